This is an optimization exercise on Yosys and OpenROAD, whose aim is small area, a short achievable clock period and few clock cycles, not a production implementation. RTL that was checked went through simulation tests only; none was proved equivalent to the original. The runs stand in the order in which they began. Some may have run side by side, so a run need not build on the results above it, and the first need not be the original design. Some runs may be left out. An edit can pass the tests and still lose a function that they never use. No functional check of the RTL was part of run 12. Power is estimated from default activity; no workload was simulated.

`flow/design.v`:
```
`timescale 1ns / 1ps
package dts_pkg;
  localparam int SINE_TABLE_DEPTH_DEF = 1024;
  localparam int INDEX_WIDTH_DEF      = 20;
  localparam int FREQ_W      = 15;
  localparam int PSTEP_W     = 32;
  localparam int COUNT_W     = 20;
  localparam int ESTEP_W     = 16;
  localparam int PHASE_W     = 33;
  localparam int ENV_W       = 16;
  localparam int SAMPLE_W    = 16;
  localparam int CFG_IDX_W   = 2;
  localparam int CFG_DATA_W  = 32;
  localparam int MIX_W       = 32;
  localparam int ACC_W       = 49;
  localparam int SCALED_W    = 18;
  localparam logic [FREQ_W-1:0]  FREQ_RST   = 15'd500;
  localparam logic [PSTEP_W-1:0] PSTEP_RST  = 32'd48695733;
  localparam logic [COUNT_W-1:0] COUNT_RST  = 20'd4410;
  localparam logic [ESTEP_W-1:0] ESTEP_RST  = 16'd15;
  localparam logic [FREQ_W-1:0]        HALF_ENABLE_HZ = 15'd200;
  localparam logic [ENV_W-1:0]         ENV_FULL       = 16'hFFFF;
  localparam logic signed [15:0]       GAIN_MAIN      = 16'sd9830;
  localparam logic signed [15:0]       GAIN_HALF      = 16'sd3277;
  localparam logic signed [SAMPLE_W-1:0] SAMPLE_MAX   = 16'sh7FFF;
  localparam logic signed [SAMPLE_W-1:0] SAMPLE_MIN   = 16'sh8000;
  localparam longint unsigned Q30_ONE = 64'd1073741824;
  localparam longint unsigned SIN_C1  = 64'd1686629713;
  localparam longint unsigned SIN_C3  = 64'd693598669;
  localparam longint unsigned SIN_C5  = 64'd85569306;
  localparam longint unsigned SIN_C7  = 64'd5026995;
  localparam longint unsigned SIN_C9  = 64'd172272;
  typedef enum logic [CFG_IDX_W-1:0] {
    REG_FREQUENCY_HZ  = 2'd0,
    REG_PHASE_STEP    = 2'd1,
    REG_SAMPLE_COUNT  = 2'd2,
    REG_ENVELOPE_STEP = 2'd3
  } cfg_reg_t;
  typedef enum logic [1:0] {
    ST_IDLE   = 2'd0,
    ST_LOOKUP = 2'd1,
    ST_MIX    = 2'd2,
    ST_FINISH = 2'd3
  } state_t;
  typedef struct packed {
    logic cfg_we;
    logic accept;
    logic finish;
  } cmd_t;
  function automatic logic signed [15:0] sine_entry(input longint unsigned f);
    longint unsigned x;
    longint unsigned x2;
    longint unsigned p;
    longint unsigned s;
    longint unsigned r;
    logic [1:0]      quad;
    logic signed [15:0] rv;
    quad = f[31:30];
    x = f & (Q30_ONE - 64'd1);
    if (quad[0]) begin
      x = Q30_ONE - x;
    end
    x2 = (x * x) >> 30;
    p  = SIN_C9;
    p  = SIN_C7 - ((x2 * p) >> 30);
    p  = SIN_C5 - ((x2 * p) >> 30);
    p  = SIN_C3 - ((x2 * p) >> 30);
    p  = SIN_C1 - ((x2 * p) >> 30);
    s  = (x * p) >> 30;
    r  = (s * 64'd32767 + (64'd1 << 29)) >> 30;
    if (r > 64'd32767) begin
      r = 64'd32767;
    end
    rv = 16'(r);
    sine_entry = quad[1] ? -rv : rv;
  endfunction
endpackage
`timescale 1ns / 1ps
module dts_sine_rom #(
  parameter int SINE_TABLE_DEPTH = dts_pkg::SINE_TABLE_DEPTH_DEF
) (
  input  logic               clk,
  input  logic [31:0]        phase_main,
  input  logic [31:0]        phase_half,
  output logic signed [15:0] sin_main,
  output logic signed [15:0] sin_half
);
  localparam int ADDR_W  = (SINE_TABLE_DEPTH > 1) ? $clog2(SINE_TABLE_DEPTH) : 1;
  localparam int DEPTH_W = $clog2(SINE_TABLE_DEPTH + 1);
  localparam int PROD_W  = 32 + DEPTH_W;
  logic signed [15:0] rom [SINE_TABLE_DEPTH];
  logic [PROD_W-1:0]  prod_main;
  logic [PROD_W-1:0]  prod_half;
  logic [ADDR_W-1:0]  addr_main;
  logic [ADDR_W-1:0]  addr_half;
  for (genvar k = 0; k < SINE_TABLE_DEPTH; k++) begin : g_rom
    localparam longint unsigned ANGLE = (longint'(k) << 32) / SINE_TABLE_DEPTH;
    assign rom[k] = dts_pkg::sine_entry(ANGLE);
  end
  assign prod_main = PROD_W'(phase_main) * PROD_W'(SINE_TABLE_DEPTH);
  assign prod_half = PROD_W'(phase_half) * PROD_W'(SINE_TABLE_DEPTH);
  assign addr_main = prod_main[32 +: ADDR_W];
  assign addr_half = prod_half[32 +: ADDR_W];
  always_ff @(posedge clk) begin
    sin_main <= rom[addr_main];
    sin_half <= rom[addr_half];
  end
endmodule
`timescale 1ns / 1ps
module dts_ctrl (
  input  logic          clk,
  input  logic          rst,
  input  logic          in_valid,
  output logic          in_ready,
  output logic          out_valid,
  input  logic          out_ready,
  input  logic          cfg_valid,
  output logic          cfg_ready,
  output dts_pkg::cmd_t cmd
);
  dts_pkg::state_t state;
  dts_pkg::state_t state_next;
  logic            out_free;
  assign out_free = !out_valid || out_ready;
  always_ff @(posedge clk) begin
    if (rst) begin
      state     <= dts_pkg::ST_IDLE;
      out_valid <= 1'b0;
    end else begin
      state <= state_next;
      if (cmd.finish) begin
        out_valid <= 1'b1;
      end else if (out_ready) begin
        out_valid <= 1'b0;
      end
    end
  end
  always_comb begin
    state_next = state;
    unique case (state)
      dts_pkg::ST_IDLE:   if (in_valid) state_next = dts_pkg::ST_LOOKUP;
      dts_pkg::ST_LOOKUP: state_next = dts_pkg::ST_MIX;
      dts_pkg::ST_MIX:    state_next = dts_pkg::ST_FINISH;
      dts_pkg::ST_FINISH: if (out_free) state_next = dts_pkg::ST_IDLE;
      default:            state_next = dts_pkg::ST_IDLE;
    endcase
  end
  always_comb begin
    in_ready   = 1'b0;
    cmd.finish = 1'b0;
    unique case (state)
      dts_pkg::ST_IDLE:   in_ready = 1'b1;
      dts_pkg::ST_LOOKUP: ;
      dts_pkg::ST_MIX:    ;
      dts_pkg::ST_FINISH: cmd.finish = out_free;
      default:            ;
    endcase
    cmd.accept = in_ready && in_valid;
    cmd.cfg_we = cfg_valid;
    cfg_ready  = 1'b1;
  end
endmodule
`timescale 1ns / 1ps
module dts_datapath #(
  parameter int SINE_TABLE_DEPTH = dts_pkg::SINE_TABLE_DEPTH_DEF,
  parameter int INDEX_WIDTH      = dts_pkg::INDEX_WIDTH_DEF
) (
  input  logic                                  clk,
  input  logic                                  rst,
  input  dts_pkg::cmd_t                         cmd,
  input  logic                                  start_req,
  input  logic [dts_pkg::CFG_IDX_W-1:0]         cfg_index,
  input  logic [dts_pkg::CFG_DATA_W-1:0]        cfg_data,
  output logic signed [dts_pkg::SAMPLE_W-1:0]   sample,
  output logic                                  done_res
);
  localparam longint unsigned INDEX_MAX = (64'd1 << INDEX_WIDTH) - 64'd1;
  localparam longint unsigned IDX_RST   =
    (64'(dts_pkg::COUNT_RST) > INDEX_MAX) ? INDEX_MAX : 64'(dts_pkg::COUNT_RST);
  localparam int CMP_W = (INDEX_WIDTH > dts_pkg::COUNT_W) ? INDEX_WIDTH : dts_pkg::COUNT_W;
  localparam logic signed [dts_pkg::ACC_W-1:0] ROUND_HALF = 49'sd1073741824;
  logic [dts_pkg::FREQ_W-1:0]    frequency_hz;
  logic [dts_pkg::PSTEP_W-1:0]   phase_step;
  logic [dts_pkg::COUNT_W-1:0]   sample_count;
  logic [dts_pkg::ESTEP_W-1:0]   envelope_step;
  logic [INDEX_WIDTH-1:0]        sample_index;
  logic [dts_pkg::PHASE_W-1:0]   phase_acc;
  logic [dts_pkg::ENV_W-1:0]     envelope_level;
  logic signed [15:0]            sin_main;
  logic signed [15:0]            sin_half;
  logic signed [dts_pkg::MIX_W-1:0] mix;
  logic signed [dts_pkg::MIX_W-1:0] mix_next;
  logic signed [dts_pkg::ACC_W-1:0] acc;
  logic signed [dts_pkg::ACC_W-1:0] biased;
  logic signed [dts_pkg::SCALED_W-1:0] scaled;
  logic signed [dts_pkg::SAMPLE_W-1:0] sat;
  logic                          burst_over;
  logic [dts_pkg::ENV_W-1:0]     env_dec;
  dts_sine_rom #(
    .SINE_TABLE_DEPTH(SINE_TABLE_DEPTH)
  ) u_rom (
    .clk        (clk),
    .phase_main (phase_acc[31:0]),
    .phase_half (phase_acc[32:1]),
    .sin_main   (sin_main),
    .sin_half   (sin_half)
  );
  always_comb begin
    mix_next = dts_pkg::MIX_W'(sin_main) * dts_pkg::MIX_W'(dts_pkg::GAIN_MAIN);
    if (frequency_hz > dts_pkg::HALF_ENABLE_HZ) begin
      mix_next = mix_next +
                 dts_pkg::MIX_W'(sin_half) * dts_pkg::MIX_W'(dts_pkg::GAIN_HALF);
    end
  end
  always_ff @(posedge clk) begin
    mix <= mix_next;
  end
  always_comb begin
    acc    = dts_pkg::ACC_W'(mix) * $signed(dts_pkg::ACC_W'(envelope_level));
    biased = acc + ROUND_HALF;
    scaled = dts_pkg::SCALED_W'(biased >>> 31);
    if (scaled > dts_pkg::SCALED_W'(dts_pkg::SAMPLE_MAX)) begin
      sat = dts_pkg::SAMPLE_MAX;
    end else if (scaled < dts_pkg::SCALED_W'(dts_pkg::SAMPLE_MIN)) begin
      sat = dts_pkg::SAMPLE_MIN;
    end else begin
      sat = dts_pkg::SAMPLE_W'(scaled);
    end
    burst_over = (CMP_W'(sample_index) >= CMP_W'(sample_count)) ||
                 (sample_index == {INDEX_WIDTH{1'b1}});
    env_dec = (envelope_level > envelope_step) ? envelope_level - envelope_step : '0;
  end
  always_ff @(posedge clk) begin
    if (rst) begin
      frequency_hz  <= dts_pkg::FREQ_RST;
      phase_step    <= dts_pkg::PSTEP_RST;
      sample_count  <= dts_pkg::COUNT_RST;
      envelope_step <= dts_pkg::ESTEP_RST;
    end else if (cmd.cfg_we) begin
      unique case (cfg_index)
        dts_pkg::REG_FREQUENCY_HZ:  frequency_hz  <= cfg_data[dts_pkg::FREQ_W-1:0];
        dts_pkg::REG_PHASE_STEP:    phase_step    <= cfg_data[dts_pkg::PSTEP_W-1:0];
        dts_pkg::REG_SAMPLE_COUNT:  sample_count  <= cfg_data[dts_pkg::COUNT_W-1:0];
        dts_pkg::REG_ENVELOPE_STEP: envelope_step <= cfg_data[dts_pkg::ESTEP_W-1:0];
        default: ;
      endcase
    end
  end
  always_ff @(posedge clk) begin
    if (rst) begin
      sample_index   <= INDEX_WIDTH'(IDX_RST);
      phase_acc      <= '0;
      envelope_level <= '0;
    end else if (cmd.accept && start_req) begin
      sample_index   <= '0;
      phase_acc      <= '0;
      envelope_level <= dts_pkg::ENV_FULL;
    end else if (cmd.finish && !burst_over) begin
      sample_index   <= sample_index + INDEX_WIDTH'(1);
      phase_acc      <= phase_acc + dts_pkg::PHASE_W'(phase_step);
      envelope_level <= env_dec;
    end
  end
  always_ff @(posedge clk) begin
    if (cmd.finish) begin
      sample   <= burst_over ? '0 : sat;
      done_res <= burst_over;
    end
  end
endmodule
`timescale 1ns / 1ps
module decaying_tone_synth #(
  parameter int SINE_TABLE_DEPTH = dts_pkg::SINE_TABLE_DEPTH_DEF,
  parameter int INDEX_WIDTH      = dts_pkg::INDEX_WIDTH_DEF
) (
  input  logic                                clk,
  input  logic                                rst,
  input  logic                                in_valid,
  output logic                                in_ready,
  input  logic                                start_req,
  output logic                                out_valid,
  input  logic                                out_ready,
  output logic signed [dts_pkg::SAMPLE_W-1:0] sample,
  output logic                                done_res,
  input  logic                                cfg_valid,
  output logic                                cfg_ready,
  input  logic [dts_pkg::CFG_IDX_W-1:0]       cfg_index,
  input  logic [dts_pkg::CFG_DATA_W-1:0]      cfg_data
);
  dts_pkg::cmd_t cmd;
  dts_ctrl u_ctrl (
    .clk       (clk),
    .rst       (rst),
    .in_valid  (in_valid),
    .in_ready  (in_ready),
    .out_valid (out_valid),
    .out_ready (out_ready),
    .cfg_valid (cfg_valid),
    .cfg_ready (cfg_ready),
    .cmd       (cmd)
  );
  dts_datapath #(
    .SINE_TABLE_DEPTH (SINE_TABLE_DEPTH),
    .INDEX_WIDTH      (INDEX_WIDTH)
  ) u_datapath (
    .clk       (clk),
    .rst       (rst),
    .cmd       (cmd),
    .start_req (start_req),
    .cfg_index (cfg_index),
    .cfg_data  (cfg_data),
    .sample    (sample),
    .done_res  (done_res)
  );
endmodule
```
`flow/run.sh`:
```
#!/bin/bash
# synth_recipe.tcl (not shown) runs the flow's synth.tcl, then flattens the netlist and writes it again
# the make line also repeats each setting of config.mk as NAME=value (left out here)
make -C /OpenROAD-flow-scripts/flow DESIGN_CONFIG=/design/flow/config.mk WORK_HOME=/design/flow/orfs CLKGATE_MAP_FILE= SYNTH_SCRIPT=/design/flow/synth_recipe.tcl finish
```
`flow/config.mk`:
```
export PLATFORM = sky130hd
export DESIGN_NAME = decaying_tone_synth
export DESIGN_NICKNAME = decaying_tone_synth
export VERILOG_FILES = /design/flow/design.v
export SDC_FILE = /design/flow/constraint.sdc
export NUM_CORES = 4
export LEC_CHECK = 0
export CAP_MARGIN = 20
export CORE_MARGIN = 2
export CORE_UTILIZATION = 25
export PLACE_DENSITY = 0.45
export SLEW_MARGIN = 20
```
`flow/constraint.sdc`:
```
create_clock -name core_clock -period 10.0 [get_ports {clk}]
set_input_delay 2.0000 -clock core_clock [delete_from_list [all_inputs] [get_ports {clk}]]
set_output_delay 2.0000 -clock core_clock [all_outputs]
set_load 0.01 [all_outputs]
```
==> flow_metrics.env, run 1 <==
export IMPL_outcome="no timing/DRC/antenna violations"
export IMPL_grt_pass1_vias=69666
export IMPL_setup_viol=0
export IMPL_synth_top_cell_by_area="fa_1"
export IMPL_grt_usage=0.341
export IMPL_p_seq_frac=0.131
export IMPL_power_internal_uw=5860
export IMPL_setup_slack_ns=1.91
export IMPL_hp_start="u_datapath.envelope_step[13]"
export IMPL_utilization=0.282
export IMPL_root_buffer="clkbuf_16"
export IMPL_path_class="register to register"
export IMPL_pwr_share_clk=0.085
export IMPL_pin_count=60
export IMPL_period_needed_ns=8.09
export IMPL_synth_seq_cells=236
export IMPL_start_kind="register"
export IMPL_slowest_stage="dfxtp_1"
export IMPL_synth_edff_count=17
export IMPL_grt_max_degree=140
export IMPL_fin_skew_ns=0.0273
export IMPL_synth_simple_area_share=0.304
export IMPL_cp_cell_sequence="buf_4, and2_1, fa_1, fa_1, fa_1, fa_1, fa_1, inv_1, fa_1, inv_1, ha_1, a21oi_1, o21ai_0, a2111oi_0, and3_1, a21o_1, o21a_1, o311ai_0, o31ai_1, a221oi_2, buf_4, or2_2"
export IMPL_finalWirelength_um=440000
export IMPL_io_buffers=58
export IMPL_drc=0
export IMPL_synth_comb_area_leader="simple AND/OR/NAND/NOR gates"
export IMPL_critPathRequiredTime_ns=10.38
export IMPL_worstSetupStartpoint="u_datapath.envelope_level[11]"
export IMPL_cp_end_kind="register"
export IMPL_vias=71230
export IMPL_drive_gt1_frac=0.0949
export IMPL_rr_worst_depth=22
export IMPL_cp_num_buf_inv=4
export IMPL_timing_slew_headroom=0.0387
export IMPL_clk_transition_reported_paths_ns=0.07
export IMPL_hold_path_cell_count=2
export IMPL_rr_endpoint="u_datapath.sample[6]"
export IMPL_rr_startpoint="u_datapath.envelope_level[11]"
export IMPL_syn_area_per_cell_um2=7.36
export IMPL_gr_total_overflow=0
export IMPL_clock_fmax_mhz=124
export IMPL_detail_route_antenna_nets=0
export IMPL_critPathTopFamily="adder cells"
export IMPL_finalCritPeriodShare=0.809
export IMPL_drv_slew=0
export IMPL_grt_pass1_wl_um=595000
export IMPL_synth_area_mm2=0.0611
export IMPL_yosysWarnings=4
export IMPL_numCtsBuffers=29
export IMPL_place_congestion=1.16
export IMPL_muxShareOfSynthArea=0.00616
export IMPL_p_leak_uw=0.0314
export IMPL_worst_pin_slew_ns=1.43
export IMPL_p_sw_uw=7020
export IMPL_final_cell_mix="inv_1, nand2_1, fa_1, nor3_1, nand3_1"
export IMPL_cts_resized=0
export IMPL_die_h_um=499
export IMPL_area_growth_pct=12.2
export IMPL_peakVddDrop_mv=0.305
export IMPL_fillers=26636
export IMPL_grt_setup_unrepaired="no"
export IMPL_ys_flop_type="dfxtp_1"
export IMPL_wl_per_cell_um=38.3
export IMPL_dp_hpwl_um=339000
export IMPL_synth_compound_area_frac=0.184
export IMPL_viasPerCell=6.20
export IMPL_power_frac_comb=0.784
export IMPL_htreeDepth=1
export IMPL_insertion_delay_ns=0.63
export IMPL_post_place_ws_ns=1.91
export IMPL_cts_tree="done"
export IMPL_cpMostUsedCell="fa_1"
export IMPL_placementRows=181
export IMPL_async_reset_ff_frac=0
export IMPL_nets=9317
export IMPL_maxCapViolCount=0
export IMPL_ys_top_cells_by_area="fa_1, ha_1, dfxtp_1"
export IMPL_firstDrtPassIters=7
export IMPL_tns_ns=0
export IMPL_holdPathEnd="u_datapath.envelope_step[13]"
export IMPL_synth_fa_ha_area_frac=0.294
export IMPL_switching_share=0.545
export IMPL_dieArea_mm2=0.249
export IMPL_cts_buffer_depth=3
export IMPL_mostFrequentLayoutCell="inv_1"
export IMPL_yosysSeqAreaShare=0.0801
export IMPL_hold_viol_final=0
export IMPL_synthCells=8308
export IMPL_core_mm2=0.243
export IMPL_crit_path_max_fanout=18
export IMPL_powerDensity_mw_per_mm2=188
export IMPL_start_util=0.251
export IMPL_synth_distinct_cells=98
export IMPL_slowest_delay_ns=0.81
export IMPL_cts_setup_buffers=0
export IMPL_hold_buffers=0
export IMPL_arrival_ns=8.46
export IMPL_total_power_uw=12900
export IMPL_die_w_um=499
export IMPL_dr_first_iter_drc_count=10198
export IMPL_antenna_found_initial=73
export IMPL_cts_sinks=236
export IMPL_ff2ff_setup_slack_ns=1.91
export IMPL_hold_class="register to register"
export IMPL_synth_top_area_frac=0.207
export IMPL_syn_nets=9407
export IMPL_synth_xor_area_frac=0.0225
## power groups by stage
stage	Combinational, uW	Sequential [uW]	Clock, uW
floorplan	7470	1340	0
global placement	10100	1690	0
detailed placement	10200	1710	0
CTS	10200	1690	1140
global route	11500	1710	1170
finish	10100	1680	1100
## synthesized netlist by cell type (all sizes together), types with 34 or more instances
master  number
a211oi      34
a21o        88
a21oi      376
a31oi      284
a41oi       40
and2       401
and3        77
and4        36
buf        258
clkbuf     365
dfxtp      219
fa         631
ha         428
inv       1018
nand2      808
nand2b      39
nand3      466
nand3b      46
nand4      214
nand4b      42
nor2       417
nor2b       35
nor3       479
nor4       147
nor4b       40
o21a        50
o21ai      241
o31a        61
o31ai      194
or3         42
or4         46
xnor2      106
xor2        51
## area by class of cell
class                      count  area, um^2  share of cell area
multi-input combinational   6431       50800               0.740
sequential                   236        4920              0.0717
timing repair buffer         502        4040              0.0589
tap                         3202        4010              0.0584
inverter                    1018        3830              0.0559
clock buffer                  31         733              0.0107
clock inverter                23         211             0.00308
antenna                       42         105             0.00153
## logic make-up (layout without fill, tap and decap cells)
family	count (synthesis)	in the layout
and+or+nand+nor	3489	3489
AOI/OAI and AO/OA	1689	1689
buffers and inverters	1641	1574
xor gates and xnor gates	157	157
adders and majority gates	1059	1059
other	1	43
muxes	36	36
DFF	236	236
## worst max path at each step
| stage | slack (ns) | cells after the start | end |
|---|---|---|---|
| after CTS | 1.87 | 22 | u_datapath.sample[6] |
| after detailed placement | 1.91 | 23 | u_datapath.sample[6] |
| after floorplan | 2.79 | 21 | u_datapath.sample[10] |
| after global routing | 1.48 | 22 | u_datapath.sample[6] |
| after global placement | 1.96 | 24 | u_datapath.sample[6] |
| final | 1.91 | 22 | u_datapath.sample[6] |
## worst reg2reg max path: stages (launching register included)
cell and delay [ns]:
dfxtp_1 0.81, buf_4 0.38, and2_1 0.20, fa_1 0.42
fa_1 0.54, fa_1 0.45, fa_1 0.44, fa_1 0.54
inv_1 0.06, fa_1 0.48, inv_1 0.05, ha_1 0.29
a21oi_1 0.14, o21ai_0 0.14, a2111oi_0 0.68, and3_1 0.29
a21o_1 0.35, o21a_1 0.33, o311ai_0 0.31, o31ai_1 0.34
a221oi_2 0.09, buf_4 0.20, or2_2 0.30
## flip-flops by register name (all words and copies together) (netlist names)
register                   count
u_datapath.sample             16
u_datapath.u_rom.sin_main     16
u_ctrl.state                   2
u_datapath.frequency_hz       15
u_datapath.phase_acc          33
u_datapath.envelope_step      16
u_datapath.sample_count       20
u_datapath.envelope_level     16
u_datapath.done_res            1
u_datapath.sample_index       20
u_datapath.u_rom.sin_half     16
u_datapath.mix                32
u_ctrl.out_valid               1
u_datapath.phase_step         32
## per-layer routing
layer | share of wire | up-vias | track usage
li1 | - | 29143 | -
met1 | 0.39 | 35587 | 0.418
met2 | 0.40 | 4928 | 0.492
met3 | 0.12 | 1538 | 0.136
met4 | 0.083 | 34 | 0.222
met5 | 0.00056 | - | 0.00328
## per-stage QoR
stage	instances	hold slack, ns	cell area (um^2)
6_report	11485	0.455	68600
3_3_place_gp	11386	0.442	67400
4_1_cts	11441	0.456	68400
3_5_place_dp	11387	0.448	67500
2_1_floorplan	8308	0.436	61100
5_1_grt	11451	0.474	68500
Testbench counts, summed over its fixed seeds: cycles 49,392.
==> run 2: changes to the inputs <==
==> flow/design.v (replaced) <==
`timescale 1ns / 1ps
package dts_pkg;
  localparam int FREQ_W      = 15;
  localparam int PSTEP_W     = 32;
  localparam int COUNT_W     = 20;
  localparam int ESTEP_W     = 16;
  localparam int PHASE_W     = 33;
  localparam int ENV_W       = 16;
  localparam int SAMPLE_W    = 16;
  localparam int CFG_IDX_W   = 2;
  localparam int CFG_DATA_W  = 32;
  localparam int MIX_W       = 30;
  localparam int Y_W         = 15;
  localparam logic [FREQ_W-1:0]  FREQ_RST   = 15'd500;
  localparam logic [PSTEP_W-1:0] PSTEP_RST  = 32'd48695733;
  localparam logic [COUNT_W-1:0] COUNT_RST  = 20'd4410;
  localparam logic [ESTEP_W-1:0] ESTEP_RST  = 16'd15;
  localparam logic [FREQ_W-1:0]  HALF_ENABLE_HZ = 15'd200;
  localparam logic [ENV_W-1:0]   ENV_FULL       = 16'hFFFF;
  localparam int                 GAIN_MAIN      = 9830;
  localparam int                 GAIN_HALF      = 3277;
  localparam int CREDITS     = 4;
endpackage
`timescale 1ns / 1ps
module dts_sine_rom (
  input  logic [9:0]  k,
  output logic [14:0] m,
  output logic        s
);
  logic [8:0] j;
  assign j = k[8] ? (9'd256 - {1'b0, k[7:0]}) : {1'b0, k[7:0]};
  assign s = k[9];
  always_comb begin
    case (j)
      9'd0: m = 15'd0;
      9'd1: m = 15'd201;
      9'd2: m = 15'd402;
      9'd3: m = 15'd603;
      9'd4: m = 15'd804;
      9'd5: m = 15'd1005;
      9'd6: m = 15'd1206;
      9'd7: m = 15'd1407;
      9'd8: m = 15'd1608;
      9'd9: m = 15'd1809;
      9'd10: m = 15'd2009;
      9'd11: m = 15'd2210;
      9'd12: m = 15'd2410;
      9'd13: m = 15'd2611;
      9'd14: m = 15'd2811;
      9'd15: m = 15'd3012;
      9'd16: m = 15'd3212;
      9'd17: m = 15'd3412;
      9'd18: m = 15'd3612;
      9'd19: m = 15'd3811;
      9'd20: m = 15'd4011;
      9'd21: m = 15'd4210;
      9'd22: m = 15'd4410;
      9'd23: m = 15'd4609;
      9'd24: m = 15'd4808;
      9'd25: m = 15'd5007;
      9'd26: m = 15'd5205;
      9'd27: m = 15'd5404;
      9'd28: m = 15'd5602;
      9'd29: m = 15'd5800;
      9'd30: m = 15'd5998;
      9'd31: m = 15'd6195;
      9'd32: m = 15'd6393;
      9'd33: m = 15'd6590;
      9'd34: m = 15'd6786;
      9'd35: m = 15'd6983;
      9'd36: m = 15'd7179;
      9'd37: m = 15'd7375;
      9'd38: m = 15'd7571;
      9'd39: m = 15'd7767;
      9'd40: m = 15'd7962;
      9'd41: m = 15'd8157;
      9'd42: m = 15'd8351;
      9'd43: m = 15'd8545;
      9'd44: m = 15'd8739;
      9'd45: m = 15'd8933;
      9'd46: m = 15'd9126;
      9'd47: m = 15'd9319;
      9'd48: m = 15'd9512;
      9'd49: m = 15'd9704;
      9'd50: m = 15'd9896;
      9'd51: m = 15'd10087;
      9'd52: m = 15'd10278;
      9'd53: m = 15'd10469;
      9'd54: m = 15'd10659;
      9'd55: m = 15'd10849;
      9'd56: m = 15'd11039;
      9'd57: m = 15'd11228;
      9'd58: m = 15'd11417;
      9'd59: m = 15'd11605;
      9'd60: m = 15'd11793;
      9'd61: m = 15'd11980;
      9'd62: m = 15'd12167;
      9'd63: m = 15'd12353;
      9'd64: m = 15'd12539;
      9'd65: m = 15'd12725;
      9'd66: m = 15'd12910;
      9'd67: m = 15'd13094;
      9'd68: m = 15'd13279;
      9'd69: m = 15'd13462;
      9'd70: m = 15'd13645;
      9'd71: m = 15'd13828;
      9'd72: m = 15'd14010;
      9'd73: m = 15'd14191;
      9'd74: m = 15'd14372;
      9'd75: m = 15'd14553;
      9'd76: m = 15'd14732;
      9'd77: m = 15'd14912;
      9'd78: m = 15'd15090;
      9'd79: m = 15'd15269;
      9'd80: m = 15'd15446;
      9'd81: m = 15'd15623;
      9'd82: m = 15'd15800;
      9'd83: m = 15'd15976;
      9'd84: m = 15'd16151;
      9'd85: m = 15'd16325;
      9'd86: m = 15'd16499;
      9'd87: m = 15'd16673;
      9'd88: m = 15'd16846;
      9'd89: m = 15'd17018;
      9'd90: m = 15'd17189;
      9'd91: m = 15'd17360;
      9'd92: m = 15'd17530;
      9'd93: m = 15'd17700;
      9'd94: m = 15'd17869;
      9'd95: m = 15'd18037;
      9'd96: m = 15'd18204;
      9'd97: m = 15'd18371;
      9'd98: m = 15'd18537;
      9'd99: m = 15'd18703;
      9'd100: m = 15'd18868;
      9'd101: m = 15'd19032;
      9'd102: m = 15'd19195;
      9'd103: m = 15'd19357;
      9'd104: m = 15'd19519;
      9'd105: m = 15'd19680;
      9'd106: m = 15'd19841;
      9'd107: m = 15'd20000;
      9'd108: m = 15'd20159;
      9'd109: m = 15'd20317;
      9'd110: m = 15'd20475;
      9'd111: m = 15'd20631;
      9'd112: m = 15'd20787;
      9'd113: m = 15'd20942;
      9'd114: m = 15'd21096;
      9'd115: m = 15'd21250;
      9'd116: m = 15'd21403;
      9'd117: m = 15'd21554;
      9'd118: m = 15'd21705;
      9'd119: m = 15'd21856;
      9'd120: m = 15'd22005;
      9'd121: m = 15'd22154;
      9'd122: m = 15'd22301;
      9'd123: m = 15'd22448;
      9'd124: m = 15'd22594;
      9'd125: m = 15'd22739;
      9'd126: m = 15'd22884;
      9'd127: m = 15'd23027;
      9'd128: m = 15'd23170;
      9'd129: m = 15'd23311;
      9'd130: m = 15'd23452;
      9'd131: m = 15'd23592;
      9'd132: m = 15'd23731;
      9'd133: m = 15'd23870;
      9'd134: m = 15'd24007;
      9'd135: m = 15'd24143;
      9'd136: m = 15'd24279;
      9'd137: m = 15'd24413;
      9'd138: m = 15'd24547;
      9'd139: m = 15'd24680;
      9'd140: m = 15'd24811;
      9'd141: m = 15'd24942;
      9'd142: m = 15'd25072;
      9'd143: m = 15'd25201;
      9'd144: m = 15'd25329;
      9'd145: m = 15'd25456;
      9'd146: m = 15'd25582;
      9'd147: m = 15'd25708;
      9'd148: m = 15'd25832;
      9'd149: m = 15'd25955;
      9'd150: m = 15'd26077;
      9'd151: m = 15'd26198;
      9'd152: m = 15'd26319;
      9'd153: m = 15'd26438;
      9'd154: m = 15'd26556;
      9'd155: m = 15'd26674;
      9'd156: m = 15'd26790;
      9'd157: m = 15'd26905;
      9'd158: m = 15'd27019;
      9'd159: m = 15'd27133;
      9'd160: m = 15'd27245;
      9'd161: m = 15'd27356;
      9'd162: m = 15'd27466;
      9'd163: m = 15'd27575;
      9'd164: m = 15'd27683;
      9'd165: m = 15'd27790;
      9'd166: m = 15'd27896;
      9'd167: m = 15'd28001;
      9'd168: m = 15'd28105;
      9'd169: m = 15'd28208;
      9'd170: m = 15'd28310;
      9'd171: m = 15'd28411;
      9'd172: m = 15'd28510;
      9'd173: m = 15'd28609;
      9'd174: m = 15'd28706;
      9'd175: m = 15'd28803;
      9'd176: m = 15'd28898;
      9'd177: m = 15'd28992;
      9'd178: m = 15'd29085;
      9'd179: m = 15'd29177;
      9'd180: m = 15'd29268;
      9'd181: m = 15'd29358;
      9'd182: m = 15'd29447;
      9'd183: m = 15'd29535;
      9'd184: m = 15'd29621;
      9'd185: m = 15'd29706;
      9'd186: m = 15'd29791;
      9'd187: m = 15'd29874;
      9'd188: m = 15'd29956;
      9'd189: m = 15'd30037;
      9'd190: m = 15'd30117;
      9'd191: m = 15'd30195;
      9'd192: m = 15'd30273;
      9'd193: m = 15'd30349;
      9'd194: m = 15'd30424;
      9'd195: m = 15'd30498;
      9'd196: m = 15'd30571;
      9'd197: m = 15'd30643;
      9'd198: m = 15'd30714;
      9'd199: m = 15'd30783;
      9'd200: m = 15'd30852;
      9'd201: m = 15'd30919;
      9'd202: m = 15'd30985;
      9'd203: m = 15'd31050;
      9'd204: m = 15'd31113;
      9'd205: m = 15'd31176;
      9'd206: m = 15'd31237;
      9'd207: m = 15'd31297;
      9'd208: m = 15'd31356;
      9'd209: m = 15'd31414;
      9'd210: m = 15'd31470;
      9'd211: m = 15'd31526;
      9'd212: m = 15'd31580;
      9'd213: m = 15'd31633;
      9'd214: m = 15'd31685;
      9'd215: m = 15'd31736;
      9'd216: m = 15'd31785;
      9'd217: m = 15'd31833;
      9'd218: m = 15'd31880;
      9'd219: m = 15'd31926;
      9'd220: m = 15'd31971;
      9'd221: m = 15'd32014;
      9'd222: m = 15'd32057;
      9'd223: m = 15'd32098;
      9'd224: m = 15'd32137;
      9'd225: m = 15'd32176;
      9'd226: m = 15'd32213;
      9'd227: m = 15'd32250;
      9'd228: m = 15'd32285;
      9'd229: m = 15'd32318;
      9'd230: m = 15'd32351;
      9'd231: m = 15'd32382;
      9'd232: m = 15'd32412;
      9'd233: m = 15'd32441;
      9'd234: m = 15'd32469;
      9'd235: m = 15'd32495;
      9'd236: m = 15'd32521;
      9'd237: m = 15'd32545;
      9'd238: m = 15'd32567;
      9'd239: m = 15'd32589;
      9'd240: m = 15'd32609;
      9'd241: m = 15'd32628;
      9'd242: m = 15'd32646;
      9'd243: m = 15'd32663;
      9'd244: m = 15'd32678;
      9'd245: m = 15'd32692;
      9'd246: m = 15'd32705;
      9'd247: m = 15'd32717;
      9'd248: m = 15'd32728;
      9'd249: m = 15'd32737;
      9'd250: m = 15'd32745;
      9'd251: m = 15'd32752;
      9'd252: m = 15'd32757;
      9'd253: m = 15'd32762;
      9'd254: m = 15'd32765;
      9'd255: m = 15'd32766;
      9'd256: m = 15'd32767;
      default: m = 15'd0;
    endcase
  end
endmodule
`timescale 1ns / 1ps
module dts_ctrl (
  input  logic                         clk,
  input  logic                         rst,
  input  logic                         in_valid,
  output logic                         in_ready,
  output logic                         out_valid,
  input  logic                         out_ready,
  input  logic                         cfg_valid,
  output logic                         cfg_ready,
  output logic                         accept,
  output logic                         cfg_we,
  input  logic                         res_valid,
  input  logic                         res_done,
  input  logic [dts_pkg::Y_W-1:0]      res_y,
  output logic [dts_pkg::SAMPLE_W-1:0] sample,
  output logic                         done_res
);
  localparam int CREDITS = dts_pkg::CREDITS;
  localparam int QDEPTH  = CREDITS - 1;
  localparam int CNT_W   = $clog2(CREDITS + 1);
  localparam int QCNT_W  = $clog2(QDEPTH + 1);
  localparam int ENTRY_W = dts_pkg::Y_W + 1;
  logic               pop;
  logic [CNT_W-1:0]   inflight;
  logic [CNT_W-1:0]   inflight_next;
  assign pop       = out_valid && out_ready;
  assign accept    = in_valid && in_ready;
  assign cfg_we    = cfg_valid;
  assign cfg_ready = 1'b1;
  always_comb begin
    inflight_next = inflight;
    if (accept && !pop) begin
      inflight_next = inflight + CNT_W'(1);
    end else if (pop && !accept) begin
      inflight_next = inflight - CNT_W'(1);
    end
  end
  always_ff @(posedge clk) begin
    if (rst) begin
      inflight <= '0;
      in_ready <= 1'b1;
    end else begin
      inflight <= inflight_next;
      in_ready <= inflight_next < CNT_W'(CREDITS);
    end
  end
  logic [ENTRY_W-1:0] mem [QDEPTH];
  logic [QDEPTH-1:0]  wr_ptr;
  logic [QDEPTH-1:0]  rd_ptr;
  logic [QCNT_W-1:0]  qcount;
  logic               head_free;
  logic [ENTRY_W-1:0] mem_rd;
  logic [ENTRY_W-1:0] head_next;
  assign head_free = !out_valid || out_ready;
  always_comb begin
    mem_rd = '0;
    for (int i = 0; i < QDEPTH; i++) begin
      if (rd_ptr[i]) mem_rd = mem_rd | mem[i];
    end
    head_next = (qcount != '0) ? mem_rd : {res_done, res_y};
  end
  always_ff @(posedge clk) begin
    for (int i = 0; i < QDEPTH; i++) begin
      if (res_valid && wr_ptr[i]) mem[i] <= {res_done, res_y};
    end
  end
  always_ff @(posedge clk) begin
    if (rst) begin
      wr_ptr    <= QDEPTH'(1);
      rd_ptr    <= QDEPTH'(1);
      qcount    <= '0;
      out_valid <= 1'b0;
    end else begin
      if (res_valid) begin
        wr_ptr <= {wr_ptr[QDEPTH-2:0], wr_ptr[QDEPTH-1]};
      end
      if (head_free) begin
        if (qcount != '0 || res_valid) begin
          rd_ptr    <= {rd_ptr[QDEPTH-2:0], rd_ptr[QDEPTH-1]};
          out_valid <= 1'b1;
        end else begin
          out_valid <= 1'b0;
        end
        if (qcount != '0 && !res_valid) begin
          qcount <= qcount - QCNT_W'(1);
        end
      end else if (res_valid) begin
        qcount <= qcount + QCNT_W'(1);
      end
    end
  end
  always_ff @(posedge clk) begin
    if (head_free) begin
      done_res <= head_next[ENTRY_W-1];
      sample   <= {head_next[ENTRY_W-2], head_next[ENTRY_W-2:0]};
    end
  end
endmodule
`timescale 1ns / 1ps
module dts_datapath (
  input  logic                                clk,
  input  logic                                rst,
  input  logic                                accept,
  input  logic                                start_req,
  input  logic                                cfg_we,
  input  logic [dts_pkg::CFG_IDX_W-1:0]       cfg_index,
  input  logic [dts_pkg::CFG_DATA_W-1:0]      cfg_data,
  output logic                                res_valid,
  output logic                                res_done,
  output logic [dts_pkg::Y_W-1:0]             res_y
);
  logic [dts_pkg::FREQ_W-1:0]    frequency_hz;
  logic [dts_pkg::PSTEP_W-1:0]   phase_step;
  logic [dts_pkg::COUNT_W-1:0]   sample_count;
  logic [dts_pkg::ESTEP_W-1:0]   envelope_step;
  logic [dts_pkg::COUNT_W-1:0]   sample_index;
  logic [dts_pkg::PHASE_W-1:0]   phase_acc;
  logic [dts_pkg::ENV_W-1:0]     envelope_level;
  always_ff @(posedge clk) begin
    if (rst) begin
      frequency_hz  <= dts_pkg::FREQ_RST;
      phase_step    <= dts_pkg::PSTEP_RST;
      sample_count  <= dts_pkg::COUNT_RST;
      envelope_step <= dts_pkg::ESTEP_RST;
    end else if (cfg_we) begin
      case (cfg_index)
        2'd0: frequency_hz  <= cfg_data[dts_pkg::FREQ_W-1:0];
        2'd1: phase_step    <= cfg_data[dts_pkg::PSTEP_W-1:0];
        2'd2: sample_count  <= cfg_data[dts_pkg::COUNT_W-1:0];
        default: envelope_step <= cfg_data[dts_pkg::ESTEP_W-1:0];
      endcase
    end
  end
  logic                          over_run;
  logic                          count_zero;
  logic [dts_pkg::ENV_W:0]       env_diff;
  logic [dts_pkg::ENV_W-1:0]     env_dec;
  logic                          over;
  assign over_run   = sample_index >= sample_count;
  assign count_zero = sample_count == '0;
  assign env_diff   = {1'b0, envelope_level} - {1'b0, envelope_step};
  assign env_dec    = env_diff[dts_pkg::ENV_W] ? '0 : env_diff[dts_pkg::ENV_W-1:0];
  assign over       = start_req ? count_zero : over_run;
  always_ff @(posedge clk) begin
    if (rst) begin
      sample_index   <= dts_pkg::COUNT_RST;
      phase_acc      <= '0;
      envelope_level <= '0;
    end else if (accept) begin
      if (start_req) begin
        if (count_zero) begin
          sample_index   <= '0;
          phase_acc      <= '0;
          envelope_level <= dts_pkg::ENV_FULL;
        end else begin
          sample_index   <= dts_pkg::COUNT_W'(1);
          phase_acc      <= {1'b0, phase_step};
          envelope_level <= ~envelope_step;
        end
      end else if (!over_run) begin
        sample_index   <= sample_index + dts_pkg::COUNT_W'(1);
        phase_acc      <= phase_acc + {1'b0, phase_step};
        envelope_level <= env_dec;
      end
    end
  end
  logic [14:0] rom_main_m, rom_half_m;
  logic        rom_main_s, rom_half_s;
  dts_sine_rom u_rom_main (
    .k (phase_acc[31:22]),
    .m (rom_main_m),
    .s (rom_main_s)
  );
  dts_sine_rom u_rom_half (
    .k (phase_acc[32:23]),
    .m (rom_half_m),
    .s (rom_half_s)
  );
  logic                      s1_valid, s1_over;
  logic [14:0]               s1_main_m, s1_half_m;
  logic                      s1_main_s, s1_half_s;
  logic [dts_pkg::ENV_W-1:0] s1_env;
  always_ff @(posedge clk) begin
    if (rst) begin
      s1_valid <= 1'b0;
    end else begin
      s1_valid <= accept;
    end
    s1_over   <= over;
    s1_main_m <= start_req ? '0 : rom_main_m;
    s1_main_s <= rom_main_s && !start_req;
    s1_half_m <= start_req ? '0 : rom_half_m;
    s1_half_s <= rom_half_s && !start_req;
    s1_env    <= start_req ? dts_pkg::ENV_FULL : envelope_level;
  end
  logic                              half_en;
  logic signed [15:0]                t_main, t_half;
  logic signed [dts_pkg::MIX_W-1:0]  mix;
  assign half_en = frequency_hz > dts_pkg::HALF_ENABLE_HZ;
  assign t_main  = s1_main_s ? -$signed({1'b0, s1_main_m}) : $signed({1'b0, s1_main_m});
  assign t_half  = s1_half_s ? -$signed({1'b0, s1_half_m}) : $signed({1'b0, s1_half_m});
  assign mix     = dts_pkg::MIX_W'(t_main) * dts_pkg::MIX_W'(dts_pkg::GAIN_MAIN) +
                   (half_en ? dts_pkg::MIX_W'(t_half) * dts_pkg::MIX_W'(dts_pkg::GAIN_HALF)
                            : dts_pkg::MIX_W'(0));
  logic                              s2_valid, s2_over;
  logic signed [dts_pkg::MIX_W-1:0]  s2_mix;
  logic [dts_pkg::ENV_W-1:0]         s2_env;
  always_ff @(posedge clk) begin
    if (rst) begin
      s2_valid <= 1'b0;
    end else begin
      s2_valid <= s1_valid;
    end
    s2_over <= s1_over;
    s2_mix  <= mix;
    s2_env  <= s1_env;
  end
  localparam int PROD_W = dts_pkg::MIX_W + dts_pkg::ENV_W;
  logic signed [PROD_W-1:0] prod;
  assign prod = s2_mix * $signed({1'b0, s2_env}) + PROD_W'(64'sd1073741824);
  assign res_valid = s2_valid;
  assign res_done  = s2_over;
  assign res_y     = s2_over ? '0 : prod[31 +: dts_pkg::Y_W];
endmodule
`timescale 1ns / 1ps
module decaying_tone_synth (
  input  logic                                clk,
  input  logic                                rst,
  input  logic                                in_valid,
  output logic                                in_ready,
  input  logic                                start_req,
  output logic                                out_valid,
  input  logic                                out_ready,
  output logic signed [dts_pkg::SAMPLE_W-1:0] sample,
  output logic                                done_res,
  input  logic                                cfg_valid,
  output logic                                cfg_ready,
  input  logic [dts_pkg::CFG_IDX_W-1:0]       cfg_index,
  input  logic [dts_pkg::CFG_DATA_W-1:0]      cfg_data
);
  logic                   accept;
  logic                   cfg_we;
  logic                   res_valid;
  logic                   res_done;
  logic [dts_pkg::Y_W-1:0] res_y;
  dts_ctrl u_ctrl (
    .clk       (clk),
    .rst       (rst),
    .in_valid  (in_valid),
    .in_ready  (in_ready),
    .out_valid (out_valid),
    .out_ready (out_ready),
    .cfg_valid (cfg_valid),
    .cfg_ready (cfg_ready),
    .accept    (accept),
    .cfg_we    (cfg_we),
    .res_valid (res_valid),
    .res_done  (res_done),
    .res_y     (res_y),
    .sample    (sample),
    .done_res  (done_res)
  );
  dts_datapath u_datapath (
    .clk       (clk),
    .rst       (rst),
    .accept    (accept),
    .start_req (start_req),
    .cfg_we    (cfg_we),
    .cfg_index (cfg_index),
    .cfg_data  (cfg_data),
    .res_valid (res_valid),
    .res_done  (res_done),
    .res_y     (res_y)
  );
endmodule
==> run 2 against run 1 <==
Net effect: the run now fails in 1_2_yosys.
==> flow_metrics.env, run 2 <==
export IMPL_lastStage="1_2_yosys"
export IMPL_outcome="did not finish"
export IMPL_error="ERROR: TCL interpreter returned an error: Source files actually used in the design:"
export IMPL_yosysWarnings=4
Testbench counts for the RTL of run 2, summed over its fixed seeds: cycles 12,624.
==> run 3: too many edits to list; what changed since run 2 <==
flow/design.v: 571 -> 2054 lines; modules unchanged: 3
  dts_datapath: edited, 125 -> 1608 lines, shown in part
  code outside the modules changed too, not shown
==> module dts_datapath, changes in run 3, first 42 of 1559 lines <==
@@ -78,8 +78,8 @@
     .s (rom_half_s)
   );
   logic                      s1_valid, s1_over;
-  logic [14:0]               s1_main_m, s1_half_m;
-  logic                      s1_main_s, s1_half_s;
+  logic [14:0]               s1_mm, s1_hm;
+  logic                      s1_ms, s1_hs;
   logic [dts_pkg::ENV_W-1:0] s1_env;
   always_ff @(posedge clk) begin
     if (rst) begin
@@ -87,25 +87,670 @@
     end else begin
       s1_valid <= accept;
     end
-    s1_over   <= over;
-    s1_main_m <= start_req ? '0 : rom_main_m;
-    s1_main_s <= rom_main_s && !start_req;
-    s1_half_m <= start_req ? '0 : rom_half_m;
-    s1_half_s <= rom_half_s && !start_req;
-    s1_env    <= start_req ? dts_pkg::ENV_FULL : envelope_level;
-  end
-  logic                              half_en;
-  logic signed [15:0]                t_main, t_half;
-  logic signed [dts_pkg::MIX_W-1:0]  mix;
+    s1_over <= over;
+    s1_mm   <= start_req ? '0 : rom_main_m;
+    s1_ms   <= rom_main_s && !start_req;
+    s1_hm   <= start_req ? '0 : rom_half_m;
+    s1_hs   <= rom_half_s && !start_req;
+    s1_env  <= start_req ? dts_pkg::ENV_FULL : envelope_level;
+  end
+  logic half_en;
   assign half_en = frequency_hz > dts_pkg::HALF_ENABLE_HZ;
-  assign t_main  = s1_main_s ? -$signed({1'b0, s1_main_m}) : $signed({1'b0, s1_main_m});
-  assign t_half  = s1_half_s ? -$signed({1'b0, s1_half_m}) : $signed({1'b0, s1_half_m});
-  assign mix     = dts_pkg::MIX_W'(t_main) * dts_pkg::MIX_W'(dts_pkg::GAIN_MAIN) +
-                   (half_en ? dts_pkg::MIX_W'(t_half) * dts_pkg::MIX_W'(dts_pkg::GAIN_HALF)
-                            : dts_pkg::MIX_W'(0));
-  logic                              s2_valid, s2_over;
-  logic signed [dts_pkg::MIX_W-1:0]  s2_mix;
-  logic [dts_pkg::ENV_W-1:0]         s2_env;
--- a/flow/config.mk
+++ b/flow/config.mk
@@ -10,3 +10,4 @@
 export CORE_UTILIZATION = 25
 export PLACE_DENSITY = 0.45
 export SLEW_MARGIN = 20
+export SYNTH_MEMORY_MAX_BITS = 16384
==> run 3 against run 2 <==
Net effect: the run now finishes clean.
==> flow_metrics.env, run 3 <==
export IMPL_outcome="no timing/DRC/antenna violations"
export IMPL_place_congestion=0.942
export IMPL_seq_area_mm2=0.0107
export IMPL_path_class="register to register"
export IMPL_start_util=0.252
export IMPL_cp_num_buf_inv=2
export IMPL_synth_area_mm2=0.0437
export IMPL_fillers=18744
export IMPL_tns_ns=0
export IMPL_ys_flop_type="dfxtp_1"
export IMPL_syn_area_per_cell_um2=8.53
export IMPL_cts_setup_buffers=0
export IMPL_antenna_found_initial=2
export IMPL_hp_start="u_datapath.s1_env[6]"
export IMPL_drv_slew=0
export IMPL_rr_worst_depth=15
export IMPL_timing_slew_headroom=0.241
export IMPL_hold_buffers=0
export IMPL_dr_first_iter_drc_count=3388
export IMPL_critPathRequiredTime_ns=10.51
export IMPL_yosysSeqAreaShare=0.245
export IMPL_final_cell_mix="inv_1, nand2_1, dfxtp_1, fa_1, nor2_1"
export IMPL_area_growth_pct=10.7
export IMPL_die_w_um=422
export IMPL_slowest_stage="dfxtp_2"
export IMPL_synth_seq_cells=487
export IMPL_drive_gt1_frac=0.0608
export IMPL_synthCells=5118
export IMPL_ys_top_cells_by_area="dfxtp_1, fa_1, edfxtp_1"
export IMPL_worst_pin_slew_ns=1.13
export IMPL_crit_path_max_fanout=30
export IMPL_synth_top_area_frac=0.179
export IMPL_synth_top_cell_by_area="dfxtp_1"
export IMPL_numCtsBuffers=54
export IMPL_rr_startpoint="u_datapath.s3_neg[0]"
export IMPL_placementRows=153
export IMPL_finalCritPeriodShare=0.560
export IMPL_firstDrtPassIters=8
export IMPL_start_kind="register"
export IMPL_mostFrequentLayoutCell="inv_1"
export IMPL_largest_reg_flops=80
export IMPL_drc=0
export IMPL_period_needed_ns=5.60
export IMPL_dp_hpwl_um=106000
export IMPL_multi_input_area_mm2=0.0295
export IMPL_grt_setup_unrepaired="no"
export IMPL_detail_route_antenna_nets=0
export IMPL_critPathTopFamily="adder cells"
export IMPL_syn_nets=5731
export IMPL_synth_distinct_cells=94
export IMPL_top_regs="u_ctrl.mem x80, u_datapath.phase_acc x33, u_datapath.phase_step x32"
export IMPL_fin_skew_ns=0.0586
export IMPL_clock_fmax_mhz=179
export IMPL_maxCapViolCount=0
export IMPL_slowest_delay_ns=0.95
export IMPL_pin_count=60
export IMPL_arrival_ns=6.10
export IMPL_gr_total_overflow=0
export IMPL_hold_path_cell_count=0
export IMPL_insertion_delay_ns=0.66
export IMPL_wl_per_cell_um=20.1
export IMPL_root_buffer="clkbuf_16"
export IMPL_cp_cell_sequence="xnor2_1, fa_1, inv_1, fa_1, inv_1, fa_1, fa_1, a31oi_1, nor2_1, maj3_1, maj3_2, maj3_2, maj3_2, maj3_1, maj3_2"
export IMPL_vias=37286
export IMPL_cts_tree="done"
export IMPL_hold_class="register to register"
export IMPL_cts_sinks=487
export IMPL_synth_edff_count=96
export IMPL_dieArea_mm2=0.178
export IMPL_grt_usage=0.160
export IMPL_cts_buffer_depth=3
export IMPL_largest_register="u_ctrl.mem"
export IMPL_yosysMostFrequentCell="inv_1"
export IMPL_antenna_cells=0
export IMPL_holdPathEnd="u_datapath.s2_env[6]"
export IMPL_grt_pass1_vias=36936
export IMPL_grt_pass1_wl_um=228000
export IMPL_htreeDepth=2
export IMPL_setup_viol=0
export IMPL_synth_common_cells="inv_1, nand2_1, dfxtp_1"
export IMPL_rr_endpoint="u_datapath.s4_g[2]"
export IMPL_core_mm2=0.174
export IMPL_yosysWarnings=4
export IMPL_finalWirelength_um=147000
export IMPL_clk_transition_reported_paths_ns=0.07
export IMPL_cts_resized=0
export IMPL_viasPerCell=5.11
export IMPL_io_buffers=58
export IMPL_cp_end_kind="register"
export IMPL_async_reset_ff_frac=0
export IMPL_grt_max_degree=85
export IMPL_die_h_um=422
export IMPL_nets=5538
export IMPL_ff2ff_setup_slack_ns=4.40
export IMPL_hold_viol_final=0
[run 3: layer usage]
layer,routed length [um],GRT usage,vias up
li1,-,-,17438
met1,66500,0.221,18245
met5,28,0,-
met3,8580,0.0210,259
met2,67200,0.257,1340
met4,4550,0.0486,4
[run 3: final cells by class]
type	count	share of cell area
sequential	487	0.222
clock buffer	68	0.0311
inverter	497	0.0386
multi-input combinational	3711	0.610
tap	2325	0.0601
timing repair buffer	174	0.0299
clock inverter	33	0.00846
[run 3: kinds of logic (layout without fill, tap and decap cells)]
logic type               after synthesis  count (layout)  synth area share
AO/OA/AOI/OAI                       1435            1435             0.224
XOR/XNOR                             400             400            0.0806
adder cells (fa/ha/maj)              587             587             0.230
buffers and inverters                920             772            0.0824
flip-flops                           487             487             0.245
multiplexers                          25              25           0.00670
other                                  1               1         0.0000859
AND/OR/NAND/NOR                     1263            1263             0.132
[run 3: worst max-delay path by stage]
stage | from | endpoint | slack (ns) | cells after the start
final | u_datapath.s3_neg[0] | u_datapath.s4_g[2] | 4.40 | 15
after global routing | u_datapath.s3_neg[0] | u_datapath.s4_g[2] | 4.14 | 15
after CTS | u_datapath.s3_neg[0] | u_datapath.s4_g[2] | 4.36 | 15
after detailed placement | u_datapath.s3_neg[0] | u_datapath.s4_g[2] | 4.42 | 15
after global placement | u_datapath.s3_neg[0] | u_datapath.s4_g[2] | 4.38 | 15
after floorplan | u_datapath.s3_neg[0] | u_datapath.s4_g[2] | 4.35 | 17
[run 3: stage by stage]
step / setup WS (ns) / area, um^2 / utilization / hold WS [ns] / instances
2_1_floorplan: 4.35 / 43700 / - / 0.310 / 5118
3_3_place_gp: 4.38 / 46400 / 0.268 / 0.311 / 7194
3_5_place_dp: 4.42 / 46500 / 0.268 / 0.312 / 7194
4_1_cts: 4.36 / 48400 / 0.279 / 0.327 / 7295
5_1_grt: 4.14 / 48400 / 0.279 / 0.339 / 7295
6_report: 4.40 / 48400 / 0.279 / 0.326 / 7295
Testbench counts for the RTL of run 3, summed over its fixed seeds: cycles 12,720.
Power of run 3 is not shown: the default activity estimate is doubtful for this run.
==> run 4: changes to the inputs <==
--- a/flow/design.v
+++ b/flow/design.v
@@ -19,17 +19,13 @@
   localparam logic [ENV_W-1:0]   ENV_FULL       = 16'hFFFF;
   localparam int                 GAIN_MAIN      = 9830;
   localparam int                 GAIN_HALF      = 3277;
-  localparam int CREDITS     = 6;
+  localparam int CREDITS     = 7;
 endpackage
 `timescale 1ns / 1ps
 module dts_sine_rom (
-  input  logic [9:0]  k,
-  output logic [14:0] m,
-  output logic        s
+  input  logic [8:0]  j,
+  output logic [14:0] m
 );
-  logic [8:0] j;
-  assign j = k[8] ? (9'd256 - {1'b0, k[7:0]}) : {1'b0, k[7:0]};
-  assign s = k[9];
   always_comb begin
     case (j)
       9'd0: m = 15'd0;
@@ -460,275 +456,292 @@
       end
     end
   end
+  logic [8:0]                j_main, j_half;
+  logic                      s0_valid, s0_over;
+  logic [8:0]                s0_jm, s0_jh;
+  logic                      s0_ms, s0_hs;
+  logic [dts_pkg::ENV_W-1:0] s0_env;
+  assign j_main = phase_acc[30] ? (9'd256 - {1'b0, phase_acc[29:22]}) : {1'b0, phase_acc[29:22]};
+  assign j_half = phase_acc[31] ? (9'd256 - {1'b0, phase_acc[30:23]}) : {1'b0, phase_acc[30:23]};
+  always_ff @(posedge clk) begin
+    if (rst) begin
+      s0_valid <= 1'b0;
+    end else begin
+      s0_valid <= accept;
+    end
+    s0_over <= over;
+    s0_jm   <= start_req ? '0 : j_main;
+    s0_ms   <= phase_acc[31] && !start_req;
+    s0_jh   <= start_req ? '0 : j_half;
+    s0_hs   <= phase_acc[32] && !start_req;
+    s0_env  <= start_req ? dts_pkg::ENV_FULL : envelope_level;
+  end
   logic [14:0] rom_main_m, rom_half_m;
-  logic        rom_main_s, rom_half_s;
+  logic        half_en;
+  assign half_en = frequency_hz > dts_pkg::HALF_ENABLE_HZ;
   dts_sine_rom u_rom_main (
-    .k (phase_acc[31:22]),
-    .m (rom_main_m),
-    .s (rom_main_s)
+    .j (s0_jm),
+    .m (rom_main_m)
   );
   dts_sine_rom u_rom_half (
-    .k (phase_acc[32:23]),
-    .m (rom_half_m),
-    .s (rom_half_s)
+    .j (s0_jh),
+    .m (rom_half_m)
   );
   logic                      s1_valid, s1_over;
-  logic [14:0]               s1_mm, s1_hm;
+  logic [15:0]               s1_x, s1_y;
   logic                      s1_ms, s1_hs;
   logic [dts_pkg::ENV_W-1:0] s1_env;
   always_ff @(posedge clk) begin
     if (rst) begin
       s1_valid <= 1'b0;
     end else begin
-      s1_valid <= accept;
+      s1_valid <= s0_valid;
     end
-    s1_over <= over;
-    s1_mm   <= start_req ? '0 : rom_main_m;
-    s1_ms   <= rom_main_s && !start_req;
-    s1_hm   <= start_req ? '0 : rom_half_m;
-    s1_hs   <= rom_half_s && !start_req;
-    s1_env  <= start_req ? dts_pkg::ENV_FULL : envelope_level;
+    s1_over <= s0_over;
+    s1_x    <= {s0_ms, rom_main_m ^ {15{s0_ms}}};
+    s1_ms   <= s0_ms;
+    s1_y    <= {16{half_en}} & {s0_hs, rom_half_m ^ {15{s0_hs}}};
+    s1_hs   <= s0_hs && half_en;
+    s1_env  <= s0_env;
   end
-  logic half_en;
-  assign half_en = frequency_hz > dts_pkg::HALF_ENABLE_HZ;
-  wire mx_1 = ((s1_hm[0] ^ s1_hs) & half_en);
-  wire mx_2 = (s1_hs & half_en);
-  wire mx_3 = ((s1_hm[1] ^ s1_hs) & half_en);
-  wire mx_4 = (s1_mm[0] ^ s1_ms);
+  wire mx_1 = s1_y[0];
+  wire mx_2 = s1_hs;
+  wire mx_3 = s1_y[1];
+  wire mx_4 = s1_x[0];
   wire mx_5 = s1_ms;
-  wire mx_6 = ((s1_hm[2] ^ s1_hs) & half_en);
-  wire mx_7 = (s1_mm[1] ^ s1_ms);
-  wire mx_8 = (s1_mm[0] ^ s1_ms);
+  wire mx_6 = s1_y[2];
+  wire mx_7 = s1_x[1];
+  wire mx_8 = s1_x[0];
   wire mx_9 = s1_ms;
-  wire mx_10 = ((s1_hm[0] ^ s1_hs) & half_en);
-  wire mx_11 = (s1_hs & half_en);
-  wire mx_12 = ((s1_hm[3] ^ s1_hs) & half_en);
-  wire mx_13 = (s1_mm[2] ^ s1_ms);
-  wire mx_14 = (s1_mm[1] ^ s1_ms);
-  wire mx_15 = ((s1_hm[1] ^ s1_hs) & half_en);
-  wire mx_16 = ((s1_hm[0] ^ s1_hs) & half_en);
-  wire mx_17 = (s1_hs & half_en);
-  wire mx_18 = ((s1_hm[4] ^ s1_hs) & half_en);
-  wire mx_19 = (s1_mm[3] ^ s1_ms);
-  wire mx_20 = (s1_mm[2] ^ s1_ms);
-  wire mx_21 = ((s1_hm[2] ^ s1_hs) & half_en);
-  wire mx_22 = ((s1_hm[1] ^ s1_hs) & half_en);
-  wire mx_23 = ((s1_hm[5] ^ s1_hs) & half_en);
-  wire mx_24 = (s1_mm[4] ^ s1_ms);
-  wire mx_25 = (s1_mm[3] ^ s1_ms);
-  wire mx_26 = ((s1_hm[3] ^ s1_hs) & half_en);
-  wire mx_27 = ((s1_hm[2] ^ s1_hs) & half_en);
-  wire mx_28 = (s1_mm[0] ^ s1_ms);
+  wire mx_10 = s1_y[0];
+  wire mx_11 = s1_hs;
+  wire mx_12 = s1_y[3];
+  wire mx_13 = s1_x[2];
+  wire mx_14 = s1_x[1];
+  wire mx_15 = s1_y[1];
+  wire mx_16 = s1_y[0];
+  wire mx_17 = s1_hs;
+  wire mx_18 = s1_y[4];
+  wire mx_19 = s1_x[3];
+  wire mx_20 = s1_x[2];
+  wire mx_21 = s1_y[2];
+  wire mx_22 = s1_y[1];
+  wire mx_23 = s1_y[5];
+  wire mx_24 = s1_x[4];
+  wire mx_25 = s1_x[3];
+  wire mx_26 = s1_y[3];
+  wire mx_27 = s1_y[2];
+  wire mx_28 = s1_x[0];
   wire mx_29 = s1_ms;
-  wire mx_30 = ((s1_hm[6] ^ s1_hs) & half_en);
-  wire mx_31 = (s1_mm[5] ^ s1_ms);
-  wire mx_32 = (s1_mm[4] ^ s1_ms);
-  wire mx_33 = ((s1_hm[4] ^ s1_hs) & half_en);
-  wire mx_34 = ((s1_hm[3] ^ s1_hs) & half_en);
-  wire mx_35 = (s1_mm[1] ^ s1_ms);
-  wire mx_36 = (s1_mm[0] ^ s1_ms);
+  wire mx_30 = s1_y[6];
+  wire mx_31 = s1_x[5];
+  wire mx_32 = s1_x[4];
+  wire mx_33 = s1_y[4];
+  wire mx_34 = s1_y[3];
+  wire mx_35 = s1_x[1];
+  wire mx_36 = s1_x[0];
   wire mx_37 = s1_ms;
-  wire mx_38 = ((s1_hm[0] ^ s1_hs) & half_en);
-  wire mx_39 = (s1_hs & half_en);
-  wire mx_40 = ((s1_hm[7] ^ s1_hs) & half_en);
-  wire mx_41 = (s1_mm[6] ^ s1_ms);
-  wire mx_42 = (s1_mm[5] ^ s1_ms);
-  wire mx_43 = ((s1_hm[5] ^ s1_hs) & half_en);
-  wire mx_44 = ((s1_hm[4] ^ s1_hs) & half_en);
-  wire mx_45 = (s1_mm[2] ^ s1_ms);
-  wire mx_46 = (s1_mm[1] ^ s1_ms);
-  wire mx_47 = ((s1_hm[1] ^ s1_hs) & half_en);
-  wire mx_48 = ((s1_hm[0] ^ s1_hs) & half_en);
-  wire mx_49 = (s1_hs & half_en);
-  wire mx_50 = ((s1_hm[8] ^ s1_hs) & half_en);
-  wire mx_51 = (s1_mm[7] ^ s1_ms);
-  wire mx_52 = (s1_mm[6] ^ s1_ms);
-  wire mx_53 = ((s1_hm[6] ^ s1_hs) & half_en);
-  wire mx_54 = ((s1_hm[5] ^ s1_hs) & half_en);
-  wire mx_55 = (s1_mm[3] ^ s1_ms);
-  wire mx_56 = (s1_mm[2] ^ s1_ms);
-  wire mx_57 = ((s1_hm[2] ^ s1_hs) & half_en);
-  wire mx_58 = ((s1_hm[1] ^ s1_hs) & half_en);
-  wire mx_59 = ((s1_hm[9] ^ s1_hs) & half_en);
-  wire mx_60 = (s1_mm[8] ^ s1_ms);
-  wire mx_61 = (s1_mm[7] ^ s1_ms);
-  wire mx_62 = ((s1_hm[7] ^ s1_hs) & half_en);
-  wire mx_63 = ((s1_hm[6] ^ s1_hs) & half_en);
-  wire mx_64 = (s1_mm[4] ^ s1_ms);
-  wire mx_65 = (s1_mm[3] ^ s1_ms);
-  wire mx_66 = ((s1_hm[3] ^ s1_hs) & half_en);
-  wire mx_67 = ((s1_hm[2] ^ s1_hs) & half_en);
-  wire mx_68 = (s1_mm[0] ^ s1_ms);
+  wire mx_38 = s1_y[0];
+  wire mx_39 = s1_hs;
+  wire mx_40 = s1_y[7];
+  wire mx_41 = s1_x[6];
+  wire mx_42 = s1_x[5];
+  wire mx_43 = s1_y[5];
+  wire mx_44 = s1_y[4];
+  wire mx_45 = s1_x[2];
+  wire mx_46 = s1_x[1];
+  wire mx_47 = s1_y[1];
+  wire mx_48 = s1_y[0];
+  wire mx_49 = s1_hs;
+  wire mx_50 = s1_y[8];
+  wire mx_51 = s1_x[7];
+  wire mx_52 = s1_x[6];
+  wire mx_53 = s1_y[6];
+  wire mx_54 = s1_y[5];
+  wire mx_55 = s1_x[3];
+  wire mx_56 = s1_x[2];
+  wire mx_57 = s1_y[2];
+  wire mx_58 = s1_y[1];
+  wire mx_59 = s1_y[9];
+  wire mx_60 = s1_x[8];
+  wire mx_61 = s1_x[7];
+  wire mx_62 = s1_y[7];
+  wire mx_63 = s1_y[6];
+  wire mx_64 = s1_x[4];
+  wire mx_65 = s1_x[3];
+  wire mx_66 = s1_y[3];
+  wire mx_67 = s1_y[2];
+  wire mx_68 = s1_x[0];
   wire mx_69 = s1_ms;
-  wire mx_70 = ((s1_hm[10] ^ s1_hs) & half_en);
-  wire mx_71 = (s1_mm[9] ^ s1_ms);
-  wire mx_72 = (s1_mm[8] ^ s1_ms);
-  wire mx_73 = ((s1_hm[8] ^ s1_hs) & half_en);
-  wire mx_74 = ((s1_hm[7] ^ s1_hs) & half_en);
-  wire mx_75 = (s1_mm[5] ^ s1_ms);
-  wire mx_76 = (s1_mm[4] ^ s1_ms);
-  wire mx_77 = ((s1_hm[4] ^ s1_hs) & half_en);
-  wire mx_78 = ((s1_hm[3] ^ s1_hs) & half_en);
-  wire mx_79 = (s1_mm[1] ^ s1_ms);
-  wire mx_80 = (s1_mm[0] ^ s1_ms);
+  wire mx_70 = s1_y[10];
+  wire mx_71 = s1_x[9];
+  wire mx_72 = s1_x[8];
+  wire mx_73 = s1_y[8];
+  wire mx_74 = s1_y[7];
+  wire mx_75 = s1_x[5];
+  wire mx_76 = s1_x[4];
+  wire mx_77 = s1_y[4];
+  wire mx_78 = s1_y[3];
+  wire mx_79 = s1_x[1];
+  wire mx_80 = s1_x[0];
   wire mx_81 = s1_ms;
-  wire mx_82 = ((s1_hm[0] ^ s1_hs) & half_en);
-  wire mx_83 = (s1_hs & half_en);
-  wire mx_84 = ((s1_hm[11] ^ s1_hs) & half_en);
-  wire mx_85 = (s1_mm[10] ^ s1_ms);
-  wire mx_86 = (s1_mm[9] ^ s1_ms);
-  wire mx_87 = ((s1_hm[9] ^ s1_hs) & half_en);
-  wire mx_88 = ((s1_hm[8] ^ s1_hs) & half_en);
-  wire mx_89 = (s1_mm[6] ^ s1_ms);
-  wire mx_90 = (s1_mm[5] ^ s1_ms);
-  wire mx_91 = ((s1_hm[5] ^ s1_hs) & half_en);
-  wire mx_92 = ((s1_hm[4] ^ s1_hs) & half_en);
-  wire mx_93 = (s1_mm[2] ^ s1_ms);
-  wire mx_94 = (s1_mm[1] ^ s1_ms);
-  wire mx_95 = ((s1_hm[1] ^ s1_hs) & half_en);
-  wire mx_96 = ((s1_hm[0] ^ s1_hs) & half_en);
-  wire mx_97 = (s1_hs & half_en);
-  wire mx_98 = ((s1_hm[12] ^ s1_hs) & half_en);
-  wire mx_99 = (s1_mm[11] ^ s1_ms);
-  wire mx_100 = (s1_mm[10] ^ s1_ms);
-  wire mx_101 = ((s1_hm[10] ^ s1_hs) & half_en);
-  wire mx_102 = ((s1_hm[9] ^ s1_hs) & half_en);
-  wire mx_103 = (s1_mm[7] ^ s1_ms);
-  wire mx_104 = (s1_mm[6] ^ s1_ms);
-  wire mx_105 = ((s1_hm[6] ^ s1_hs) & half_en);
-  wire mx_106 = ((s1_hm[5] ^ s1_hs) & half_en);
-  wire mx_107 = (s1_mm[3] ^ s1_ms);
-  wire mx_108 = (s1_mm[2] ^ s1_ms);
-  wire mx_109 = ((s1_hm[2] ^ s1_hs) & half_en);
-  wire mx_110 = ((s1_hm[1] ^ s1_hs) & half_en);
-  wire mx_111 = ((s1_hm[13] ^ s1_hs) & half_en);
-  wire mx_112 = (s1_mm[12] ^ s1_ms);
-  wire mx_113 = (s1_mm[11] ^ s1_ms);
-  wire mx_114 = ((s1_hm[11] ^ s1_hs) & half_en);
-  wire mx_115 = ((s1_hm[10] ^ s1_hs) & half_en);
-  wire mx_116 = (s1_mm[8] ^ s1_ms);
-  wire mx_117 = (s1_mm[7] ^ s1_ms);
-  wire mx_118 = ((s1_hm[7] ^ s1_hs) & half_en);
-  wire mx_119 = ((s1_hm[6] ^ s1_hs) & half_en);
-  wire mx_120 = (s1_mm[4] ^ s1_ms);
-  wire mx_121 = (s1_mm[3] ^ s1_ms);
-  wire mx_122 = ((s1_hm[3] ^ s1_hs) & half_en);
-  wire mx_123 = ((s1_hm[2] ^ s1_hs) & half_en);
-  wire mx_124 = (s1_mm[0] ^ s1_ms);
+  wire mx_82 = s1_y[0];
+  wire mx_83 = s1_hs;
+  wire mx_84 = s1_y[11];
+  wire mx_85 = s1_x[10];
+  wire mx_86 = s1_x[9];
+  wire mx_87 = s1_y[9];
+  wire mx_88 = s1_y[8];
+  wire mx_89 = s1_x[6];
+  wire mx_90 = s1_x[5];
+  wire mx_91 = s1_y[5];
+  wire mx_92 = s1_y[4];
+  wire mx_93 = s1_x[2];
+  wire mx_94 = s1_x[1];
+  wire mx_95 = s1_y[1];
+  wire mx_96 = s1_y[0];
+  wire mx_97 = s1_hs;
+  wire mx_98 = s1_y[12];
+  wire mx_99 = s1_x[11];
+  wire mx_100 = s1_x[10];
+  wire mx_101 = s1_y[10];
+  wire mx_102 = s1_y[9];
+  wire mx_103 = s1_x[7];
+  wire mx_104 = s1_x[6];
+  wire mx_105 = s1_y[6];
+  wire mx_106 = s1_y[5];
+  wire mx_107 = s1_x[3];
+  wire mx_108 = s1_x[2];
+  wire mx_109 = s1_y[2];
+  wire mx_110 = s1_y[1];
+  wire mx_111 = s1_y[13];
+  wire mx_112 = s1_x[12];
+  wire mx_113 = s1_x[11];
+  wire mx_114 = s1_y[11];
+  wire mx_115 = s1_y[10];
+  wire mx_116 = s1_x[8];
+  wire mx_117 = s1_x[7];
+  wire mx_118 = s1_y[7];
+  wire mx_119 = s1_y[6];
+  wire mx_120 = s1_x[4];
+  wire mx_121 = s1_x[3];
+  wire mx_122 = s1_y[3];
+  wire mx_123 = s1_y[2];
+  wire mx_124 = s1_x[0];
   wire mx_125 = s1_ms;
-  wire mx_126 = ((s1_hm[14] ^ s1_hs) & half_en);
-  wire mx_127 = (s1_mm[13] ^ s1_ms);
-  wire mx_128 = (s1_mm[12] ^ s1_ms);
-  wire mx_129 = ((s1_hm[12] ^ s1_hs) & half_en);
-  wire mx_130 = ((s1_hm[11] ^ s1_hs) & half_en);
-  wire mx_131 = (s1_mm[9] ^ s1_ms);
-  wire mx_132 = (s1_mm[8] ^ s1_ms);
-  wire mx_133 = ((s1_hm[8] ^ s1_hs) & half_en);
-  wire mx_134 = ((s1_hm[7] ^ s1_hs) & half_en);
-  wire mx_135 = (s1_mm[5] ^ s1_ms);
-  wire mx_136 = (s1_mm[4] ^ s1_ms);
-  wire mx_137 = ((s1_hm[4] ^ s1_hs) & half_en);
-  wire mx_138 = ((s1_hm[3] ^ s1_hs) & half_en);
-  wire mx_139 = (s1_mm[1] ^ s1_ms);
-  wire mx_140 = ~((s1_hs & half_en));
-  wire mx_141 = (s1_mm[14] ^ s1_ms);
-  wire mx_142 = (s1_mm[13] ^ s1_ms);
-  wire mx_143 = ((s1_hm[13] ^ s1_hs) & half_en);
-  wire mx_144 = ((s1_hm[12] ^ s1_hs) & half_en);
-  wire mx_145 = (s1_mm[10] ^ s1_ms);
-  wire mx_146 = (s1_mm[9] ^ s1_ms);
-  wire mx_147 = ((s1_hm[9] ^ s1_hs) & half_en);
-  wire mx_148 = ((s1_hm[8] ^ s1_hs) & half_en);
-  wire mx_149 = (s1_mm[6] ^ s1_ms);
-  wire mx_150 = (s1_mm[5] ^ s1_ms);
-  wire mx_151 = ((s1_hm[5] ^ s1_hs) & half_en);
-  wire mx_152 = ((s1_hm[4] ^ s1_hs) & half_en);
-  wire mx_153 = (s1_mm[2] ^ s1_ms);
-  wire mx_154 = ~(s1_ms);
-  wire mx_155 = (s1_mm[14] ^ s1_ms);
-  wire mx_156 = ((s1_hm[14] ^ s1_hs) & half_en);
-  wire mx_157 = ((s1_hm[13] ^ s1_hs) & half_en);
-  wire mx_158 = (s1_mm[11] ^ s1_ms);
-  wire mx_159 = (s1_mm[10] ^ s1_ms);
-  wire mx_160 = ((s1_hm[10] ^ s1_hs) & half_en);
-  wire mx_161 = ((s1_hm[9] ^ s1_hs) & half_en);
-  wire mx_162 = (s1_mm[7] ^ s1_ms);
-  wire mx_163 = (s1_mm[6] ^ s1_ms);
-  wire mx_164 = ((s1_hm[6] ^ s1_hs) & half_en);
-  wire mx_165 = ((s1_hm[5] ^ s1_hs) & half_en);
-  wire mx_166 = (s1_mm[3] ^ s1_ms);
-  wire mx_167 = ~(s1_ms);
-  wire mx_168 = ~((s1_hs & half_en));
-  wire mx_169 = ((s1_hm[14] ^ s1_hs) & half_en);
-  wire mx_170 = (s1_mm[12] ^ s1_ms);
-  wire mx_171 = (s1_mm[11] ^ s1_ms);
-  wire mx_172 = ((s1_hm[11] ^ s1_hs) & half_en);
-  wire mx_173 = ((s1_hm[10] ^ s1_hs) & half_en);
-  wire mx_174 = (s1_mm[8] ^ s1_ms);
-  wire mx_175 = (s1_mm[7] ^ s1_ms);
-  wire mx_176 = ((s1_hm[7] ^ s1_hs) & half_en);
-  wire mx_177 = ((s1_hm[6] ^ s1_hs) & half_en);
-  wire mx_178 = (s1_mm[4] ^ s1_ms);
-  wire mx_179 = ~((s1_hs & half_en));
-  wire mx_180 = (s1_mm[13] ^ s1_ms);
-  wire mx_181 = (s1_mm[12] ^ s1_ms);
-  wire mx_182 = ((s1_hm[12] ^ s1_hs) & half_en);
-  wire mx_183 = ((s1_hm[11] ^ s1_hs) & half_en);
-  wire mx_184 = (s1_mm[9] ^ s1_ms);
-  wire mx_185 = (s1_mm[8] ^ s1_ms);
-  wire mx_186 = ((s1_hm[8] ^ s1_hs) & half_en);
-  wire mx_187 = ((s1_hm[7] ^ s1_hs) & half_en);
-  wire mx_188 = (s1_mm[5] ^ s1_ms);
-  wire mx_189 = (s1_mm[14] ^ s1_ms);
-  wire mx_190 = (s1_mm[13] ^ s1_ms);
-  wire mx_191 = ((s1_hm[13] ^ s1_hs) & half_en);
-  wire mx_192 = ((s1_hm[12] ^ s1_hs) & half_en);
-  wire mx_193 = (s1_mm[10] ^ s1_ms);
-  wire mx_194 = (s1_mm[9] ^ s1_ms);
-  wire mx_195 = ((s1_hm[9] ^ s1_hs) & half_en);
-  wire mx_196 = ((s1_hm[8] ^ s1_hs) & half_en);
-  wire mx_197 = (s1_mm[6] ^ s1_ms);
-  wire mx_198 = ~(s1_ms);
-  wire mx_199 = (s1_mm[14] ^ s1_ms);
-  wire mx_200 = ((s1_hm[14] ^ s1_hs) & half_en);
-  wire mx_201 = ((s1_hm[13] ^ s1_hs) & half_en);
-  wire mx_202 = (s1_mm[11] ^ s1_ms);
-  wire mx_203 = (s1_mm[10] ^ s1_ms);
-  wire mx_204 = ((s1_hm[10] ^ s1_hs) & half_en);
-  wire mx_205 = ((s1_hm[9] ^ s1_hs) & half_en);
-  wire mx_206 = (s1_mm[7] ^ s1_ms);
-  wire mx_207 = ~(s1_ms);
-  wire mx_208 = ~((s1_hs & half_en));
-  wire mx_209 = ((s1_hm[14] ^ s1_hs) & half_en);
-  wire mx_210 = (s1_mm[12] ^ s1_ms);
-  wire mx_211 = (s1_mm[11] ^ s1_ms);
-  wire mx_212 = ((s1_hm[11] ^ s1_hs) & half_en);
-  wire mx_213 = ((s1_hm[10] ^ s1_hs) & half_en);
-  wire mx_214 = (s1_mm[8] ^ s1_ms);
-  wire mx_215 = ~((s1_hs & half_en));
-  wire mx_216 = (s1_mm[13] ^ s1_ms);
-  wire mx_217 = (s1_mm[12] ^ s1_ms);
-  wire mx_218 = ((s1_hm[12] ^ s1_hs) & half_en);
-  wire mx_219 = ((s1_hm[11] ^ s1_hs) & half_en);
-  wire mx_220 = (s1_mm[9] ^ s1_ms);
-  wire mx_221 = (s1_mm[14] ^ s1_ms);
-  wire mx_222 = (s1_mm[13] ^ s1_ms);
-  wire mx_223 = ((s1_hm[13] ^ s1_hs) & half_en);
-  wire mx_224 = ((s1_hm[12] ^ s1_hs) & half_en);
-  wire mx_225 = (s1_mm[10] ^ s1_ms);
-  wire mx_226 = ~(s1_ms);
-  wire mx_227 = (s1_mm[14] ^ s1_ms);
-  wire mx_228 = ((s1_hm[14] ^ s1_hs) & half_en);
-  wire mx_229 = ((s1_hm[13] ^ s1_hs) & half_en);
-  wire mx_230 = (s1_mm[11] ^ s1_ms);
-  wire mx_231 = ~(s1_ms);
-  wire mx_232 = ~((s1_hs & half_en));
-  wire mx_233 = ((s1_hm[14] ^ s1_hs) & half_en);
-  wire mx_234 = (s1_mm[12] ^ s1_ms);
-  wire mx_235 = ~((s1_hs & half_en));
-  wire mx_236 = (s1_mm[13] ^ s1_ms);
-  wire mx_237 = (s1_mm[14] ^ s1_ms);
-  wire mx_238 = ~(s1_ms);
+  wire mx_126 = s1_y[14];
+  wire mx_127 = s1_x[13];
+  wire mx_128 = s1_x[12];
+  wire mx_129 = s1_y[12];
+  wire mx_130 = s1_y[11];
+  wire mx_131 = s1_x[9];
+  wire mx_132 = s1_x[8];
+  wire mx_133 = s1_y[8];
+  wire mx_134 = s1_y[7];
+  wire mx_135 = s1_x[5];
+  wire mx_136 = s1_x[4];
+  wire mx_137 = s1_y[4];
+  wire mx_138 = s1_y[3];
+  wire mx_139 = s1_x[1];
+  wire mx_140 = ~(s1_y[15]);
+  wire mx_141 = s1_x[14];
+  wire mx_142 = s1_x[13];
+  wire mx_143 = s1_y[13];
+  wire mx_144 = s1_y[12];
+  wire mx_145 = s1_x[10];
+  wire mx_146 = s1_x[9];
+  wire mx_147 = s1_y[9];
+  wire mx_148 = s1_y[8];
+  wire mx_149 = s1_x[6];
+  wire mx_150 = s1_x[5];
+  wire mx_151 = s1_y[5];
+  wire mx_152 = s1_y[4];
+  wire mx_153 = s1_x[2];
+  wire mx_154 = ~(s1_x[15]);
+  wire mx_155 = s1_x[14];
+  wire mx_156 = s1_y[14];
+  wire mx_157 = s1_y[13];
+  wire mx_158 = s1_x[11];
+  wire mx_159 = s1_x[10];
+  wire mx_160 = s1_y[10];
+  wire mx_161 = s1_y[9];
+  wire mx_162 = s1_x[7];
+  wire mx_163 = s1_x[6];
+  wire mx_164 = s1_y[6];
+  wire mx_165 = s1_y[5];
+  wire mx_166 = s1_x[3];
+  wire mx_167 = ~(s1_x[15]);
+  wire mx_168 = ~(s1_y[15]);
+  wire mx_169 = s1_y[14];
+  wire mx_170 = s1_x[12];
+  wire mx_171 = s1_x[11];
+  wire mx_172 = s1_y[11];
+  wire mx_173 = s1_y[10];
+  wire mx_174 = s1_x[8];
+  wire mx_175 = s1_x[7];
+  wire mx_176 = s1_y[7];
+  wire mx_177 = s1_y[6];
+  wire mx_178 = s1_x[4];
+  wire mx_179 = ~(s1_y[15]);
+  wire mx_180 = s1_x[13];
+  wire mx_181 = s1_x[12];
+  wire mx_182 = s1_y[12];
+  wire mx_183 = s1_y[11];
+  wire mx_184 = s1_x[9];
+  wire mx_185 = s1_x[8];
+  wire mx_186 = s1_y[8];
+  wire mx_187 = s1_y[7];
+  wire mx_188 = s1_x[5];
+  wire mx_189 = s1_x[14];
+  wire mx_190 = s1_x[13];
+  wire mx_191 = s1_y[13];
+  wire mx_192 = s1_y[12];
+  wire mx_193 = s1_x[10];
+  wire mx_194 = s1_x[9];
+  wire mx_195 = s1_y[9];
+  wire mx_196 = s1_y[8];
+  wire mx_197 = s1_x[6];
+  wire mx_198 = ~(s1_x[15]);
+  wire mx_199 = s1_x[14];
+  wire mx_200 = s1_y[14];
+  wire mx_201 = s1_y[13];
+  wire mx_202 = s1_x[11];
+  wire mx_203 = s1_x[10];
+  wire mx_204 = s1_y[10];
+  wire mx_205 = s1_y[9];
+  wire mx_206 = s1_x[7];
+  wire mx_207 = ~(s1_x[15]);
+  wire mx_208 = ~(s1_y[15]);
+  wire mx_209 = s1_y[14];
+  wire mx_210 = s1_x[12];
+  wire mx_211 = s1_x[11];
+  wire mx_212 = s1_y[11];
+  wire mx_213 = s1_y[10];
+  wire mx_214 = s1_x[8];
+  wire mx_215 = ~(s1_y[15]);
+  wire mx_216 = s1_x[13];
+  wire mx_217 = s1_x[12];
+  wire mx_218 = s1_y[12];
+  wire mx_219 = s1_y[11];
+  wire mx_220 = s1_x[9];
+  wire mx_221 = s1_x[14];
+  wire mx_222 = s1_x[13];
+  wire mx_223 = s1_y[13];
+  wire mx_224 = s1_y[12];
+  wire mx_225 = s1_x[10];
+  wire mx_226 = ~(s1_x[15]);
+  wire mx_227 = s1_x[14];
+  wire mx_228 = s1_y[14];
+  wire mx_229 = s1_y[13];
+  wire mx_230 = s1_x[11];
+  wire mx_231 = ~(s1_x[15]);
+  wire mx_232 = ~(s1_y[15]);
+  wire mx_233 = s1_y[14];
+  wire mx_234 = s1_x[12];
+  wire mx_235 = ~(s1_y[15]);
+  wire mx_236 = s1_x[13];
+  wire mx_237 = s1_x[14];
+  wire mx_238 = ~(s1_x[15]);
   wire mx_239 = mx_70 ^ mx_71;
   wire mx_240 = mx_70 & mx_71;
   wire mx_241 = mx_84 ^ mx_85 ^ mx_86;
@@ -1919,63 +1932,8 @@
   wire mp_732 = (mp_646 & mp_284) | (mp_646 & mp_285) | (mp_284 & mp_285);
   wire mp_733 = mp_286 ^ 1'b1;
   wire mp_734 = mp_286 & 1'b1;
-  wire lc0_g1 = (mp_3 & 1'b0) | ((mp_3 | 1'b0) & (mp_1 & mp_2));
-  wire lc0_p1 = (mp_3 | 1'b0) & (mp_1 | mp_2);
-  wire lc0_g2 = (mp_648 & mp_649) | ((mp_648 | mp_649) & (mp_647 & mp_6));
-  wire lc0_p2 = (mp_648 | mp_649) & (mp_647 | mp_6);
-  wire lc0_g3 = (mp_652 & mp_653) | ((mp_652 | mp_653) & (mp_650 & mp_651));
-  wire lc0_p3 = (mp_652 | mp_653) & (mp_650 | mp_651);
-  wire lc0_g4 = (mp_656 & mp_657) | ((mp_656 | mp_657) & (mp_654 & mp_655));
-  wire lc0_p4 = (mp_656 | mp_657) & (mp_654 | mp_655);
-  wire lc0_g5 = lc0_g2 | (lc0_p2 & lc0_g1);
-  wire lc0_p5 = lc0_p2 & lc0_p1;
-  wire lc0_g6 = lc0_g4 | (lc0_p4 & lc0_g3);
-  wire lc0_p6 = lc0_p4 & lc0_p3;
-  wire lc0_g7 = lc0_g6 | (lc0_p6 & lc0_g5);
-  wire lc0_p7 = lc0_p6 & lc0_p5;
-  wire lc1_g1 = (mp_660 & mp_661) | ((mp_660 | mp_661) & (mp_658 & mp_659));
-  wire lc1_p1 = (mp_660 | mp_661) & (mp_658 | mp_659);
-  wire lc1_g2 = (mp_664 & mp_665) | ((mp_664 | mp_665) & (mp_662 & mp_663));
-  wire lc1_p2 = (mp_664 | mp_665) & (mp_662 | mp_663);
-  wire lc1_g3 = (mp_668 & mp_669) | ((mp_668 | mp_669) & (mp_666 & mp_667));
-  wire lc1_p3 = (mp_668 | mp_669) & (mp_666 | mp_667);
-  wire lc1_g4 = (mp_672 & mp_673) | ((mp_672 | mp_673) & (mp_670 & mp_671));
-  wire lc1_p4 = (mp_672 | mp_673) & (mp_670 | mp_671);
-  wire lc1_g5 = lc1_g2 | (lc1_p2 & lc1_g1);
-  wire lc1_p5 = lc1_p2 & lc1_p1;
-  wire lc1_g6 = lc1_g4 | (lc1_p4 & lc1_g3);
-  wire lc1_p6 = lc1_p4 & lc1_p3;
-  wire lc1_g7 = lc1_g6 | (lc1_p6 & lc1_g5);
-  wire lc1_p7 = lc1_p6 & lc1_p5;
-  wire lc2_g1 = (mp_676 & mp_677) | ((mp_676 | mp_677) & (mp_674 & mp_675));
-  wire lc2_p1 = (mp_676 | mp_677) & (mp_674 | mp_675);
-  wire lc2_g2 = (mp_680 & mp_681) | ((mp_680 | mp_681) & (mp_678 & mp_679));
-  wire lc2_p2 = (mp_680 | mp_681) & (mp_678 | mp_679);
-  wire lc2_g3 = (mp_684 & mp_685) | ((mp_684 | mp_685) & (mp_682 & mp_683));
-  wire lc2_p3 = (mp_684 | mp_685) & (mp_682 | mp_683);
-  wire lc2_g4 = (mp_688 & mp_689) | ((mp_688 | mp_689) & (mp_686 & mp_687));
-  wire lc2_p4 = (mp_688 | mp_689) & (mp_686 | mp_687);
-  wire lc2_g5 = lc2_g2 | (lc2_p2 & lc2_g1);
-  wire lc2_p5 = lc2_p2 & lc2_p1;
-  wire lc2_g6 = lc2_g4 | (lc2_p4 & lc2_g3);
-  wire lc2_p6 = lc2_p4 & lc2_p3;
-  wire lc2_g7 = lc2_g6 | (lc2_p6 & lc2_g5);
-  wire lc2_p7 = lc2_p6 & lc2_p5;
-  wire lc3_g1 = (mp_692 & mp_693) | ((mp_692 | mp_693) & (mp_690 & mp_691));
-  wire lc3_p1 = (mp_692 | mp_693) & (mp_690 | mp_691);
-  wire lc3_g2 = (mp_696 & mp_697) | ((mp_696 | mp_697) & (mp_694 & mp_695));
-  wire lc3_p2 = (mp_696 | mp_697) & (mp_694 | mp_695);
-  wire lc3_g3 = (mp_700 & mp_701) | ((mp_700 | mp_701) & (mp_698 & mp_699));
-  wire lc3_p3 = (mp_700 | mp_701) & (mp_698 | mp_699);
-  wire lc3_g4 = lc3_g2 | (lc3_p2 & lc3_g1);
-  wire lc3_p4 = lc3_p2 & lc3_p1;
-  wire lc3_g5 = (mp_702 & mp_703) | ((mp_702 | mp_703) & lc3_g3);
-  wire lc3_p5 = (mp_702 | mp_703) & lc3_p3;
-  wire lc3_g6 = lc3_g5 | (lc3_p5 & lc3_g4);
-  wire lc3_p6 = lc3_p5 & lc3_p4;
   logic                s4_valid, s4_over;
-  logic [14:0]         s4_h0, s4_h1;
-  logic [3:0]          s4_g, s4_p;
+  logic [45:0]         s4_p0, s4_p1;
   always_ff @(posedge clk) begin
     if (rst) begin
       s4_valid <= 1'b0;
@@ -1983,23 +1941,103 @@
       s4_valid <= s3_valid;
     end
     s4_over <= s3_over;
-    s4_h0   <= {mp_732, mp_730, mp_728, mp_726, mp_724, mp_722, mp_720, mp_718, mp_716, mp_714, mp_712, mp_710, mp_708, mp_706, mp_704};
-    s4_h1   <= {mp_733, mp_731, mp_729, mp_727, mp_725, mp_723, mp_721, mp_719, mp_717, mp_715, mp_713, mp_711, mp_709, mp_707, mp_705};
-    s4_g    <= {lc3_g6, lc2_g7, lc1_g7, lc0_g7};
-    s4_p    <= {lc3_p6, lc2_p7, lc1_p7, lc0_p7};
-  end
-  logic                cin;
-  logic [14:0]         y;
-  always_comb begin
-    cin = 1'b0;
-    for (int i = 0; i < 4; i++) begin
-      cin = s4_g[i] | (s4_p[i] & cin);
-    end
+    s4_p0[0] <= mp_1;
+    s4_p1[0] <= mp_2;
+    s4_p0[1] <= mp_3;
+    s4_p0[2] <= mp_647;
+    s4_p1[2] <= mp_6;
+    s4_p0[3] <= mp_648;
+    s4_p1[3] <= mp_649;
+    s4_p0[4] <= mp_650;
+    s4_p1[4] <= mp_651;
+    s4_p0[5] <= mp_652;
+    s4_p1[5] <= mp_653;
+    s4_p0[6] <= mp_654;
+    s4_p1[6] <= mp_655;
+    s4_p0[7] <= mp_656;
+    s4_p1[7] <= mp_657;
+    s4_p0[8] <= mp_658;
+    s4_p1[8] <= mp_659;
+    s4_p0[9] <= mp_660;
+    s4_p1[9] <= mp_661;
+    s4_p0[10] <= mp_662;
+    s4_p1[10] <= mp_663;
+    s4_p0[11] <= mp_664;
+    s4_p1[11] <= mp_665;
+    s4_p0[12] <= mp_666;
+    s4_p1[12] <= mp_667;
+    s4_p0[13] <= mp_668;
+    s4_p1[13] <= mp_669;
+    s4_p0[14] <= mp_670;
+    s4_p1[14] <= mp_671;
+    s4_p0[15] <= mp_672;
+    s4_p1[15] <= mp_673;
+    s4_p0[16] <= mp_674;
+    s4_p1[16] <= mp_675;
+    s4_p0[17] <= mp_676;
+    s4_p1[17] <= mp_677;
+    s4_p0[18] <= mp_678;
+    s4_p1[18] <= mp_679;
+    s4_p0[19] <= mp_680;
+    s4_p1[19] <= mp_681;
+    s4_p0[20] <= mp_682;
+    s4_p1[20] <= mp_683;
+    s4_p0[21] <= mp_684;
+    s4_p1[21] <= mp_685;
+    s4_p0[22] <= mp_686;
+    s4_p1[22] <= mp_687;
+    s4_p0[23] <= mp_688;
+    s4_p1[23] <= mp_689;
+    s4_p0[24] <= mp_690;
+    s4_p1[24] <= mp_691;
+    s4_p0[25] <= mp_692;
+    s4_p1[25] <= mp_693;
+    s4_p0[26] <= mp_694;
+    s4_p1[26] <= mp_695;
+    s4_p0[27] <= mp_696;
+    s4_p1[27] <= mp_697;
+    s4_p0[28] <= mp_698;
+    s4_p1[28] <= mp_699;
+    s4_p0[29] <= mp_700;
+    s4_p1[29] <= mp_701;
+    s4_p0[30] <= mp_702;
+    s4_p1[30] <= mp_703;
+    s4_p0[31] <= mp_704;
+    s4_p1[31] <= mp_705;
+    s4_p0[32] <= mp_706;
+    s4_p1[32] <= mp_707;
+    s4_p0[33] <= mp_708;
+    s4_p1[33] <= mp_709;
+    s4_p0[34] <= mp_710;
+    s4_p1[34] <= mp_711;
+    s4_p0[35] <= mp_712;
+    s4_p1[35] <= mp_713;
+    s4_p0[36] <= mp_714;
+    s4_p1[36] <= mp_715;
+    s4_p0[37] <= mp_716;
+    s4_p1[37] <= mp_717;
+    s4_p0[38] <= mp_718;
+    s4_p1[38] <= mp_719;
+    s4_p0[39] <= mp_720;
+    s4_p1[39] <= mp_721;
+    s4_p0[40] <= mp_722;
+    s4_p1[40] <= mp_723;
+    s4_p0[41] <= mp_724;
+    s4_p1[41] <= mp_725;
+    s4_p0[42] <= mp_726;
+    s4_p1[42] <= mp_727;
+    s4_p0[43] <= mp_728;
+    s4_p1[43] <= mp_729;
+    s4_p0[44] <= mp_730;
+    s4_p1[44] <= mp_731;
+    s4_p0[45] <= mp_732;
+    s4_p1[45] <= mp_733;
   end
-  assign y         = s4_h0 + s4_h1 + {14'd0, cin};
+  logic [45:0]         prod;
+  assign prod      = {s4_p0[45], s4_p0[44], s4_p0[43], s4_p0[42], s4_p0[41], s4_p0[40], s4_p0[39], s4_p0[38], s4_p0[37], s4_p0[36], s4_p0[35], s4_p0[34], s4_p0[33], s4_p0[32], s4_p0[31], s4_p0[30], s4_p0[29], s4_p0[28], s4_p0[27], s4_p0[26], s4_p0[25], s4_p0[24], s4_p0[23], s4_p0[22], s4_p0[21], s4_p0[20], s4_p0[19], s4_p0[18], s4_p0[17], s4_p0[16], s4_p0[15], s4_p0[14], s4_p0[13], s4_p0[12], s4_p0[11], s4_p0[10], s4_p0[9], s4_p0[8], s4_p0[7], s4_p0[6], s4_p0[5], s4_p0[4], s4_p0[3], s4_p0[2], s4_p0[1], s4_p0[0]} + {s4_p1[45], s4_p1[44], s4_p1[43], s4_p1[42], s4_p1[41], s4_p1[40], s4_p1[39], s4_p1[38], s4_p1[37], s4_p1[36], s4_p1[35], s4_p1[34], s4_p1[33], s4_p1[32], s4_p1[31], s4_p1[30], s4_p1[29], s4_p1[28], s4_p1[27], s4_p1[26], s4_p1[25], s4_p1[24], s4_p1[23], s4_p1[22], s4_p1[21], s4_p1[20], s4_p1[19], s4_p1[18], s4_p1[17], s4_p1[16], s4_p1[15], s4_p1[14], s4_p1[13], s4_p1[12], s4_p1[11], s4_p1[10], s4_p1[9], s4_p1[8], s4_p1[7], s4_p1[6], s4_p1[5], s4_p1[4], s4_p1[3], s4_p1[2], 1'b0, s4_p1[0]};
   assign res_valid = s4_valid;
   assign res_done  = s4_over;
-  assign res_y     = s4_over ? '0 : y;
+  assign res_y     = s4_over ? '0 : prod[45:31];
 endmodule
 `timescale 1ns / 1ps
 module decaying_tone_synth (
==> run 4 against run 3 <==
Net effect: still clean; first-iteration DRC count decreased by 9.8%; utilization is essentially flat; highest routed layer is now met4; cell area rose by 6.7%; cell count is 4.4% higher; sequential share of layout area increased by 3.2 points; die area is 6.9% higher; non-clock buffer count is 63 lower; via count increased by 1.8%.
==> flow_metrics.env, run 4 <==
export IMPL_finalCritPeriodShare=0.448
export IMPL_cts_sinks=597
export IMPL_grt_pass1_vias=38349
export IMPL_critPathRequiredTime_ns=10.57
export IMPL_cp_num_buf_inv=2
export IMPL_viasPerCell=4.99
export IMPL_synth_top_area_frac=0.208
export IMPL_critPathTopFamily="adder cells"
export IMPL_grt_max_degree=101
export IMPL_finalWirelength_um=150000
export IMPL_wl_per_cell_um=19.7
export IMPL_drc=0
export IMPL_io_buffers=58
export IMPL_antenna_cells=0
export IMPL_syn_area_per_cell_um2=8.79
export IMPL_drive_gt1_frac=0.0529
export IMPL_period_needed_ns=4.48
export IMPL_synth_distinct_cells=88
export IMPL_grt_setup_unrepaired="no"
export IMPL_numCtsBuffers=71
export IMPL_cp_depth=11
export IMPL_dp_hpwl_um=105000
export IMPL_timing_slew_headroom=0.233
export IMPL_root_buffer="clkbuf_16"
export IMPL_place_congestion=0.909
export IMPL_tns_ns=0
export IMPL_top_regs="u_ctrl.mem x96, u_datapath.s4_p0 x46, u_datapath.s4_p1 x45"
export IMPL_seq_area_mm2=0.0131
export IMPL_worst_pin_slew_ns=1.15
export IMPL_fin_skew_ns=0.0584
export IMPL_pin_count=60
export IMPL_gr_total_overflow=0
export IMPL_slowest_delay_ns=1.11
export IMPL_detail_route_antenna_nets=0
export IMPL_cts_buffer_depth=3
export IMPL_start_kind="register"
export IMPL_fillers=19846
export IMPL_arrival_ns=5.06
export IMPL_synth_area_mm2=0.0467
export IMPL_outcome="no timing/DRC/antenna violations"
export IMPL_ys_top_cells_by_area="dfxtp_1, fa_1, edfxtp_1"
export IMPL_clk_transition_reported_paths_ns=0.07
export IMPL_start_util=0.252
export IMPL_slowest_stage="ha_1"
export IMPL_hold_buffers=0
export IMPL_die_w_um=436
export IMPL_async_reset_ff_frac=0
export IMPL_cts_setup_buffers=0
export IMPL_synthCells=5315
export IMPL_core_mm2=0.186
export IMPL_yosysWarnings=4
export IMPL_crit_path_max_fanout=27
export IMPL_mostFrequentLayoutCell="inv_1"
export IMPL_synth_seq_cells=597
export IMPL_cts_resized=0
export IMPL_maxCapViolCount=0
export IMPL_cp_end_kind="register"
export IMPL_path_class="register to register"
export IMPL_setup_viol=0
export IMPL_cp_cell_sequence="buf_4, clkinv_1, ha_1, nor2b_1, o31ai_1, a21oi_1, mux4_2, nor2_1, a31oi_1, o21ai_0, mux2i_1"
export IMPL_die_h_um=436
export IMPL_rr_worst_depth=11
export IMPL_synth_top_cell_by_area="dfxtp_1"
export IMPL_vias=37973
export IMPL_insertion_delay_ns=0.70
export IMPL_ys_flop_type="dfxtp_1"
export IMPL_drv_slew=0
export IMPL_largest_reg_flops=96
export IMPL_area_growth_pct=10.5
export IMPL_cts_tree="done"
export IMPL_yosysSeqAreaShare=0.280
export IMPL_grt_usage=0.154
export IMPL_hold_path_cell_count=0
export IMPL_grt_pass1_wl_um=234000
export IMPL_htreeDepth=3
export IMPL_hold_viol_final=0
export IMPL_hold_class="register to register"
export IMPL_synth_common_cells="inv_1, dfxtp_1, nand2_1"
export IMPL_antenna_found_initial=3
export IMPL_firstDrtPassIters=6
export IMPL_holdWs_ns=0.321
export IMPL_syn_nets=5950
export IMPL_largest_register="u_ctrl.mem"
export IMPL_dr_first_iter_drc_count=3055
export IMPL_placementRows=158
export IMPL_nets=5716
export IMPL_multi_input_area_mm2=0.0300
export IMPL_utilization=0.278
export IMPL_yosysMostFrequentCell="inv_1"
export IMPL_clock_fmax_mhz=223
export IMPL_synth_edff_count=112
export IMPL_final_cell_mix="inv_1, nand2_1, dfxtp_1, fa_1, a21oi_1"
export IMPL_dieArea_mm2=0.190
run 4: changes by cell type in the layout (fill, tap and decap cells not counted), moves of 22 or more:
cell	delta
dfxtp_1	+82
xor2_1	-75
xnor2_1	+66
buf_4	-64
a21oi_1	+58
inv_1	+53
nor2_1	-40
nor3_1	-32
nand2b_1	+26
o21ai_0	-25
a21o_1	+24
a211oi_1	+22
run 4: stage by stage:
step           std cells  setup slack, ns  area, um^2
6_report            7617             5.52       51600
3_3_place_gp        7487             5.41       49200
3_5_place_dp        7488             5.47       49200
5_1_grt             7617             5.27       51600
2_1_floorplan       5315             6.23       46700
4_1_cts             7617             5.59       51600
run 4: metal layers:
| metal | vias to the layer above | track usage | wire [um] |
|---|---|---|---|
| met5 | - | 0 | 0 |
| met1 | 18567 | 0.208 | 67100 |
| li1 | 17888 | - | - |
| met3 | 249 | 0.0241 | 8540 |
| met4 | 0 | 0.0464 | 4170 |
| met2 | 1269 | 0.253 | 70000 |
run 4: path summary, 6_finish.rpt:
kind              slack, ns                    to                 start
setup / recovery       5.52    u_datapath.s1_y[5]   u_datapath.s0_jh[0]
hold reg to reg        0.32  u_datapath.s1_env[1]  u_datapath.s0_env[1]
setup reg to reg       5.52    u_datapath.s1_y[5]   u_datapath.s0_jh[0]
hold / removal         0.32  u_datapath.s1_env[1]  u_datapath.s0_env[1]
run 4: logic make-up (layout without fill, tap and decap cells):
family / count (synthesis) / count (layout) / synth area share
other: 1 / 1 / 0.0000803
and+or+nand+nor: 1270 / 1270 / 0.127
AOI/OAI and AO/OA: 1457 / 1457 / 0.209
DFF: 597 / 597 / 0.280
adders and majority gates: 596 / 596 / 0.218
xor gates and xnor gates: 382 / 382 / 0.0716
muxes: 45 / 45 / 0.0142
buffers and inverters: 967 / 789 / 0.0802
run 4: layout make-up:
class                           instances  area share
Clock buffer                           99      0.0384
Clock inverter                         30     0.00797
Inverter                              549      0.0399
Multi-Input combinational cell       3751       0.580
Sequential cell                       597       0.254
Tap cell                             2480      0.0601
Timing Repair Buffer                  111      0.0193
Testbench counts for the RTL of run 4, summed over its fixed seeds: cycles 12,768.
Power of run 4 is not shown: the default activity estimate is doubtful for this run.
==> run 5: changes to the inputs <==
--- a/flow/config.mk
+++ b/flow/config.mk
@@ -5,9 +5,9 @@
 export SDC_FILE = /design/flow/constraint.sdc
 export NUM_CORES = 4
 export LEC_CHECK = 0
-export CAP_MARGIN = 20
+export CAP_MARGIN = 60
 export CORE_MARGIN = 2
 export CORE_UTILIZATION = 25
 export PLACE_DENSITY = 0.45
-export SLEW_MARGIN = 20
+export SLEW_MARGIN = 60
 export SYNTH_MEMORY_MAX_BITS = 16384
==> run 5 against run 4 <==
Net effect: sequential share of layout area down 0.17 points; critical endpoint unchanged; worst hold slack worse by 0.026 ns; non-clock buffer count up 11; cell count up 0.16%; sequential cell count unchanged; still clean; register-to-register slack better by 0.36 ns; utilization up 0.35 points; synthesized cell count unchanged; global-route usage about the same; setup slack better by 0.36 ns; cell area up 1.3%.
==> flow_metrics.env, run 5 <==
export IMPL_outcome="no timing/DRC/antenna violations"
export IMPL_final_cell_mix="inv_1, nand2_1, dfxtp_1, fa_1, a21oi_1"
export IMPL_largest_reg_flops=96
export IMPL_antenna_found_initial=2
export IMPL_hold_path_cell_count=0
export IMPL_cts_resized=0
export IMPL_yosysSeqAreaShare=0.280
export IMPL_worst_pin_slew_ns=0.596
export IMPL_place_congestion=0.909
export IMPL_finalWirelength_um=150000
export IMPL_cts_sinks=597
export IMPL_wl_per_cell_um=19.7
export IMPL_die_w_um=436
export IMPL_top_regs="u_ctrl.mem x96, u_datapath.s4_p0 x46, u_datapath.s4_p1 x45"
export IMPL_slowest_stage="ha_2"
export IMPL_rr_worst_depth=12
export IMPL_hold_class="register to register"
export IMPL_synth_area_mm2=0.0467
export IMPL_drc=0
export IMPL_cpMostUsedCell="nor2_1"
export IMPL_cts_tree="done"
export IMPL_yosysWarnings=4
export IMPL_drive_gt1_frac=0.0713
export IMPL_grt_pass1_wl_um=234000
export IMPL_syn_nets=5950
export IMPL_timing_slew_headroom=0.599
export IMPL_critPathRequiredTime_ns=10.62
export IMPL_vias=38162
export IMPL_synthCells=5315
export IMPL_dieArea_mm2=0.190
export IMPL_slowest_delay_ns=0.55
export IMPL_numCtsBuffers=73
export IMPL_cts_setup_buffers=0
export IMPL_cts_buffer_depth=3
export IMPL_hold_buffers=0
export IMPL_cp_end_kind="register"
export IMPL_fin_skew_ns=0.0463
export IMPL_yosysMostFrequentCell="inv_1"
export IMPL_synth_common_cells="inv_1, dfxtp_1, nand2_1"
export IMPL_antenna_cells=0
export IMPL_post_place_ws_ns=5.64
export IMPL_clk_transition_reported_paths_ns=0.06
export IMPL_start_util=0.252
export IMPL_largest_register="u_ctrl.mem"
export IMPL_pin_count=60
export IMPL_syn_area_per_cell_um2=8.79
export IMPL_ys_top_cells_by_area="dfxtp_1, fa_1, edfxtp_1"
export IMPL_hold_viol_final=0
export IMPL_worstSetupEndpoint="u_datapath.s1_y[5]"
export IMPL_drv_slew=0
export IMPL_grt_setup_unrepaired="no"
export IMPL_htreeDepth=3
export IMPL_dp_hpwl_um=106000
export IMPL_synth_edff_count=112
export IMPL_crit_path_max_fanout=27
export IMPL_tns_ns=0
export IMPL_gr_total_overflow=0
export IMPL_setup_slack_ns=5.88
export IMPL_rr_startpoint="u_datapath.s0_jh[0]"
export IMPL_detail_route_antenna_nets=0
export IMPL_grt_pass1_vias=38609
export IMPL_finalCritPeriodShare=0.412
export IMPL_ff2ff_setup_slack_ns=5.88
export IMPL_worstSetupStartpoint="u_datapath.s0_jh[0]"
export IMPL_rr_endpoint="u_datapath.s1_y[5]"
export IMPL_synth_top_area_frac=0.208
export IMPL_setup_viol=0
export IMPL_area_growth_pct=11.9
export IMPL_mostFrequentLayoutCell="inv_1"
export IMPL_ys_flop_type="dfxtp_1"
export IMPL_maxCapViolCount=0
export IMPL_nets=5729
export IMPL_insertion_delay_ns=0.70
export IMPL_dr_first_iter_drc_count=2836
export IMPL_grt_max_degree=95
export IMPL_grt_usage=0.154
export IMPL_root_buffer="clkbuf_16"
export IMPL_clock_fmax_mhz=243
export IMPL_placementRows=158
export IMPL_synth_seq_cells=597
export IMPL_period_needed_ns=4.12
export IMPL_firstDrtPassIters=7
export IMPL_start_kind="register"
export IMPL_utilization=0.282
export IMPL_core_mm2=0.186
export IMPL_synth_distinct_cells=88
export IMPL_io_buffers=58
export IMPL_arrival_ns=4.74
export IMPL_viasPerCell=5.00
export IMPL_synth_top_cell_by_area="dfxtp_1"
export IMPL_cp_cell_sequence="buf_4, clkinv_1, ha_2, nor2_1, nand2_1, a311oi_1, a21oi_1, mux4_2, nor2_1, a31oi_1, o21ai_0, mux2i_1"
export IMPL_die_h_um=436
export IMPL_async_reset_ff_frac=0
export IMPL_path_class="register to register"
==> run 5: cell counts after synthesis <==
No cell type changed its count.
==> run 5: final cells by class <==
class	count	area [um^2]
sequential	597	13200
clock buffer	96	1980
tap	2480	3100
timing repair buffer	122	1300
clock inverter	34	529
inverter	549	2060
fill	19677	133000
multi-input combinational	3751	30100
==> run 5: critical path: cells and delay by family, from the launching register on <==
| family | cells | cell delay, ns |
|---|---|---|
| flops | 1 | 0.30 |
| buf+inv | 2 | 0.85 |
| compound gates | 4 | 0.95 |
| fa+ha+maj | 1 | 0.55 |
| mux | 2 | 0.72 |
| simple gates | 3 | 0.65 |
==> run 5: metal layers <==
layer | up-vias | global-route usage | wire length (um)
met5 | - | 0 | 0
met4 | 0 | 0.0482 | 4560
met3 | 291 | 0.0226 | 8230
met2 | 1275 | 0.255 | 70000
met1 | 18686 | 0.206 | 67100
li1 | 17910 | - | -
==> run 5: stage by stage <==
step | std cells | hold WS, ns | cell area [um^2]
6_report | 7629 | 0.295 | 52300
5_1_grt | 7629 | 0.311 | 52300
4_1_cts | 7627 | 0.287 | 52200
3_5_place_dp | 7497 | 0.312 | 49700
3_3_place_gp | 7487 | 0.313 | 49200
2_1_floorplan | 5315 | 0.310 | 46700
==> run 5: worst min-delay path by stage <==
stage	from	end	slack, ns
6_report	u_datapath.s1_env[9]	u_datapath.s2_env[9]	0.30
5_1_grt	u_datapath.s1_env[9]	u_datapath.s2_env[9]	0.31
4_1_cts	u_datapath.s1_env[9]	u_datapath.s2_env[9]	0.29
3_5_place_dp	u_datapath.s1_env[2]	u_datapath.s2_env[2]	0.31
3_3_place_gp	u_datapath.s1_env[11]	u_datapath.s2_env[11]	0.31
2_1_floorplan	u_datapath.s0_env[0]	u_datapath.s1_env[0]	0.31
==> run 5: cells by family after synthesis <==
kind of cell | share of synthesized area
buf+inv | 0.0802
xor+xnor | 0.0716
flops | 0.280
fa+ha+maj | 0.218
compound gates | 0.209
mux | 0.0142
simple gates | 0.127
other cells | 0.0000803
Power of run 5 is not shown: the default activity estimate is doubtful for this run.
==> run 6: changes to the inputs <==
--- a/flow/config.mk
+++ b/flow/config.mk
@@ -5,9 +5,9 @@
 export SDC_FILE = /design/flow/constraint.sdc
 export NUM_CORES = 4
 export LEC_CHECK = 0
-export CAP_MARGIN = 60
+export CAP_MARGIN = 85
 export CORE_MARGIN = 2
 export CORE_UTILIZATION = 25
 export PLACE_DENSITY = 0.45
-export SLEW_MARGIN = 60
+export SLEW_MARGIN = 85
 export SYNTH_MEMORY_MAX_BITS = 16384
==> run 6 against run 5 <==
Net effect: clock-buffer cell count rose by 1; setup slack got worse by 5.4 ns; sequential share of layout area fell by 5.0 points; sequential cell count did not move; critical path type unchanged; first-iteration DRC count fell by 5.4%; cell count rose by 7.8%; synthesized area did not move; fmax fell by 57%; die area did not move; critical endpoint is now u_datapath.s1_y[9]; global-route usage rose by 0.65 points.
==> flow_metrics.env, run 6 <==
export IMPL_synth_fa_ha_area_frac=0.218
export IMPL_mostFrequentLayoutCell="inv_1"
export IMPL_syn_nets=5950
export IMPL_fin_skew_ns=0.0352
export IMPL_synth_area_mm2=0.0467
export IMPL_largest_reg_flops=96
export IMPL_cts_tree="done"
export IMPL_critPathRequiredTime_ns=10.57
export IMPL_antenna_found_initial=3
export IMPL_rr_startpoint="u_datapath.s0_jh[0]"
export IMPL_start_util=0.252
export IMPL_place_congestion=0.909
export IMPL_die_h_um=436
export IMPL_ys_top_cells_by_area="dfxtp_1, fa_1, edfxtp_1"
export IMPL_synth_common_cells="inv_1, dfxtp_1, nand2_1"
export IMPL_insertion_delay_ns=0.71
export IMPL_drc=0
export IMPL_hold_viol_final=0
export IMPL_nets=6324
export IMPL_dr_first_iter_drc_count=2683
export IMPL_maxCapViolCount=0
export IMPL_path_class="register to register"
export IMPL_yosysSeqAreaShare=0.280
export IMPL_synth_top_cell_by_area="dfxtp_1"
export IMPL_synth_simple_area_share=0.127
export IMPL_io_buffers=58
export IMPL_hold_class="register to register"
export IMPL_gr_total_overflow=0
export IMPL_yosysMostFrequentCell="inv_1"
export IMPL_period_needed_ns=9.55
export IMPL_slowest_delay_ns=0.54
export IMPL_synth_distinct_cells=88
export IMPL_clk_transition_reported_paths_ns=0.06
export IMPL_ff2ff_setup_slack_ns=0.45
export IMPL_final_cell_mix="inv_1, nand2_1, fa_1, dfxtp_1, a21oi_1"
export IMPL_cpMostUsedCell="clkdlybuf4s50_1"
export IMPL_grt_setup_unrepaired="no"
export IMPL_pin_count=60
export IMPL_rr_worst_depth=30
export IMPL_root_buffer="clkbuf_16"
export IMPL_drv_slew=0
export IMPL_grt_pass1_vias=41275
export IMPL_synth_top_area_frac=0.208
export IMPL_busiest_layer="met2"
export IMPL_drive_gt1_frac=0.312
export IMPL_numCtsBuffers=70
export IMPL_start_kind="register"
export IMPL_holdPathEnd="u_datapath.s2_env[9]"
export IMPL_muxShareOfSynthArea=0.0142
export IMPL_grt_usage=0.161
export IMPL_tns_ns=0
export IMPL_grt_pass1_wl_um=245000
export IMPL_synth_seq_cells=597
export IMPL_largest_register="u_ctrl.mem"
export IMPL_hold_path_cell_count=0
export IMPL_cts_sinks=597
export IMPL_use_met3=0.0213
export IMPL_cp_end_kind="register"
export IMPL_crit_path_max_fanout=13
export IMPL_wl_per_cell_um=19.2
export IMPL_top_regs="u_ctrl.mem x96, u_datapath.s4_p0 x46, u_datapath.s4_p1 x45"
export IMPL_synth_xor_area_frac=0.0716
export IMPL_rr_endpoint="u_datapath.s1_y[9]"
export IMPL_clock_fmax_mhz=105
export IMPL_area_growth_pct=41.9
export IMPL_cts_buffer_depth=3
export IMPL_synth_compound_area_frac=0.209
export IMPL_finalCritPeriodShare=0.955
export IMPL_vias=40899
export IMPL_async_reset_ff_frac=0
export IMPL_finalWirelength_um=158000
export IMPL_placementRows=158
export IMPL_synth_edff_count=112
export IMPL_die_w_um=436
export IMPL_synthCells=5315
export IMPL_outcome="no timing/DRC/antenna violations"
export IMPL_hp_start="u_datapath.s1_env[9]"
export IMPL_htreeDepth=3
export IMPL_grt_max_degree=26
export IMPL_gr_usage_met1=0.213
export IMPL_dp_hpwl_um=124000
export IMPL_setup_viol=0
export IMPL_syn_area_per_cell_um2=8.79
export IMPL_core_mm2=0.186
export IMPL_ys_flop_type="dfxtp_1"
export IMPL_synth_comb_area_leader="adder cells"
export IMPL_viasPerCell=4.97
export IMPL_hold_buffers=0
export IMPL_dieArea_mm2=0.190
export IMPL_firstDrtPassIters=5
export IMPL_slowest_stage="clkdlybuf4s50_1"
export IMPL_yosysWarnings=4
export IMPL_arrival_ns=10.12
export IMPL_use_met2=0.270
export IMPL_detail_route_antenna_nets=0
run 6: layout make-up:
cell class | count | area, um^2
Tap cell | 2480 | 3100
Inverter | 549 | 2120
Sequential cell | 597 | 13400
Timing Repair Buffer | 720 | 7600
Clock inverter | 31 | 453
Clock buffer | 97 | 1990
Antenna cell | 2 | 5.00
Multi-Input combinational cell | 3751 | 37600
Fill cell | 18418 | 119000
run 6: cell families after synthesis:
family | Yosys count
adder cells (fa/ha/maj) | 596
multiplexers | 45
AND/OR/NAND/NOR | 1270
XOR/XNOR | 382
buffers and inverters | 967
flip-flops | 597
other | 1
AO/OA/AOI/OAI | 1457
run 6: worst max path at each step:
stage               slack [ns]           startpoint                    to  depth (start not counted)
finish                    0.45  u_datapath.s0_jh[0]    u_datapath.s1_y[9]                         30
global route              0.18  u_datapath.s0_jh[0]    u_datapath.s1_y[9]                         30
CTS                       1.67  u_datapath.s0_jh[1]    u_datapath.s1_y[9]                         27
detailed placement        1.71  u_datapath.s0_jh[1]    u_datapath.s1_y[9]                         27
global placement          5.41            out_ready      u_ctrl.qcount[2]                          8
floorplan                 6.23   u_datapath.s1_x[9]  u_datapath.s2_r1[12]                         10
run 6: per-stage QoR:
stage / utilization / std cells / hold WS, ns / worst slack (ns) / area (um^2)
finish: 0.357 / 8227 / 0.315 / 0.450 / 66300
global route: 0.357 / 8226 / 0.328 / 0.182 / 66300
CTS: 0.339 / 8128 / 0.318 / 1.67 / 63000
detailed placement: 0.326 / 8000 / 0.312 / 1.71 / 60600
global placement: 0.265 / 7487 / 0.313 / 5.41 / 49200
floorplan: - / 5315 / 0.310 / 6.23 / 46700
run 6: timing repair:
item                                    in CTS  in global routing
setup buffers                                0                  0
endpoints found under the setup margin       0                  1
gates resized for setup                      0                  3
run 6: worst max-delay path, delay by kind of cell (launching register included):
family,cells,cell delay (ns)
AO/OA/AOI/OAI,3,0.53
buffers and inverters,20,7.57
XOR/XNOR,1,0.13
AND/OR/NAND/NOR,5,0.53
flip-flops,1,0.34
adder cells (fa/ha/maj),1,0.28
run 6: layer usage:
metal / vias up / wire length (um)
met5: - / 0
met4: 0 / 5150
met3: 321 / 7490
met2: 1227 / 75700
met1: 20208 / 69600
li1: 19143 / -
Power of run 6 is not shown: the default activity estimate is doubtful for this run.
==> run 7: changes to the inputs <==
--- a/flow/design.v
+++ b/flow/design.v
@@ -313,10 +313,12 @@
   localparam int QCNT_W  = $clog2(QDEPTH + 1);
   localparam int ENTRY_W = dts_pkg::Y_W + 1;
   logic               pop;
+  logic               full;
+  logic               head_empty;
   logic [CNT_W-1:0]   inflight;
   logic [CNT_W-1:0]   inflight_next;
-  assign pop       = out_valid && out_ready;
-  assign accept    = in_valid && in_ready;
+  assign pop       = !head_empty && out_ready;
+  assign accept    = in_valid && !full;
   assign cfg_we    = cfg_valid;
   assign cfg_ready = 1'b1;
   always_comb begin
@@ -331,9 +333,11 @@
     if (rst) begin
       inflight <= '0;
       in_ready <= 1'b1;
+      full     <= 1'b0;
     end else begin
       inflight <= inflight_next;
       in_ready <= inflight_next < CNT_W'(CREDITS);
+      full     <= inflight_next == CNT_W'(CREDITS);
     end
   end
   logic [ENTRY_W-1:0] mem [QDEPTH];
@@ -343,7 +347,7 @@
   logic               head_free;
   logic [ENTRY_W-1:0] mem_rd;
   logic [ENTRY_W-1:0] head_next;
-  assign head_free = !out_valid || out_ready;
+  assign head_free = head_empty || out_ready;
   always_comb begin
     mem_rd = '0;
     for (int i = 0; i < QDEPTH; i++) begin
@@ -360,18 +364,21 @@
     if (rst) begin
       wr_ptr    <= QDEPTH'(1);
       rd_ptr    <= QDEPTH'(1);
-      qcount    <= '0;
-      out_valid <= 1'b0;
+      qcount     <= '0;
+      out_valid  <= 1'b0;
+      head_empty <= 1'b1;
     end else begin
       if (res_valid) begin
         wr_ptr <= {wr_ptr[QDEPTH-2:0], wr_ptr[QDEPTH-1]};
       end
       if (head_free) begin
         if (qcount != '0 || res_valid) begin
-          rd_ptr    <= {rd_ptr[QDEPTH-2:0], rd_ptr[QDEPTH-1]};
-          out_valid <= 1'b1;
+          rd_ptr     <= {rd_ptr[QDEPTH-2:0], rd_ptr[QDEPTH-1]};
+          out_valid  <= 1'b1;
+          head_empty <= 1'b0;
         end else begin
-          out_valid <= 1'b0;
+          out_valid  <= 1'b0;
+          head_empty <= 1'b1;
         end
         if (qcount != '0 && !res_valid) begin
           qcount <= qcount - QCNT_W'(1);
@@ -401,22 +408,21 @@
   output logic                                res_done,
   output logic [dts_pkg::Y_W-1:0]             res_y
 );
-  logic [dts_pkg::FREQ_W-1:0]    frequency_hz;
+  logic                          half_en;
   logic [dts_pkg::PSTEP_W-1:0]   phase_step;
   logic [dts_pkg::COUNT_W-1:0]   sample_count;
   logic [dts_pkg::ESTEP_W-1:0]   envelope_step;
   logic [dts_pkg::COUNT_W-1:0]   sample_index;
   logic [dts_pkg::PHASE_W-1:0]   phase_acc;
-  logic [dts_pkg::ENV_W-1:0]     envelope_level;
   always_ff @(posedge clk) begin
     if (rst) begin
-      frequency_hz  <= dts_pkg::FREQ_RST;
+      half_en       <= dts_pkg::FREQ_RST > dts_pkg::HALF_ENABLE_HZ;
       phase_step    <= dts_pkg::PSTEP_RST;
       sample_count  <= dts_pkg::COUNT_RST;
       envelope_step <= dts_pkg::ESTEP_RST;
     end else if (cfg_we) begin
       case (cfg_index)
-        2'd0: frequency_hz  <= cfg_data[dts_pkg::FREQ_W-1:0];
+        2'd0: half_en       <= cfg_data[dts_pkg::FREQ_W-1:0] > dts_pkg::HALF_ENABLE_HZ;
         2'd1: phase_step    <= cfg_data[dts_pkg::PSTEP_W-1:0];
         2'd2: sample_count  <= cfg_data[dts_pkg::COUNT_W-1:0];
         default: envelope_step <= cfg_data[dts_pkg::ESTEP_W-1:0];
@@ -425,34 +431,26 @@
   end
   logic                          over_run;
   logic                          count_zero;
-  logic [dts_pkg::ENV_W:0]       env_diff;
-  logic [dts_pkg::ENV_W-1:0]     env_dec;
   logic                          over;
   assign over_run   = sample_index >= sample_count;
   assign count_zero = sample_count == '0;
-  assign env_diff   = {1'b0, envelope_level} - {1'b0, envelope_step};
-  assign env_dec    = env_diff[dts_pkg::ENV_W] ? '0 : env_diff[dts_pkg::ENV_W-1:0];
   assign over       = start_req ? count_zero : over_run;
   always_ff @(posedge clk) begin
     if (rst) begin
       sample_index   <= dts_pkg::COUNT_RST;
       phase_acc      <= '0;
-      envelope_level <= '0;
     end else if (accept) begin
       if (start_req) begin
         if (count_zero) begin
           sample_index   <= '0;
           phase_acc      <= '0;
-          envelope_level <= dts_pkg::ENV_FULL;
         end else begin
           sample_index   <= dts_pkg::COUNT_W'(1);
           phase_acc      <= {1'b0, phase_step};
-          envelope_level <= ~envelope_step;
         end
       end else if (!over_run) begin
         sample_index   <= sample_index + dts_pkg::COUNT_W'(1);
         phase_acc      <= phase_acc + {1'b0, phase_step};
-        envelope_level <= env_dec;
       end
     end
   end
@@ -460,7 +458,7 @@
   logic                      s0_valid, s0_over;
   logic [8:0]                s0_jm, s0_jh;
   logic                      s0_ms, s0_hs;
-  logic [dts_pkg::ENV_W-1:0] s0_env;
+  logic                      s0_start;
   assign j_main = phase_acc[30] ? (9'd256 - {1'b0, phase_acc[29:22]}) : {1'b0, phase_acc[29:22]};
   assign j_half = phase_acc[31] ? (9'd256 - {1'b0, phase_acc[30:23]}) : {1'b0, phase_acc[30:23]};
   always_ff @(posedge clk) begin
@@ -474,11 +472,9 @@
     s0_ms   <= phase_acc[31] && !start_req;
     s0_jh   <= start_req ? '0 : j_half;
     s0_hs   <= phase_acc[32] && !start_req;
-    s0_env  <= start_req ? dts_pkg::ENV_FULL : envelope_level;
+    s0_start <= start_req;
   end
   logic [14:0] rom_main_m, rom_half_m;
-  logic        half_en;
-  assign half_en = frequency_hz > dts_pkg::HALF_ENABLE_HZ;
   dts_sine_rom u_rom_main (
     .j (s0_jm),
     .m (rom_main_m)
@@ -490,7 +486,7 @@
   logic                      s1_valid, s1_over;
   logic [15:0]               s1_x, s1_y;
   logic                      s1_ms, s1_hs;
-  logic [dts_pkg::ENV_W-1:0] s1_env;
+  logic                      s1_start;
   always_ff @(posedge clk) begin
     if (rst) begin
       s1_valid <= 1'b0;
@@ -502,7 +498,7 @@
     s1_ms   <= s0_ms;
     s1_y    <= {16{half_en}} & {s0_hs, rom_half_m ^ {15{s0_hs}}};
     s1_hs   <= s0_hs && half_en;
-    s1_env  <= s0_env;
+    s1_start <= s0_start;
   end
   wire mx_1 = s1_y[0];
   wire mx_2 = s1_hs;
@@ -1158,7 +1154,7 @@
   wire mx_652 = (mx_598 & mx_548) | (mx_598 & mx_237) | (mx_548 & mx_237);
   logic                      s2_valid, s2_over;
   logic [29:0]               s2_r0, s2_r1;
-  logic [dts_pkg::ENV_W-1:0] s2_env;
+  logic                      s2_start;
   always_ff @(posedge clk) begin
     if (rst) begin
       s2_valid <= 1'b0;
@@ -1168,13 +1164,27 @@
     s2_over <= s1_over;
     s2_r0   <= {1'b1, mx_652, mx_650, mx_648, mx_646, mx_644, mx_642, mx_640, mx_638, mx_636, mx_634, mx_632, mx_630, mx_628, mx_626, mx_624, mx_622, mx_620, mx_618, mx_616, mx_614, mx_612, mx_610, mx_608, mx_606, mx_604, mx_602, mx_600, mx_599, mx_1};
     s2_r1   <= {1'b0, mx_238, mx_651, mx_649, mx_647, mx_645, mx_643, mx_641, mx_639, mx_637, mx_635, mx_633, mx_631, mx_629, mx_627, mx_625, mx_623, mx_621, mx_619, mx_617, mx_615, mx_613, mx_611, mx_609, mx_607, mx_605, mx_603, mx_601, mx_5, mx_2};
-    s2_env  <= s1_env;
+    s2_start <= s1_start;
+  end
+  logic [dts_pkg::ENV_W-1:0] envelope_level;
+  logic [dts_pkg::ENV_W-1:0] env;
+  logic [dts_pkg::ENV_W:0]   env_diff;
+  logic [dts_pkg::ENV_W-1:0] env_dec;
+  assign env      = s2_start ? dts_pkg::ENV_FULL : envelope_level;
+  assign env_diff = {1'b0, env} - {1'b0, envelope_step};
+  assign env_dec  = env_diff[dts_pkg::ENV_W] ? '0 : env_diff[dts_pkg::ENV_W-1:0];
+  always_ff @(posedge clk) begin
+    if (rst) begin
+      envelope_level <= '0;
+    end else if (s2_valid) begin
+      envelope_level <= s2_over ? env : env_dec;
+    end
   end
   logic [29:0] mix;
   logic [18:0] eb;
   logic [8:0]  bneg, bone, btwo;
   assign mix = s2_r0 + s2_r1;
-  assign eb  = {2'b00, s2_env, 1'b0};
+  assign eb  = {2'b00, env, 1'b0};
   always_comb begin
     for (int i = 0; i < 9; i++) begin
       bneg[i] = eb[2*i+2];
--- a/flow/config.mk
+++ b/flow/config.mk
@@ -5,9 +5,9 @@
 export SDC_FILE = /design/flow/constraint.sdc
 export NUM_CORES = 4
 export LEC_CHECK = 0
-export CAP_MARGIN = 85
+export CAP_MARGIN = 60
 export CORE_MARGIN = 2
 export CORE_UTILIZATION = 25
 export PLACE_DENSITY = 0.45
-export SLEW_MARGIN = 85
+export SLEW_MARGIN = 60
 export SYNTH_MEMORY_MAX_BITS = 16384
==> run 7 against run 6 <==
Net effect: setup slack improved by 5.6 ns; sequential cell count down 57; register-to-register slack better by 5.6 ns.
==> flow_metrics.env, run 7 <==
export IMPL_outcome="no timing/DRC/antenna violations"
export IMPL_viasPerCell=5.05
export IMPL_syn_area_per_cell_um2=8.71
export IMPL_synth_area_mm2=0.0453
export IMPL_postPlaceCellArea_mm2=0.0480
export IMPL_hold_class="register to register"
export IMPL_clock_fmax_mhz=250
export IMPL_nets=5619
export IMPL_mostFrequentLayoutCell="inv_1"
export IMPL_detail_route_antenna_nets=0
export IMPL_drc=0
export IMPL_peakVddDrop_mv=0.157
export IMPL_grt_setup_unrepaired="no"
export IMPL_synth_seq_cells=540
export IMPL_grt_max_degree=72
export IMPL_worstSetupStartpoint="u_datapath.s1_x[9]"
export IMPL_maxCapViolCount=0
export IMPL_cp_end_kind="register"
export IMPL_synth_top_area_frac=0.189
export IMPL_grt_usage=0.156
export IMPL_grt_pass1_vias=37873
export IMPL_timing_slew_headroom=0.585
export IMPL_top_regs="u_ctrl.mem x96, u_datapath.s4_p0 x46, u_datapath.s4_p1 x45"
export IMPL_cts_setup_buffers=0
export IMPL_p_leak_uw=0.0198
export IMPL_core_mm2=0.180
export IMPL_dp_hpwl_um=103000
export IMPL_finalCritPeriodShare=0.400
export IMPL_ys_top_cells_by_area="dfxtp_1, fa_1, edfxtp_1"
export IMPL_worstSetupEndpoint="u_datapath.s2_r1[12]"
export IMPL_start_kind="register"
export IMPL_cts_resized=0
export IMPL_dp_cells=7281
export IMPL_rr_endpoint="u_datapath.s2_r1[12]"
export IMPL_vias=37433
export IMPL_setup_viol=0
export IMPL_final_cell_mix="inv_1, nand2_1, fa_1, dfxtp_1, nor2_1"
export IMPL_yosysSeqAreaShare=0.263
export IMPL_htreeDepth=3
export IMPL_die_w_um=430
export IMPL_synth_edff_count=112
export IMPL_firstDrtPassIters=6
export IMPL_area_growth_pct=11.7
export IMPL_dr_first_iter_drc_count=3554
export IMPL_dieArea_mm2=0.185
export IMPL_syn_nets=5832
export IMPL_path_class="register to register"
export IMPL_drv_slew=0
export IMPL_synth_distinct_cells=94
export IMPL_largest_register="u_ctrl.mem"
export IMPL_powerDensity_mw_per_mm2=288
export IMPL_largest_reg_flops=96
export IMPL_cts_sinks=540
export IMPL_rr_worst_depth=10
export IMPL_insertion_delay_ns=0.64
export IMPL_ff2ff_setup_slack_ns=6.00
export IMPL_pin_count=60
export IMPL_die_h_um=430
export IMPL_antenna_cells=0
export IMPL_crit_path_max_fanout=5
export IMPL_fillers=19285
export IMPL_io_buffers=58
export IMPL_synthCells=5197
export IMPL_ys_flop_type="dfxtp_1"
export IMPL_final_area_mm2=0.0506
export IMPL_clk_transition_reported_paths_ns=0.06
export IMPL_antenna_found_initial=0
export IMPL_cts_buffer_depth=3
export IMPL_tns_ns=0
export IMPL_finalWirelength_um=147000
export IMPL_drive_gt1_frac=0.0756
export IMPL_synth_common_cells="inv_1, nand2_1, dfxtp_1"
export IMPL_stdcell_count=7410
export IMPL_grt_pass1_wl_um=228000
export IMPL_arrival_ns=4.49
export IMPL_critPathRequiredTime_ns=10.49
export IMPL_period_needed_ns=4.00
export IMPL_setup_slack_ns=6.00
export IMPL_yosysMostFrequentCell="inv_1"
export IMPL_root_buffer="clkbuf_16"
export IMPL_place_congestion=0.923
export IMPL_numCtsBuffers=69
export IMPL_synth_top_cell_by_area="dfxtp_1"
export IMPL_yosysWarnings=4
export IMPL_async_reset_ff_frac=0
export IMPL_hold_viol_final=0
export IMPL_hold_buffers=0
export IMPL_rr_startpoint="u_datapath.s1_x[9]"
export IMPL_hp_start="u_datapath.s1_start"
export IMPL_gr_total_overflow=0
export IMPL_wl_per_cell_um=19.8
export IMPL_cts_tree="done"
export IMPL_placementRows=156
export IMPL_post_place_ws_ns=5.58
export IMPL_fin_skew_ns=0.0238
export IMPL_start_util=0.251
export IMPL_worst_pin_slew_ns=0.618
[run 7: cell types whose count changed in the layout (fill, tap and decap cells not counted), sizes merged, moves of 23 or more]
| cell | before | now |
|---|---|---|
| clkdlybuf4s50 | 211 | 56 |
| xor2 | 131 | 102 |
| a21oi | 355 | 317 |
| xnor2 | 251 | 274 |
| dfxtp | 485 | 428 |
| clkdlybuf4s25 | 25 | 0 |
| buf | 458 | 67 |
| nor2 | 300 | 340 |
| nand2 | 468 | 443 |
[run 7: final cells by class]
class,instances,area (um^2),share of cell area
multi-input cells,3710,29800,0.590
flip-flops and latches,540,12100,0.239
well taps,2370,2970,0.0586
inverters,540,2030,0.0401
clock buffers,93,1980,0.0391
repair buffers,123,1230,0.0243
clock inverters,34,474,0.00937
[run 7: logic make-up after synthesis]
family	after synthesis	synth area share
AO/OA/AOI/OAI	1413	0.209
AND/OR/NAND/NOR	1270	0.131
flip-flops	540	0.263
adder cells (fa/ha/maj)	595	0.225
buffers and inverters	947	0.0811
multiplexers	55	0.0175
other	1	0.0000828
XOR/XNOR	376	0.0727
[run 7: where the power goes]
group	internal [uW]	switching (uW)
logic	3270	4810
clock network	1630	1010
registers	3100	752
[run 7: metal layers]
metal	GRT usage	vias up	routed length, um
li1	-	17551	-
met1	0.207	18354	65000
met2	0.258	1242	68700
met3	0.0221	286	8260
met4	0.0537	0	4900
met5	0	-	0
[run 7: worst min-delay path by stage]
stage,end,slack [ns],cells past startpoint
after detailed placement,u_datapath.s2_start,0.31,0
after CTS,u_datapath.s2_start,0.33,0
after floorplan,u_datapath.s1_over,0.31,0
after global routing,u_datapath.s1_start,0.33,0
after global placement,u_datapath.s2_over,0.31,0
final,u_datapath.s2_start,0.32,0
[run 7: stage by stage]
| step | util | hold WS [ns] | power, uW |
|---|---|---|---|
| 3_5_place_dp | 0.266 | 0.313 | 12100 |
| 3_3_place_gp | 0.264 | 0.312 | 11900 |
| 4_1_cts | 0.280 | 0.327 | 14800 |
| 6_report | 0.280 | 0.324 | 14600 |
| 5_1_grt | 0.280 | 0.332 | 16100 |
| 2_1_floorplan | - | 0.310 | 9300 |
[run 7: critical path, cell delays in order, from the launching register on]
cell,delay [ns]
dfxtp_1,0.50
inv_1,0.23
fa_1,0.58
inv_1,0.05
fa_1,0.50
fa_1,0.55
inv_1,0.05
fa_1,0.41
fa_1,0.51
inv_1,0.05
fa_1,0.44
Testbench counts for the RTL of run 7, summed over its fixed seeds: cycles 12,768.
==> run 8: changes to the inputs <==
--- a/flow/config.mk
+++ b/flow/config.mk
@@ -5,9 +5,9 @@
 export SDC_FILE = /design/flow/constraint.sdc
 export NUM_CORES = 4
 export LEC_CHECK = 0
-export CAP_MARGIN = 60
+export CAP_MARGIN = 70
 export CORE_MARGIN = 2
 export CORE_UTILIZATION = 25
 export PLACE_DENSITY = 0.45
-export SLEW_MARGIN = 60
+export SLEW_MARGIN = 70
 export SYNTH_MEMORY_MAX_BITS = 16384
==> run 8 against run 7 <==
Net effect: die area is the same; fmax fell by 0.54%; sequential power about the same; sequential share of layout area shrank 0.34 points; non-clock buffer count rose by 26; first-iteration DRC count shrank 3.9%; worst hold slack got worse by 0.0026 ns; largest power group unchanged.
==> flow_metrics.env, run 8 <==
export IMPL_async_reset_ff_frac=0
export IMPL_fillers=19216
export IMPL_die_w_um=430
export IMPL_detail_route_antenna_nets=0
export IMPL_hold_buffers=0
export IMPL_dieArea_mm2=0.185
export IMPL_htreeDepth=3
export IMPL_setup_viol=0
export IMPL_dp_hpwl_um=105000
export IMPL_final_cell_mix="inv_1, nand2_1, fa_1, dfxtp_1, a21oi_1"
export IMPL_cts_sinks=540
export IMPL_holdWs_ns=0.322
export IMPL_yosysWarnings=4
export IMPL_cts_resized=0
export IMPL_synthCells=5197
export IMPL_grt_setup_unrepaired="no"
export IMPL_area_growth_pct=14.2
export IMPL_die_h_um=430
export IMPL_p_leak_uw=0.0201
export IMPL_synth_distinct_cells=94
export IMPL_start_util=0.251
export IMPL_critPathRequiredTime_ns=10.49
export IMPL_powerDensity_mw_per_mm2=286
export IMPL_antenna_found_initial=0
export IMPL_drc=0
export IMPL_cp_end_kind="register"
export IMPL_worstSetupStartpoint="u_datapath.s1_x[9]"
export IMPL_finalCritPeriodShare=0.402
export IMPL_grt_pass1_vias=38200
export IMPL_yosysSeqAreaShare=0.263
export IMPL_syn_area_per_cell_um2=8.71
export IMPL_insertion_delay_ns=0.64
export IMPL_drive_gt1_frac=0.0956
export IMPL_synth_edff_count=112
export IMPL_core_mm2=0.180
export IMPL_finalWirelength_um=148000
export IMPL_cp_cell_sequence="inv_1, fa_1, inv_1, fa_1, fa_1, inv_1, fa_1, fa_1, inv_1, fa_1"
export IMPL_path_class="register to register"
export IMPL_ys_flop_type="dfxtp_1"
export IMPL_slowest_delay_ns=0.57
export IMPL_root_buffer="clkbuf_16"
export IMPL_pwr_share_clk=0.181
export IMPL_cpMostUsedCell="fa_1"
export IMPL_wl_per_cell_um=19.9
export IMPL_placementRows=156
export IMPL_clk_transition_reported_paths_ns=0.06
export IMPL_crit_path_max_fanout=5
export IMPL_ys_top_cells_by_area="dfxtp_1, fa_1, edfxtp_1"
export IMPL_total_power_uw=14800
export IMPL_viasPerCell=5.07
export IMPL_grt_max_degree=72
export IMPL_dr_first_iter_drc_count=3415
export IMPL_grt_pass1_wl_um=230000
export IMPL_synth_area_mm2=0.0453
export IMPL_peakVddDrop_mv=0.180
export IMPL_cts_tree="done"
export IMPL_maxCapViolCount=0
export IMPL_outcome="no timing/DRC/antenna violations"
export IMPL_utilization=0.287
export IMPL_slowest_stage="fa_1"
export IMPL_vias=37696
export IMPL_arrival_ns=4.51
export IMPL_syn_nets=5832
export IMPL_rr_startpoint="u_datapath.s1_x[9]"
export IMPL_hp_start="u_datapath.s3_over"
export IMPL_largest_register="u_ctrl.mem"
export IMPL_firstDrtPassIters=6
export IMPL_grt_usage=0.156
export IMPL_period_needed_ns=4.02
export IMPL_io_buffers=58
export IMPL_switching_share=0.452
export IMPL_mostFrequentLayoutCell="inv_1"
export IMPL_start_kind="register"
export IMPL_fin_skew_ns=0.0215
export IMPL_place_congestion=0.923
export IMPL_yosysMostFrequentCell="inv_1"
export IMPL_clock_fmax_mhz=249
export IMPL_synth_top_area_frac=0.189
export IMPL_tns_ns=0
export IMPL_drv_slew=0
export IMPL_largest_reg_flops=96
export IMPL_synth_top_cell_by_area="dfxtp_1"
export IMPL_cts_buffer_depth=3
export IMPL_power_internal_uw=8100
export IMPL_synth_seq_cells=540
export IMPL_synth_common_cells="inv_1, nand2_1, dfxtp_1"
export IMPL_nets=5645
export IMPL_top_regs="u_ctrl.mem x96, u_datapath.s4_p0 x46, u_datapath.s4_p1 x45"
export IMPL_numCtsBuffers=69
export IMPL_p_seq_frac=0.261
export IMPL_pin_count=60
export IMPL_cts_setup_buffers=0
export IMPL_gr_total_overflow=0
export IMPL_p_sw_uw=6670
export IMPL_hold_viol_final=0
export IMPL_hold_class="register to register"
export IMPL_power_frac_comb=0.558
-- run 8: changes by cell type in the layout (fill, tap and decap cells not counted), moves of 11 or more --
cell / change
dfxtp_4: +30
buf_16: +17
nor2_2: +12
dfxtp_1: -14
buf_4: -14
o21ai_0: -11
buf_8: +13
dfxtp_2: -16
nor2_1: -18
-- run 8: logic make-up (layout without fill, tap and decap cells) --
family                     Yosys count  count (layout)  share of synthesized area
AOI/OAI and AO/OA                 1413            1413                      0.209
and+or+nand+nor                   1270            1270                      0.131
buffers and inverters              947             815                     0.0811
adders and majority gates          595             595                      0.225
DFF                                540             540                      0.263
xor gates and xnor gates           376             376                     0.0727
muxes                               55              55                     0.0175
other                                1               2                  0.0000828
-- run 8: path summary, 6_finish.rpt --
kind,cells after the start,to,slack [ns]
max,10,u_datapath.s2_r1[12],5.98
min,0,u_datapath.s4_over,0.32
max reg2reg,10,u_datapath.s2_r1[12],5.98
min reg2reg,0,u_datapath.s4_over,0.32
-- run 8: area by class of cell --
class,instances,area [um^2],share of cell area
diodes,1,2.50,0.0000484
inverters,540,2030,0.0393
clock buffers,91,1960,0.0379
repair buffers,149,1910,0.0370
multi-input cells,3710,30200,0.584
clock inverters,35,495,0.00958
flip-flops and latches,540,12200,0.235
well taps,2370,2970,0.0573
-- run 8: stage by stage --
stage,setup WS (ns),area [um^2],instances
after global routing,5.82,51700,7435
after CTS,5.95,51500,7430
final,5.98,51700,7436
after global placement,4.96,47700,7277
after detailed placement,5.78,49000,7304
after floorplan,6.14,45300,5197
-- run 8: metal layers --
layer  track usage  routed length, um
met4        0.0559               5490
met3        0.0206               7590
met1         0.206              65800
met2         0.261              68800
met5             0                  0
-- run 8: critical path, delay by kind of cell (launching register included) --
family	cells	cell delay [ns]
buf+inv	4	0.38
fa+ha+maj	6	2.98
flops	1	0.51
-- run 8: power by group through the flow --
stage / Sequential (uW) / Clock (uW) / Combinational (uW)
detailed placement: 3900 / 0 / 8320
CTS: 3850 / 2770 / 8340
floorplan: 3330 / 0 / 5970
global route: 3920 / 2850 / 9530
global placement: 3880 / 0 / 8050
finish: 3860 / 2680 / 8240
==> run 9: changes to the inputs <==
--- a/flow/design.v
+++ b/flow/design.v
@@ -1098,62 +1098,8 @@
   wire mx_596 = (mx_540 & mx_542) | (mx_540 & mx_543) | (mx_542 & mx_543);
   wire mx_597 = mx_544 ^ mx_546 ^ mx_547;
   wire mx_598 = (mx_544 & mx_546) | (mx_544 & mx_547) | (mx_546 & mx_547);
-  wire mx_599 = mx_3 ^ mx_4;
-  wire mx_600 = mx_3 & mx_4;
-  wire mx_601 = mx_549 ^ mx_10 ^ mx_11;
-  wire mx_602 = (mx_549 & mx_10) | (mx_549 & mx_11) | (mx_10 & mx_11);
-  wire mx_603 = mx_550 ^ mx_551 ^ mx_17;
-  wire mx_604 = (mx_550 & mx_551) | (mx_550 & mx_17) | (mx_551 & mx_17);
-  wire mx_605 = mx_552 ^ mx_553 ^ mx_461;
-  wire mx_606 = (mx_552 & mx_553) | (mx_552 & mx_461) | (mx_553 & mx_461);
-  wire mx_607 = mx_554 ^ mx_555 ^ mx_465;
-  wire mx_608 = (mx_554 & mx_555) | (mx_554 & mx_465) | (mx_555 & mx_465);
-  wire mx_609 = mx_556 ^ mx_557 ^ mx_469;
-  wire mx_610 = (mx_556 & mx_557) | (mx_556 & mx_469) | (mx_557 & mx_469);
-  wire mx_611 = mx_558 ^ mx_559 ^ mx_473;
-  wire mx_612 = (mx_558 & mx_559) | (mx_558 & mx_473) | (mx_559 & mx_473);
-  wire mx_613 = mx_560 ^ mx_561 ^ mx_477;
-  wire mx_614 = (mx_560 & mx_561) | (mx_560 & mx_477) | (mx_561 & mx_477);
-  wire mx_615 = mx_562 ^ mx_563 ^ mx_481;
-  wire mx_616 = (mx_562 & mx_563) | (mx_562 & mx_481) | (mx_563 & mx_481);
-  wire mx_617 = mx_564 ^ mx_565 ^ mx_485;
-  wire mx_618 = (mx_564 & mx_565) | (mx_564 & mx_485) | (mx_565 & mx_485);
-  wire mx_619 = mx_566 ^ mx_567 ^ mx_489;
-  wire mx_620 = (mx_566 & mx_567) | (mx_566 & mx_489) | (mx_567 & mx_489);
-  wire mx_621 = mx_568 ^ mx_569 ^ mx_493;
-  wire mx_622 = (mx_568 & mx_569) | (mx_568 & mx_493) | (mx_569 & mx_493);
-  wire mx_623 = mx_570 ^ mx_571 ^ mx_497;
-  wire mx_624 = (mx_570 & mx_571) | (mx_570 & mx_497) | (mx_571 & mx_497);
-  wire mx_625 = mx_572 ^ mx_573 ^ mx_501;
-  wire mx_626 = (mx_572 & mx_573) | (mx_572 & mx_501) | (mx_573 & mx_501);
-  wire mx_627 = mx_574 ^ mx_575 ^ mx_505;
-  wire mx_628 = (mx_574 & mx_575) | (mx_574 & mx_505) | (mx_575 & mx_505);
-  wire mx_629 = mx_576 ^ mx_577 ^ mx_509;
-  wire mx_630 = (mx_576 & mx_577) | (mx_576 & mx_509) | (mx_577 & mx_509);
-  wire mx_631 = mx_578 ^ mx_579 ^ mx_513;
-  wire mx_632 = (mx_578 & mx_579) | (mx_578 & mx_513) | (mx_579 & mx_513);
-  wire mx_633 = mx_580 ^ mx_581 ^ mx_517;
-  wire mx_634 = (mx_580 & mx_581) | (mx_580 & mx_517) | (mx_581 & mx_517);
-  wire mx_635 = mx_582 ^ mx_583 ^ mx_521;
-  wire mx_636 = (mx_582 & mx_583) | (mx_582 & mx_521) | (mx_583 & mx_521);
-  wire mx_637 = mx_584 ^ mx_585 ^ mx_525;
-  wire mx_638 = (mx_584 & mx_585) | (mx_584 & mx_525) | (mx_585 & mx_525);
-  wire mx_639 = mx_586 ^ mx_587 ^ mx_529;
-  wire mx_640 = (mx_586 & mx_587) | (mx_586 & mx_529) | (mx_587 & mx_529);
-  wire mx_641 = mx_588 ^ mx_589 ^ mx_533;
-  wire mx_642 = (mx_588 & mx_589) | (mx_588 & mx_533) | (mx_589 & mx_533);
-  wire mx_643 = mx_590 ^ mx_591 ^ mx_537;
-  wire mx_644 = (mx_590 & mx_591) | (mx_590 & mx_537) | (mx_591 & mx_537);
-  wire mx_645 = mx_592 ^ mx_593 ^ mx_541;
-  wire mx_646 = (mx_592 & mx_593) | (mx_592 & mx_541) | (mx_593 & mx_541);
-  wire mx_647 = mx_594 ^ mx_595 ^ mx_545;
-  wire mx_648 = (mx_594 & mx_595) | (mx_594 & mx_545) | (mx_595 & mx_545);
-  wire mx_649 = mx_596 ^ mx_597 ^ 1'b1;
-  wire mx_650 = (mx_596 & mx_597) | (mx_596 & 1'b1) | (mx_597 & 1'b1);
-  wire mx_651 = mx_598 ^ mx_548 ^ mx_237;
-  wire mx_652 = (mx_598 & mx_548) | (mx_598 & mx_237) | (mx_548 & mx_237);
   logic                      s2_valid, s2_over;
-  logic [29:0]               s2_r0, s2_r1;
+  logic [29:0]               s2_r0, s2_r1, s2_r2;
   logic                      s2_start;
   always_ff @(posedge clk) begin
     if (rst) begin
@@ -1162,8 +1108,9 @@
       s2_valid <= s1_valid;
     end
     s2_over <= s1_over;
-    s2_r0   <= {1'b1, mx_652, mx_650, mx_648, mx_646, mx_644, mx_642, mx_640, mx_638, mx_636, mx_634, mx_632, mx_630, mx_628, mx_626, mx_624, mx_622, mx_620, mx_618, mx_616, mx_614, mx_612, mx_610, mx_608, mx_606, mx_604, mx_602, mx_600, mx_599, mx_1};
-    s2_r1   <= {1'b0, mx_238, mx_651, mx_649, mx_647, mx_645, mx_643, mx_641, mx_639, mx_637, mx_635, mx_633, mx_631, mx_629, mx_627, mx_625, mx_623, mx_621, mx_619, mx_617, mx_615, mx_613, mx_611, mx_609, mx_607, mx_605, mx_603, mx_601, mx_5, mx_2};
+    s2_r0   <= {1'b1, mx_238, mx_598, mx_596, mx_594, mx_592, mx_590, mx_588, mx_586, mx_584, mx_582, mx_580, mx_578, mx_576, mx_574, mx_572, mx_570, mx_568, mx_566, mx_564, mx_562, mx_560, mx_558, mx_556, mx_554, mx_552, mx_550, mx_549, mx_3, mx_1};
+    s2_r1   <= {1'b0, 1'b0, mx_548, mx_597, mx_595, mx_593, mx_591, mx_589, mx_587, mx_585, mx_583, mx_581, mx_579, mx_577, mx_575, mx_573, mx_571, mx_569, mx_567, mx_565, mx_563, mx_561, mx_559, mx_557, mx_555, mx_553, mx_551, mx_10, mx_4, mx_2};
+    s2_r2   <= {1'b0, 1'b0, mx_237, 1'b1, mx_545, mx_541, mx_537, mx_533, mx_529, mx_525, mx_521, mx_517, mx_513, mx_509, mx_505, mx_501, mx_497, mx_493, mx_489, mx_485, mx_481, mx_477, mx_473, mx_469, mx_465, mx_461, mx_17, mx_11, mx_5, 1'b0};
     s2_start <= s1_start;
   end
   logic [dts_pkg::ENV_W-1:0] envelope_level;
@@ -1183,7 +1130,7 @@
   logic [29:0] mix;
   logic [18:0] eb;
   logic [8:0]  bneg, bone, btwo;
-  assign mix = s2_r0 + s2_r1;
+  assign mix = s2_r0 + s2_r1 + s2_r2;
   assign eb  = {2'b00, env, 1'b0};
   always_comb begin
     for (int i = 0; i < 9; i++) begin
--- a/flow/config.mk
+++ b/flow/config.mk
@@ -5,9 +5,9 @@
 export SDC_FILE = /design/flow/constraint.sdc
 export NUM_CORES = 4
 export LEC_CHECK = 0
-export CAP_MARGIN = 70
+export CAP_MARGIN = 60
 export CORE_MARGIN = 2
 export CORE_UTILIZATION = 25
 export PLACE_DENSITY = 0.45
-export SLEW_MARGIN = 70
+export SLEW_MARGIN = 60
 export SYNTH_MEMORY_MAX_BITS = 16384
==> run 9 against run 8 <==
Net effect: sequential share of layout area rose by 0.88 points; register-to-register slack improved by 0.03 ns; first-iteration DRC count fell by 5.9%; combinational power rose by 26%; die area rose by 1.1%; sequential cell count rose by 22; cell area fell by 1.2%; still clean.
==> flow_metrics.env, run 9 <==
export IMPL_synthCells=5200
export IMPL_grt_pass1_vias=37844
export IMPL_muxShareOfSynthArea=0.0198
export IMPL_synth_fa_ha_area_frac=0.223
export IMPL_hold_buffers=0
export IMPL_fin_skew_ns=0.0350
export IMPL_synth_xor_area_frac=0.0683
export IMPL_worst_pin_slew_ns=0.639
export IMPL_seq_area_mm2=0.0125
export IMPL_wl_per_cell_um=20.9
export IMPL_clk_transition_reported_paths_ns=0.06
export IMPL_hold_viol_final=0
export IMPL_core_mm2=0.182
export IMPL_cts_sinks=562
export IMPL_yosysSeqAreaShare=0.270
export IMPL_maxCapViolCount=0
export IMPL_grt_setup_unrepaired="no"
export IMPL_final_cell_mix="inv_1, nand2_1, dfxtp_1, fa_1, a21oi_1"
export IMPL_mostFrequentLayoutCell="inv_1"
export IMPL_dp_hpwl_um=112000
export IMPL_powerDensity_mw_per_mm2=339
export IMPL_top_regs="u_ctrl.mem x96, u_datapath.s4_p0 x46, u_datapath.s4_p1 x45"
export IMPL_p_sw_uw=8190
export IMPL_drc=0
export IMPL_placementRows=157
export IMPL_cpMostUsedCell="and2_1"
export IMPL_hold_path_cell_count=0
export IMPL_utilization=0.280
export IMPL_critPathRequiredTime_ns=10.54
export IMPL_root_buffer="clkbuf_16"
export IMPL_syn_area_per_cell_um2=8.80
export IMPL_die_h_um=432
export IMPL_peakVddDrop_mv=0.215
export IMPL_synth_area_mm2=0.0458
export IMPL_ys_flop_type="dfxtp_1"
export IMPL_cp_cell_sequence="buf_4, inv_1, ha_2, and2_1, or2_1, mux4_2, a211oi_1, a41oi_1, a221oi_2, xor2_1, and2_1"
export IMPL_cp_end_kind="register"
export IMPL_rr_startpoint="u_datapath.s0_jh[0]"
export IMPL_yosysMostFrequentCell="inv_1"
export IMPL_synth_compound_area_frac=0.211
export IMPL_gr_total_overflow=0
export IMPL_ys_top_cells_by_area="dfxtp_1, fa_1, edfxtp_1"
export IMPL_io_buffers=58
export IMPL_multi_input_area_mm2=0.0301
export IMPL_dr_first_iter_drc_count=3215
export IMPL_pin_count=60
export IMPL_pwr_share_clk=0.155
export IMPL_cts_buffer_depth=3
export IMPL_vias=38063
export IMPL_p_leak_uw=0.0195
export IMPL_largest_reg_flops=96
export IMPL_viasPerCell=5.13
export IMPL_nets=5621
export IMPL_firstDrtPassIters=7
export IMPL_antenna_found_initial=6
export IMPL_dieArea_mm2=0.187
export IMPL_switching_share=0.473
export IMPL_synth_comb_area_leader="adder cells"
export IMPL_fillers=19343
export IMPL_detail_route_antenna_nets=0
export IMPL_numCtsBuffers=69
export IMPL_cts_tree="done"
export IMPL_largest_register="u_ctrl.mem"
export IMPL_drive_gt1_frac=0.0774
export IMPL_htreeDepth=3
export IMPL_outcome="no timing/DRC/antenna violations"
export IMPL_synth_simple_area_share=0.132
export IMPL_synth_edff_count=112
export IMPL_hp_start="u_datapath.s0_over"
export IMPL_arrival_ns=4.54
export IMPL_ff2ff_setup_slack_ns=6.00
export IMPL_area_growth_pct=11.6
export IMPL_slowest_stage="ha_2"
export IMPL_start_util=0.251
export IMPL_drv_slew=0
export IMPL_hold_class="register to register"
export IMPL_syn_nets=5836
export IMPL_grt_pass1_wl_um=239000
export IMPL_slowest_delay_ns=0.53
export IMPL_timing_slew_headroom=0.574
export IMPL_synth_distinct_cells=94
export IMPL_insertion_delay_ns=0.67
export IMPL_synth_seq_cells=562
export IMPL_async_reset_ff_frac=0
export IMPL_holdPathEnd="u_datapath.s1_over"
export IMPL_cts_resized=0
export IMPL_start_kind="register"
export IMPL_cts_setup_buffers=0
export IMPL_p_seq_frac=0.243
export IMPL_synth_top_cell_by_area="dfxtp_1"
export IMPL_path_class="register to register"
export IMPL_clock_fmax_mhz=250
export IMPL_tns_ns=0
export IMPL_finalWirelength_um=155000
export IMPL_period_needed_ns=4.00
export IMPL_die_w_um=432
export IMPL_place_congestion=0.925
export IMPL_rr_endpoint="u_datapath.s1_y[6]"
export IMPL_synth_top_area_frac=0.197
export IMPL_rr_worst_depth=11
export IMPL_synth_common_cells="inv_1, dfxtp_1, nand2_1"
export IMPL_finalCritPeriodShare=0.400
export IMPL_yosysWarnings=4
export IMPL_setup_viol=0
export IMPL_dp_cells=7297
export IMPL_crit_path_max_fanout=26
export IMPL_power_internal_uw=9130
export IMPL_stdcell_count=7423
export IMPL_grt_usage=0.164
export IMPL_grt_max_degree=83
export IMPL_power_frac_comb=0.601
[run 9: cell count changes after synthesis, sizes merged, moves of 14 or more]
cell | before | now
clkbuf | 291 | 316
buf | 116 | 102
inv | 535 | 473
o21ai | 238 | 254
and2 | 33 | 47
dfxtp | 428 | 450
xnor2 | 274 | 258
nor2 | 340 | 325
nand3 | 84 | 116
nand2 | 443 | 406
nand3b | 29 | 12
a21o | 81 | 41
[run 9: metrics by stage]
| stage | setup WS, ns | hold WS [ns] | area, um^2 | power [uW] |
|---|---|---|---|---|
| after floorplan | 6.13 | 0.310 | 45800 | 10900 |
| after global placement | 5.00 | 0.313 | 48200 | 14600 |
| after detailed placement | 5.60 | 0.313 | 48500 | 14800 |
| after CTS | 6.08 | 0.326 | 51000 | 17500 |
| after global routing | 5.81 | 0.341 | 51100 | 19000 |
| final | 6.00 | 0.324 | 51100 | 17300 |
[run 9: routing by layer]
layer	vias to the layer above	GRT usage	routed length [um]
met5	-	0	29
met4	4	0.0561	5230
met1	18798	0.229	71500
li1	17748	-	-
met2	1262	0.257	69700
met3	251	0.0230	8660
[run 9: logic make-up after synthesis]
group / Yosys count
compound gates: 1445
buf+inv: 898
other cells: 1
flops: 562
fa+ha+maj: 596
simple gates: 1278
xor+xnor: 357
mux: 63
[run 9: how the worst max path moves through the flow]
stage / from / to / slack, ns / cells after the start
detailed placement: out_ready / u_ctrl.qcount[2] / 5.60 / 8
global placement: start_req / u_datapath.phase_acc[32] / 5.00 / 7
CTS: u_datapath.s0_jh[0] / u_datapath.s1_y[5] / 6.08 / 11
floorplan: out_ready / u_ctrl.qcount[2] / 6.13 / 7
finish: u_datapath.s0_jh[0] / u_datapath.s1_y[6] / 6.00 / 11
global route: u_datapath.s0_jh[0] / u_datapath.s1_y[5] / 5.81 / 11
[run 9: power by group through the flow]
stage	logic, uW	registers (uW)	clock network [uW]
after floorplan	7310	3630	0
after global placement	10300	4250	0
after detailed placement	10500	4270	0
after CTS	10500	4220	2780
after global routing	11900	4300	2860
final	10400	4220	2690
[run 9: layout make-up]
type | count | area share
multi-input combinational | 3740 | 0.590
sequential | 562 | 0.244
tap | 2385 | 0.0584
clock buffer | 97 | 0.0395
inverter | 480 | 0.0354
timing repair buffer | 132 | 0.0242
clock inverter | 25 | 0.00896
antenna | 2 | 0.0000980
[run 9: worst max-delay path, delay by kind of cell, from the launching register on]
family | cells | cell delay (ns)
fa+ha+maj | 1 | 0.53
flops | 1 | 0.32
compound gates | 3 | 0.81
mux | 1 | 0.48
simple gates | 3 | 0.95
xor+xnor | 1 | 0.09
buf+inv | 2 | 0.66
Testbench counts for the RTL of run 9, summed over its fixed seeds: cycles 12,768.
==> run 10: changes to the inputs <==
--- a/flow/design.v
+++ b/flow/design.v
@@ -309,14 +309,12 @@
 );
   localparam int CREDITS = dts_pkg::CREDITS;
   localparam int QDEPTH  = CREDITS - 1;
-  localparam int CNT_W   = $clog2(CREDITS + 1);
-  localparam int QCNT_W  = $clog2(QDEPTH + 1);
   localparam int ENTRY_W = dts_pkg::Y_W + 1;
   logic               pop;
   logic               full;
   logic               head_empty;
-  logic [CNT_W-1:0]   inflight;
-  logic [CNT_W-1:0]   inflight_next;
+  logic [CREDITS-1:0] inflight;
+  logic [CREDITS-1:0] inflight_next;
   assign pop       = !head_empty && out_ready;
   assign accept    = in_valid && !full;
   assign cfg_we    = cfg_valid;
@@ -324,9 +322,9 @@
   always_comb begin
     inflight_next = inflight;
     if (accept && !pop) begin
-      inflight_next = inflight + CNT_W'(1);
+      inflight_next = {inflight[CREDITS-2:0], 1'b1};
     end else if (pop && !accept) begin
-      inflight_next = inflight - CNT_W'(1);
+      inflight_next = {1'b0, inflight[CREDITS-1:1]};
     end
   end
   always_ff @(posedge clk) begin
@@ -336,14 +334,14 @@
       full     <= 1'b0;
     end else begin
       inflight <= inflight_next;
-      in_ready <= inflight_next < CNT_W'(CREDITS);
-      full     <= inflight_next == CNT_W'(CREDITS);
+      in_ready <= !inflight_next[CREDITS-1];
+      full     <= inflight_next[CREDITS-1];
     end
   end
   logic [ENTRY_W-1:0] mem [QDEPTH];
   logic [QDEPTH-1:0]  wr_ptr;
   logic [QDEPTH-1:0]  rd_ptr;
-  logic [QCNT_W-1:0]  qcount;
+  logic [QDEPTH-1:0]  qcount;
   logic               head_free;
   logic [ENTRY_W-1:0] mem_rd;
   logic [ENTRY_W-1:0] head_next;
@@ -353,7 +351,7 @@
     for (int i = 0; i < QDEPTH; i++) begin
       if (rd_ptr[i]) mem_rd = mem_rd | mem[i];
     end
-    head_next = (qcount != '0) ? mem_rd : {res_done, res_y};
+    head_next = qcount[0] ? mem_rd : {res_done, res_y};
   end
   always_ff @(posedge clk) begin
     for (int i = 0; i < QDEPTH; i++) begin
@@ -362,8 +360,8 @@
   end
   always_ff @(posedge clk) begin
     if (rst) begin
-      wr_ptr    <= QDEPTH'(1);
-      rd_ptr    <= QDEPTH'(1);
+      wr_ptr     <= QDEPTH'(1);
+      rd_ptr     <= QDEPTH'(1);
       qcount     <= '0;
       out_valid  <= 1'b0;
       head_empty <= 1'b1;
@@ -372,7 +370,7 @@
         wr_ptr <= {wr_ptr[QDEPTH-2:0], wr_ptr[QDEPTH-1]};
       end
       if (head_free) begin
-        if (qcount != '0 || res_valid) begin
+        if (qcount[0] || res_valid) begin
           rd_ptr     <= {rd_ptr[QDEPTH-2:0], rd_ptr[QDEPTH-1]};
           out_valid  <= 1'b1;
           head_empty <= 1'b0;
@@ -380,11 +378,11 @@
           out_valid  <= 1'b0;
           head_empty <= 1'b1;
         end
-        if (qcount != '0 && !res_valid) begin
-          qcount <= qcount - QCNT_W'(1);
+        if (!res_valid) begin
+          qcount <= {1'b0, qcount[QDEPTH-1:1]};
         end
       end else if (res_valid) begin
-        qcount <= qcount + QCNT_W'(1);
+        qcount <= {qcount[QDEPTH-2:0], 1'b1};
       end
     end
   end
@@ -1118,13 +1116,17 @@
   logic [dts_pkg::ENV_W:0]   env_diff;
   logic [dts_pkg::ENV_W-1:0] env_dec;
   assign env      = s2_start ? dts_pkg::ENV_FULL : envelope_level;
-  assign env_diff = {1'b0, env} - {1'b0, envelope_step};
+  assign env_diff = {1'b0, envelope_level} - {1'b0, envelope_step};
   assign env_dec  = env_diff[dts_pkg::ENV_W] ? '0 : env_diff[dts_pkg::ENV_W-1:0];
   always_ff @(posedge clk) begin
     if (rst) begin
       envelope_level <= '0;
     end else if (s2_valid) begin
-      envelope_level <= s2_over ? env : env_dec;
+      if (s2_start) begin
+        envelope_level <= s2_over ? dts_pkg::ENV_FULL : ~envelope_step;
+      end else if (!s2_over) begin
+        envelope_level <= env_dec;
+      end
     end
   end
   logic [29:0] mix;
==> run 10 against run 9 <==
Net effect: clock skew grew 0.0064 ns; critical path depth shrank 1; global-route usage shrank 0.52 points; sequential share of layout area grew 0.64 points; first-iteration DRC count grew 0.50%; synthesized area shrank 1.1%; die area shrank 1.1%; utilization is essentially flat; cell count shrank 1.7%; clock power is essentially flat; non-clock buffer count shrank 17; critical endpoint is now u_datapath.sample_index[17]; largest cell class unchanged.
==> flow_metrics.env, run 10 <==
export IMPL_hp_start="u_datapath.s0_start"
export IMPL_synth_comb_area_leader="adder cells"
export IMPL_worst_pin_slew_ns=0.618
export IMPL_peakVddDrop_mv=0.224
export IMPL_tns_ns=0
export IMPL_nets=5506
export IMPL_p_leak_uw=0.0195
export IMPL_finalCritPeriodShare=0.448
export IMPL_muxShareOfSynthArea=0.0166
export IMPL_largest_reg_flops=96
export IMPL_grt_max_degree=89
export IMPL_ff2ff_setup_slack_ns=6.16
export IMPL_die_h_um=430
export IMPL_mostFrequentLayoutCell="inv_1"
export IMPL_hold_buffers=0
export IMPL_cp_num_buf_inv=3
export IMPL_antenna_found_initial=0
export IMPL_fin_skew_ns=0.0414
export IMPL_synth_simple_area_share=0.126
export IMPL_synth_fa_ha_area_frac=0.225
export IMPL_hold_viol_final=0
export IMPL_slowest_delay_ns=0.50
export IMPL_drv_slew=0
export IMPL_clock_fmax_mhz=223
export IMPL_ys_top_cells_by_area="dfxtp_1, fa_1, edfxtp_1"
export IMPL_drc=0
export IMPL_dp_hpwl_um=104000
export IMPL_maxCapViolCount=0
export IMPL_dieArea_mm2=0.185
export IMPL_rr_worst_depth=12
export IMPL_htreeDepth=3
export IMPL_final_cell_mix="inv_1, nand2_1, dfxtp_1, fa_1, a21oi_1"
export IMPL_async_reset_ff_frac=0
export IMPL_vias=36876
export IMPL_outcome="no timing/DRC/antenna violations"
export IMPL_slowest_stage="buf_4"
export IMPL_yosysWarnings=4
export IMPL_top_regs="u_ctrl.mem x96, u_datapath.s4_p0 x46, u_datapath.s4_p1 x45"
export IMPL_seq_area_mm2=0.0126
export IMPL_core_mm2=0.180
export IMPL_crit_path_max_fanout=42
export IMPL_cts_sinks=568
export IMPL_hold_path_cell_count=0
export IMPL_synth_common_cells="dfxtp_1, inv_1, nand2_1"
export IMPL_final_area_mm2=0.0504
export IMPL_synth_compound_area_frac=0.206
export IMPL_start_util=0.251
export IMPL_arrival_ns=5.08
export IMPL_yosysMostFrequentCell="dfxtp_1"
export IMPL_timing_slew_headroom=0.587
export IMPL_synth_xor_area_frac=0.0741
export IMPL_yosysSeqAreaShare=0.276
export IMPL_wl_per_cell_um=20.5
export IMPL_synth_distinct_cells=106
export IMPL_critPathTopFamily="simple AND/OR/NAND/NOR gates"
export IMPL_cts_resized=0
export IMPL_antenna_cells=0
export IMPL_placementRows=156
export IMPL_gr_total_overflow=0
export IMPL_place_congestion=0.947
export IMPL_cp_end_kind="register"
export IMPL_synth_top_area_frac=0.202
export IMPL_fillers=19295
export IMPL_cts_setup_buffers=0
export IMPL_critPathRequiredTime_ns=10.59
export IMPL_insertion_delay_ns=0.67
export IMPL_firstDrtPassIters=6
export IMPL_setup_viol=0
export IMPL_ys_flop_type="dfxtp_1"
export IMPL_holdWs_ns=0.325
export IMPL_viasPerCell=5.06
export IMPL_rr_endpoint="u_datapath.s1_y[4]"
export IMPL_syn_area_per_cell_um2=8.88
export IMPL_root_buffer="clkbuf_16"
export IMPL_grt_usage=0.158
export IMPL_numCtsBuffers=69
export IMPL_dr_first_iter_drc_count=3231
export IMPL_grt_setup_unrepaired="no"
export IMPL_path_class="input pin to register"
export IMPL_synthCells=5100
export IMPL_dp_cells=7168
export IMPL_grt_pass1_vias=37303
export IMPL_io_buffers=58
export IMPL_synth_edff_count=112
export IMPL_cts_tree="done"
export IMPL_cp_cell_sequence="clkdlybuf4s50_1, nand2b_1, inv_1, nand3_1, or3_1, nand2_4, buf_4, nand3_2, or3_1, a21oi_1"
export IMPL_synth_top_cell_by_area="dfxtp_1"
export IMPL_rr_startpoint="u_datapath.s0_jh[1]"
export IMPL_area_growth_pct=11.4
export IMPL_die_w_um=430
export IMPL_multi_input_area_mm2=0.0295
export IMPL_synth_area_mm2=0.0453
export IMPL_utilization=0.280
export IMPL_holdPathEnd="u_datapath.s1_start"
export IMPL_finalWirelength_um=149000
export IMPL_synth_seq_cells=568
export IMPL_start_kind="input pin"
export IMPL_stdcell_count=7294
export IMPL_postPlaceCellArea_mm2=0.0478
export IMPL_clk_transition_reported_paths_ns=0.06
export IMPL_detail_route_antenna_nets=0
export IMPL_drive_gt1_frac=0.0774
export IMPL_period_needed_ns=4.48
export IMPL_pin_count=60
export IMPL_largest_register="u_ctrl.mem"
export IMPL_cts_buffer_depth=3
export IMPL_hold_class="register to register"
export IMPL_syn_nets=5735
export IMPL_cpMostUsedCell="or3_1"
export IMPL_grt_pass1_wl_um=230000
export IMPL_powerDensity_mw_per_mm2=338
## run 10: kinds of logic after synthesis
group	Yosys count
adders and majority gates	595
other	1
xor gates and xnor gates	383
AOI/OAI and AO/OA	1394
buffers and inverters	867
muxes	53
DFF	568
and+or+nand+nor	1239
## run 10: layer usage
layer  routed length (um)  vias up  track usage
li1                     -    17258            -
met1                67700    18049        0.215
met3                 8420      291       0.0206
met5                    0        -            0
met4                 5720        0       0.0640
met2                67700     1278        0.253
## run 10: through the flow
| step | power, uW | setup slack, ns |
|---|---|---|
| final | 17100 | 5.52 |
| after global routing | 18800 | 5.29 |
| after CTS | 17300 | 5.54 |
| after detailed placement | 14500 | 4.82 |
| after global placement | 14400 | 4.58 |
| after floorplan | 11100 | 6.33 |
## run 10: worst max path at each step
stage                                  end  startpoint  depth (start not counted)  slack (ns)
2_1_floorplan             u_ctrl.rd_ptr[0]   out_ready                          5        6.33
3_3_place_gp   u_datapath.sample_index[15]   start_req                          9        4.58
3_5_place_dp   u_datapath.sample_index[15]    in_valid                         10        4.82
4_1_cts        u_datapath.sample_index[17]    in_valid                         10        5.54
5_1_grt        u_datapath.sample_index[19]    in_valid                         10        5.29
6_report       u_datapath.sample_index[17]    in_valid                         10        5.52
## run 10: layout make-up
type,count,area share
repair buffers,115,0.0230
clock inverters,44,0.0125
well taps,2370,0.0588
inverters,452,0.0337
flip-flops and latches,568,0.250
multi-input cells,3665,0.584
clock buffers,80,0.0373
## run 10: power by group
part | switching [uW] | internal (uW)
Sequential | 880 | 3370
Combinational | 5930 | 4170
Clock | 1080 | 1630
Testbench counts for the RTL of run 10, summed over its fixed seeds: cycles 12,768.
==> run 11: too many edits to list; what changed since run 10 <==
flow/design.v: 2051 -> 2057 lines; modules unchanged: 3
  dts_datapath: edited, 1604 -> 1610 lines, shown in part
  code outside the modules changed too, not shown
==> module dts_datapath, changes in run 11, first 58 of 2788 lines <==
@@ -31,18 +31,28 @@
       endcase
     end
   end
+  logic                          req;
+  logic                          req_start;
+  always_ff @(posedge clk) begin
+    if (rst) begin
+      req <= 1'b0;
+    end else begin
+      req <= accept;
+    end
+    req_start <= start_req;
+  end
   logic                          over_run;
   logic                          count_zero;
   logic                          over;
   assign over_run   = sample_index >= sample_count;
   assign count_zero = sample_count == '0;
-  assign over       = start_req ? count_zero : over_run;
+  assign over       = req_start ? count_zero : over_run;
   always_ff @(posedge clk) begin
     if (rst) begin
       sample_index   <= dts_pkg::COUNT_RST;
       phase_acc      <= '0;
-    end else if (accept) begin
-      if (start_req) begin
+    end else if (req) begin
+      if (req_start) begin
         if (count_zero) begin
           sample_index   <= '0;
           phase_acc      <= '0;
@@ -67,14 +77,14 @@
     if (rst) begin
       s0_valid <= 1'b0;
     end else begin
-      s0_valid <= accept;
+      s0_valid <= req;
     end
     s0_over <= over;
-    s0_jm   <= start_req ? '0 : j_main;
-    s0_ms   <= phase_acc[31] && !start_req;
-    s0_jh   <= start_req ? '0 : j_half;
-    s0_hs   <= phase_acc[32] && !start_req;
-    s0_start <= start_req;
+    s0_jm   <= req_start ? '0 : j_main;
+    s0_ms   <= phase_acc[31] && !req_start;
+    s0_jh   <= (req_start || !half_en) ? '0 : j_half;
+    s0_hs   <= phase_acc[32] && !req_start && half_en;
+    s0_start <= req_start;
   end
   logic [14:0] rom_main_m, rom_half_m;
   dts_sine_rom u_rom_main (
@@ -86,8 +96,9 @@
     .m (rom_half_m)
   );
   logic                      s1_valid, s1_over;
-  logic [15:0]               s1_x, s1_y;
==> run 11 against run 10 <==
Net effect: first-iteration DRC count increased by 7.2%; synthesized area increased by 2.6%; fmax increased by 23%; utilization increased by 0.14 points; cell count increased by 4.0%; setup slack improved by 0.85 ns; cell area increased by 3.1%.
==> flow_metrics.env, run 11 <==
export IMPL_largest_register="u_ctrl.mem"
export IMPL_drv_slew=0
export IMPL_final_cell_mix="inv_1, nand2_1, dfxtp_1, a21oi_1, fa_1"
export IMPL_rr_startpoint="u_datapath.s0_jh[0]"
export IMPL_dr_first_iter_drc_count=3464
export IMPL_grt_pass1_vias=38614
export IMPL_path_class="register to register"
export IMPL_powerDensity_mw_per_mm2=234
export IMPL_holdPathEnd="u_datapath.s1_over"
export IMPL_ys_flop_type="dfxtp_1"
export IMPL_yosysSeqAreaShare=0.282
export IMPL_ff2ff_setup_slack_ns=6.36
export IMPL_area_growth_pct=11.9
export IMPL_crit_path_max_fanout=25
export IMPL_hold_buffers=0
export IMPL_synthCells=5247
export IMPL_dp_hpwl_um=107000
export IMPL_start_util=0.251
export IMPL_worst_pin_slew_ns=0.627
export IMPL_viasPerCell=5.03
export IMPL_root_buffer="clkbuf_16"
export IMPL_clock_fmax_mhz=275
export IMPL_gr_total_overflow=0
export IMPL_top_regs="u_ctrl.mem x112, u_datapath.s4_p0 x46, u_datapath.s4_p1 x45"
export IMPL_place_congestion=0.929
export IMPL_peakVddDrop_mv=0.114
export IMPL_detail_route_antenna_nets=0
export IMPL_rr_endpoint="u_datapath.s1_y[1]"
export IMPL_syn_nets=5894
export IMPL_hold_viol_final=0
export IMPL_holdWs_ns=0.322
export IMPL_grt_usage=0.156
export IMPL_vias=38207
export IMPL_hp_start="u_datapath.s0_over"
export IMPL_grt_setup_unrepaired="no"
export IMPL_fin_skew_ns=0.0325
export IMPL_critPathRequiredTime_ns=10.55
export IMPL_grt_max_degree=86
export IMPL_synth_seq_cells=591
export IMPL_arrival_ns=4.19
export IMPL_finalCritPeriodShare=0.364
export IMPL_p_leak_uw=0.0201
export IMPL_period_needed_ns=3.64
export IMPL_placementRows=158
export IMPL_hold_path_cell_count=0
export IMPL_start_kind="register"
export IMPL_cts_buffer_depth=3
export IMPL_die_w_um=435
export IMPL_setup_viol=0
export IMPL_async_reset_ff_frac=0
export IMPL_cp_end_kind="register"
export IMPL_cts_tree="done"
export IMPL_hold_class="register to register"
export IMPL_dieArea_mm2=0.189
export IMPL_synth_top_cell_by_area="dfxtp_1"
export IMPL_drive_gt1_frac=0.0714
export IMPL_clk_transition_reported_paths_ns=0.06
export IMPL_cts_resized=0
export IMPL_insertion_delay_ns=0.65
export IMPL_ys_top_cells_by_area="dfxtp_1, fa_1, edfxtp_1"
export IMPL_core_mm2=0.185
export IMPL_rr_worst_depth=11
export IMPL_finalWirelength_um=152000
export IMPL_antenna_found_initial=0
export IMPL_die_h_um=435
export IMPL_htreeDepth=3
export IMPL_total_power_uw=12200
export IMPL_grt_pass1_wl_um=236000
export IMPL_io_buffers=58
export IMPL_numCtsBuffers=71
export IMPL_drc=0
export IMPL_synth_area_mm2=0.0465
export IMPL_tns_ns=0
export IMPL_nets=5698
export IMPL_synth_common_cells="inv_1, dfxtp_1, nand2_1"
export IMPL_mostFrequentLayoutCell="inv_1"
export IMPL_syn_area_per_cell_um2=8.85
export IMPL_wl_per_cell_um=20.1
export IMPL_largest_reg_flops=112
export IMPL_yosysMostFrequentCell="inv_1"
export IMPL_cts_sinks=591
export IMPL_yosysWarnings=4
export IMPL_synth_edff_count=128
export IMPL_antenna_cells=0
export IMPL_outcome="no timing/DRC/antenna violations"
export IMPL_synth_top_area_frac=0.199
export IMPL_pin_count=60
export IMPL_timing_slew_headroom=0.580
export IMPL_cts_setup_buffers=0
export IMPL_synth_distinct_cells=89
export IMPL_maxCapViolCount=0
export IMPL_fillers=19813
export IMPL_firstDrtPassIters=9
-- run 11: cell count changes after synthesis, sizes merged, moves of 14 or more --
| cell | before | now |
|---|---|---|
| a222oi | 1 | 17 |
| nor3 | 72 | 86 |
| and2 | 42 | 24 |
| inv | 451 | 480 |
| clkbuf | 287 | 337 |
| buf | 128 | 67 |
| a21oi | 342 | 364 |
| ha | 230 | 257 |
| a211oi | 63 | 88 |
| edfxtp | 112 | 128 |
| fa | 365 | 350 |
-- run 11: worst max-delay path by stage --
stage | from | cells after the start | endpoint | slack, ns
floorplan | out_ready | 5 | u_ctrl.rd_ptr[0] | 6.18
global placement | out_ready | 6 | u_ctrl.rd_ptr[3] | 5.11
detailed placement | out_ready | 6 | u_ctrl.rd_ptr[5] | 5.97
CTS | u_datapath.s3_one[0] | 10 | u_datapath.s4_p1[25] | 6.38
global route | u_datapath.s0_jh[0] | 11 | u_datapath.s1_y[4] | 6.17
finish | u_datapath.s0_jh[0] | 11 | u_datapath.s1_y[1] | 6.36
-- run 11: critical path, stage by stage, from the launching register on --
cell and delay (ns):
dfxtp_1 0.30, buf_4 0.33, inv_1 0.23, ha_1 0.46, and2_1 0.34, nor3_1 0.24, a21oi_1 0.10, mux4_2 0.49
a311oi_2 0.46, a31oi_1 0.13, o21ai_0 0.27, xnor2_1 0.18
-- run 11: kinds of logic after synthesis --
family,Yosys count,synth area share
adder cells (fa/ha/maj),607,0.220
XOR/XNOR,396,0.0747
other,1,0.0000807
multiplexers,61,0.0195
buffers and inverters,885,0.0726
AO/OA/AOI/OAI,1455,0.208
flip-flops,591,0.282
AND/OR/NAND/NOR,1251,0.123
-- run 11: routing by layer --
layer / track usage / up-vias / part of all wire
met4: 0.0501 / 0 / 0.029
met1: 0.213 / 18731 / 0.45
li1: - / 17912 / -
met5: 0 / - / 0
met3: 0.0189 / 276 / 0.053
met2: 0.257 / 1288 / 0.47
-- run 11: metrics by stage --
| stage | utilization | instance area [um^2] | setup slack (ns) | cells |
|---|---|---|---|---|
| floorplan | - | 46500 | 6.18 | 5247 |
| global placement | 0.266 | 49200 | 5.11 | 7452 |
| detailed placement | 0.268 | 49500 | 5.97 | 7456 |
| CTS | 0.280 | 51900 | 6.38 | 7587 |
| global route | 0.281 | 52000 | 6.17 | 7589 |
| finish | 0.281 | 52000 | 6.36 | 7589 |
-- run 11: final cells by class --
cell class	instances	area (um^2)	area share
Clock buffer	97	1980	0.0380
Clock inverter	34	370	0.00712
Inverter	481	1810	0.0348
Multi-Input combinational cell	3771	30200	0.581
Sequential cell	591	13200	0.254
Tap cell	2480	3100	0.0597
Timing Repair Buffer	135	1330	0.0255
-- run 11: where the power goes --
group | total (uW) | switching, uW | leakage [uW] | internal, uW
logic | 5820 | 3500 | 0.0139 | 2320
clock network | 2590 | 1080 | 0.00115 | 1510
registers | 3770 | 570 | 0.00502 | 3200
Testbench counts for the RTL of run 11, summed over its fixed seeds: cycles 12,816.
==> run 12: changes to the inputs <==
--- a/flow/design.v
+++ b/flow/design.v
@@ -19,7 +19,7 @@
   localparam logic [ENV_W-1:0]   ENV_FULL       = 16'hFFFF;
   localparam int                 GAIN_MAIN      = 9830;
   localparam int                 GAIN_HALF      = 3277;
-  localparam int CREDITS     = 8;
+  localparam int CREDITS     = 7;
 endpackage
 `timescale 1ns / 1ps
 module dts_sine_rom (
@@ -427,28 +427,18 @@
       endcase
     end
   end
-  logic                          req;
-  logic                          req_start;
-  always_ff @(posedge clk) begin
-    if (rst) begin
-      req <= 1'b0;
-    end else begin
-      req <= accept;
-    end
-    req_start <= start_req;
-  end
   logic                          over_run;
   logic                          count_zero;
   logic                          over;
   assign over_run   = sample_index >= sample_count;
   assign count_zero = sample_count == '0;
-  assign over       = req_start ? count_zero : over_run;
+  assign over       = start_req ? count_zero : over_run;
   always_ff @(posedge clk) begin
     if (rst) begin
       sample_index   <= dts_pkg::COUNT_RST;
       phase_acc      <= '0;
-    end else if (req) begin
-      if (req_start) begin
+    end else if (accept) begin
+      if (start_req) begin
         if (count_zero) begin
           sample_index   <= '0;
           phase_acc      <= '0;
@@ -473,14 +463,14 @@
     if (rst) begin
       s0_valid <= 1'b0;
     end else begin
-      s0_valid <= req;
+      s0_valid <= accept;
     end
     s0_over <= over;
-    s0_jm   <= req_start ? '0 : j_main;
-    s0_ms   <= phase_acc[31] && !req_start;
-    s0_jh   <= (req_start || !half_en) ? '0 : j_half;
-    s0_hs   <= phase_acc[32] && !req_start && half_en;
-    s0_start <= req_start;
+    s0_jm   <= start_req ? '0 : j_main;
+    s0_ms   <= phase_acc[31] && !start_req;
+    s0_jh   <= (start_req || !half_en) ? '0 : j_half;
+    s0_hs   <= phase_acc[32] && !start_req && half_en;
+    s0_start <= start_req;
   end
   logic [14:0] rom_main_m, rom_half_m;
   dts_sine_rom u_rom_main (
==> run 12 against run 11 <==
Net effect: still clean; clock power decreased by 4%; fmax fell by 8.8%; total power is 19% higher.
==> flow_metrics.env, run 12 <==
export IMPL_firstDrtPassIters=6
export IMPL_htreeDepth=3
export IMPL_crit_path_max_fanout=32
export IMPL_dieArea_mm2=0.184
export IMPL_async_reset_ff_frac=0
export IMPL_rr_startpoint="u_datapath.s0_jm[0]"
export IMPL_ys_flop_type="dfxtp_1"
export IMPL_tns_ns=0
export IMPL_clk_transition_reported_paths_ns=0.06
export IMPL_fin_skew_ns=0.0239
export IMPL_finalCritPeriodShare=0.399
export IMPL_cts_sinks=569
export IMPL_multi_input_area_mm2=0.0293
export IMPL_core_mm2=0.179
export IMPL_drive_gt1_frac=0.0695
export IMPL_hp_start="u_datapath.s3_over"
export IMPL_synth_common_cells="inv_1, dfxtp_1, nand2_1"
export IMPL_rr_worst_depth=11
export IMPL_die_h_um=428
export IMPL_placementRows=155
export IMPL_worst_pin_slew_ns=0.582
export IMPL_maxCapViolCount=0
export IMPL_top_regs="u_ctrl.mem x96, u_datapath.s4_p0 x46, u_datapath.s4_p1 x45"
export IMPL_synthCells=5137
export IMPL_viasPerCell=5.00
export IMPL_cts_setup_buffers=0
export IMPL_largest_reg_flops=96
export IMPL_pin_count=60
export IMPL_ys_top_cells_by_area="dfxtp_1, fa_1, edfxtp_1"
export IMPL_timing_slew_headroom=0.612
export IMPL_vias=36700
export IMPL_insertion_delay_ns=0.64
export IMPL_antenna_cells=0
export IMPL_area_growth_pct=11.4
export IMPL_p_leak_uw=0.0195
export IMPL_rr_endpoint="u_datapath.s1_x[7]"
export IMPL_synth_edff_count=112
export IMPL_hold_path_cell_count=0
export IMPL_critPathRequiredTime_ns=10.57
export IMPL_powerDensity_mw_per_mm2=289
export IMPL_start_util=0.252
export IMPL_grt_max_degree=86
export IMPL_place_congestion=0.901
export IMPL_arrival_ns=4.56
export IMPL_clock_fmax_mhz=251
export IMPL_cp_end_kind="register"
export IMPL_grt_setup_unrepaired="no"
export IMPL_finalWirelength_um=147000
export IMPL_path_class="input pin to register"
export IMPL_die_w_um=428
export IMPL_cts_resized=0
export IMPL_cts_buffer_depth=3
export IMPL_hold_buffers=0
export IMPL_syn_nets=5784
export IMPL_syn_area_per_cell_um2=8.77
export IMPL_grt_pass1_wl_um=229000
export IMPL_start_kind="input pin"
export IMPL_synth_area_mm2=0.0450
export IMPL_largest_register="u_ctrl.mem"
export IMPL_peakVddDrop_mv=0.167
export IMPL_drv_slew=0
export IMPL_dp_hpwl_um=102000
export IMPL_cts_tree="done"
export IMPL_synth_distinct_cells=101
export IMPL_grt_usage=0.157
export IMPL_fillers=19132
export IMPL_outcome="no timing/DRC/antenna violations"
export IMPL_nets=5575
export IMPL_antenna_found_initial=1
export IMPL_synth_top_area_frac=0.203
export IMPL_setup_viol=0
export IMPL_yosysSeqAreaShare=0.278
export IMPL_root_buffer="clkbuf_16"
export IMPL_synth_seq_cells=569
export IMPL_gr_total_overflow=0
export IMPL_holdPathEnd="u_datapath.s4_over"
export IMPL_grt_pass1_vias=37062
export IMPL_dr_first_iter_drc_count=3282
export IMPL_wl_per_cell_um=20.0
export IMPL_ff2ff_setup_slack_ns=6.20
export IMPL_seq_area_mm2=0.0126
export IMPL_hold_class="register to register"
export IMPL_final_cell_mix="inv_1, nand2_1, dfxtp_1, nor2_1, a21oi_1"
export IMPL_final_area_mm2=0.0502
export IMPL_detail_route_antenna_nets=0
export IMPL_period_needed_ns=3.99
export IMPL_hold_viol_final=0
export IMPL_io_buffers=58
export IMPL_numCtsBuffers=69
export IMPL_postPlaceCellArea_mm2=0.0478
export IMPL_drc=0
export IMPL_synth_top_cell_by_area="dfxtp_1"
export IMPL_mostFrequentLayoutCell="inv_1"
export IMPL_yosysMostFrequentCell="inv_1"
export IMPL_yosysWarnings=4
[run 12: cell types whose count changed in the layout (fill, tap and decap cells not counted), sizes merged, moves of 11 or more]
cell | previous run | this run
o21ai | 232 | 265
nor2 | 342 | 365
nand3 | 119 | 97
xor2 | 128 | 149
a222oi | 17 | 1
edfxtp | 128 | 112
o211ai | 55 | 40
o21bai | 22 | 9
or3 | 28 | 15
nand4 | 29 | 18
o31ai | 37 | 26
[run 12: logic make-up (layout without fill, tap and decap cells)]
| family | Yosys count | after routing | share of synthesized area |
|---|---|---|---|
| compound gates | 1396 | 1396 | 0.204 |
| simple gates | 1233 | 1233 | 0.124 |
| buf+inv | 880 | 724 | 0.0744 |
| fa+ha+maj | 607 | 607 | 0.227 |
| flops | 569 | 569 | 0.278 |
| xor+xnor | 408 | 408 | 0.0793 |
| mux | 43 | 43 | 0.0138 |
| other cells | 1 | 1 | 0.0000833 |
[run 12: per-layer routing]
layer	GRT usage	vias to the layer above	wire length [um]
met3	0.0215	246	8190
met1	0.216	18004	67300
li1	-	17277	-
met5	0	-	0
met4	0.0459	0	3970
met2	0.254	1173	67500
[run 12: where the power goes]
group	internal, uW	switching (uW)	total [uW]
Sequential	3230	775	4000
Clock	1430	1050	2480
Combinational	3270	4720	7990
[run 12: how the worst max path moves through the flow]
stage | start | endpoint | slack, ns
2_1_floorplan | in_valid | u_datapath.phase_acc[0] | 6.16
3_3_place_gp | in_valid | u_datapath.phase_acc[22] | 4.75
6_report | in_valid | u_datapath.sample_index[19] | 6.01
5_1_grt | in_valid | u_datapath.sample_index[19] | 5.77
4_1_cts | in_valid | u_datapath.phase_acc[1] | 5.93
3_5_place_dp | in_valid | u_datapath.phase_acc[1] | 5.25
[run 12: metrics by stage]
stage	setup slack (ns)	instances	total power, uW	hold slack, ns	util
floorplan	6.16	5137	9380	0.310	-
global placement	4.75	7203	12100	0.310	0.266
detailed placement	5.25	7209	12200	0.316	0.267
CTS	5.93	7333	14700	0.325	0.280
global route	5.77	7336	16000	0.330	0.281
finish	6.01	7336	14500	0.323	0.281
[run 12: final cells by class]
class	instances	area share
Clock inverter	33	0.00666
Timing Repair Buffer	125	0.0246
Inverter	475	0.0355
Multi-Input combinational cell	3688	0.585
Sequential cell	569	0.252
Tap cell	2355	0.0587
Clock buffer	91	0.0379
[run 12: critical path, cell delays in order]
cell	delay [ns]
clkdlybuf4s50_1	0.46
nand2b_1	0.19
inv_1	0.24
and2_1	0.31
a31o_2	0.21
or2_4	0.38
nand2_1	0.12
or4_1	0.51
a21oi_1	0.15
==> run 13: changes to the inputs <==
--- a/flow/design.v
+++ b/flow/design.v
@@ -19,7 +19,7 @@
   localparam logic [ENV_W-1:0]   ENV_FULL       = 16'hFFFF;
   localparam int                 GAIN_MAIN      = 9830;
   localparam int                 GAIN_HALF      = 3277;
-  localparam int CREDITS     = 7;
+  localparam int CREDITS     = 8;
 endpackage
 `timescale 1ns / 1ps
 module dts_sine_rom (
@@ -309,7 +309,8 @@
 );
   localparam int CREDITS = dts_pkg::CREDITS;
   localparam int QDEPTH  = CREDITS - 1;
-  localparam int ENTRY_W = dts_pkg::Y_W + 1;
+  localparam int ENTRY_W = dts_pkg::Y_W;
+  localparam logic [ENTRY_W-1:0] DONE_CODE = {1'b1, {(ENTRY_W-1){1'b0}}};
   logic               pop;
   logic               full;
   logic               head_empty;
@@ -344,18 +345,25 @@
   logic [QDEPTH-1:0]  qcount;
   logic               head_free;
   logic [ENTRY_W-1:0] mem_rd;
-  logic [ENTRY_W-1:0] head_next;
+  logic [ENTRY_W-1:0] head_y;
+  logic               head_done;
   assign head_free = head_empty || out_ready;
   always_comb begin
     mem_rd = '0;
     for (int i = 0; i < QDEPTH; i++) begin
       if (rd_ptr[i]) mem_rd = mem_rd | mem[i];
     end
-    head_next = qcount[0] ? mem_rd : {res_done, res_y};
+    if (qcount[0]) begin
+      head_done = mem_rd == DONE_CODE;
+      head_y    = head_done ? '0 : mem_rd;
+    end else begin
+      head_done = res_done;
+      head_y    = res_y;
+    end
   end
   always_ff @(posedge clk) begin
     for (int i = 0; i < QDEPTH; i++) begin
-      if (res_valid && wr_ptr[i]) mem[i] <= {res_done, res_y};
+      if (res_valid && wr_ptr[i]) mem[i] <= res_done ? DONE_CODE : res_y;
     end
   end
   always_ff @(posedge clk) begin
@@ -388,8 +396,8 @@
   end
   always_ff @(posedge clk) begin
     if (head_free) begin
-      done_res <= head_next[ENTRY_W-1];
-      sample   <= {head_next[ENTRY_W-2], head_next[ENTRY_W-2:0]};
+      done_res <= head_done;
+      sample   <= {head_y[ENTRY_W-1], head_y};
     end
   end
 endmodule
@@ -427,18 +435,28 @@
       endcase
     end
   end
+  logic                          req;
+  logic                          req_start;
+  always_ff @(posedge clk) begin
+    if (rst) begin
+      req <= 1'b0;
+    end else begin
+      req <= accept;
+    end
+    req_start <= start_req;
+  end
   logic                          over_run;
   logic                          count_zero;
   logic                          over;
   assign over_run   = sample_index >= sample_count;
   assign count_zero = sample_count == '0;
-  assign over       = start_req ? count_zero : over_run;
+  assign over       = req_start ? count_zero : over_run;
   always_ff @(posedge clk) begin
     if (rst) begin
       sample_index   <= dts_pkg::COUNT_RST;
       phase_acc      <= '0;
-    end else if (accept) begin
-      if (start_req) begin
+    end else if (req) begin
+      if (req_start) begin
         if (count_zero) begin
           sample_index   <= '0;
           phase_acc      <= '0;
@@ -463,14 +481,14 @@
     if (rst) begin
       s0_valid <= 1'b0;
     end else begin
-      s0_valid <= accept;
+      s0_valid <= req;
     end
     s0_over <= over;
-    s0_jm   <= start_req ? '0 : j_main;
-    s0_ms   <= phase_acc[31] && !start_req;
-    s0_jh   <= (start_req || !half_en) ? '0 : j_half;
-    s0_hs   <= phase_acc[32] && !start_req && half_en;
-    s0_start <= start_req;
+    s0_jm   <= req_start ? '0 : j_main;
+    s0_ms   <= phase_acc[31] && !req_start;
+    s0_jh   <= (req_start || !half_en) ? '0 : j_half;
+    s0_hs   <= phase_acc[32] && !req_start && half_en;
+    s0_start <= req_start;
   end
   logic [14:0] rom_main_m, rom_half_m;
   dts_sine_rom u_rom_main (
==> run 13 against run 12 <==
Net effect: fmax increased by 3.4%; still clean; routed wire length increased by 3.5%; sequential share of layout area increased by 0.059 points; critical path type is now register to register.
==> flow_metrics.env, run 13 <==
export IMPL_root_buffer="clkbuf_16"
export IMPL_cts_setup_buffers=0
export IMPL_muxShareOfSynthArea=0.0171
export IMPL_cts_tree="done"
export IMPL_hold_buffers=0
export IMPL_die_w_um=433
export IMPL_io_buffers=58
export IMPL_start_util=0.252
export IMPL_final_area_mm2=0.0516
export IMPL_dp_cells=7382
export IMPL_pin_count=60
export IMPL_p_seq_frac=0.277
export IMPL_critPathRequiredTime_ns=10.51
export IMPL_power_frac_comb=0.518
export IMPL_largest_reg_flops=105
export IMPL_p_leak_uw=0.0200
export IMPL_synth_area_mm2=0.0460
export IMPL_hold_viol_final=0
export IMPL_syn_nets=5852
export IMPL_stdcell_count=7514
export IMPL_synth_common_cells="dfxtp_1, inv_1, nand2_1"
export IMPL_outcome="no timing/DRC/antenna violations"
export IMPL_fillers=19396
export IMPL_path_class="register to register"
export IMPL_clk_transition_reported_paths_ns=0.06
export IMPL_viasPerCell=5.04
export IMPL_gr_total_overflow=0
export IMPL_placementRows=157
export IMPL_finalWirelength_um=152000
export IMPL_maxCapViolCount=0
export IMPL_timing_slew_headroom=0.594
export IMPL_cp_num_buf_inv=3
export IMPL_drive_gt1_frac=0.0745
export IMPL_synth_edff_count=121
export IMPL_arrival_ns=4.37
export IMPL_synth_seq_cells=584
export IMPL_synth_top_cell_by_area="dfxtp_1"
export IMPL_tns_ns=0
export IMPL_period_needed_ns=3.86
export IMPL_finalCritPeriodShare=0.386
export IMPL_cts_resized=0
export IMPL_htreeDepth=3
export IMPL_numCtsBuffers=71
export IMPL_yosysMostFrequentCell="dfxtp_1"
export IMPL_post_place_ws_ns=6.18
export IMPL_setup_viol=0
export IMPL_cp_end_kind="register"
export IMPL_synth_simple_area_share=0.122
export IMPL_largest_register="u_ctrl.mem"
export IMPL_nets=5640
export IMPL_clock_fmax_mhz=259
export IMPL_ys_flop_type="dfxtp_1"
export IMPL_drc=0
export IMPL_worst_pin_slew_ns=0.599
export IMPL_grt_max_degree=99
export IMPL_antenna_found_initial=1
export IMPL_yosysSeqAreaShare=0.280
export IMPL_final_cell_mix="inv_1, nand2_1, dfxtp_1, nor2_1, a21oi_1"
export IMPL_async_reset_ff_frac=0
export IMPL_synthCells=5205
export IMPL_slowest_delay_ns=0.56
export IMPL_mostFrequentLayoutCell="inv_1"
export IMPL_powerDensity_mw_per_mm2=276
export IMPL_detail_route_antenna_nets=0
export IMPL_postPlaceCellArea_mm2=0.0489
export IMPL_dr_first_iter_drc_count=3514
export IMPL_synth_compound_area_frac=0.206
export IMPL_vias=37857
export IMPL_fin_skew_ns=0.0362
export IMPL_hold_class="register to register"
export IMPL_synth_distinct_cells=94
export IMPL_synth_fa_ha_area_frac=0.222
export IMPL_dieArea_mm2=0.187
export IMPL_seq_area_mm2=0.0130
export IMPL_wl_per_cell_um=20.3
export IMPL_antenna_cells=0
export IMPL_multi_input_area_mm2=0.0299
export IMPL_cp_cell_sequence="buf_4, inv_1, buf_4, ha_1, nand2_1, and3_1, o41ai_1, nor4_2, nor2_1, o21ai_0"
export IMPL_grt_usage=0.159
export IMPL_insertion_delay_ns=0.65
export IMPL_cts_buffer_depth=3
export IMPL_setup_slack_ns=6.14
export IMPL_die_h_um=433
export IMPL_drv_slew=0
export IMPL_critPathTopFamily="buffers and inverters"
export IMPL_top_regs="u_ctrl.mem x105, u_datapath.s4_p0 x46, u_datapath.s4_p1 x45"
export IMPL_peakVddDrop_mv=0.158
export IMPL_grt_pass1_wl_um=235000
export IMPL_dp_hpwl_um=107000
export IMPL_grt_pass1_vias=37925
export IMPL_core_mm2=0.183
export IMPL_syn_area_per_cell_um2=8.84
export IMPL_firstDrtPassIters=6
export IMPL_p_sw_uw=6160
export IMPL_synth_top_area_frac=0.201
export IMPL_cts_sinks=584
export IMPL_area_growth_pct=12.3
export IMPL_synth_comb_area_leader="adder cells"
export IMPL_crit_path_max_fanout=45
export IMPL_switching_share=0.432
export IMPL_pwr_share_clk=0.205
export IMPL_start_kind="register"
export IMPL_cpMostUsedCell="buf_4"
export IMPL_grt_setup_unrepaired="no"
export IMPL_synth_xor_area_frac=0.0784
export IMPL_place_congestion=0.922
export IMPL_ys_top_cells_by_area="dfxtp_1, fa_1, edfxtp_1"
export IMPL_slowest_stage="dfxtp_4"
export IMPL_yosysWarnings=4
export IMPL_power_internal_uw=8110
-- run 13: cell types whose count changed after synthesis, sizes merged, moves of 9 or more --
cell	change
o211ai	+15
buf	+33
edfxtp	+9
nand3	+37
a222oi	+17
nor2b	-12
nor3	-18
a211oi	-25
nand2b	-12
o21ai	-10
clkbuf	-27
inv	-14
nand2	+23
-- run 13: worst paths after layout --
kind / from / to / slack, ns / cells past startpoint
worst min register to register: u_datapath.s1_start / u_datapath.s2_start / 0.32 / 0
worst max-delay path: u_datapath.s0_jm[2] / u_datapath.s1_x[4] / 6.14 / 10
worst max register to register: u_datapath.s0_jm[2] / u_datapath.s1_x[4] / 6.14 / 10
worst min-delay path: u_datapath.s1_start / u_datapath.s2_start / 0.32 / 0
-- run 13: layout make-up --
class	count	share of cell area
Multi-Input combinational cell	3750	0.579
Sequential cell	584	0.252
Tap cell	2464	0.0597
Clock buffer	87	0.0373
Inverter	461	0.0336
Timing Repair Buffer	125	0.0244
Clock inverter	43	0.0140
-- run 13: per-layer routing --
metal / part of all wire / global-route usage / wire length (um)
met1: 0.45 / 0.216 / 68000
met2: 0.46 / 0.259 / 69700
met3: 0.060 / 0.0230 / 9130
met4: 0.035 / 0.0540 / 5300
met5: 0 / 0 / 0
-- run 13: cell families after synthesis --
group / after synthesis
DFF: 584
AOI/OAI and AO/OA: 1423
other: 1
buffers and inverters: 871
muxes: 51
and+or+nand+nor: 1256
xor gates and xnor gates: 412
adders and majority gates: 607
-- run 13: metrics by stage --
stage               hold slack (ns)  total power (uW)  utilization
floorplan                     0.310              8940            -
global placement              0.313             11400        0.265
detailed placement            0.313             11500        0.267
CTS                           0.325             14500        0.282
global route                  0.325             15600        0.282
finish                        0.323             14300        0.282
-- run 13: power by group through the flow --
stage / clock [uW] / sequential, uW / combinational, uW
finish: 2920 / 3960 / 7390
global route: 3090 / 4010 / 8480
CTS: 3010 / 3960 / 7500
detailed placement: 0 / 4010 / 7470
global placement: 0 / 3990 / 7410
floorplan: 0 / 3520 / 5420
Testbench counts for the RTL of run 13, summed over its fixed seeds: cycles 12,816.
==> run 14: changes to the inputs <==
==> flow/flow/run.sh (new file) <==
#!/bin/bash
set -euo pipefail
sed 's/"\${@:-finish}"/SETUP_SLACK_MARGIN=6.6 "${@:-finish}"/' standard.sh > standard_margin.sh
grep -q 'SETUP_SLACK_MARGIN=6.6' standard_margin.sh
bash standard_margin.sh > flow_make.log 2>&1
==> flow/standard.sh (new file) <==
#!/bin/bash
# synth_recipe.tcl (not shown) runs the flow's synth.tcl, then flattens the netlist and writes it again
# the make line also repeats each setting of config.mk as NAME=value (left out here)
make -C /OpenROAD-flow-scripts/flow DESIGN_CONFIG=/design/flow/config.mk WORK_HOME=/design/flow/orfs CLKGATE_MAP_FILE= SYNTH_SCRIPT=/design/flow/synth_recipe.tcl "${@:-finish}"
removed: flow/run.sh
==> run 14 against run 13 <==
Net effect: synthesized area did not move; fmax increased by 13%; global-route usage increased by 0.27 points; non-clock buffer count increased by 26; worst hold slack lost 0.016 ns; total power about the same; critical path depth up 2; largest power group unchanged.
==> flow_metrics.env, run 14 <==
export IMPL_outcome="no timing/DRC/antenna violations"
export IMPL_wl_per_cell_um=20.6
export IMPL_cp_cell_sequence="buf_4, inv_1, ha_2, nand2_1, nand2_1, nor2_1, a31oi_1, o21ai_0, o32ai_1, a21oi_1, o21ai_0, o21ai_0"
export IMPL_place_congestion=0.922
export IMPL_yosysWarnings=4
export IMPL_critPathTopFamily="compound AO/OA/AOI/OAI gates"
export IMPL_period_needed_ns=3.40
export IMPL_firstDrtPassIters=6
export IMPL_pin_count=60
export IMPL_largest_reg_flops=105
export IMPL_root_buffer="clkbuf_16"
export IMPL_detail_route_antenna_nets=0
export IMPL_gr_total_overflow=0
export IMPL_largest_register="u_ctrl.mem"
export IMPL_synth_top_cell_by_area="dfxtp_1"
export IMPL_hold_viol_final=0
export IMPL_mostFrequentLayoutCell="nand2_1"
export IMPL_io_buffers=58
export IMPL_timing_slew_headroom=0.586
export IMPL_synth_distinct_cells=94
export IMPL_start_util=0.252
export IMPL_area_growth_pct=13.3
export IMPL_ys_top_cells_by_area="dfxtp_1, fa_1, edfxtp_1"
export IMPL_crit_path_max_fanout=21
export IMPL_finalCritPeriodShare=0.340
export IMPL_antenna_found_initial=2
export IMPL_pwr_share_clk=0.186
export IMPL_clk_transition_reported_paths_ns=0.06
export IMPL_cts_buffer_depth=3
export IMPL_placementRows=157
export IMPL_synth_area_mm2=0.0460
export IMPL_synth_top_area_frac=0.201
export IMPL_hold_buffers=0
export IMPL_power_internal_uw=7980
export IMPL_tns_ns=0
export IMPL_fin_skew_ns=0.0299
export IMPL_p_seq_frac=0.279
export IMPL_switching_share=0.440
export IMPL_final_cell_mix="nand2_1, inv_1, dfxtp_1, a21oi_1, nor2_1"
export IMPL_dr_first_iter_drc_count=3284
export IMPL_worst_pin_slew_ns=0.613
export IMPL_synth_edff_count=121
export IMPL_die_h_um=433
export IMPL_syn_area_per_cell_um2=8.84
export IMPL_nets=5665
export IMPL_arrival_ns=3.90
export IMPL_insertion_delay_ns=0.64
export IMPL_slowest_delay_ns=0.61
export IMPL_grt_max_degree=86
export IMPL_clock_fmax_mhz=294
export IMPL_grt_pass1_vias=38237
export IMPL_vias=38048
export IMPL_start_kind="register"
export IMPL_synthCells=5205
export IMPL_maxCapViolCount=0
export IMPL_p_sw_uw=6270
export IMPL_async_reset_ff_frac=0
export IMPL_postPlaceCellArea_mm2=0.0489
export IMPL_numCtsBuffers=70
export IMPL_htreeDepth=3
export IMPL_ys_flop_type="dfxtp_1"
export IMPL_powerDensity_mw_per_mm2=274
export IMPL_syn_nets=5852
export IMPL_core_mm2=0.183
export IMPL_finalWirelength_um=155000
export IMPL_synth_common_cells="dfxtp_1, inv_1, nand2_1"
export IMPL_die_w_um=433
export IMPL_drv_slew=0
export IMPL_cts_tree="done"
export IMPL_antenna_cells=0
export IMPL_utilization=0.285
export IMPL_setup_viol=0
export IMPL_synth_seq_cells=584
export IMPL_cpMostUsedCell="o21ai_0"
export IMPL_grt_usage=0.162
export IMPL_slowest_stage="ha_2"
export IMPL_critPathRequiredTime_ns=10.50
export IMPL_path_class="register to register"
export IMPL_peakVddDrop_mv=0.148
export IMPL_drc=0
export IMPL_dp_hpwl_um=107000
export IMPL_grt_setup_unrepaired="yes"
export IMPL_top_regs="u_ctrl.mem x105, u_datapath.s4_p0 x46, u_datapath.s4_p1 x45"
export IMPL_p_leak_uw=0.0202
export IMPL_cp_end_kind="register"
export IMPL_hold_class="register to register"
export IMPL_dieArea_mm2=0.187
export IMPL_yosysMostFrequentCell="dfxtp_1"
export IMPL_final_area_mm2=0.0521
export IMPL_cts_sinks=584
export IMPL_cp_num_buf_inv=2
export IMPL_yosysSeqAreaShare=0.280
export IMPL_drive_gt1_frac=0.0909
export IMPL_grt_pass1_wl_um=239000
export IMPL_power_frac_comb=0.535
export IMPL_viasPerCell=5.05
run 14: cells by family (layout without fill, tap and decap cells):
group,after synthesis,count (layout),share of synthesized area
muxes,51,51,0.0171
other,1,1,0.0000815
and+or+nand+nor,1256,1256,0.122
buffers and inverters,871,739,0.0737
DFF,584,584,0.280
xor gates and xnor gates,412,412,0.0784
adders and majority gates,607,607,0.222
AOI/OAI and AO/OA,1423,1423,0.206
run 14: path summary, 6_finish.rpt:
path / from / endpoint / slack, ns / depth (start not counted)
max: u_datapath.s0_jm[1] / u_datapath.s1_x[9] / 6.60 / 12
min: u_datapath.s3_over / u_datapath.s4_over / 0.31 / 0
max reg2reg: u_datapath.s0_jm[1] / u_datapath.s1_x[9] / 6.60 / 12
min reg2reg: u_datapath.s3_over / u_datapath.s4_over / 0.31 / 0
run 14: what timing repair did:
action / 4_1_cts / 5_1_grt
pin swaps: 2 / 9
gates cloned: 2 / 3
hold endpoints to repair: 0 / 0
setup buffers: 3 / 11
endpoints found under the setup margin: 136 / 102
resized for setup: 70 / 77
run 14: layer usage:
layer,share of wire,vias up,routed length [um],track usage
met5,0.000090,-,14,0
met4,0.031,2,4820,0.0523
met3,0.054,310,8350,0.0217
met2,0.46,1240,72000,0.265
met1,0.45,18799,70100,0.220
li1,-,17697,-,-
run 14: area by class of cell:
class | count | area [um^2]
Sequential cell | 584 | 13100
Inverter | 461 | 1750
Clock buffer | 96 | 2020
Timing Repair Buffer | 151 | 1650
Multi-Input combinational cell | 3750 | 30200
Fill cell | 19475 | 131000
Clock inverter | 31 | 365
Tap cell | 2464 | 3080
run 14: worst register-to-register path, delay by kind of cell, from the launching register on:
| kind | cells | cell delay [ns] |
|---|---|---|
| buf+inv | 2 | 0.53 |
| compound gates | 6 | 1.25 |
| fa+ha+maj | 1 | 0.62 |
| flops | 1 | 0.32 |
| simple gates | 3 | 0.58 |
run 14: power by group through the flow:
| stage | Combinational (uW) | Clock, uW | Sequential [uW] |
|---|---|---|---|
| floorplan | 5430 | 0 | 3520 |
| global route | 8750 | 2820 | 4040 |
| detailed placement | 7560 | 0 | 4010 |
| finish | 7630 | 2650 | 3980 |
| global placement | 7460 | 0 | 3990 |
| CTS | 7600 | 2740 | 3970 |
run 14: stage by stage:
step	std cells	total power (uW)	worst slack, ns	hold slack [ns]
final	7537	14300	6.60	0.307
after global routing	7537	15600	6.52	0.319
after CTS	7520	14300	6.60	0.309
after detailed placement	7388	11600	6.19	0.315
after global placement	7384	11500	5.68	0.311
after floorplan	5205	8950	6.60	0.310
==> run 15: changes to the inputs <==
--- a/flow/design.v
+++ b/flow/design.v
@@ -473,6 +473,7 @@
   logic [8:0]                j_main, j_half;
   logic                      s0_valid, s0_over;
   logic [8:0]                s0_jm, s0_jh;
+  logic [8:0]                s0_jm_n, s0_jh_n;
   logic                      s0_ms, s0_hs;
   logic                      s0_start;
   assign j_main = phase_acc[30] ? (9'd256 - {1'b0, phase_acc[29:22]}) : {1'b0, phase_acc[29:22]};
@@ -485,20 +486,33 @@
     end
     s0_over <= over;
     s0_jm   <= req_start ? '0 : j_main;
+    s0_jm_n <= req_start ? '1 : ~j_main;
     s0_ms   <= phase_acc[31] && !req_start;
     s0_jh   <= (req_start || !half_en) ? '0 : j_half;
+    s0_jh_n <= (req_start || !half_en) ? '1 : ~j_half;
     s0_hs   <= phase_acc[32] && !req_start && half_en;
     s0_start <= req_start;
   end
   logic [14:0] rom_main_m, rom_half_m;
-  dts_sine_rom u_rom_main (
+  logic [14:0] rom_main_hi, rom_main_lo, rom_half_hi, rom_half_lo;
+  dts_sine_rom u_rom_main_hi (
     .j (s0_jm),
-    .m (rom_main_m)
+    .m (rom_main_hi)
   );
-  dts_sine_rom u_rom_half (
+  dts_sine_rom u_rom_main_lo (
+    .j (~s0_jm_n),
+    .m (rom_main_lo)
+  );
+  dts_sine_rom u_rom_half_hi (
     .j (s0_jh),
-    .m (rom_half_m)
+    .m (rom_half_hi)
+  );
+  dts_sine_rom u_rom_half_lo (
+    .j (~s0_jh_n),
+    .m (rom_half_lo)
   );
+  assign rom_main_m = {rom_main_hi[14:8], rom_main_lo[7:0]};
+  assign rom_half_m = {rom_half_hi[14:8], rom_half_lo[7:0]};
   logic                      s1_valid, s1_over;
   logic [14:0]               s1_x;
   logic [15:0]               s1_y;
==> flow/run.sh (new file) <==
#!/bin/bash
# synth_recipe.tcl (not shown) runs the flow's synth.tcl, then flattens the netlist and writes it again
# the make line also repeats each setting of config.mk as NAME=value (left out here)
make -C /OpenROAD-flow-scripts/flow DESIGN_CONFIG=/design/flow/config.mk WORK_HOME=/design/flow/orfs CLKGATE_MAP_FILE= SYNTH_SCRIPT=/design/flow/synth_recipe.tcl finish
removed: flow/flow/run.sh
removed: flow/standard.sh
==> run 15 against run 14 <==
Net effect: still clean; global-route usage fell by 1.2 points; first-iteration DRC count rose by 8.1%; total power fell by 3.7%; setup slack got worse by 0.55 ns; sequential cell count rose by 16; cell count rose by 1.2%; synthesized cell count rose by 1.7%; worst hold slack improved by 0.018 ns; via count fell by 0.17%; combinational power fell by 9.3%; routed wire length fell by 5.6%; clock-buffer cell count did not move.
==> flow_metrics.env, run 15 <==
export IMPL_drc=0
export IMPL_cts_resized=0
export IMPL_io_buffers=58
export IMPL_outcome="no timing/DRC/antenna violations"
export IMPL_powerDensity_mw_per_mm2=262
export IMPL_die_h_um=436
export IMPL_synth_distinct_cells=99
export IMPL_synth_area_mm2=0.0468
export IMPL_ff2ff_setup_slack_ns=6.05
export IMPL_pwr_share_clk=0.200
export IMPL_start_kind="register"
export IMPL_antenna_found_initial=1
export IMPL_p_sw_uw=5930
export IMPL_fillers=19747
export IMPL_synthCells=5293
export IMPL_hold_buffers=0
export IMPL_switching_share=0.432
export IMPL_synth_seq_cells=600
export IMPL_hold_class="register to register"
export IMPL_cts_tree="done"
export IMPL_root_buffer="clkbuf_16"
export IMPL_synth_edff_count=121
export IMPL_dieArea_mm2=0.190
export IMPL_drv_slew=0
export IMPL_start_util=0.252
export IMPL_viasPerCell=4.98
export IMPL_timing_slew_headroom=0.604
export IMPL_clk_transition_reported_paths_ns=0.06
export IMPL_yosysSeqAreaShare=0.283
export IMPL_gr_total_overflow=0
export IMPL_largest_register="u_ctrl.mem"
export IMPL_grt_pass1_wl_um=230000
export IMPL_cp_cell_sequence="inv_1, ha_1, mux2_2, nand2_2, clkinv_1, ha_1, inv_1, ha_1, o21ai_0, or4_1, o21ai_0, o21ai_0"
export IMPL_top_regs="u_ctrl.mem x105, u_datapath.s4_p0 x46, u_datapath.s4_p1 x45"
export IMPL_syn_area_per_cell_um2=8.83
export IMPL_synth_common_cells="dfxtp_1, nand2_1, inv_1"
export IMPL_nets=5747
export IMPL_mostFrequentLayoutCell="nand2_1"
export IMPL_grt_pass1_vias=38190
export IMPL_finalCritPeriodShare=0.395
export IMPL_ys_top_cells_by_area="dfxtp_1, fa_1, edfxtp_1"
export IMPL_arrival_ns=4.45
export IMPL_crit_path_max_fanout=14
export IMPL_wl_per_cell_um=19.2
export IMPL_insertion_delay_ns=0.68
export IMPL_p_leak_uw=0.0205
export IMPL_firstDrtPassIters=6
export IMPL_numCtsBuffers=73
export IMPL_utilization=0.282
export IMPL_hold_viol_final=0
export IMPL_place_congestion=0.881
export IMPL_stdcell_count=7627
export IMPL_grt_usage=0.150
export IMPL_drive_gt1_frac=0.0703
export IMPL_detail_route_antenna_nets=0
export IMPL_vias=37983
export IMPL_die_w_um=436
export IMPL_core_mm2=0.186
export IMPL_synth_top_cell_by_area="dfxtp_1"
export IMPL_htreeDepth=3
export IMPL_placementRows=158
export IMPL_yosysWarnings=4
export IMPL_worst_pin_slew_ns=0.594
export IMPL_grt_setup_unrepaired="no"
export IMPL_ys_flop_type="dfxtp_1"
export IMPL_largest_reg_flops=105
export IMPL_slowest_stage="dfxtp_1"
export IMPL_critPathRequiredTime_ns=10.49
export IMPL_slowest_delay_ns=0.60
export IMPL_dp_cells=7489
export IMPL_finalWirelength_um=147000
export IMPL_area_growth_pct=11.9
export IMPL_p_seq_frac=0.296
export IMPL_yosysMostFrequentCell="dfxtp_1"
export IMPL_final_cell_mix="nand2_1, inv_1, dfxtp_1, fa_1, nor2_1"
export IMPL_syn_nets=5954
export IMPL_cp_end_kind="register"
export IMPL_path_class="register to register"
export IMPL_setup_viol=0
export IMPL_peakVddDrop_mv=0.151
export IMPL_fin_skew_ns=0.0520
export IMPL_power_internal_uw=7800
export IMPL_maxCapViolCount=0
export IMPL_cts_setup_buffers=0
export IMPL_clock_fmax_mhz=253
export IMPL_pin_count=60
export IMPL_grt_max_degree=103
export IMPL_synth_top_area_frac=0.205
export IMPL_cts_buffer_depth=3
export IMPL_power_frac_comb=0.504
export IMPL_async_reset_ff_frac=0
export IMPL_dr_first_iter_drc_count=3549
export IMPL_tns_ns=0
export IMPL_cts_sinks=600
export IMPL_period_needed_ns=3.95
export IMPL_dp_hpwl_um=102000
run 15: cell types whose count changed in the layout (fill, tap and decap cells not counted), sizes merged, moves of 22 or more:
cell,delta
a211oi,+23
nand3,-39
nor3,+22
nand2,+23
nand3b,+26
nor2,-22
run 15: layout make-up:
class | instances | area [um^2] | area share
diodes | 1 | 2.50 | 0.0000478
clock buffers | 96 | 1990 | 0.0381
clock inverters | 39 | 523 | 0.0100
inverters | 479 | 1810 | 0.0346
multi-input cells | 3798 | 30300 | 0.579
flip-flops and latches | 600 | 13300 | 0.254
well taps | 2480 | 3100 | 0.0593
repair buffers | 134 | 1270 | 0.0242
run 15: final timing paths:
check        depth (start not counted)                     start                         end
max                                 12  u_datapath.phase_acc[23]  u_datapath.rom_half_hi[13]
min                                  0        u_datapath.s0_over          u_datapath.s1_over
max reg2reg                         12  u_datapath.phase_acc[23]  u_datapath.rom_half_hi[13]
min reg2reg                          0        u_datapath.s0_over          u_datapath.s1_over
run 15: routing by layer:
| layer | global-route usage | share of wire |
|---|---|---|
| met5 | 0 | 0 |
| met1 | 0.212 | 0.47 |
| met3 | 0.0192 | 0.052 |
| met2 | 0.242 | 0.46 |
| met4 | 0.0380 | 0.025 |
run 15: cell families (layout without fill, tap and decap cells):
| group | Yosys count | after routing | share of synthesized area |
|---|---|---|---|
| AOI/OAI and AO/OA | 1406 | 1406 | 0.199 |
| adders and majority gates | 621 | 621 | 0.222 |
| buffers and inverters | 895 | 748 | 0.0737 |
| other | 1 | 2 | 0.0000802 |
| xor gates and xnor gates | 424 | 424 | 0.0794 |
| DFF | 600 | 600 | 0.283 |
| muxes | 50 | 50 | 0.0158 |
| and+or+nand+nor | 1296 | 1296 | 0.127 |
run 15: power groups by stage:
stage,sequential [uW],clock [uW],combinational [uW]
floorplan,3570,0,5110
global placement,4080,0,6950
detailed placement,4110,0,7020
CTS,4060,2840,7040
global route,4120,2940,8010
finish,4060,2750,6920
run 15: critical path, delay by kind of cell, from the launching register on:
kind | cells | cell delay [ns]
AND/OR/NAND/NOR | 2 | 0.70
adder cells (fa/ha/maj) | 3 | 1.17
multiplexers | 1 | 0.28
flip-flops | 1 | 0.60
AO/OA/AOI/OAI | 3 | 0.34
buffers and inverters | 3 | 0.66
run 15: per-stage QoR:
step	power (uW)	hold WS (ns)	area, um^2	worst slack (ns)
6_report	13700	0.325	52300	6.05
5_1_grt	15100	0.328	52300	5.78
4_1_cts	13900	0.325	52200	5.77
3_5_place_dp	11100	0.312	49700	5.85
3_3_place_gp	11000	0.312	49400	5.97
2_1_floorplan	8670	0.310	46800	6.47
Testbench counts for the RTL of run 15, summed over its fixed seeds: cycles 12,816.
==> run 16: changes to the inputs <==
--- a/flow/design.v
+++ b/flow/design.v
@@ -473,7 +473,6 @@
   logic [8:0]                j_main, j_half;
   logic                      s0_valid, s0_over;
   logic [8:0]                s0_jm, s0_jh;
-  logic [8:0]                s0_jm_n, s0_jh_n;
   logic                      s0_ms, s0_hs;
   logic                      s0_start;
   assign j_main = phase_acc[30] ? (9'd256 - {1'b0, phase_acc[29:22]}) : {1'b0, phase_acc[29:22]};
@@ -486,33 +485,20 @@
     end
     s0_over <= over;
     s0_jm   <= req_start ? '0 : j_main;
-    s0_jm_n <= req_start ? '1 : ~j_main;
     s0_ms   <= phase_acc[31] && !req_start;
     s0_jh   <= (req_start || !half_en) ? '0 : j_half;
-    s0_jh_n <= (req_start || !half_en) ? '1 : ~j_half;
     s0_hs   <= phase_acc[32] && !req_start && half_en;
     s0_start <= req_start;
   end
   logic [14:0] rom_main_m, rom_half_m;
-  logic [14:0] rom_main_hi, rom_main_lo, rom_half_hi, rom_half_lo;
-  dts_sine_rom u_rom_main_hi (
+  dts_sine_rom u_rom_main (
     .j (s0_jm),
-    .m (rom_main_hi)
+    .m (rom_main_m)
   );
-  dts_sine_rom u_rom_main_lo (
-    .j (~s0_jm_n),
-    .m (rom_main_lo)
-  );
-  dts_sine_rom u_rom_half_hi (
+  dts_sine_rom u_rom_half (
     .j (s0_jh),
-    .m (rom_half_hi)
-  );
-  dts_sine_rom u_rom_half_lo (
-    .j (~s0_jh_n),
-    .m (rom_half_lo)
+    .m (rom_half_m)
   );
-  assign rom_main_m = {rom_main_hi[14:8], rom_main_lo[7:0]};
-  assign rom_half_m = {rom_half_hi[14:8], rom_half_lo[7:0]};
   logic                      s1_valid, s1_over;
   logic [14:0]               s1_x;
   logic [15:0]               s1_y;
==> flow/flow/run.sh (new file) <==
#!/bin/bash
set -euo pipefail
sed 's/"\${@:-finish}"/SETUP_SLACK_MARGIN=6.9 "${@:-finish}"/' standard.sh > standard_margin.sh
grep -q 'SETUP_SLACK_MARGIN=6.9' standard_margin.sh
bash standard_margin.sh > flow_make.log 2>&1
==> flow/standard.sh (new file) <==
#!/bin/bash
# synth_recipe.tcl (not shown) runs the flow's synth.tcl, then flattens the netlist and writes it again
# the make line also repeats each setting of config.mk as NAME=value (left out here)
make -C /OpenROAD-flow-scripts/flow DESIGN_CONFIG=/design/flow/config.mk WORK_HOME=/design/flow/orfs CLKGATE_MAP_FILE= SYNTH_SCRIPT=/design/flow/synth_recipe.tcl "${@:-finish}"
removed: flow/run.sh
==> run 16 against run 15 <==
Net effect: sequential share of layout area shrank 1.3 points; utilization grew 1.6 points; cell area grew 4.0%; setup slack gained 0.72 ns; still clean on timing, DRC and antenna; routed wire length grew 9.3%; largest power group unchanged; global-route usage grew 1.3 points; clock-buffer cell count shrank 6; critical endpoint is now u_datapath.s4_p1[17]; via count grew 2.5%; first-iteration DRC count shrank 5.3%.
==> flow_metrics.env, run 16 <==
export IMPL_stdcell_count=7640
export IMPL_pin_count=60
export IMPL_vias=38917
export IMPL_dp_cells=7394
export IMPL_cp_num_buf_inv=3
export IMPL_crit_path_max_fanout=7
export IMPL_grt_setup_unrepaired="yes"
export IMPL_hold_viol_final=0
export IMPL_drc=0
export IMPL_synth_distinct_cells=94
export IMPL_cp_end_kind="register"
export IMPL_drv_slew=0
export IMPL_ys_flop_type="dfxtp_1"
export IMPL_cp_cell_sequence="clkbuf_16, a22oi_2, xnor2_1, ha_1, fa_2, inv_2, fa_2, fa_1, inv_2, fa_2"
export IMPL_core_mm2=0.183
export IMPL_synth_edff_count=121
export IMPL_htreeDepth=3
export IMPL_cts_tree="done"
export IMPL_die_w_um=433
export IMPL_yosysWarnings=4
export IMPL_die_h_um=433
export IMPL_critPathTopFamily="adder cells"
export IMPL_synthCells=5205
export IMPL_numCtsBuffers=71
export IMPL_cpMostUsedCell="fa_2"
export IMPL_post_place_ws_ns=6.24
export IMPL_dieArea_mm2=0.187
export IMPL_syn_area_per_cell_um2=8.84
export IMPL_yosysMostFrequentCell="dfxtp_1"
export IMPL_p_leak_uw=0.0208
export IMPL_cts_buffer_depth=3
export IMPL_grt_pass1_wl_um=240000
export IMPL_finalCritPeriodShare=0.324
export IMPL_peakVddDrop_mv=0.129
export IMPL_synth_seq_cells=584
export IMPL_powerDensity_mw_per_mm2=278
export IMPL_grt_usage=0.163
export IMPL_outcome="no timing/DRC/antenna violations"
export IMPL_setup_slack_ns=6.76
export IMPL_nets=5768
export IMPL_yosysSeqAreaShare=0.280
export IMPL_async_reset_ff_frac=0
export IMPL_fin_skew_ns=0.0224
export IMPL_ys_top_cells_by_area="dfxtp_1, fa_1, edfxtp_1"
export IMPL_viasPerCell=5.09
export IMPL_setup_viol=0
export IMPL_clock_fmax_mhz=309
export IMPL_maxCapViolCount=0
export IMPL_dp_hpwl_um=109000
export IMPL_final_cell_mix="nand2_1, inv_1, dfxtp_1, nor2_1, a21oi_1"
export IMPL_dr_first_iter_drc_count=3362
export IMPL_insertion_delay_ns=0.64
export IMPL_place_congestion=0.949
export IMPL_path_class="register to register"
export IMPL_grt_pass1_vias=38766
export IMPL_antenna_found_initial=0
export IMPL_detail_route_antenna_nets=0
export IMPL_slowest_delay_ns=0.55
export IMPL_root_buffer="clkbuf_16"
export IMPL_slowest_stage="fa_2"
export IMPL_wl_per_cell_um=21.0
export IMPL_firstDrtPassIters=8
export IMPL_placementRows=157
export IMPL_largest_register="u_ctrl.mem"
export IMPL_period_needed_ns=3.24
export IMPL_finalWirelength_um=160000
export IMPL_cts_sinks=584
export IMPL_arrival_ns=3.81
export IMPL_timing_slew_headroom=0.593
export IMPL_largest_reg_flops=105
export IMPL_clk_transition_reported_paths_ns=0.05
export IMPL_critPathRequiredTime_ns=10.57
export IMPL_hold_class="register to register"
export IMPL_syn_nets=5852
export IMPL_hold_buffers=0
export IMPL_antenna_cells=0
export IMPL_synth_area_mm2=0.0460
export IMPL_area_growth_pct=18.3
export IMPL_top_regs="u_ctrl.mem x105, u_datapath.s4_p0 x46, u_datapath.s4_p1 x45"
export IMPL_grt_max_degree=74
export IMPL_mostFrequentLayoutCell="nand2_1"
export IMPL_io_buffers=58
export IMPL_drive_gt1_frac=0.161
export IMPL_synth_top_area_frac=0.201
export IMPL_gr_total_overflow=0
export IMPL_start_kind="register"
export IMPL_synth_common_cells="dfxtp_1, inv_1, nand2_1"
export IMPL_worst_pin_slew_ns=0.607
export IMPL_tns_ns=0
export IMPL_synth_top_cell_by_area="dfxtp_1"
export IMPL_start_util=0.252
-- run 16: changes by cell type after synthesis, sizes merged, moves of 17 or more --
cell / change
a211oi: -23
a21oi: +18
a311oi: +17
buf: +26
clkbuf: -32
inv: -17
nand2: -23
nand3: +39
nand3b: -26
nor2: +22
nor3: -22
-- run 16: cell families (layout without fill, tap and decap cells) --
kind of cell    Yosys count  after routing  synth area share
compound gates         1423           1423             0.206
xor+xnor                412            412            0.0784
fa+ha+maj               607            607             0.222
buf+inv                 871            842            0.0737
flops                   584            584             0.280
mux                      51             51            0.0171
other cells               1              1         0.0000815
simple gates           1256           1256             0.122
-- run 16: timing repair --
item	in CTS	in global routing
pin swaps	33	151
hold endpoints to repair	0	0
gates resized for setup	257	280
setup buffers	33	65
gates cloned	6	13
setup endpoints to repair	203	252
-- run 16: layout make-up --
| type | count | area (um^2) |
|---|---|---|
| Multi-Input combinational cell | 3750 | 31200 |
| Fill cell | 19245 | 128000 |
| Tap cell | 2464 | 3080 |
| Clock inverter | 38 | 430 |
| Clock buffer | 90 | 1960 |
| Sequential cell | 584 | 13100 |
| Timing Repair Buffer | 253 | 2810 |
| Inverter | 461 | 1760 |
-- run 16: per-layer routing --
layer  vias to the layer above  routed length [um]  GRT usage
li1                      17942                   -          -
met1                     19267               70900      0.221
met2                      1390               74300      0.265
met3                       318                9630     0.0227
met4                         0                5490     0.0518
met5                         -                   0          0
-- run 16: final timing paths --
check / slack, ns / endpoint / startpoint / cells past startpoint
max: 6.76 / u_datapath.s4_p1[17] / u_datapath.s3_two[1] / 10
min: 0.32 / u_datapath.s2_start / u_datapath.s1_start / 0
max reg2reg: 6.76 / u_datapath.s4_p1[17] / u_datapath.s3_two[1] / 10
min reg2reg: 0.32 / u_datapath.s2_start / u_datapath.s1_start / 0
-- run 16: through the flow --
step                      total power (uW)  utilization  hold WS, ns  area, um^2
after floorplan                       9090            -        0.310       46500
after global placement               11600        0.267        0.312       48700
after detailed placement             11700        0.269        0.313       49100
after CTS                            14700        0.287        0.321       52500
after global routing                 16400        0.298        0.328       54400
final                                15100        0.298        0.322       54400
-- run 16: power by group --
group | switching, uW | internal (uW)
Combinational | 4840 | 3610
Sequential | 739 | 3310
Clock | 1060 | 1580
Testbench counts for the RTL of run 16, summed over its fixed seeds: cycles 12,816.
==> run 17: changes to the inputs <==
==> flow/flow/run.sh (replaced) <==
#!/bin/bash
set -euo pipefail
sed 's/"\${@:-finish}"/SETUP_SLACK_MARGIN=6.6 "${@:-finish}"/' standard.sh > standard_margin.sh
grep -q 'SETUP_SLACK_MARGIN=6.6' standard_margin.sh
bash standard_margin.sh > flow_make.log 2>&1
--- a/flow/config.mk
+++ b/flow/config.mk
@@ -5,9 +5,9 @@
 export SDC_FILE = /design/flow/constraint.sdc
 export NUM_CORES = 4
 export LEC_CHECK = 0
-export CAP_MARGIN = 60
+export CAP_MARGIN = 20
 export CORE_MARGIN = 2
 export CORE_UTILIZATION = 25
 export PLACE_DENSITY = 0.45
-export SLEW_MARGIN = 60
+export SLEW_MARGIN = 20
 export SYNTH_MEMORY_MAX_BITS = 16384
==> run 17 against run 16 <==
Net effect: still clean on timing, DRC and antenna; clock-buffer cell count unchanged; worst hold slack better by 0.0067 ns; die area unchanged; critical path depth down 1; combinational power down about 10%; routed wire length down 2.9%; cell area down 4.8%; sequential cell count unchanged; non-clock buffer count down 96; synthesized area unchanged; total power down 7.0%; first-iteration DRC count down 0.95%; highest routed layer is now met5.
==> flow_metrics.env, run 17 <==
export IMPL_detail_route_antenna_nets=0
export IMPL_postPlaceCellArea_mm2=0.0486
export IMPL_maxCapViolCount=0
export IMPL_die_w_um=433
export IMPL_hold_viol_final=0
export IMPL_cp_cell_sequence="buf_4, inv_1, ha_1, nor2_1, o311ai_0, o31ai_1, a2111oi_0, a21oi_1, o21ai_0"
export IMPL_cp_end_kind="register"
export IMPL_clock_fmax_mhz=283
export IMPL_htreeDepth=3
export IMPL_insertion_delay_ns=0.64
export IMPL_utilization=0.283
export IMPL_worst_pin_slew_ns=1.08
export IMPL_rr_startpoint="u_datapath.s0_jm[0]"
export IMPL_rr_endpoint="u_datapath.s1_x[7]"
export IMPL_crit_path_max_fanout=24
export IMPL_rr_worst_depth=9
export IMPL_synth_area_mm2=0.0460
export IMPL_finalWirelength_um=156000
export IMPL_cts_sinks=584
export IMPL_synthCells=5205
export IMPL_gr_total_overflow=0
export IMPL_largest_reg_flops=105
export IMPL_synth_common_cells="dfxtp_1, inv_1, nand2_1"
export IMPL_slowest_stage="o311ai_0"
export IMPL_numCtsBuffers=70
export IMPL_die_h_um=433
export IMPL_clk_transition_reported_paths_ns=0.06
export IMPL_slowest_delay_ns=0.76
export IMPL_synth_seq_cells=584
export IMPL_cts_tree="done"
export IMPL_start_kind="register"
export IMPL_hp_start="u_datapath.s0_start"
export IMPL_period_needed_ns=3.54
export IMPL_largest_register="u_ctrl.mem"
export IMPL_grt_pass1_vias=38359
export IMPL_drive_gt1_frac=0.0835
export IMPL_cts_buffer_depth=3
export IMPL_p_leak_uw=0.0200
export IMPL_syn_area_per_cell_um2=8.84
export IMPL_tns_ns=0
export IMPL_worstSetupStartpoint="u_datapath.s0_jm[0]"
export IMPL_start_util=0.252
export IMPL_antenna_found_initial=2
export IMPL_async_reset_ff_frac=0
export IMPL_nets=5671
export IMPL_hold_class="register to register"
export IMPL_setup_viol=0
export IMPL_syn_nets=5852
export IMPL_pin_count=60
export IMPL_grt_setup_unrepaired="yes"
export IMPL_timing_slew_headroom=0.283
export IMPL_drv_slew=0
export IMPL_vias=38158
export IMPL_hold_buffers=0
export IMPL_yosysSeqAreaShare=0.280
export IMPL_root_buffer="clkbuf_16"
export IMPL_firstDrtPassIters=8
export IMPL_area_growth_pct=12.6
export IMPL_dp_hpwl_um=107000
export IMPL_grt_pass1_wl_um=238000
export IMPL_viasPerCell=5.06
export IMPL_outcome="no timing/DRC/antenna violations"
export IMPL_dieArea_mm2=0.187
export IMPL_place_congestion=0.922
export IMPL_wl_per_cell_um=20.6
export IMPL_yosysMostFrequentCell="dfxtp_1"
export IMPL_final_cell_mix="nand2_1, inv_1, dfxtp_1, nor2_1, a21oi_1"
export IMPL_ff2ff_setup_slack_ns=6.46
export IMPL_finalCritPeriodShare=0.354
export IMPL_io_buffers=58
export IMPL_synth_top_area_frac=0.201
export IMPL_mostFrequentLayoutCell="nand2_1"
export IMPL_synth_top_cell_by_area="dfxtp_1"
export IMPL_top_regs="u_ctrl.mem x105, u_datapath.s4_p0 x46, u_datapath.s4_p1 x45"
export IMPL_fin_skew_ns=0.0310
export IMPL_worstSetupEndpoint="u_datapath.s1_x[7]"
export IMPL_peakVddDrop_mv=0.156
export IMPL_synth_edff_count=121
export IMPL_path_class="register to register"
export IMPL_grt_usage=0.162
export IMPL_synth_distinct_cells=94
export IMPL_powerDensity_mw_per_mm2=272
export IMPL_critPathRequiredTime_ns=10.52
export IMPL_dr_first_iter_drc_count=3330
export IMPL_arrival_ns=4.06
export IMPL_core_mm2=0.183
export IMPL_yosysWarnings=4
export IMPL_ys_flop_type="dfxtp_1"
export IMPL_placementRows=157
export IMPL_final_area_mm2=0.0518
export IMPL_ys_top_cells_by_area="dfxtp_1, fa_1, edfxtp_1"
export IMPL_grt_max_degree=86
export IMPL_drc=0
==> run 17: worst min-delay path by stage <==
stage                               end  slack (ns)  cells past startpoint
floorplan            u_datapath.s1_over        0.31                      0
global placement     u_datapath.s1_over        0.31                      0
detailed placement     u_datapath.s2_ms        0.31                      0
CTS                 u_datapath.s2_start        0.33                      0
global route        u_datapath.s1_start        0.33                      0
finish              u_datapath.s1_start        0.33                      0
==> run 17: cell type report <==
cell class	count	area (um^2)
antenna	2	5.00
inverter	461	1740
clock buffer	90	1880
clock inverter	36	348
multi-input combinational	3750	30100
tap	2464	3080
sequential	584	13100
fill	19471	131000
timing repair buffer	157	1590
==> run 17: repair_timing <==
item	in CTS	in global routing
gates resized for setup	119	94
pin swaps	2	11
setup buffers	1	25
gates cloned	3	3
endpoints found under the setup margin	186	143
==> run 17: power by group <==
group,total (uW),internal [uW],switching [uW]
logic,7590,3080,4520
registers,3980,3300,684
clock network,2520,1460,1060
==> run 17: metal layers <==
layer  vias up  track usage  share of wire
met1     18704        0.219           0.45
met5         -            0       0.000090
met3       336       0.0212          0.058
met2      1390        0.263           0.46
li1      17726            -              -
met4         2       0.0593          0.036
==> run 17: cell families (layout without fill, tap and decap cells) <==
group | after synthesis | after routing | synth area share
mux | 51 | 51 | 0.0171
flops | 584 | 584 | 0.280
compound gates | 1423 | 1423 | 0.206
buf+inv | 871 | 744 | 0.0737
xor+xnor | 412 | 412 | 0.0784
other cells | 1 | 3 | 0.0000815
simple gates | 1256 | 1256 | 0.122
fa+ha+maj | 607 | 607 | 0.222
==> run 17: stage by stage <==
stage	cells	power, uW	setup slack (ns)	hold WS [ns]
floorplan	5205	8950	6.60	0.310
global placement	7384	11500	5.68	0.311
detailed placement	7384	11500	5.60	0.313
CTS	7514	14100	6.53	0.329
global route	7542	15400	6.51	0.332
finish	7544	14100	6.46	0.329
==> run 17: worst max-delay path: cells and delay by family, from the launching register on <==
kind,cells,cell delay (ns)
AO/OA/AOI/OAI,5,1.84
flip-flops,1,0.30
buffers and inverters,2,0.52
adder cells (fa/ha/maj),1,0.57
AND/OR/NAND/NOR,1,0.16
==> run 18: changes to the inputs <==
==> flow/flow/run.sh (replaced) <==
#!/bin/bash
set -euo pipefail
sed 's/"\${@:-finish}"/SETUP_SLACK_MARGIN=7.2 "${@:-finish}"/' standard.sh > standard_margin.sh
grep -q 'SETUP_SLACK_MARGIN=7.2' standard_margin.sh
bash standard_margin.sh > flow_make.log 2>&1
--- a/flow/config.mk
+++ b/flow/config.mk
@@ -5,9 +5,9 @@
 export SDC_FILE = /design/flow/constraint.sdc
 export NUM_CORES = 4
 export LEC_CHECK = 0
-export CAP_MARGIN = 20
+export CAP_MARGIN = 60
 export CORE_MARGIN = 2
 export CORE_UTILIZATION = 25
 export PLACE_DENSITY = 0.45
-export SLEW_MARGIN = 20
+export SLEW_MARGIN = 60
 export SYNTH_MEMORY_MAX_BITS = 16384
==> run 18 against run 17 <==
Net effect: sequential power increased by 1%; utilization increased by 3.2 points; non-clock buffer count increased by 231; global-route usage increased by 0.94 points; first-iteration DRC count increased by 8.3%; register-to-register slack improved by 0.28 ns; via count increased by 4.3%; clock skew increased by 0.00089 ns; critical endpoint is now u_datapath.s4_p1[28]; critical path depth increased by 2; clock-buffer cell count increased by 9; still clean on timing, DRC and antenna.
==> flow_metrics.env, run 18 <==
export IMPL_cp_end_kind="register"
export IMPL_area_growth_pct=25.5
export IMPL_period_needed_ns=3.25
export IMPL_antenna_found_initial=0
export IMPL_synthCells=5205
export IMPL_dp_hpwl_um=107000
export IMPL_powerDensity_mw_per_mm2=279
export IMPL_top_regs="u_ctrl.mem x105, u_datapath.s4_p0 x46, u_datapath.s4_p1 x45"
export IMPL_hp_start="u_datapath.s3_over"
export IMPL_grt_setup_unrepaired="yes"
export IMPL_place_congestion=0.939
export IMPL_mostFrequentLayoutCell="nand2_1"
export IMPL_critPathRequiredTime_ns=10.51
export IMPL_insertion_delay_ns=0.64
export IMPL_yosysMostFrequentCell="dfxtp_1"
export IMPL_synth_top_area_frac=0.201
export IMPL_yosysWarnings=4
export IMPL_grt_usage=0.171
export IMPL_outcome="no timing/DRC/antenna violations"
export IMPL_die_w_um=433
export IMPL_async_reset_ff_frac=0
export IMPL_core_mm2=0.183
export IMPL_synth_seq_cells=584
export IMPL_arrival_ns=3.76
export IMPL_hold_class="register to register"
export IMPL_htreeDepth=3
export IMPL_rr_startpoint="u_datapath.s3_two[1]"
export IMPL_cts_tree="done"
export IMPL_start_util=0.252
export IMPL_rr_endpoint="u_datapath.s4_p1[28]"
export IMPL_cp_num_buf_inv=4
export IMPL_dieArea_mm2=0.187
export IMPL_hold_viol_final=0
export IMPL_vias=39805
export IMPL_clk_transition_reported_paths_ns=0.06
export IMPL_viasPerCell=5.11
export IMPL_pin_count=60
export IMPL_detail_route_antenna_nets=0
export IMPL_cts_buffer_depth=3
export IMPL_firstDrtPassIters=8
export IMPL_slowest_delay_ns=0.54
export IMPL_setup_slack_ns=6.75
export IMPL_numCtsBuffers=71
export IMPL_syn_nets=5852
export IMPL_finalWirelength_um=167000
export IMPL_crit_path_max_fanout=7
export IMPL_grt_pass1_vias=39833
export IMPL_fin_skew_ns=0.0319
export IMPL_die_h_um=433
export IMPL_wl_per_cell_um=21.4
export IMPL_peakVddDrop_mv=0.156
export IMPL_worst_pin_slew_ns=0.642
export IMPL_p_leak_uw=0.0220
export IMPL_path_class="register to register"
export IMPL_synth_edff_count=121
export IMPL_critPathTopFamily="adder cells"
export IMPL_ff2ff_setup_slack_ns=6.75
export IMPL_largest_reg_flops=105
export IMPL_yosysSeqAreaShare=0.280
export IMPL_dr_first_iter_drc_count=3607
export IMPL_io_buffers=58
export IMPL_cp_cell_sequence="buf_12, buf_16, a22oi_2, xnor2_1, ha_1, inv_2, fa_2, fa_2, fa_1, inv_2, fa_2"
export IMPL_ys_top_cells_by_area="dfxtp_1, fa_1, edfxtp_1"
export IMPL_grt_max_degree=89
export IMPL_placementRows=157
export IMPL_post_place_ws_ns=6.21
export IMPL_setup_viol=0
export IMPL_nets=5908
export IMPL_largest_register="u_ctrl.mem"
export IMPL_syn_area_per_cell_um2=8.84
export IMPL_gr_total_overflow=0
export IMPL_maxCapViolCount=0
export IMPL_drive_gt1_frac=0.242
export IMPL_tns_ns=0
export IMPL_grt_pass1_wl_um=251000
export IMPL_rr_worst_depth=11
export IMPL_cts_sinks=584
export IMPL_synth_top_cell_by_area="dfxtp_1"
export IMPL_synth_distinct_cells=94
export IMPL_root_buffer="clkbuf_16"
export IMPL_synth_common_cells="dfxtp_1, inv_1, nand2_1"
export IMPL_slowest_stage="fa_2"
export IMPL_final_cell_mix="nand2_1, inv_1, dfxtp_1, nor2_1, a21oi_1"
export IMPL_ys_flop_type="dfxtp_1"
export IMPL_hold_path_cell_count=0
export IMPL_holdPathEnd="u_datapath.s4_over"
export IMPL_cpMostUsedCell="fa_2"
export IMPL_start_kind="register"
export IMPL_drv_slew=0
export IMPL_hold_buffers=0
export IMPL_timing_slew_headroom=0.567
export IMPL_synth_area_mm2=0.0460
export IMPL_finalCritPeriodShare=0.325
export IMPL_drc=0
export IMPL_clock_fmax_mhz=307
-- run 18: changes by cell type in the layout (fill, tap and decap cells not counted), moves of 37 or more --
cell / delta
dfxtp_1: -61
inv_1: -74
fa_2: +114
inv_2: +69
dfxtp_2: +40
buf_12: +40
a22oi_1: -58
ha_4: +42
fa_1: -114
o21ai_0: -37
buf_4: +127
ha_1: -48
a22oi_2: +58
-- run 18: cell families after synthesis --
| logic type | synth area share |
|---|---|
| adder cells (fa/ha/maj) | 0.222 |
| flip-flops | 0.280 |
| XOR/XNOR | 0.0784 |
| buffers and inverters | 0.0737 |
| AO/OA/AOI/OAI | 0.206 |
| AND/OR/NAND/NOR | 0.122 |
| other | 0.0000815 |
| multiplexers | 0.0171 |
-- run 18: layout make-up --
type,count,area (um^2)
Tap cell,2464,3080
Timing Repair Buffer,388,4450
Antenna cell,1,2.50
Clock inverter,32,334
Clock buffer,99,2040
Sequential cell,584,13200
Inverter,461,1770
Fill cell,19044,125000
Multi-Input combinational cell,3755,32900
-- run 18: worst max path at each step --
stage | end | slack (ns) | depth (start not counted) | from
finish | u_datapath.s4_p1[28] | 6.75 | 11 | u_datapath.s3_two[1]
global route | u_datapath.s4_p1[19] | 6.67 | 11 | u_datapath.s3_two[0]
CTS | sample[13] | 6.74 | 1 | u_ctrl.sample[13]
detailed placement | u_datapath.s1_y[0] | 6.21 | 10 | u_datapath.s0_jh[0]
global placement | u_datapath.s1_y[0] | 6.06 | 10 | u_datapath.s0_jh[0]
floorplan | u_datapath.s4_p1[21] | 6.94 | 11 | u_datapath.s3_mix[17]
-- run 18: what timing repair did --
action                                  4_1_cts  5_1_grt
resized for setup                           562      325
cloned                                       23        9
endpoints found under the setup margin      320      342
pin swaps                                   202      212
hold endpoints to repair                      0        0
setup buffers                               148       86
-- run 18: metrics by stage --
step,power (uW),util,area (um^2),cells,hold WS [ns]
floorplan,9320,-,47400,5205,0.310
global placement,11600,0.269,49100,7382,0.313
detailed placement,11800,0.270,49400,7385,0.312
CTS,15400,0.303,55500,7687,0.326
global route,17400,0.316,57700,7783,0.333
finish,16100,0.316,57700,7784,0.323
-- run 18: worst register-to-register path, stage by stage, from the launching register on --
cell and delay [ns]:
dfxtp_4 0.38, buf_12 0.14, buf_16 0.14, a22oi_2 0.16, xnor2_1 0.08, ha_1 0.30, inv_2 0.04, fa_2 0.41
fa_2 0.54, fa_1 0.45, inv_2 0.08, fa_2 0.42
-- run 18: power breakdown --
part | switching, uW | leakage (uW) | internal, uW | total, uW
sequential | 717 | 0.00499 | 3310 | 4030
clock | 1080 | 0.00116 | 1540 | 2620
combinational | 5220 | 0.0159 | 4210 | 9430
-- run 18: routing by layer --
layer  vias up  share of wire  track usage
met2      1517           0.47        0.287
met4         0          0.042       0.0627
met1     19649           0.43        0.223
met3       404          0.060       0.0246
met5         -              0            0
li1      18235              -            -
==> run 19: changes to the inputs <==
--- a/flow/design.v
+++ b/flow/design.v
@@ -19,7 +19,7 @@
   localparam logic [ENV_W-1:0]   ENV_FULL       = 16'hFFFF;
   localparam int                 GAIN_MAIN      = 9830;
   localparam int                 GAIN_HALF      = 3277;
-  localparam int CREDITS     = 8;
+  localparam int CREDITS     = 7;
 endpackage
 `timescale 1ns / 1ps
 module dts_sine_rom (
@@ -435,28 +435,18 @@
       endcase
     end
   end
-  logic                          req;
-  logic                          req_start;
-  always_ff @(posedge clk) begin
-    if (rst) begin
-      req <= 1'b0;
-    end else begin
-      req <= accept;
-    end
-    req_start <= start_req;
-  end
   logic                          over_run;
   logic                          count_zero;
   logic                          over;
   assign over_run   = sample_index >= sample_count;
   assign count_zero = sample_count == '0;
-  assign over       = req_start ? count_zero : over_run;
+  assign over       = start_req ? count_zero : over_run;
   always_ff @(posedge clk) begin
     if (rst) begin
       sample_index   <= dts_pkg::COUNT_RST;
       phase_acc      <= '0;
-    end else if (req) begin
-      if (req_start) begin
+    end else if (accept) begin
+      if (start_req) begin
         if (count_zero) begin
           sample_index   <= '0;
           phase_acc      <= '0;
@@ -481,14 +471,14 @@
     if (rst) begin
       s0_valid <= 1'b0;
     end else begin
-      s0_valid <= req;
+      s0_valid <= accept;
     end
     s0_over <= over;
-    s0_jm   <= req_start ? '0 : j_main;
-    s0_ms   <= phase_acc[31] && !req_start;
-    s0_jh   <= (req_start || !half_en) ? '0 : j_half;
-    s0_hs   <= phase_acc[32] && !req_start && half_en;
-    s0_start <= req_start;
+    s0_jm   <= start_req ? '0 : j_main;
+    s0_ms   <= phase_acc[31] && !start_req;
+    s0_jh   <= (start_req || !half_en) ? '0 : j_half;
+    s0_hs   <= phase_acc[32] && !start_req && half_en;
+    s0_start <= start_req;
   end
   logic [14:0] rom_main_m, rom_half_m;
   dts_sine_rom u_rom_main (
==> flow/flow/run.sh (replaced) <==
#!/bin/bash
set -euo pipefail
sed 's/"\${@:-finish}"/SETUP_SLACK_MARGIN=6.9 "${@:-finish}"/' standard.sh > standard_margin.sh
grep -q 'SETUP_SLACK_MARGIN=6.9' standard_margin.sh
bash standard_margin.sh > flow_make.log 2>&1
==> run 19 against run 18 <==
Net effect: still clean on timing, DRC and antenna; critical path depth unchanged; cell area shrank 7.8%; combinational power is about 20% higher; non-clock buffer count down 149; critical path type unchanged; largest power group unchanged; highest routed layer is now met5.
==> flow_metrics.env, run 19 <==
export IMPL_core_mm2=0.178
export IMPL_firstDrtPassIters=6
export IMPL_grt_pass1_vias=37793
export IMPL_antenna_cells=0
export IMPL_viasPerCell=5.11
export IMPL_start_util=0.251
export IMPL_die_w_um=427
export IMPL_final_cell_mix="nand2_1, inv_1, dfxtp_1, a21oi_1, nor2_1"
export IMPL_synthCells=5120
export IMPL_placementRows=155
export IMPL_hold_buffers=0
export IMPL_yosysWarnings=4
export IMPL_yosysSeqAreaShare=0.275
export IMPL_cp_end_kind="register"
export IMPL_postPlaceCellArea_mm2=0.0479
export IMPL_drive_gt1_frac=0.159
export IMPL_power_frac_comb=0.623
export IMPL_io_buffers=58
export IMPL_top_layer="met5"
export IMPL_insertion_delay_ns=0.65
export IMPL_pin_count=60
export IMPL_clock_fmax_mhz=293
export IMPL_numCtsBuffers=69
export IMPL_syn_nets=5767
export IMPL_path_class="register to register"
export IMPL_ys_top_cells_by_area="dfxtp_1, fa_1, ha_1"
export IMPL_top_regs="u_ctrl.mem x90, u_datapath.s4_p0 x46, u_datapath.s4_p1 x45"
export IMPL_fillers=18705
export IMPL_vias=38012
export IMPL_total_power_uw=18100
export IMPL_drv_slew=0
export IMPL_setup_viol=0
export IMPL_crit_path_max_fanout=6
export IMPL_final_area_mm2=0.0532
export IMPL_cp_cell_sequence="buf_12, buf_12, a22oi_2, xnor2_1, ha_1, fa_2, fa_1, inv_1, fa_1, inv_2, fa_2"
export IMPL_syn_area_per_cell_um2=8.75
export IMPL_maxCapViolCount=0
export IMPL_p_seq_frac=0.233
export IMPL_stdcell_count=7433
export IMPL_area_growth_pct=18.7
export IMPL_met3_length_um=8950
export IMPL_fin_skew_ns=0.0421
export IMPL_synth_top_area_frac=0.204
export IMPL_arrival_ns=3.97
export IMPL_timing_slew_headroom=0.602
export IMPL_peakVddDrop_mv=0.210
export IMPL_powerDensity_mw_per_mm2=341
export IMPL_p_leak_uw=0.0206
export IMPL_pwr_share_clk=0.143
export IMPL_place_congestion=0.941
export IMPL_synth_distinct_cells=85
export IMPL_gr_total_overflow=0
export IMPL_grt_pass1_wl_um=236000
export IMPL_largest_register="u_ctrl.mem"
export IMPL_wl_met2_um=70900
export IMPL_yosysMostFrequentCell="dfxtp_1"
export IMPL_switching_share=0.464
export IMPL_slowest_stage="fa_1"
export IMPL_finalCritPeriodShare=0.341
export IMPL_cts_sinks=563
export IMPL_htreeDepth=3
export IMPL_wl_per_cell_um=20.8
export IMPL_synth_top_cell_by_area="dfxtp_1"
export IMPL_critPathTopFamily="adder cells"
export IMPL_p_sw_uw=8420
export IMPL_period_needed_ns=3.41
export IMPL_wl_met1_um=69300
export IMPL_hold_class="register to register"
export IMPL_cts_buffer_depth=3
export IMPL_dieArea_mm2=0.183
export IMPL_outcome="no timing/DRC/antenna violations"
export IMPL_synth_area_mm2=0.0448
export IMPL_hold_viol_final=0
export IMPL_drc=0
export IMPL_grt_setup_unrepaired="yes"
export IMPL_antenna_found_initial=2
export IMPL_ys_flop_type="dfxtp_1"
export IMPL_clk_transition_reported_paths_ns=0.06
export IMPL_tns_ns=0
export IMPL_finalWirelength_um=154000
export IMPL_root_buffer="clkbuf_16"
export IMPL_slowest_delay_ns=0.51
export IMPL_dp_cells=7199
export IMPL_power_internal_uw=9720
export IMPL_detail_route_antenna_nets=0
export IMPL_grt_max_degree=87
export IMPL_grt_usage=0.165
export IMPL_cts_tree="done"
export IMPL_mostFrequentLayoutCell="nand2_1"
export IMPL_nets=5672
export IMPL_largest_reg_flops=90
export IMPL_die_h_um=427
export IMPL_dr_first_iter_drc_count=3418
export IMPL_async_reset_ff_frac=0
export IMPL_cp_num_buf_inv=4
export IMPL_synth_seq_cells=563
export IMPL_critPathRequiredTime_ns=10.56
export IMPL_synth_common_cells="dfxtp_1, inv_1, nand2_1"
export IMPL_start_kind="register"
export IMPL_synth_edff_count=106
export IMPL_worst_pin_slew_ns=0.597
export IMPL_dp_hpwl_um=103000
## run 19: stage by stage
stage / util / setup WS, ns / hold WS (ns)
after floorplan: - / 6.78 / 0.310
after global placement: 0.267 / 5.44 / 0.312
after detailed placement: 0.269 / 5.61 / 0.312
after CTS: 0.292 / 6.52 / 0.325
after global routing: 0.299 / 6.45 / 0.330
final: 0.299 / 6.59 / 0.325
## run 19: what timing repair did
item                                    CTS  global route
gates cloned                             20             4
gates resized for setup                 364           201
pin swaps                               112           156
setup buffers                            40            46
endpoints found under the setup margin  259           203
## run 19: cell families after synthesis
kind of cell | count (synthesis) | synth area share
AO/OA/AOI/OAI | 1424 | 0.208
XOR/XNOR | 412 | 0.0805
adder cells (fa/ha/maj) | 607 | 0.228
buffers and inverters | 869 | 0.0735
flip-flops | 563 | 0.275
multiplexers | 40 | 0.0130
other | 1 | 0.0000837
AND/OR/NAND/NOR | 1204 | 0.121
## run 19: final cells by class
cell class | instances | area (um^2) | area share
sequential | 563 | 12600 | 0.236
clock buffer | 95 | 2020 | 0.0379
multi-input combinational | 3690 | 30600 | 0.575
tap | 2355 | 2950 | 0.0554
inverter | 462 | 1780 | 0.0334
clock inverter | 29 | 395 | 0.00743
timing repair buffer | 239 | 2900 | 0.0544
## run 19: power by group through the flow
stage	Combinational, uW	Sequential [uW]	Clock, uW
floorplan	7640	3650	0
global placement	10400	4210	0
detailed placement	10500	4230	0
CTS	11000	4220	2680
global route	13000	4290	2770
finish	11300	4230	2600
## run 19: worst paths after layout
path | to | cells after the start | startpoint | slack, ns
worst min-delay path | u_datapath.s2_ms | 0 | u_datapath.s1_ms | 0.33
worst min register to register | u_datapath.s2_ms | 0 | u_datapath.s1_ms | 0.33
worst max register to register | u_datapath.s4_p1[28] | 11 | u_datapath.s3_two[1] | 6.59
worst max-delay path | u_datapath.s4_p1[28] | 11 | u_datapath.s3_two[1] | 6.59
## run 19: layer usage
| layer | global-route usage | up-vias |
|---|---|---|
| met3 | 0.0217 | 324 |
| li1 | - | 17595 |
| met1 | 0.226 | 18759 |
| met5 | 0 | - |
| met4 | 0.0562 | 4 |
| met2 | 0.265 | 1330 |
Testbench counts for the RTL of run 19, summed over its fixed seeds: cycles 12,768.
==> run 20: changes to the inputs <==
--- a/flow/design.v
+++ b/flow/design.v
@@ -19,7 +19,7 @@
   localparam logic [ENV_W-1:0]   ENV_FULL       = 16'hFFFF;
   localparam int                 GAIN_MAIN      = 9830;
   localparam int                 GAIN_HALF      = 3277;
-  localparam int CREDITS     = 7;
+  localparam int CREDITS     = 8;
 endpackage
 `timescale 1ns / 1ps
 module dts_sine_rom (
@@ -435,18 +435,28 @@
       endcase
     end
   end
+  logic                          req;
+  logic                          req_start;
+  always_ff @(posedge clk) begin
+    if (rst) begin
+      req <= 1'b0;
+    end else begin
+      req <= accept;
+    end
+    req_start <= start_req;
+  end
   logic                          over_run;
   logic                          count_zero;
   logic                          over;
   assign over_run   = sample_index >= sample_count;
   assign count_zero = sample_count == '0;
-  assign over       = start_req ? count_zero : over_run;
+  assign over       = req_start ? count_zero : over_run;
   always_ff @(posedge clk) begin
     if (rst) begin
       sample_index   <= dts_pkg::COUNT_RST;
       phase_acc      <= '0;
-    end else if (accept) begin
-      if (start_req) begin
+    end else if (req) begin
+      if (req_start) begin
         if (count_zero) begin
           sample_index   <= '0;
           phase_acc      <= '0;
@@ -471,14 +481,14 @@
     if (rst) begin
       s0_valid <= 1'b0;
     end else begin
-      s0_valid <= accept;
+      s0_valid <= req;
     end
     s0_over <= over;
-    s0_jm   <= start_req ? '0 : j_main;
-    s0_ms   <= phase_acc[31] && !start_req;
-    s0_jh   <= (start_req || !half_en) ? '0 : j_half;
-    s0_hs   <= phase_acc[32] && !start_req && half_en;
-    s0_start <= start_req;
+    s0_jm   <= req_start ? '0 : j_main;
+    s0_ms   <= phase_acc[31] && !req_start;
+    s0_jh   <= (req_start || !half_en) ? '0 : j_half;
+    s0_hs   <= phase_acc[32] && !req_start && half_en;
+    s0_start <= req_start;
   end
   logic [14:0] rom_main_m, rom_half_m;
   dts_sine_rom u_rom_main (
--- a/flow/config.mk
+++ b/flow/config.mk
@@ -7,7 +7,7 @@
 export LEC_CHECK = 0
 export CAP_MARGIN = 60
 export CORE_MARGIN = 2
-export CORE_UTILIZATION = 25
-export PLACE_DENSITY = 0.45
+export CORE_UTILIZATION = 40
+export PLACE_DENSITY = 0.6
 export SLEW_MARGIN = 60
 export SYNTH_MEMORY_MAX_BITS = 16384
==> run 20 against run 19 <==
Net effect: register-to-register slack better by 0.17 ns; fmax is 5.3% higher; non-clock buffer count shrank 5; die area is 36% lower; routed wire length decreased by 3.3%; critical endpoint is now u_datapath.s4_p1[14]; largest cell class unchanged; highest routed layer unchanged.
==> flow_metrics.env, run 20 <==
export IMPL_clk_transition_reported_paths_ns=0.06
export IMPL_cts_sinks=584
export IMPL_hold_buffers=0
export IMPL_dieArea_mm2=0.118
export IMPL_p_leak_uw=0.0207
export IMPL_setup_viol=0
export IMPL_dp_hpwl_um=98700
export IMPL_largest_reg_flops=105
export IMPL_core_mm2=0.114
export IMPL_grt_pass1_vias=38031
export IMPL_place_congestion=0.997
export IMPL_peakVddDrop_mv=0.179
export IMPL_arrival_ns=3.82
export IMPL_fillers=10970
export IMPL_grt_pass1_wl_um=223000
export IMPL_die_h_um=343
export IMPL_synthCells=5205
export IMPL_hp_start="u_datapath.s1_start"
export IMPL_antenna_cells=0
export IMPL_synth_top_cell_by_area="dfxtp_1"
export IMPL_final_cell_mix="nand2_1, inv_1, dfxtp_1, nor2_1, a21oi_1"
export IMPL_multi_input_area_mm2=0.0312
export IMPL_numCtsBuffers=67
export IMPL_grt_setup_unrepaired="yes"
export IMPL_finalWirelength_um=149000
export IMPL_placementRows=124
export IMPL_synth_edff_count=121
export IMPL_die_w_um=343
export IMPL_rr_worst_depth=11
export IMPL_mostFrequentLayoutCell="nand2_1"
export IMPL_crit_path_max_fanout=10
export IMPL_finalCritPeriodShare=0.324
export IMPL_critPathRequiredTime_ns=10.58
export IMPL_dr_first_iter_drc_count=4074
export IMPL_viasPerCell=5.91
export IMPL_top_regs="u_ctrl.mem x105, u_datapath.s4_p0 x46, u_datapath.s4_p1 x45"
export IMPL_synth_area_mm2=0.0460
export IMPL_start_kind="register"
export IMPL_synth_seq_cells=584
export IMPL_hold_path_cell_count=0
export IMPL_rr_endpoint="u_datapath.s4_p1[14]"
export IMPL_cts_tree="done"
export IMPL_tns_ns=0
export IMPL_rr_startpoint="u_datapath.s3_two[0]"
export IMPL_seq_area_mm2=0.0131
export IMPL_clock_fmax_mhz=309
export IMPL_async_reset_ff_frac=0
export IMPL_fin_skew_ns=0.0349
export IMPL_cts_buffer_depth=3
export IMPL_stdcell_count=6659
export IMPL_detail_route_antenna_nets=0
export IMPL_timing_slew_headroom=0.584
export IMPL_start_util=0.403
export IMPL_yosysSeqAreaShare=0.280
export IMPL_grt_usage=0.240
export IMPL_yosysMostFrequentCell="dfxtp_1"
export IMPL_syn_area_per_cell_um2=8.84
export IMPL_holdWs_ns=0.325
export IMPL_maxCapViolCount=0
export IMPL_gr_total_overflow=0
export IMPL_worst_pin_slew_ns=0.620
export IMPL_total_power_uw=14800
export IMPL_firstDrtPassIters=7
export IMPL_cp_end_kind="register"
export IMPL_root_buffer="clkbuf_16"
export IMPL_dp_cells=6441
export IMPL_ff2ff_setup_slack_ns=6.76
export IMPL_grt_max_degree=91
export IMPL_htreeDepth=3
export IMPL_hold_viol_final=0
export IMPL_nets=5745
export IMPL_outcome="no timing/DRC/antenna violations"
export IMPL_wl_per_cell_um=22.4
export IMPL_drive_gt1_frac=0.155
export IMPL_holdPathEnd="u_datapath.s2_start"
export IMPL_path_class="register to register"
export IMPL_synth_top_area_frac=0.201
export IMPL_drc=0
export IMPL_hold_class="register to register"
export IMPL_antenna_found_initial=2
export IMPL_period_needed_ns=3.24
export IMPL_powerDensity_mw_per_mm2=278
export IMPL_vias=39348
export IMPL_syn_nets=5852
export IMPL_ys_flop_type="dfxtp_1"
export IMPL_drv_slew=0
export IMPL_largest_register="u_ctrl.mem"
export IMPL_io_buffers=58
export IMPL_synth_distinct_cells=94
export IMPL_synth_common_cells="dfxtp_1, inv_1, nand2_1"
export IMPL_insertion_delay_ns=0.64
export IMPL_ys_top_cells_by_area="dfxtp_1, fa_1, edfxtp_1"
export IMPL_yosysWarnings=4
export IMPL_area_growth_pct=15.4
export IMPL_pin_count=60
[run 20: per-stage QoR]
stage	setup WS [ns]	instance area [um^2]	utilization
final	6.76	53100	0.465
after global placement	5.84	47500	0.416
after floorplan	6.84	46500	-
after global routing	6.69	53100	0.465
after CTS	6.78	51100	0.448
after detailed placement	6.12	47900	0.420
[run 20: worst max path at each step]
stage               depth (start not counted)                        to                  start
floorplan                                  11      u_datapath.s4_p1[17]  u_datapath.s3_mix[14]
global placement                            6  u_datapath.phase_acc[27]                    rst
detailed placement                          6  u_datapath.phase_acc[27]                    rst
CTS                                        10      u_datapath.s4_p1[14]   u_datapath.s3_two[0]
global route                               11      u_datapath.s4_p1[27]   u_datapath.s3_two[0]
finish                                     11      u_datapath.s4_p1[14]   u_datapath.s3_two[0]
[run 20: layout make-up]
class                   instances  share of cell area
clock buffers                  89              0.0355
clock inverters                29             0.00811
inverters                     461              0.0330
multi-input cells            3750               0.587
flip-flops and latches        584               0.247
well taps                    1512              0.0356
repair buffers                234              0.0532
[run 20: power by group]
part	total, uW	leakage (uW)	switching, uW	internal [uW]
clock	2600	0.00113	1040	1570
combinational	8130	0.0146	4670	3460
sequential	4030	0.00498	717	3310
[run 20: what timing repair did]
action | in CTS | in global routing
gates cloned | 6 | 16
setup endpoints to repair | 219 | 252
pin swaps | 123 | 95
resized for setup | 261 | 271
setup buffers | 22 | 54
[run 20: cell families after synthesis]
logic type / after synthesis / synth area share
flip-flops: 584 / 0.280
other: 1 / 0.0000815
AND/OR/NAND/NOR: 1256 / 0.122
AO/OA/AOI/OAI: 1423 / 0.206
buffers and inverters: 871 / 0.0737
adder cells (fa/ha/maj): 607 / 0.222
XOR/XNOR: 412 / 0.0784
multiplexers: 51 / 0.0171
[run 20: metal layers]
metal	vias to the layer above	global-route usage	wire length (um)
li1	17861	-	-
met1	19097	0.326	62800
met2	1905	0.376	66600
met3	481	0.0422	12500
met4	4	0.0980	7420
met5	-	0	24
[run 20: worst max-delay path: stages, from the launching register on]
cell,delay [ns]
dfxtp_4,0.37
buf_4,0.15
buf_16,0.14
a22oi_2,0.24
xor2_2,0.11
fa_1,0.49
inv_1,0.05
fa_1,0.48
inv_1,0.05
fa_2,0.53
inv_2,0.04
fa_2,0.50
Testbench counts for the RTL of run 20, summed over its fixed seeds: cycles 12,816.

## static timing again, ports no longer ideal
No port has a modelled driver above. Below, the same layouts with a new extraction and two added sets of constraints.
Step 1, drivers: a clkbuf_16 drives clk and a buf_2 each remaining input, both assumed.
Step 2, shift: input delay + t, output delay - t, t = (earliest + latest rising clock arrival at the registers) / 2. This alone moves slack from input paths to output paths.
Slacks: ideal ports / drivers / drivers and shift; pairs: ideal ports / drivers.
run | t (ns) | slack for setup (ns) | worst hold slack (ns) | worst data-port slew with drivers (ns) | cell pins on the clock port's net
run 1 | 0.689 | 1.914 / 1.914 / 1.914 | 0.455 / 0.455 / 0.455 | 0.07 | 1
run 3 | 0.703 | 4.405 / 4.405 / 4.405 | 0.326 / 0.326 / 0.326 | 0.05 | 1
run 4 | 0.744 | 5.519 / 5.519 / 5.518 | 0.321 / 0.321 / 0.321 | 0.09 | 1
run 5 | 0.744 | 5.883 / 5.883 / 5.644 | 0.295 / 0.295 / 0.295 | 0.09 | 1
run 6 | 0.756 | 0.450 / 0.450 / 0.450 | 0.315 / 0.315 / 0.315 | 0.09 | 1
run 7 | 0.691 | 6.001 / 6.001 / 5.567 | 0.324 / 0.324 / 0.324 | 0.08 | 1
run 8 | 0.697 | 5.979 / 5.979 / 5.779 | 0.322 / 0.322 / 0.322 | 0.08 | 1
run 9 | 0.744 | 6.005 / 6.005 / 5.564 | 0.324 / 0.324 / 0.324 | 0.07 | 1
run 10 | 0.736 | 5.516 / 5.560 / 4.824 | 0.325 / 0.325 / 0.325 | 0.07 | 1
run 11 | 0.705 | 6.361 / 6.361 / 6.137 | 0.322 / 0.322 / 0.322 | 0.07 | 1
run 12 | 0.695 | 6.009 / 6.055 / 5.360 | 0.323 / 0.323 / 0.323 | 0.06 | 1
run 13 | 0.707 | 6.139 / 6.139 / 6.139 | 0.323 / 0.323 / 0.323 | 0.07 | 1
run 14 | 0.699 | 6.595 / 6.595 / 6.170 | 0.307 / 0.307 / 0.307 | 0.09 | 1
run 15 | 0.737 | 6.045 / 6.045 / 6.045 | 0.325 / 0.325 / 0.325 | 0.07 | 1
run 16 | 0.700 | 6.763 / 6.710 / 6.348 | 0.322 / 0.322 / 0.322 | 0.07 | 1
run 17 | 0.698 | 6.462 / 6.462 / 6.158 | 0.329 / 0.329 / 0.329 | 0.09 | 1
run 18 | 0.701 | 6.747 / 6.724 / 6.549 | 0.323 / 0.323 / 0.323 | 0.06 | 1
run 19 | 0.710 | 6.586 / 6.586 / 6.290 | 0.325 / 0.325 / 0.325 | 0.07 | 1
run 20 | 0.696 | 6.759 / 6.759 / 6.368 | 0.325 / 0.325 / 0.325 | 0.08 | 1
After both steps setup and hold are still met in every run listed. For run 10, which loses most, drivers alone change the setup slack by +0.044 ns; drivers and shift together by -0.692 ns.
